Background: an optimization exercise with open tools, aiming at small area. Do not read the settings as production practice.
Where RTL was checked, it was by simulation tests only, not by an equivalence proof against the original.
The runs stand in the order in which they began. Some may have run side by side, so a run need not build on the results above it, and the first need not be the original design.
Some runs may be left out. An edit can pass the tests and still lose a function that they never use.
Only the layout flow was run in runs 17 and 18; the RTL was not checked for function there.
Power is estimated from default activity; no workload was simulated.

--- run.sh ---
#!/bin/bash
# synth_recipe.tcl (not shown) runs the flow's synth.tcl, then flattens the netlist and writes it again
# the make line also repeats each setting of config.mk as NAME=value (left out here)
make -C /OpenROAD-flow-scripts/flow DESIGN_CONFIG=/design/flow/config.mk WORK_HOME=/design/flow/orfs CLKGATE_MAP_FILE= SYNTH_SCRIPT=/design/flow/synth_recipe.tcl finish
--- config.mk ---
export PLATFORM = sky130hd
export DESIGN_NAME = isb_top
export DESIGN_NICKNAME = isb_top
export VERILOG_FILES = /design/flow/design.v
export SDC_FILE = /design/flow/constraint.sdc
export NUM_CORES = 4
export LEC_CHECK = 0
export CAP_MARGIN = 20
export CORE_MARGIN = 2
export CORE_UTILIZATION = 40
export SLEW_MARGIN = 20
--- constraint.sdc ---
create_clock -name core_clock -period 10.0 [get_ports {clk}]
set_input_delay 2.0000 -clock core_clock [delete_from_list [all_inputs] [get_ports {clk}]]
set_output_delay 2.0000 -clock core_clock [all_outputs]
set_load 0.01 [all_outputs]
--- design.v ---
`default_nettype none
package isb_pkg;
    localparam int TU_ENTRIES = 4;
    localparam int TU_IDX_W = 2;
    localparam int PS_ENTRIES = 32;
    localparam int PS_IDX_W = 5;
    localparam int SP_ENTRIES = 8;
    localparam int SP_SLOTS = 4;
    localparam int SP_IDX_W = 3;
    localparam int SLOT_W = 2;
    localparam int SA_SPACE = 32;
    localparam int STREAM_CHUNK = 16;
    localparam int CONF_MAX = 3;
    typedef logic [15:0] pc_t;
    typedef logic [15:0] paddr_t;
    typedef logic [5:0] saddr_t;
    typedef logic [1:0] conf_t;
    typedef struct packed {
        logic   valid;
        paddr_t tag;
        saddr_t sa;
        conf_t  conf;
    } ps_entry_t;
endpackage
`default_nettype wire
`default_nettype none
module training_unit (
    input  logic           clk,
    input  logic           rst_i,
    input  logic           access_v_i,
    input  isb_pkg::pc_t   access_pc_i,
    input  isb_pkg::paddr_t access_addr_i,
    output logic           tu_hit_o,
    output isb_pkg::paddr_t tu_last_o
);
    logic [isb_pkg::TU_ENTRIES-1:0] tu_valid;
    isb_pkg::pc_t                   tu_pc [isb_pkg::TU_ENTRIES];
    isb_pkg::paddr_t                tu_last [isb_pkg::TU_ENTRIES];
    logic [isb_pkg::TU_IDX_W-1:0] lru_order [isb_pkg::TU_ENTRIES];
    logic                hit;
    logic [isb_pkg::TU_IDX_W-1:0] hit_idx;
    logic [isb_pkg::TU_IDX_W-1:0] use_idx;
    logic [isb_pkg::TU_IDX_W-1:0] use_pos;
    always_comb begin
        hit = 1'b0;
        hit_idx = '0;
        for (int i = 0; i < isb_pkg::TU_ENTRIES; i++) begin
            if (tu_valid[i] && tu_pc[i] == access_pc_i) begin
                hit = 1'b1;
                hit_idx = (isb_pkg::TU_IDX_W)'(i);
            end
        end
    end
    always_comb begin
        use_idx = hit ? hit_idx : lru_order[0];
        use_pos = '0;
        for (int i = 0; i < isb_pkg::TU_ENTRIES; i++) begin
            if (lru_order[i] == use_idx) begin
                use_pos = (isb_pkg::TU_IDX_W)'(i);
            end
        end
    end
    assign tu_hit_o = hit;
    assign tu_last_o = tu_last[hit_idx];
    always_ff @(posedge clk) begin
        if (rst_i) begin
            tu_valid <= '0;
            for (int i = 0; i < isb_pkg::TU_ENTRIES; i++) begin
                lru_order[i] <= (isb_pkg::TU_IDX_W)'(i);
            end
        end else if (access_v_i) begin
            tu_valid[use_idx] <= 1'b1;
            for (int i = 0; i < isb_pkg::TU_ENTRIES - 1; i++) begin
                if (i >= use_pos) begin
                    lru_order[i] <= lru_order[i+1];
                end
            end
            lru_order[isb_pkg::TU_ENTRIES-1] <= use_idx;
        end
    end
    always_ff @(posedge clk) begin
        if (access_v_i) begin
            tu_pc[use_idx] <= access_pc_i;
            tu_last[use_idx] <= access_addr_i;
        end
    end
endmodule
`default_nettype wire
`default_nettype none
module ps_amc (
    input  logic            clk,
    input  logic            rst_i,
    input  isb_pkg::paddr_t rd_a_addr_i,
    input  isb_pkg::paddr_t rd_b_addr_i,
    output logic            rd_a_hit_o,
    output logic            rd_b_hit_o,
    output isb_pkg::saddr_t rd_a_sa_o,
    output isb_pkg::saddr_t rd_b_sa_o,
    output isb_pkg::conf_t  rd_b_conf_o,
    input  logic            wr_a_i,
    input  logic            wr_b_i,
    input  isb_pkg::paddr_t wr_a_addr_i,
    input  isb_pkg::paddr_t wr_b_addr_i,
    input  isb_pkg::saddr_t wr_a_sa_i,
    input  isb_pkg::saddr_t wr_b_sa_i,
    input  isb_pkg::conf_t  wr_b_conf_i
);
    logic [isb_pkg::PS_ENTRIES-1:0] ps_valid;
    isb_pkg::paddr_t                ps_tag [isb_pkg::PS_ENTRIES];
    isb_pkg::saddr_t                ps_sa [isb_pkg::PS_ENTRIES];
    isb_pkg::conf_t                 ps_conf [isb_pkg::PS_ENTRIES];
    logic [isb_pkg::PS_IDX_W-1:0] idx_a;
    logic [isb_pkg::PS_IDX_W-1:0] idx_b;
    logic [isb_pkg::PS_IDX_W-1:0] wr_idx_a;
    logic [isb_pkg::PS_IDX_W-1:0] wr_idx_b;
    assign idx_a = rd_a_addr_i[isb_pkg::PS_IDX_W-1:0];
    assign idx_b = rd_b_addr_i[isb_pkg::PS_IDX_W-1:0];
    assign wr_idx_a = wr_a_addr_i[isb_pkg::PS_IDX_W-1:0];
    assign wr_idx_b = wr_b_addr_i[isb_pkg::PS_IDX_W-1:0];
    assign rd_a_hit_o = ps_valid[idx_a] && ps_tag[idx_a] == rd_a_addr_i;
    assign rd_b_hit_o = ps_valid[idx_b] && ps_tag[idx_b] == rd_b_addr_i;
    assign rd_a_sa_o = ps_sa[idx_a];
    assign rd_b_sa_o = ps_sa[idx_b];
    assign rd_b_conf_o = ps_conf[idx_b];
    always_ff @(posedge clk) begin
        if (rst_i) begin
            ps_valid <= '0;
        end else begin
            if (wr_a_i) begin
                ps_valid[wr_idx_a] <= 1'b1;
            end
            if (wr_b_i) begin
                ps_valid[wr_idx_b] <= 1'b1;
            end
        end
    end
    always_ff @(posedge clk) begin
        if (!rst_i) begin
            if (wr_a_i) begin
                ps_tag[wr_idx_a] <= wr_a_addr_i;
                ps_sa[wr_idx_a] <= wr_a_sa_i;
                ps_conf[wr_idx_a] <= 2'(isb_pkg::CONF_MAX);
            end
            if (wr_b_i) begin
                ps_tag[wr_idx_b] <= wr_b_addr_i;
                ps_sa[wr_idx_b] <= wr_b_sa_i;
                ps_conf[wr_idx_b] <= wr_b_conf_i;
            end
        end
    end
endmodule
`default_nettype wire
`default_nettype none
module sp_amc (
    input  logic            clk,
    input  logic            rst_i,
    input  logic            wr0_i,
    input  logic            wr1_i,
    input  isb_pkg::saddr_t wr0_sa_i,
    input  isb_pkg::saddr_t wr1_sa_i,
    input  isb_pkg::paddr_t wr0_pa_i,
    input  isb_pkg::paddr_t wr1_pa_i,
    input  isb_pkg::saddr_t rd_sa_i,
    output logic            rd_v_o,
    output isb_pkg::paddr_t rd_pa_o
);
    localparam int SA_W = 6;
    localparam int BLK_W = SA_W - isb_pkg::SLOT_W;
    localparam int NSLOT = isb_pkg::SP_ENTRIES * isb_pkg::SP_SLOTS;
    logic [NSLOT-1:0]  sp_valid;
    logic [BLK_W-1:0]  sp_tag [isb_pkg::SP_ENTRIES];
    isb_pkg::paddr_t   sp_pa [NSLOT];
    logic [NSLOT-1:0]  v_mid;
    logic [NSLOT-1:0]  nxt_valid;
    logic [BLK_W-1:0]  tag_mid [isb_pkg::SP_ENTRIES];
    logic [BLK_W-1:0]  nxt_tag [isb_pkg::SP_ENTRIES];
    logic [isb_pkg::SP_IDX_W-1:0] idx0;
    logic [isb_pkg::SP_IDX_W-1:0] idx1;
    logic [isb_pkg::SP_IDX_W-1:0] rd_idx;
    assign idx0 = wr0_sa_i[isb_pkg::SP_IDX_W+isb_pkg::SLOT_W-1:isb_pkg::SLOT_W];
    assign idx1 = wr1_sa_i[isb_pkg::SP_IDX_W+isb_pkg::SLOT_W-1:isb_pkg::SLOT_W];
    assign rd_idx = rd_sa_i[isb_pkg::SP_IDX_W+isb_pkg::SLOT_W-1:isb_pkg::SLOT_W];
    always_comb begin
        v_mid = sp_valid;
        for (int e = 0; e < isb_pkg::SP_ENTRIES; e++) begin
            tag_mid[e] = sp_tag[e];
            if (wr0_i && idx0 == e) begin
                if (sp_valid[e*isb_pkg::SP_SLOTS +: isb_pkg::SP_SLOTS] == '0
                        || sp_tag[e] != wr0_sa_i[SA_W-1:isb_pkg::SLOT_W]) begin
                    v_mid[e*isb_pkg::SP_SLOTS +: isb_pkg::SP_SLOTS] = '0;
                    tag_mid[e] = wr0_sa_i[SA_W-1:isb_pkg::SLOT_W];
                end
                for (int s = 0; s < isb_pkg::SP_SLOTS; s++) begin
                    if (wr0_sa_i[isb_pkg::SLOT_W-1:0] == s) begin
                        v_mid[e*isb_pkg::SP_SLOTS+s] = 1'b1;
                    end
                end
            end
        end
        nxt_valid = v_mid;
        for (int e = 0; e < isb_pkg::SP_ENTRIES; e++) begin
            nxt_tag[e] = tag_mid[e];
            if (wr1_i && idx1 == e) begin
                if (v_mid[e*isb_pkg::SP_SLOTS +: isb_pkg::SP_SLOTS] == '0
                        || tag_mid[e] != wr1_sa_i[SA_W-1:isb_pkg::SLOT_W]) begin
                    nxt_valid[e*isb_pkg::SP_SLOTS +: isb_pkg::SP_SLOTS] = '0;
                    nxt_tag[e] = wr1_sa_i[SA_W-1:isb_pkg::SLOT_W];
                end
                for (int s = 0; s < isb_pkg::SP_SLOTS; s++) begin
                    if (wr1_sa_i[isb_pkg::SLOT_W-1:0] == s) begin
                        nxt_valid[e*isb_pkg::SP_SLOTS+s] = 1'b1;
                    end
                end
            end
        end
    end
    always_ff @(posedge clk) begin
        if (rst_i) begin
            sp_valid <= '0;
        end else begin
            sp_valid <= nxt_valid;
        end
    end
    always_ff @(posedge clk) begin
        for (int e = 0; e < isb_pkg::SP_ENTRIES; e++) begin
            sp_tag[e] <= nxt_tag[e];
        end
        if (wr0_i) begin
            sp_pa[wr0_sa_i[isb_pkg::SP_IDX_W+isb_pkg::SLOT_W-1:0]] <= wr0_pa_i;
        end
        if (wr1_i) begin
            sp_pa[wr1_sa_i[isb_pkg::SP_IDX_W+isb_pkg::SLOT_W-1:0]] <= wr1_pa_i;
        end
    end
    assign rd_v_o = rd_sa_i < 6'(isb_pkg::SA_SPACE)
                    && sp_valid[rd_sa_i[isb_pkg::SP_IDX_W+isb_pkg::SLOT_W-1:0]]
                    && sp_tag[rd_idx] == rd_sa_i[SA_W-1:isb_pkg::SLOT_W];
    assign rd_pa_o = sp_pa[rd_sa_i[isb_pkg::SP_IDX_W+isb_pkg::SLOT_W-1:0]];
endmodule
`default_nettype wire
`default_nettype none
module isb_trainer (
    input  logic            clk,
    input  logic            rst_i,
    input  logic            access_v_i,
    input  logic            tu_hit_i,
    input  isb_pkg::paddr_t tu_last_i,
    input  isb_pkg::paddr_t access_addr_i,
    input  logic            a_hit_i,
    input  logic            b_hit_i,
    input  isb_pkg::saddr_t a_sa_i,
    input  isb_pkg::saddr_t b_sa_i,
    input  isb_pkg::conf_t  b_conf_i,
    output logic            ps_wr_a_o,
    output logic            ps_wr_b_o,
    output isb_pkg::paddr_t ps_wr_a_addr_o,
    output isb_pkg::paddr_t ps_wr_b_addr_o,
    output isb_pkg::saddr_t ps_wr_a_sa_o,
    output isb_pkg::saddr_t ps_wr_b_sa_o,
    output isb_pkg::conf_t  ps_wr_b_conf_o,
    output logic            sp_wr0_o,
    output logic            sp_wr1_o,
    output isb_pkg::saddr_t sp_wr0_sa_o,
    output isb_pkg::saddr_t sp_wr1_sa_o,
    output isb_pkg::paddr_t sp_wr0_pa_o,
    output isb_pkg::paddr_t sp_wr1_pa_o
);
    isb_pkg::saddr_t next_sa;
    isb_pkg::saddr_t a_succ;
    isb_pkg::saddr_t b_tgt;
    isb_pkg::conf_t  b_conf_new;
    logic   train;
    logic   do_alloc;
    logic   map_b_req;
    logic   ctr_b;
    logic   map_a;
    logic   map_b;
    assign train = access_v_i && tu_hit_i && tu_last_i != access_addr_i;
    assign a_succ = a_sa_i + 1'b1;
    always_comb begin
        do_alloc = 1'b0;
        map_b_req = 1'b0;
        ctr_b = 1'b0;
        b_tgt = a_succ;
        b_conf_new = b_conf_i;
        if (train) begin
            case ({a_hit_i, b_hit_i})
                2'b00: begin
                    do_alloc = 1'b1;
                    map_b_req = 1'b1;
                    b_tgt = next_sa + 1'b1;
                end
                2'b01: begin
                    do_alloc = 1'b1;
                    if (b_conf_i == 2'(1)) begin
                        map_b_req = 1'b1;
                        b_tgt = next_sa + 1'b1;
                    end else begin
                        ctr_b = 1'b1;
                        b_conf_new = b_conf_i - 1'b1;
                    end
                end
                2'b10: begin
                    map_b_req = 1'b1;
                end
                default: begin
                    if (b_sa_i == a_succ) begin
                        ctr_b = 1'b1;
                        if (b_conf_i != 2'(isb_pkg::CONF_MAX)) begin
                            b_conf_new = b_conf_i + 1'b1;
                        end
                    end else if (b_conf_i == 2'(1)) begin
                        map_b_req = 1'b1;
                    end else begin
                        ctr_b = 1'b1;
                        b_conf_new = b_conf_i - 1'b1;
                    end
                end
            endcase
        end
    end
    assign map_a = do_alloc && next_sa < isb_pkg::SA_SPACE;
    assign map_b = map_b_req && b_tgt < isb_pkg::SA_SPACE;
    assign ps_wr_a_o = map_a;
    assign ps_wr_a_addr_o = tu_last_i;
    assign ps_wr_a_sa_o = next_sa;
    assign ps_wr_b_o = map_b || ctr_b;
    assign ps_wr_b_addr_o = access_addr_i;
    assign ps_wr_b_sa_o = map_b ? b_tgt : b_sa_i;
    assign ps_wr_b_conf_o = map_b ? 2'(isb_pkg::CONF_MAX) : b_conf_new;
    assign sp_wr0_o = map_a;
    assign sp_wr0_sa_o = next_sa;
    assign sp_wr0_pa_o = tu_last_i;
    assign sp_wr1_o = map_b;
    assign sp_wr1_sa_o = b_tgt;
    assign sp_wr1_pa_o = access_addr_i;
    always_ff @(posedge clk) begin
        if (rst_i) begin
            next_sa <= '0;
        end else if (do_alloc) begin
            if (next_sa >= isb_pkg::SA_SPACE - isb_pkg::STREAM_CHUNK) begin
                next_sa <= 6'(isb_pkg::SA_SPACE);
            end else begin
                next_sa <= next_sa + 6'(isb_pkg::STREAM_CHUNK);
            end
        end
    end
endmodule
`default_nettype wire
`default_nettype none
module stream_predictor (
    input  logic            clk,
    input  logic            rst_i,
    input  logic            access_v_i,
    input  logic            b_hit_i,
    input  isb_pkg::saddr_t b_sa_i,
    output isb_pkg::saddr_t sp_rd_sa_o,
    input  logic            sp_rd_v_i,
    input  isb_pkg::paddr_t sp_rd_pa_i,
    output logic            prefetch_v_o,
    output isb_pkg::paddr_t prefetch_addr_o
);
    logic fire;
    assign sp_rd_sa_o = b_sa_i + 1'b1;
    assign fire = access_v_i && b_hit_i && sp_rd_v_i;
    always_ff @(posedge clk) begin
        if (rst_i) begin
            prefetch_v_o <= 1'b0;
        end else begin
            prefetch_v_o <= fire;
        end
    end
    always_ff @(posedge clk) begin
        if (fire) begin
            prefetch_addr_o <= sp_rd_pa_i;
        end
    end
endmodule
`default_nettype wire
`default_nettype none
module isb_top (
    input  logic            clk,
    input  logic            rst_i,
    input  logic            access_v_i,
    input  isb_pkg::pc_t    access_pc_i,
    input  isb_pkg::paddr_t access_addr_i,
    output logic            prefetch_v_o,
    output isb_pkg::paddr_t prefetch_addr_o
);
    logic   tu_hit;
    isb_pkg::paddr_t tu_last;
    logic   a_hit;
    logic   b_hit;
    isb_pkg::saddr_t a_sa;
    isb_pkg::saddr_t b_sa;
    isb_pkg::conf_t  b_conf;
    logic   ps_wr_a;
    logic   ps_wr_b;
    isb_pkg::paddr_t ps_wr_a_addr;
    isb_pkg::paddr_t ps_wr_b_addr;
    isb_pkg::saddr_t ps_wr_a_sa;
    isb_pkg::saddr_t ps_wr_b_sa;
    isb_pkg::conf_t  ps_wr_b_conf;
    logic   sp_wr0;
    logic   sp_wr1;
    isb_pkg::saddr_t sp_wr0_sa;
    isb_pkg::saddr_t sp_wr1_sa;
    isb_pkg::paddr_t sp_wr0_pa;
    isb_pkg::paddr_t sp_wr1_pa;
    isb_pkg::saddr_t sp_rd_sa;
    logic   sp_rd_v;
    isb_pkg::paddr_t sp_rd_pa;
    training_unit u_tu (
        .clk          (clk),
        .rst_i        (rst_i),
        .access_v_i   (access_v_i),
        .access_pc_i  (access_pc_i),
        .access_addr_i(access_addr_i),
        .tu_hit_o     (tu_hit),
        .tu_last_o    (tu_last)
    );
    ps_amc u_ps (
        .clk        (clk),
        .rst_i      (rst_i),
        .rd_a_addr_i(tu_last),
        .rd_b_addr_i(access_addr_i),
        .rd_a_hit_o (a_hit),
        .rd_b_hit_o (b_hit),
        .rd_a_sa_o  (a_sa),
        .rd_b_sa_o  (b_sa),
        .rd_b_conf_o(b_conf),
        .wr_a_i     (ps_wr_a),
        .wr_b_i     (ps_wr_b),
        .wr_a_addr_i(ps_wr_a_addr),
        .wr_b_addr_i(ps_wr_b_addr),
        .wr_a_sa_i  (ps_wr_a_sa),
        .wr_b_sa_i  (ps_wr_b_sa),
        .wr_b_conf_i(ps_wr_b_conf)
    );
    sp_amc u_sp (
        .clk     (clk),
        .rst_i   (rst_i),
        .wr0_i   (sp_wr0),
        .wr1_i   (sp_wr1),
        .wr0_sa_i(sp_wr0_sa),
        .wr1_sa_i(sp_wr1_sa),
        .wr0_pa_i(sp_wr0_pa),
        .wr1_pa_i(sp_wr1_pa),
        .rd_sa_i (sp_rd_sa),
        .rd_v_o  (sp_rd_v),
        .rd_pa_o (sp_rd_pa)
    );
    isb_trainer u_trainer (
        .clk           (clk),
        .rst_i         (rst_i),
        .access_v_i    (access_v_i),
        .tu_hit_i      (tu_hit),
        .tu_last_i     (tu_last),
        .access_addr_i (access_addr_i),
        .a_hit_i       (a_hit),
        .b_hit_i       (b_hit),
        .a_sa_i        (a_sa),
        .b_sa_i        (b_sa),
        .b_conf_i      (b_conf),
        .ps_wr_a_o     (ps_wr_a),
        .ps_wr_b_o     (ps_wr_b),
        .ps_wr_a_addr_o(ps_wr_a_addr),
        .ps_wr_b_addr_o(ps_wr_b_addr),
        .ps_wr_a_sa_o  (ps_wr_a_sa),
        .ps_wr_b_sa_o  (ps_wr_b_sa),
        .ps_wr_b_conf_o(ps_wr_b_conf),
        .sp_wr0_o      (sp_wr0),
        .sp_wr1_o      (sp_wr1),
        .sp_wr0_sa_o   (sp_wr0_sa),
        .sp_wr1_sa_o   (sp_wr1_sa),
        .sp_wr0_pa_o   (sp_wr0_pa),
        .sp_wr1_pa_o   (sp_wr1_pa)
    );
    stream_predictor u_pred (
        .clk            (clk),
        .rst_i          (rst_i),
        .access_v_i     (access_v_i),
        .b_hit_i        (b_hit),
        .b_sa_i         (b_sa),
        .sp_rd_sa_o     (sp_rd_sa),
        .sp_rd_v_i      (sp_rd_v),
        .sp_rd_pa_i     (sp_rd_pa),
        .prefetch_v_o   (prefetch_v_o),
        .prefetch_addr_o(prefetch_addr_o)
    );
endmodule
`default_nettype wire
==> out/metrics.cfg, run 1 <==
[floorplan]
top_level_ports=52
core_area_sq_um=204600
die_area_sq_um=209600
die_h_um=457.9
die_width_um=457.9
rows=166
start_util_pct=40.27

[logic_synthesis]
syn-cell-area_sq_um=82390
synth_flop_cell=edfxtp_1
syn_nets=6470
synth-edff-count=1440
ys_ff_latch=1535
yosysSeqAreaShare_pct=54.79
synth-async-reset-ratio_pct=0
synth_cells=6418
yosysWarnings=9
syn_avg_cell_area_sq_um=12.84
synth.distinct_cells=112

[clock_tree]
ctsResizeCount=0
cts.clk_slew.worst_paths_ns=0.06
cts_buffer_depth=3
hold_buffers=0
cts-root-buf=clkbuf_16
cts_tree=done
clock_sinks=1535
ctsHtreeMaxLevel=4
postCtsSetupRepairBufs=0
cts-buffers-inserted=172
clock_latency_ns=0.87

[place]
place_inst=9191
place_congestion=0.9922
dpl.hpwl_um=227900
pre_cts_slack_ns=-0.2619
portBuffers=51
placed_cell_area_sq_um=91050

[final_layout]
fin_nets=6729
final_area_sq_um=96700
fin_cells=9514
layout-drive-gt1-share_pct=29.95
areaGrowthSynthToFinish_pct=17.36
layout_common_cells=edfxtp_1, nor2_1, buf_4
layout_commonest_cell=edfxtp_1

[timing]
holdWs_ns=0.4752
maxSlewViolCount=0
finClkSkew_ns=0.04463
slew_headroom_pct=18.35
hold_viol=0
finalSetupViolations=0
tightest_slew_ns=1.225
layout_setup_ws_ns=0.2748
fmax_ghz=0.1028
fin_crit_sh_pct=97.25
rsz0062_at_grt=no
fin_crit_ns=9.725

[routing]
wl_um=329600
wl_per_cell_um=34.64
vias=61720
drtAntennaViolNets=0
firstDrtPassIters=6
drcViolationCount=0
drt_iter0_drc=10120
avgViaCountPerCell=6.487

[hold_path]
whs_path_depth=2
hold_start=u_tu.tu_valid[0]
worst_hold_path.endpoint=u_tu.tu_valid[0]
hold_path_class=reg2reg

[setup_path]
path_max_fanout=44
worst_ep_arrival_time_ns=10.32
critical_path_class=in2reg
cp-end-kind=flop
start_kind=input port
required_ns=10.60
rr_worst_depth=23
reg2reg_to=u_ps.ps_tag[26][10]
r2r_start=u_tu.tu_pc[3][5]
rrSetupSlack_ns=1.69

[global_routing]
grt_pass1_vias=59310
met3_usage_pct=8.506
grt_use_total_pct=30.82
grt_max_degree=95
grt_pass1_wl_um=461400
grt-ovfl-total=0
grtUsageMet2_pct=47.17
grt_antenna_before_repair=24
met1_usage_pct=41.29
top_usage_layer=met2

[pwr]
power_leakage_nw=33.79
ir_worst_vdd_v=0.0001701
power_mw=16.51
p_per_area_nw_per_um2=170.7

[job]
drv_cap=0

[run_status]
status=timing/DRC/antenna clean

[report_power, final]
part / total, mW / internal (mW) / leakage, nW / switching, mW
combinational: 2.91 / 1.06 / 16.7 / 1.85
sequential: 7.15 / 7.13 / 14.4 / 0.0165
clock: 6.44 / 3.58 / 2.72 / 2.87
total: 16.5 / 11.8 / 33.8 / 4.73
[worst max-delay path, stage by stage]
cell and delay (ns):
clkdlybuf4s50_1 0.65, xnor2_1 0.33, nand4_1 0.16, nor4_2 0.57, nand2_1 0.29, mux2_2 0.64, nand4_1 0.81, nor2_1 0.98
buf_4 0.25, a22oi_1 0.06, nand4_1 0.16, nor3_1 0.08, buf_4 0.15, xnor2_1 0.12, or4_4 0.58, nor4_4 0.51
buf_4 0.22, a31oi_4 0.10, nor2_1 0.17, o211a_2 0.29, buf_12 0.27, and3_1 0.29, buf_12 0.16, mux2_2 0.34
[registers in the layout (all words and copies together), names as in the netlist, 2 cells and up]
| name | cells |
|---|---|
| u_ps.ps_sa | 192 |
| u_sp.sp_valid | 32 |
| u_tu.tu_last | 64 |
| u_tu.tu_valid | 4 |
| u_pred.prefetch_addr_o | 16 |
| u_sp.sp_tag | 32 |
| u_ps.ps_tag | 512 |
| u_ps.ps_valid | 32 |
| u_tu.lru_order | 8 |
| u_tu.tu_pc | 64 |
| u_trainer.next_sa | 2 |
| u_ps.ps_conf | 64 |
| u_sp.sp_pa | 512 |
[layer usage]
layer  wire length (um)  vias to the layer above
li1                   -                    25110
met1             127200                    31560
met2             147700                     4226
met3              38610                      813
met4              15840                       18
met5                163                        -
[layout make-up]
type                            count  area [sq um]
Clock inverter                     95          1102
Antenna cell                        9         22.52
Timing Repair Buffer              780          7873
Fill cell                       17920        107900
Tap cell                         2688          3363
Multi-Input combinational cell   4139         34470
Clock buffer                      219          4522
Inverter                           49         201.4
Sequential cell                  1535         45140
[how the worst max path moves through the flow]
| stage | slack (ns) | start | endpoint |
|---|---|---|---|
| detailed placement | -0.26 | access_pc_i[5] | u_ps.ps_tag[9][8] |
| global route | 0.14 | access_pc_i[3] | u_sp.sp_valid[11] |
| CTS | 0.60 | access_pc_i[5] | u_ps.ps_tag[9][8] |
| finish | 0.27 | access_pc_i[14] | u_ps.ps_tag[26][10] |
| floorplan | 0.98 | access_pc_i[15] | u_ps.ps_conf[29][0] |
| global placement | -0.24 | access_pc_i[5] | u_ps.ps_tag[14][15] |
[synth_stat cells, types with 95 or more instances]
| master | count | share of area (%) |
|---|---|---|
| a22oi_1 | 112 | 1.0 |
| a21oi_1 | 432 | 2.6 |
| o21ai_0 | 150 | 0.91 |
| dfxtp_1 | 95 | 2.3 |
| edfxtp_1 | 1440 | 52 |
| mux2i_1 | 207 | 2.5 |
| buf_2 | 161 | 0.98 |
| mux2_2 | 472 | 6.5 |
| clkbuf_1 | 382 | 1.7 |
| mux4_2 | 371 | 10 |
| a211oi_1 | 122 | 1.1 |
| nor2_1 | 623 | 2.8 |
| nand3_1 | 142 | 0.86 |
| mux2_1 | 95 | 1.3 |
| and3_1 | 137 | 1.0 |
| nand2_1 | 420 | 1.9 |
[metrics by stage]
stage          setup TNS, ns  utilization, %
3_3_place_gp         -140.52           44.50
4_1_cts                    0           47.25
6_report                   0           47.27
5_1_grt                    0           47.26
2_1_floorplan              0               -
3_5_place_dp         -176.01           44.50
[cells by family (layout without fill, tap and decap cells)]
group                    after synthesis  count (layout)  share of synthesized area, %
AO/OA/AOI/OAI                       1136            1136                         8.623
XOR/XNOR                             163             163                         1.759
adder cells (fa/ha/maj)               17              17                        0.2582
buffers and inverters                744            1143                         4.314
flip-flops                          1535            1535                         54.79
multiplexers                        1171            1171                         20.88
other                                  0               9                             0
AND/OR/NAND/NOR                     1652            1652                         9.379
==> inputs of run 2 (changes only) <==
==> design.v (replaced) <==
`default_nettype none
package isb_pkg;
    localparam int TU_ENTRIES = 4;
    localparam int TU_IDX_W = 2;
    localparam int PS_ENTRIES = 32;
    localparam int PS_IDX_W = 5;
    localparam int SP_ENTRIES = 8;
    localparam int SP_SLOTS = 4;
    localparam int SP_IDX_W = 3;
    localparam int SLOT_W = 2;
    localparam int SA_SPACE = 32;
    localparam int STREAM_CHUNK = 16;
    localparam int CONF_MAX = 3;
    typedef logic [15:0] pc_t;
    typedef logic [15:0] paddr_t;
    typedef logic [5:0] saddr_t;
    typedef logic [1:0] conf_t;
    typedef struct packed {
        logic   valid;
        paddr_t tag;
        saddr_t sa;
        conf_t  conf;
    } ps_entry_t;
endpackage
`default_nettype wire
`default_nettype none
module isb_top (
    input  logic            clk,
    input  logic            rst_i,
    input  logic            access_v_i,
    input  isb_pkg::pc_t    access_pc_i,
    input  isb_pkg::paddr_t access_addr_i,
    output logic            prefetch_v_o,
    output isb_pkg::paddr_t prefetch_addr_o
);
    logic [3:0]  tu_valid;
    logic [15:0] tu_pc [4];
    logic [15:0] tu_last [4];
    logic        l01, l02, l03, l12, l13, l23;
    logic [3:0]  pc_match;
    logic [3:0]  victim;
    logic [3:0]  use_oh;
    logic        tu_hit;
    logic [15:0] last;
    always_comb begin
        for (int i = 0; i < 4; i++) begin
            pc_match[i] = tu_valid[i] && tu_pc[i] == access_pc_i;
        end
    end
    assign tu_hit = |pc_match;
    assign victim[0] = l01 & l02 & l03;
    assign victim[1] = ~l01 & l12 & l13;
    assign victim[2] = ~l02 & ~l12 & l23;
    assign victim[3] = ~l03 & ~l13 & ~l23;
    assign use_oh = tu_hit ? pc_match : victim;
    always_comb begin
        last = '0;
        for (int i = 0; i < 4; i++) begin
            last = last | (tu_last[i] & {16{pc_match[i]}});
        end
    end
    always_ff @(posedge clk) begin
        if (rst_i) begin
            tu_valid <= '0;
            {l01, l02, l03, l12, l13, l23} <= 6'b111111;
        end else if (access_v_i) begin
            tu_valid <= tu_valid | use_oh;
            if (use_oh[0]) begin l01 <= 1'b0; l02 <= 1'b0; l03 <= 1'b0; end
            if (use_oh[1]) begin l01 <= 1'b1; l12 <= 1'b0; l13 <= 1'b0; end
            if (use_oh[2]) begin l02 <= 1'b1; l12 <= 1'b1; l23 <= 1'b0; end
            if (use_oh[3]) begin l03 <= 1'b1; l13 <= 1'b1; l23 <= 1'b1; end
        end
    end
    always_ff @(posedge clk) begin
        for (int i = 0; i < 4; i++) begin
            if (access_v_i && use_oh[i]) begin
                tu_pc[i] <= access_pc_i;
                tu_last[i] <= access_addr_i;
            end
        end
    end
    logic [1:0]  ps_conf [32];
    logic [10:0] ps_tag [32];
    logic [4:0]  ps_sa [32];
    logic        p0_v, p1_v;
    logic [15:0] p0_a, p1_a;
    logic [4:0]  ia, ib;
    logic        sh0a, sh1a, sh0b, sh1b;
    logic        a_hit, b_hit;
    logic [4:0]  a_sa, b_sa;
    logic [1:0]  b_conf;
    assign ia = last[4:0];
    assign ib = access_addr_i[4:0];
    assign sh0a = p0_v && p0_a[4:0] == ia;
    assign sh1a = p1_v && p1_a[4:0] == ia;
    assign sh0b = p0_v && p0_a[4:0] == ib;
    assign sh1b = p1_v && p1_a[4:0] == ib;
    assign a_hit = (sh0a || sh1a)
                   ? ((sh0a && p0_a[15:5] == last[15:5]) || (sh1a && p1_a[15:5] == last[15:5]))
                   : (ps_conf[ia] != 2'd0 && ps_tag[ia] == last[15:5]);
    assign b_hit = (sh0b || sh1b)
                   ? ((sh0b && p0_a[15:5] == access_addr_i[15:5]) || (sh1b && p1_a[15:5] == access_addr_i[15:5]))
                   : (ps_conf[ib] != 2'd0 && ps_tag[ib] == access_addr_i[15:5]);
    assign a_sa = sh1a ? 5'd16 : sh0a ? 5'd0 : ps_sa[ia];
    assign b_sa = sh1b ? 5'd16 : sh0b ? 5'd0 : ps_sa[ib];
    assign b_conf = (sh0b || sh1b) ? 2'd3 : ps_conf[ib];
    logic [1:0]  ns;             
    logic        train;
    logic        do_alloc;
    logic        map_b_req;
    logic        ctr_b;
    logic        ext;
    logic [5:0]  a_succ;
    logic [5:0]  b_tgt;
    logic [1:0]  b_conf_new;
    logic        map_a;
    logic        map_b;
    logic        wr_b;
    logic [4:0]  wr_sa;
    logic [1:0]  wr_conf;
    assign train = access_v_i && tu_hit && last != access_addr_i;
    assign a_succ = {1'b0, a_sa} + 6'd1;
    always_comb begin
        do_alloc = 1'b0;
        map_b_req = 1'b0;
        ctr_b = 1'b0;
        ext = 1'b0;
        b_tgt = a_succ;
        b_conf_new = b_conf;
        if (train) begin
            case ({a_hit, b_hit})
                2'b00: begin
                    do_alloc = 1'b1;
                    map_b_req = 1'b1;
                    b_tgt = {ns == 2'd2, ns == 2'd1, 4'd1};
                end
                2'b01: begin
                    do_alloc = 1'b1;
                    if (b_conf == 2'd1) begin
                        map_b_req = 1'b1;
                        b_tgt = {ns == 2'd2, ns == 2'd1, 4'd1};
                    end else begin
                        ctr_b = 1'b1;
                        b_conf_new = b_conf - 2'd1;
                    end
                end
                2'b10: begin
                    map_b_req = 1'b1;
                    ext = 1'b1;
                end
                default: begin
                    if ({1'b0, b_sa} == a_succ) begin
                        ctr_b = 1'b1;
                        if (b_conf != 2'd3) begin
                            b_conf_new = b_conf + 2'd1;
                        end
                    end else if (b_conf == 2'd1) begin
                        map_b_req = 1'b1;
                        ext = 1'b1;
                    end else begin
                        ctr_b = 1'b1;
                        b_conf_new = b_conf - 2'd1;
                    end
                end
            endcase
        end
    end
    assign map_a = do_alloc && ns != 2'd2;
    assign map_b = map_b_req && !b_tgt[5];
    assign wr_b = map_b || ctr_b;
    assign wr_sa = map_b ? b_tgt[4:0] : b_sa;
    assign wr_conf = map_b ? 2'd3 : b_conf_new;
    always_ff @(posedge clk) begin
        if (rst_i) begin
            ns <= 2'd0;
        end else if (do_alloc && ns != 2'd2) begin
            ns <= ns + 2'd1;
        end
    end
    always_ff @(posedge clk) begin
        for (int e = 0; e < 32; e++) begin
            if (rst_i) begin
                ps_conf[e] <= 2'd0;
            end else if (wr_b && ib == e) begin
                ps_conf[e] <= wr_conf;
            end
            if (wr_b && ib == e) begin
                ps_tag[e] <= access_addr_i[15:5];
                ps_sa[e] <= wr_sa;
            end
        end
    end
    always_ff @(posedge clk) begin
        if (rst_i) begin
            p0_v <= 1'b0;
        end else if (map_a && ns == 2'd0) begin
            p0_v <= !(wr_b && ib == ia);
        end else if ((wr_b && p0_a[4:0] == ib) || (map_a && p0_a[4:0] == ia)) begin
            p0_v <= 1'b0;
        end
        if (map_a && ns == 2'd0) begin
            p0_a <= last;
        end
    end
    always_ff @(posedge clk) begin
        if (rst_i) begin
            p1_v <= 1'b0;
        end else if (map_a && ns == 2'd1) begin
            p1_v <= !(wr_b && ib == ia);
        end else if (wr_b && p1_a[4:0] == ib) begin
            p1_v <= 1'b0;
        end
        if (map_a && ns == 2'd1) begin
            p1_a <= last;
        end
    end
    logic [15:0] sp_pa [1:31];
    logic [4:0]  m0;             
    logic [3:0]  m1;             
    logic [4:0]  s;
    assign s = b_tgt[4:0];
    always_ff @(posedge clk) begin
        for (int e = 1; e < 32; e++) begin
            if (e == 16 && map_a && ns == 2'd1) begin
                sp_pa[e] <= last;
            end else if (map_b && s == e) begin
                sp_pa[e] <= access_addr_i;
            end
        end
    end
    always_ff @(posedge clk) begin
        if (map_a && ns == 2'd0) begin
            m0 <= {4'd0, map_b};
        end else if (map_b && s == m0 + 5'd1) begin
            m0 <= s;
        end
        if (map_a && ns == 2'd1) begin
            m1 <= {3'd0, map_b};
        end else if (map_b && ns == 2'd2 && s[4] && {1'b0, s[3:0]} == {1'b0, m1} + 5'd1) begin
            m1 <= s[3:0];
        end
    end
    logic [4:0]  rd;
    logic        rd_v;
    logic        fire;
    assign rd = b_sa + 5'd1;
    assign rd_v = b_sa != 5'd31
                  && ((ns != 2'd0 && rd <= m0) || (ns == 2'd2 && rd[4] && rd[3:0] <= m1));
    assign fire = access_v_i && b_hit && rd_v;
    always_ff @(posedge clk) begin
        if (rst_i) begin
            prefetch_v_o <= 1'b0;
        end else begin
            prefetch_v_o <= fire;
        end
    end
    always_ff @(posedge clk) begin
        prefetch_addr_o <= sp_pa[rd];
    end
endmodule
`default_nettype wire
==> run 2 against run 1 <==
Effect of this change:
- combinational power fell by 66%
- critical path depth did not move
- largest power group unchanged
- register-to-register slack improved by 0.60 ns
- sequential power fell by 17%
- clock-buffer cell count fell by 33
- power fell by 26%
- global-route usage rose by 6.4 points
- sequential cell count fell by 263
- via count fell by 24%
- clock skew rose by 0.025 ns
- die area fell by 31%
==> out/metrics.cfg, run 2 <==
[hold_path]
hold_start=l03
whs_path_depth=2  ; unchanged
hold_path_class=reg2reg
worst_hold_path.endpoint=l03

[setup_path]
timing.critical_path.from=access_pc_i[4]
reg2reg_to=ps_tag[31][2]
required_ns=10.52  ; -0.08 ns
start_kind=input port
r2r_start=tu_pc[1][3]
path_max_fanout=29  ; -34%
rr_worst_depth=22  ; -4.3%
worst_path_most_repeated_cell=buf_4
cp-end-kind=flop
critical_path_class=in2reg
path_cells=clkdlybuf4s50_1 > inv_2 > o2111ai_1 > or3_1 > o32ai_1 > nor2_2 > inv_2 > buf_12 > nand2_1 > buf_4 > nor2_1 > a32oi_1 > o221ai_1 > nor4_1 > buf_4 > mux2_2 > and3_2 > a31o_1 > a21boi_2 > o21bai_4 > or2_1 > or3_1 > o21ai_1 > buf_4
rrSetupSlack_ns=2.29  ; +0.60 ns
critPathMaxStageDelay_ns=0.78  ; -0.20 ns
critPathSlowestCell=nor2_2
worst_ep_arrival_time_ns=9.84  ; -0.48 ns

[clock_tree]
postCtsSetupRepairBufs=0  ; unchanged
ctsResizeCount=0  ; unchanged
hold_buffers=0  ; unchanged
cts-buffers-inserted=141  ; -18%
ctsHtreeMaxLevel=4  ; unchanged
cts-root-buf=clkbuf_16
clock_latency_ns=0.84  ; -0.03 ns
cts_buffer_depth=3  ; unchanged
clock_sinks=1272  ; -17%
cts_tree=done
cts.clk_slew.worst_paths_ns=0.06  ; about the same

[final_layout]
fin_nets=4712  ; -30%
layout_commonest_cell=edfxtp_1
top_register=sp_pa
utilization_pct=47.78  ; +0.52 points
largest_reg_flops=496
fin_cells=6672  ; -30%
areaGrowthSynthToFinish_pct=18.80
layout-drive-gt1-share_pct=16.75  ; -13 points
layout_common_cells=edfxtp_1, buf_4, a22oi_1

[pwr]
power.switching_mw=3.045  ; -36%
power_leakage_nw=23.02  ; -32%
p_per_area_nw_per_um2=180.7  ; +5.8%
ir_worst_vdd_v=0.0001467  ; -14%
switching_share_pct=24.94  ; -3.7 points
power_mw=12.21  ; -26%
pwr-share-comb_pct=8.1  ; -9.5 points
p_clk_share_pct=43.5  ; +4.5 points
p_int_mw=9.163  ; -22%
seqPwrFrac_pct=48.4  ; +5.1 points

[floorplan]
die_width_um=381.1  ; -17%
top_level_ports=52  ; unchanged
die_h_um=381.1  ; -17%
die_area_sq_um=145200  ; -31%
rows=138  ; -17%
core_area_sq_um=141400  ; -31%
start_util_pct=40.22  ; -0.053 points

[timing]
hold_viol=0  ; unchanged
tightest_slew_ns=1.310  ; +0.08542 ns
fmax_ghz=0.1073  ; +4.3%
setup_tns_ns=0  ; unchanged
fin_crit_sh_pct=93.21  ; -4.0 points
rsz0062_at_grt=no
maxSlewViolCount=0  ; unchanged
finClkSkew_ns=0.07011  ; +0.02548 ns
fin_crit_ns=9.321  ; -0.4042 ns
finalSetupViolations=0  ; unchanged
slew_headroom_pct=12.56  ; -5.8 points

[logic_synthesis]
syn-cell-area_sq_um=56880  ; -31%
synth_common_cells=edfxtp_1, a22oi_1, nand2_1
yosysWarnings=23  ; +14
synth_cells=4325  ; -33%
yosysSeqAreaShare_pct=65.36  ; +11 points
synth_top_area_share_pct=61.77  ; +9.3 points
synth-async-reset-ratio_pct=0  ; unchanged
yosys-top-cells-area=edfxtp_1, a22oi_1, dfxtp_1
synth-edff-count=1170  ; -19%
synth.distinct_cells=115  ; +2.7%
synth.most_common_cell=edfxtp_1
syn_nets=4385  ; -32%
synth_area_leader_cell=edfxtp_1
ys_ff_latch=1272  ; -17%
syn_avg_cell_area_sq_um=13.15  ; +2.4%
synth_flop_cell=edfxtp_1

[place]
place_congestion=1.035  ; +4.3%
place_inst=6399  ; -30%
portBuffers=51  ; unchanged
dpl.hpwl_um=187400  ; -18%

[global_routing]
grt-ovfl-total=0  ; unchanged
grt_max_degree=70  ; -26%
grt_pass1_vias=43520  ; -27%
grt_pass1_wl_um=372400  ; -19%
grt_antenna_before_repair=26  ; +8.3%
grt_use_total_pct=37.22  ; +6.4 points

[routing]
wl_met2_um=113900  ; -23%
avgViaCountPerCell=7.028  ; +8.3%
drcViolationCount=0  ; unchanged
drtAntennaViolNets=0  ; unchanged
drt_iter0_drc=9209  ; -9.0%
vias=46890  ; -24%
wl_per_cell_um=41.53  ; +20%
wl_met3_um=39460  ; +2.2%
wl_met1_um=103700  ; -19%
firstDrtPassIters=12  ; +6
top_layer_used=met5
wl_um=277100  ; -16%

[job]
drv_cap=0  ; unchanged

[run_status]
status=timing/DRC/antenna clean

## run 2: power groups by stage
stage / combinational [mW] / sequential [mW] / clock, mW
finish: 0.989 / 5.91 / 5.31
global route: 1.02 / 5.91 / 5.55
CTS: 0.960 / 5.91 / 5.33
detailed placement: 0.958 / 6.02 / 0
global placement: 0.953 / 6.02 / 0
floorplan: 0.422 / 6.04 / 0
## run 2: critical path, delay by kind of cell
family,cells,cell delay [ns]
mux,1,0.35
simple gates,8,3.40
compound gates,8,2.12
buf+inv,7,1.91
## run 2: cells by family after synthesis
logic type               after synthesis  synth area share [%]
flip-flops                          1272                 65.36
AND/OR/NAND/NOR                     1204                 10.58
AO/OA/AOI/OAI                       1134                 15.61
XOR/XNOR                             157                 2.466
adder cells (fa/ha/maj)               25                0.5500
buffers and inverters                398                 3.003
multiplexers                         135                 2.431
## run 2: final cells by class
cell class                      count  area (sq um)
Fill cell                       12460         73850
Sequential cell                  1272         37180
Multi-Input combinational cell   2655         18300
Timing Repair Buffer              457          4464
Clock buffer                      186          3789
Tap cell                         1890          2365
Clock inverter                     74         954.7
Inverter                          125         486.7
Antenna cell                       13         32.53
## run 2: worst max path at each step
| stage | depth (start not counted) | end |
|---|---|---|
| after floorplan | 27 | sp_pa[21][0] |
| after global placement | 24 | ps_tag[31][2] |
| after detailed placement | 24 | ps_sa[9][0] |
| after CTS | 24 | ps_tag[31][2] |
| after global routing | 24 | ps_tag[11][2] |
| final | 24 | sp_pa[16][15] |
## run 2: per-layer routing
layer / GRT usage, % / up-vias
li1: - / 18110
met1: 49.06 / 23350
met2: 52.25 / 4367
met3: 13.52 / 1053
met4: 22.25 / 18
met5: 0 / -
## run 2: per-stage QoR
stage / hold slack (ns) / worst slack [ns] / cell area (sq um)
finish: 0.4636 / 0.6791 / 67570
global route: 0.4921 / 0.6067 / 67540
CTS: 0.4672 / 0.9949 / 67510
detailed placement: 0.4579 / 0.1238 / 62770
global placement: 0.4493 / 0.1748 / 62770
floorplan: 0.4337 / 1.684 / 56880
==> inputs of run 3 (changes only) <==
--- a/design.v
+++ b/design.v
@@ -36,15 +36,23 @@
     logic [3:0]  tu_valid;
     logic [15:0] tu_pc [4];
     logic [15:0] tu_last [4];
+    logic [3:0]  c_hit;          
+    logic [4:0]  c_sa [4];       
     logic        l01, l02, l03, l12, l13, l23;
     logic [3:0]  pc_match;
+    logic [3:0]  idx_eq;         
+    logic [3:0]  addr_eq;        
     logic [3:0]  victim;
     logic [3:0]  use_oh;
     logic        tu_hit;
     logic [15:0] last;
+    logic        arr_hit_a;
+    logic [4:0]  arr_sa_a;
     always_comb begin
         for (int i = 0; i < 4; i++) begin
             pc_match[i] = tu_valid[i] && tu_pc[i] == access_pc_i;
+            idx_eq[i] = tu_last[i][4:0] == access_addr_i[4:0];
+            addr_eq[i] = idx_eq[i] && tu_last[i][15:5] == access_addr_i[15:5];
         end
     end
     assign tu_hit = |pc_match;
@@ -55,8 +63,12 @@
     assign use_oh = tu_hit ? pc_match : victim;
     always_comb begin
         last = '0;
+        arr_hit_a = 1'b0;
+        arr_sa_a = '0;
         for (int i = 0; i < 4; i++) begin
             last = last | (tu_last[i] & {16{pc_match[i]}});
+            arr_hit_a = arr_hit_a | (c_hit[i] & pc_match[i]);
+            arr_sa_a = arr_sa_a | (c_sa[i] & {5{pc_match[i]}});
         end
     end
     always_ff @(posedge clk) begin
@@ -71,45 +83,50 @@
             if (use_oh[3]) begin l03 <= 1'b1; l13 <= 1'b1; l23 <= 1'b1; end
         end
     end
-    always_ff @(posedge clk) begin
-        for (int i = 0; i < 4; i++) begin
-            if (access_v_i && use_oh[i]) begin
-                tu_pc[i] <= access_pc_i;
-                tu_last[i] <= access_addr_i;
-            end
-        end
-    end
     logic [1:0]  ps_conf [32];
     logic [10:0] ps_tag [32];
     logic [4:0]  ps_sa [32];
     logic        p0_v, p1_v;
     logic [15:0] p0_a, p1_a;
-    logic [4:0]  ia, ib;
+    logic [31:0] sel_b;
+    logic [1:0]  rb_conf;
+    logic [10:0] rb_tag;
+    logic [4:0]  rb_sa;
+    logic        arr_hit_b;
     logic        sh0a, sh1a, sh0b, sh1b;
     logic        a_hit, b_hit;
     logic [4:0]  a_sa, b_sa;
     logic [1:0]  b_conf;
-    assign ia = last[4:0];
-    assign ib = access_addr_i[4:0];
-    assign sh0a = p0_v && p0_a[4:0] == ia;
-    assign sh1a = p1_v && p1_a[4:0] == ia;
-    assign sh0b = p0_v && p0_a[4:0] == ib;
-    assign sh1b = p1_v && p1_a[4:0] == ib;
+    always_comb begin
+        rb_conf = '0;
+        rb_tag = '0;
+        rb_sa = '0;
+        for (int e = 0; e < 32; e++) begin
+            sel_b[e] = access_addr_i[4:0] == 5'(e);
+            rb_conf = rb_conf | (ps_conf[e] & {2{sel_b[e]}});
+            rb_tag = rb_tag | (ps_tag[e] & {11{sel_b[e]}});
+            rb_sa = rb_sa | (ps_sa[e] & {5{sel_b[e]}});
+        end
+    end
+    assign arr_hit_b = rb_conf != 2'd0 && rb_tag == access_addr_i[15:5];
+    assign sh0a = p0_v && p0_a[4:0] == last[4:0];
+    assign sh1a = p1_v && p1_a[4:0] == last[4:0];
+    assign sh0b = p0_v && p0_a[4:0] == access_addr_i[4:0];
+    assign sh1b = p1_v && p1_a[4:0] == access_addr_i[4:0];
     assign a_hit = (sh0a || sh1a)
                    ? ((sh0a && p0_a[15:5] == last[15:5]) || (sh1a && p1_a[15:5] == last[15:5]))
-                   : (ps_conf[ia] != 2'd0 && ps_tag[ia] == last[15:5]);
+                   : arr_hit_a;
     assign b_hit = (sh0b || sh1b)
                    ? ((sh0b && p0_a[15:5] == access_addr_i[15:5]) || (sh1b && p1_a[15:5] == access_addr_i[15:5]))
-                   : (ps_conf[ib] != 2'd0 && ps_tag[ib] == access_addr_i[15:5]);
-    assign a_sa = sh1a ? 5'd16 : sh0a ? 5'd0 : ps_sa[ia];
-    assign b_sa = sh1b ? 5'd16 : sh0b ? 5'd0 : ps_sa[ib];
-    assign b_conf = (sh0b || sh1b) ? 2'd3 : ps_conf[ib];
+                   : arr_hit_b;
+    assign a_sa = sh1a ? 5'd16 : sh0a ? 5'd0 : arr_sa_a;
+    assign b_sa = sh1b ? 5'd16 : sh0b ? 5'd0 : rb_sa;
+    assign b_conf = (sh0b || sh1b) ? 2'd3 : rb_conf;
     logic [1:0]  ns;             
     logic        train;
     logic        do_alloc;
     logic        map_b_req;
     logic        ctr_b;
-    logic        ext;
     logic [5:0]  a_succ;
     logic [5:0]  b_tgt;
     logic [1:0]  b_conf_new;
@@ -118,13 +135,12 @@
     logic        wr_b;
     logic [4:0]  wr_sa;
     logic [1:0]  wr_conf;
-    assign train = access_v_i && tu_hit && last != access_addr_i;
+    assign train = access_v_i && tu_hit && !(|(pc_match & addr_eq));
     assign a_succ = {1'b0, a_sa} + 6'd1;
     always_comb begin
         do_alloc = 1'b0;
         map_b_req = 1'b0;
         ctr_b = 1'b0;
-        ext = 1'b0;
         b_tgt = a_succ;
         b_conf_new = b_conf;
         if (train) begin
@@ -146,7 +162,6 @@
                 end
                 2'b10: begin
                     map_b_req = 1'b1;
-                    ext = 1'b1;
                 end
                 default: begin
                     if ({1'b0, b_sa} == a_succ) begin
@@ -156,7 +171,6 @@
                         end
                     end else if (b_conf == 2'd1) begin
                         map_b_req = 1'b1;
-                        ext = 1'b1;
                     end else begin
                         ctr_b = 1'b1;
                         b_conf_new = b_conf - 2'd1;
@@ -173,7 +187,7 @@
     always_ff @(posedge clk) begin
         if (rst_i) begin
             ns <= 2'd0;
-        end else if (do_alloc && ns != 2'd2) begin
+        end else if (map_a) begin
             ns <= ns + 2'd1;
         end
     end
@@ -181,21 +195,34 @@
         for (int e = 0; e < 32; e++) begin
             if (rst_i) begin
                 ps_conf[e] <= 2'd0;
-            end else if (wr_b && ib == e) begin
+            end else if (wr_b && sel_b[e]) begin
                 ps_conf[e] <= wr_conf;
             end
-            if (wr_b && ib == e) begin
+            if (wr_b && sel_b[e]) begin
                 ps_tag[e] <= access_addr_i[15:5];
                 ps_sa[e] <= wr_sa;
             end
         end
     end
     always_ff @(posedge clk) begin
+        for (int i = 0; i < 4; i++) begin
+            if (access_v_i && use_oh[i]) begin
+                tu_pc[i] <= access_pc_i;
+                tu_last[i] <= access_addr_i;
+                c_hit[i] <= wr_b || arr_hit_b;
+                c_sa[i] <= wr_b ? wr_sa : rb_sa;
+            end else if (wr_b && idx_eq[i]) begin
+                c_hit[i] <= addr_eq[i];
+                c_sa[i] <= wr_sa;
+            end
+        end
+    end
+    always_ff @(posedge clk) begin
         if (rst_i) begin
             p0_v <= 1'b0;
         end else if (map_a && ns == 2'd0) begin
-            p0_v <= !(wr_b && ib == ia);
-        end else if ((wr_b && p0_a[4:0] == ib) || (map_a && p0_a[4:0] == ia)) begin
+            p0_v <= !(wr_b && access_addr_i[4:0] == last[4:0]);
+        end else if ((wr_b && p0_a[4:0] == access_addr_i[4:0]) || (map_a && p0_a[4:0] == last[4:0])) begin
             p0_v <= 1'b0;
         end
         if (map_a && ns == 2'd0) begin
@@ -206,8 +233,8 @@
         if (rst_i) begin
             p1_v <= 1'b0;
         end else if (map_a && ns == 2'd1) begin
-            p1_v <= !(wr_b && ib == ia);
-        end else if (wr_b && p1_a[4:0] == ib) begin
+            p1_v <= !(wr_b && access_addr_i[4:0] == last[4:0]);
+        end else if (wr_b && p1_a[4:0] == access_addr_i[4:0]) begin
             p1_v <= 1'b0;
         end
         if (map_a && ns == 2'd1) begin
@@ -223,7 +250,7 @@
         for (int e = 1; e < 32; e++) begin
             if (e == 16 && map_a && ns == 2'd1) begin
                 sp_pa[e] <= last;
-            end else if (map_b && s == e) begin
+            end else if (map_b && s == 5'(e)) begin
                 sp_pa[e] <= access_addr_i;
             end
         end
@@ -243,10 +270,17 @@
     logic [4:0]  rd;
     logic        rd_v;
     logic        fire;
+    logic [15:0] rd_pa;
     assign rd = b_sa + 5'd1;
     assign rd_v = b_sa != 5'd31
                   && ((ns != 2'd0 && rd <= m0) || (ns == 2'd2 && rd[4] && rd[3:0] <= m1));
     assign fire = access_v_i && b_hit && rd_v;
+    always_comb begin
+        rd_pa = '0;
+        for (int e = 1; e < 32; e++) begin
+            rd_pa = rd_pa | (sp_pa[e] & {16{rd == 5'(e)}});
+        end
+    end
     always_ff @(posedge clk) begin
         if (rst_i) begin
             prefetch_v_o <= 1'b0;
@@ -255,7 +289,7 @@
         end
     end
     always_ff @(posedge clk) begin
-        prefetch_addr_o <= sp_pa[rd];
+        prefetch_addr_o <= rd_pa;
     end
 endmodule
 `default_nettype wire
==> run 3 against run 2 <==
Effect of this change:
- hold slack got worse by 0.0010 ns
- synthesized cell count decreased by 13%
- non-clock buffer count decreased by 171
- critical path depth decreased by 5
- sequential share of layout area increased by 5.5 points
- fmax increased by 11%
- wire length decreased by 32%
- highest routed layer unchanged
- combinational power increased by 0.8%
==> out/metrics.cfg, run 3 <==
[floorplan]
die_h_um=372.1  ; -2.3%
die_area_sq_um=138500  ; -4.6%
start_util_pct=40.17  ; -0.053 points
rows=135  ; -2.2%
die_width_um=372.1  ; -2.3%
top_level_ports=52  ; unchanged
core_area_sq_um=135000  ; -4.6%

[setup_path]
critPathSlowestCell=mux2_2
rr_worst_depth=18  ; -18%
critical_path_class=in2reg
reg2reg_to=c_sa[3][4]
timing.critical_path.from=access_pc_i[12]
rrSetupSlack_ns=3.09  ; +0.80 ns
path_max_fanout=36  ; +24%
cp-end-kind=flop
start_kind=input port
worst_ep_arrival_time_ns=8.86  ; -0.98 ns
r2r_start=tu_pc[0][12]
required_ns=10.48  ; -0.04 ns
path_cells=clkdlybuf4s50_1 > xnor2_1 > nand4_1 > or3_1 > o32a_1 > a21boi_0 > o22ai_1 > or4_1 > nand2_1 > inv_2 > ha_1 > xnor2_1 > nor3b_1 > a31oi_1 > a2111oi_2 > a41oi_4 > nand3_1 > mux2_2 > mux2_2
critPathMaxStageDelay_ns=0.70  ; -0.08 ns

[routing]
avgViaCountPerCell=6.324  ; -10%
wl_per_cell_um=32.00  ; -23%
drtAntennaViolNets=0  ; unchanged
wl_um=187700  ; -32%
vias=37090  ; -21%
drt_iter0_drc=5728  ; -38%
firstDrtPassIters=8  ; -4
drcViolationCount=0  ; unchanged

[logic_synthesis]
synth_top_area_share_pct=66.14  ; +4.4 points
synth_cells=3756  ; -13%
syn-cell-area_sq_um=54210  ; -4.7%
syn_avg_cell_area_sq_um=14.43  ; +9.8%
synth_area_leader_cell=edfxtp_1
synth-edff-count=1194  ; +2.1%
ys_ff_latch=1296  ; +1.9%
synth_common_cells=edfxtp_1, nand3_1, a22oi_1
yosysSeqAreaShare_pct=69.91  ; +4.5 points
synth-async-reset-ratio_pct=0  ; unchanged
syn_nets=3816  ; -13%
synth.most_common_cell=edfxtp_1
synth.distinct_cells=97  ; -16%
yosysWarnings=8  ; -65%
synth_flop_cell=edfxtp_1
yosys-top-cells-area=edfxtp_1, dfxtp_1, a22oi_1

[hold_path]
hold_path_class=reg2reg
worst_hold_path.endpoint=l23
whs_path_depth=2  ; unchanged
hold_start=l23

[final_layout]
fin_cells=5865  ; -12%
final_area_sq_um=62640  ; -7.3%
layout-drive-gt1-share_pct=15.02  ; -1.7 points
fillCellCount=11700  ; -6.1%
areaGrowthSynthToFinish_pct=15.56
regArea_sq_um=37900  ; +1.9%
fin_nets=4023  ; -15%
top_register=sp_pa
largest_reg_flops=496  ; unchanged
utilization_pct=46.42  ; -1.4 points
layout_commonest_cell=edfxtp_1
multi_input_area_sq_um=15430  ; -16%
layout_common_cells=edfxtp_1, nand3_1, buf_4

[clock_tree]
cts-root-buf=clkbuf_16
hold_buffers=0  ; unchanged
cts_tree=done
clock_sinks=1296  ; +1.9%
cts_buffer_depth=3  ; unchanged
clock_latency_ns=0.83  ; about the same
ctsResizeCount=0  ; unchanged
ctsHtreeMaxLevel=4  ; unchanged
postCtsSetupRepairBufs=0  ; unchanged
cts.clk_slew.worst_paths_ns=0.06  ; about the same
cts-buffers-inserted=139  ; -1.4%

[timing]
hold_viol=0  ; unchanged
fin_crit_ns=8.379  ; -0.9419 ns
tightest_slew_ns=1.148  ; -0.1626 ns
fmax_ghz=0.1193  ; +11%
rsz0062_at_grt=no
setup_tns_ns=0  ; unchanged
finalSetupViolations=0  ; unchanged
maxSlewViolCount=0  ; unchanged
layout_setup_ws_ns=1.621  ; +0.9419 ns
slew_headroom_pct=21.52  ; +9.0 points
finClkSkew_ns=0.09390  ; +0.02379 ns
holdWs_ns=0.4626  ; -0.001007 ns
fin_crit_sh_pct=83.79  ; -9.4 points

[pwr]
power_mw=12.15  ; -0.48%
switching_share_pct=24.44  ; -0.50 points
p_per_area_nw_per_um2=193.9  ; +7.3%
seqPwrFrac_pct=49.7  ; +1.3 points
power_leakage_nw=20.81  ; -9.6%
p_clk_share_pct=42.1  ; -1.4 points
p_int_mw=9.179  ; +0.18%
ir_worst_vdd_v=0.0001245  ; -15%
pwr-share-comb_pct=8.2  ; about the same
power.switching_mw=2.969  ; -2.5%

[place]
place_congestion=0.9370  ; -9.4%
placed_cell_area_sq_um=58100  ; -7.4%
pre_cts_slack_ns=0.8990  ; +0.7752 ns
dpl.hpwl_um=119600  ; -36%
place_inst=5603  ; -12%
portBuffers=51  ; unchanged

[global_routing]
grt_pass1_vias=35070  ; -19%
grt_antenna_before_repair=8  ; -69%
grt_use_total_pct=26.82  ; -10 points
grt_pass1_wl_um=264500  ; -29%
grt_max_degree=78  ; +11%
grt-ovfl-total=0  ; unchanged

[job]
drv_cap=0  ; unchanged

[run_status]
status=timing/DRC/antenna clean

run 3: changes by cell type after synthesis, sizes merged, moves of 54 or more:
| cell | delta |
|---|---|
| a221oi | -98 |
| a22o | -77 |
| a22oi | -56 |
| mux2i | -54 |
| nand2 | -151 |
| nand3 | +90 |
| nor2 | -147 |
| o21bai | +56 |
run 3: cell families after synthesis:
kind of cell | synth area share, %
xor+xnor | 3.208
flops | 69.91
mux | 2.170
simple gates | 10.83
fa+ha+maj | 0.5770
compound gates | 11.03
buf+inv | 2.276
run 3: worst max path at each step:
stage                     slack [ns]            end
final                           1.62     c_sa[3][4]
after global routing            1.24     c_sa[3][4]
after CTS                       1.70     c_sa[3][4]
after detailed placement        0.90     c_sa[3][4]
after global placement          1.02  ps_tag[29][5]
after floorplan                 1.68   sp_pa[18][0]
run 3: power groups by stage:
stage / registers (mW) / clock network, mW / logic, mW
global placement: 6.15 / 0 / 0.986
CTS: 6.04 / 5.17 / 0.994
finish: 6.04 / 5.11 / 0.997
global route: 6.04 / 5.36 / 1.05
floorplan: 6.16 / 0 / 0.437
detailed placement: 6.16 / 0 / 0.992
run 3: per-layer routing:
metal  track usage (%)  part of all wire [%]  up-vias
li1                  -                     -    15470
met1             37.46                    40    18790
met2             40.90                    45     2470
met3             6.304                    12      362
met4             9.553                   3.7        2
met5                 0                0.0069        -
run 3: area by class of cell:
| type | instances | share of cell area, % |
|---|---|---|
| Sequential cell | 1296 | 60.49 |
| Multi-Input combinational cell | 2169 | 24.63 |
| Clock buffer | 178 | 5.802 |
| Timing Repair Buffer | 286 | 3.639 |
| Tap cell | 1781 | 3.557 |
| Clock inverter | 80 | 1.434 |
| Inverter | 71 | 0.4254 |
| Antenna cell | 4 | 0.01598 |
run 3: worst max-delay path: cells and delay by family:
family / cells / cell delay (ns)
AND/OR/NAND/NOR: 6 / 2.60
AO/OA/AOI/OAI: 6 / 1.55
multiplexers: 2 / 1.10
buffers and inverters: 2 / 0.81
XOR/XNOR: 2 / 0.47
adder cells (fa/ha/maj): 1 / 0.32
==> inputs of run 4 (changes only) <==
--- a/config.mk
+++ b/config.mk
@@ -8,4 +8,6 @@
 export CAP_MARGIN = 20
 export CORE_MARGIN = 2
 export CORE_UTILIZATION = 40
+export CTS_BUF_LIST = sky130_fd_sc_hd__clkbuf_8
+export CTS_CLUSTER_SIZE = 30
 export SLEW_MARGIN = 20
==> run 4 against run 3 <==
Effect of this change:
- still clean
- sequential power about the same
- global-route usage grew 0.15 points
- power shrank 5.5%
- first-iteration DRC count increased by 5.1%
- synthesized cell count did not move
- cell count up 2.0%
- utilization is 0.39 points lower
- clock-buffer cell count grew 46
- register-to-register slack better by 0.04 ns
- highest routed layer unchanged
==> out/metrics.cfg, run 4 <==
[clock_tree]
cts-buffers-inserted=208  ; +50%
cts-root-buf=clkbuf_8
ctsHtreeMaxLevel=4  ; unchanged
postCtsSetupRepairBufs=0  ; unchanged
cts_tree=done
cts.clk_slew.worst_paths_ns=0.06  ; about the same
ctsResizeCount=0  ; unchanged
cts_buffer_depth=3  ; unchanged
hold_buffers=0  ; unchanged
clock_sinks=1296  ; unchanged
clock_latency_ns=0.97  ; +0.14 ns

[floorplan]
core_area_sq_um=135000  ; unchanged
die_h_um=372.1  ; unchanged
die_area_sq_um=138500  ; unchanged
top_level_ports=52  ; unchanged
rows=135  ; unchanged
die_width_um=372.1  ; unchanged
start_util_pct=40.17  ; unchanged

[place]
dpl.hpwl_um=119600  ; unchanged
place_congestion=0.9370  ; unchanged
pre_cts_slack_ns=0.8990  ; unchanged
portBuffers=51  ; unchanged
placed_cell_area_sq_um=58100  ; unchanged

[logic_synthesis]
yosysSeqAreaShare_pct=69.91  ; unchanged
synth-edff-count=1194  ; unchanged
syn_avg_cell_area_sq_um=14.43  ; unchanged
syn-cell-area_sq_um=54210  ; unchanged
synth-async-reset-ratio_pct=0  ; unchanged
yosys-top-cells-area=edfxtp_1, dfxtp_1, a22oi_1
synth_top_area_share_pct=66.14  ; unchanged
synth_area_leader_cell=edfxtp_1
synth_cells=3756  ; unchanged
ys_ff_latch=1296  ; unchanged
yosysWarnings=8  ; unchanged
synth.most_common_cell=edfxtp_1
synth_flop_cell=edfxtp_1
synth_common_cells=edfxtp_1, nand3_1, a22oi_1
syn_nets=3816  ; unchanged
synth.distinct_cells=97  ; unchanged

[timing]
finalSetupViolations=0  ; unchanged
setup_tns_ns=0  ; unchanged
fin_crit_ns=8.210  ; -0.1694 ns
holdWs_ns=0.4626  ; -0.00003900 ns
slew_headroom_pct=23.15  ; +1.6 points
fin_crit_sh_pct=82.10  ; -1.7 points
layout_setup_ws_ns=1.790  ; +0.1694 ns
tightest_slew_ns=1.148  ; +0.0009290 ns
fmax_ghz=0.1218  ; +2.1%
finClkSkew_ns=0.09526  ; +0.001366 ns
hold_viol=0  ; unchanged
rsz0062_at_grt=no
maxSlewViolCount=0  ; unchanged

[routing]
wl_um=189300  ; +0.86%
wl_per_cell_um=31.66  ; -1.1%
drtAntennaViolNets=0  ; unchanged
drcViolationCount=0  ; unchanged
firstDrtPassIters=8  ; unchanged
drt_iter0_drc=6020  ; +5.1%
avgViaCountPerCell=6.292  ; -0.51%
vias=37620  ; +1.4%

[final_layout]
layout_common_cells=edfxtp_1, nand3_1, buf_4
final_area_sq_um=62120  ; -0.84%
areaGrowthSynthToFinish_pct=14.58
layout_commonest_cell=edfxtp_1
largest_reg_flops=496  ; unchanged
fin_nets=4092  ; +1.7%
layout-drive-gt1-share_pct=16.21  ; +1.2 points
top_register=sp_pa

[setup_path]
timing.critical_path.from=access_pc_i[12]
start_kind=input port
r2r_start=tu_pc[0][12]
worst_ep_arrival_time_ns=8.74  ; -0.12 ns
required_ns=10.53  ; +0.05 ns
critical_path_class=in2reg
rr_worst_depth=18  ; unchanged
path_max_fanout=30  ; -17%
cp-end-kind=flop

[global_routing]
grt_use_total_pct=26.97  ; +0.15 points
grt-ovfl-total=0  ; unchanged
grt_pass1_wl_um=265900  ; +0.51%
grt_pass1_vias=35600  ; +1.5%
grt_antenna_before_repair=11  ; +3
grt_max_degree=78  ; unchanged

[hold_path]
hold_start=l23
hold_path_class=reg2reg
whs_path_depth=2  ; unchanged

[job]
drv_cap=0  ; unchanged

[pwr]
power_leakage_nw=21.00  ; +0.94%
ir_worst_vdd_v=0.0001244  ; -0.13%
p_per_area_nw_per_um2=184.8  ; -4.7%
power_mw=11.48  ; -5.5%

[run_status]
status=timing/DRC/antenna clean

run 4: cell types whose count changed in the layout (fill, tap and decap cells not counted), sizes merged:
cell / change
bufinv: -3
clkbuf: +46
clkinv: -19
clkinvlp: -1
diode: -1
inv: +93
run 4: final timing paths:
check	end	slack [ns]
min reg2reg	l23	0.46
max	ps_tag[29][1]	1.79
min	l23	0.46
max reg2reg	ps_tag[29][1]	3.13
run 4: cell families (layout without fill, tap and decap cells):
family,count (synthesis),count (layout),share of synthesized area (%)
and+or+nand+nor,1063,1063,10.83
xor gates and xnor gates,197,197,3.208
muxes,109,109,2.170
DFF,1296,1296,69.91
AOI/OAI and AO/OA,775,775,11.03
other,0,3,0
buffers and inverters,291,731,2.276
adders and majority gates,25,25,0.5770
run 4: per-layer routing:
metal / global-route usage (%) / part of all wire, %
met1: 37.43 / 40
met2: 40.94 / 45
met3: 7.057 / 12
met4: 9.422 / 3.5
met5: 0 / 0.012
run 4: per-stage QoR:
step | utilization [%] | cells
global route | 46.02 | 5979
CTS | 46.02 | 5977
finish | 46.03 | 5980
floorplan | - | 3756
detailed placement | 43.05 | 5603
global placement | 43.04 | 5602
run 4: cell type report:
type                       instances  area (sq um)
clock buffer                     224          3083
fill                           11830         72840
clock inverter                   150         924.6
multi-input combinational       2169         15430
timing repair buffer             286          2280
sequential                      1296         37900
tap                             1781          2228
inverter                          71         266.5
antenna                            3         7.507
run 4: power breakdown:
part | total (mW) | internal, mW | switching (mW) | leakage, nW
clock | 4.44 | 2.24 | 2.20 | 2.36
combinational | 0.999 | 0.313 | 0.686 | 6.96
sequential | 6.04 | 6.01 | 0.0325 | 11.7
total | 11.5 | 8.56 | 2.92 | 21.0
run 4: critical path: stages:
cell and delay (ns):
clkdlybuf4s50_1 0.69, xnor2_1 0.20, nand4_1 0.43, or3_1 0.58
o32a_1 0.42, a21boi_0 0.18, o22ai_1 0.17, or4_1 0.68
nand2_1 0.39, inv_2 0.21, ha_1 0.32, xnor2_1 0.17
nor3b_1 0.18, a31oi_1 0.10, a2111oi_2 0.50, a41oi_4 0.18
buf_4 0.40, a2111oi_4 0.42, buf_4 0.47
==> inputs of run 5 (changes only) <==
==> config.mk (replaced) <==
export PLATFORM = sky130hd
export DESIGN_NAME = isb_top
export DESIGN_NICKNAME = isb_top
export VERILOG_FILES = /design/flow/design.v
export SDC_FILE = /design/flow/constraint.sdc
export NUM_CORES = 4
export LEC_CHECK = 0
export CAP_MARGIN = 0
export CORE_MARGIN = 2
export CORE_UTILIZATION = 40
export CTS_BUF_LIST = sky130_fd_sc_hd__clkbuf_8
export SLEW_MARGIN = 0
==> run 5 against run 4 <==
Effect of this change:
- cell area down 0.15%
- wire length decreased by 0.16%
- synthesized cell count is the same
- sequential share of layout area increased by 0.091 points
- critical path type unchanged
- power down 0.82%
- global-route usage about the same
- clock power decreased by 2%
- sequential cell count unchanged
- clock-buffer cell count down 11
- utilization shrank 0.069 points
- register-to-register slack worse by 0.03 ns
- combinational power about the same
==> out/metrics.cfg, run 5 <==
[global_routing]
grt-ovfl-total=0  ; unchanged
grt_max_degree=78  ; unchanged
grt_pass1_wl_um=266100  ; about the same
grt_use_total_pct=26.95  ; about the same
grt_antenna_before_repair=7  ; -4
grt_pass1_vias=35760  ; +0.46%

[logic_synthesis]
synth_area_leader_cell=edfxtp_1
syn_nets=3816  ; unchanged
syn-cell-area_sq_um=54210  ; unchanged
yosysSeqAreaShare_pct=69.91  ; unchanged
synth_flop_cell=edfxtp_1
synth.most_common_cell=edfxtp_1
synth-async-reset-ratio_pct=0  ; unchanged
synth_cells=3756  ; unchanged
synth-edff-count=1194  ; unchanged
synth_top_area_share_pct=66.14  ; unchanged
yosys-top-cells-area=edfxtp_1, dfxtp_1, a22oi_1
ys_ff_latch=1296  ; unchanged
synth_common_cells=edfxtp_1, nand3_1, a22oi_1
synth.distinct_cells=97  ; unchanged
syn_avg_cell_area_sq_um=14.43  ; unchanged
yosysWarnings=8  ; unchanged

[routing]
wl_met3_um=22150  ; -2.3%
wl_met2_um=84160  ; -0.97%
wl_per_cell_um=31.59  ; -0.23%
top_layer_used=met4
drtAntennaViolNets=0  ; unchanged
wl_um=189000  ; -0.16%
drt_iter0_drc=5808  ; -3.5%
wl_met1_um=75170  ; +0.10%
avgViaCountPerCell=6.277  ; -0.23%
firstDrtPassIters=6  ; -2
drcViolationCount=0  ; unchanged
vias=37560  ; -0.16%

[place]
portBuffers=51  ; unchanged
place_congestion=0.9370  ; unchanged
place_inst=5602  ; -0.018%
dpl.hpwl_um=119600  ; about the same

[final_layout]
top_register=sp_pa
areaGrowthSynthToFinish_pct=14.41
fillCellCount=11850  ; +0.15%
multi_input_area_sq_um=15430  ; about the same
fin_cells=5984  ; +0.067%
layout-drive-gt1-share_pct=16.21  ; about the same
fin_nets=4089  ; -0.073%
regArea_sq_um=37900  ; unchanged
layout_common_cells=edfxtp_1, nand3_1, buf_4
largest_reg_flops=496  ; unchanged
layout_commonest_cell=edfxtp_1

[setup_path]
critPathSlowestCell=or4_1
critical_path_class=in2reg
critPathBufInv=2  ; -2
worst_ep_arrival_time_ns=8.90  ; +0.16 ns
critPathMaxStageDelay_ns=0.68  ; about the same
start_kind=input port
path_max_fanout=36  ; +20%
rr_worst_depth=18  ; unchanged
reg2reg_to=c_sa[3][4]
required_ns=10.68  ; +0.15 ns
cpLargestDelayFamily=simple AND/OR/NAND/NOR gates
r2r_start=tu_pc[0][12]
rrSetupSlack_ns=3.10  ; -0.03 ns
cp-end-kind=flop
path_cells=clkdlybuf4s50_1 > xnor2_1 > nand4_1 > or3_1 > o32a_1 > a21boi_0 > o22ai_1 > or4_1 > nand2_1 > inv_2 > ha_1 > xnor2_1 > nor3b_1 > a31oi_1 > a2111oi_2 > a41oi_4 > nand3_1 > mux2_2 > mux2_2

[pwr]
ir_worst_vdd_v=0.0001128  ; -9.3%
p_int_mw=8.438  ; -1.4%
p_per_area_nw_per_um2=183.5  ; -0.68%
seqPwrFrac_pct=53.1  ; +0.5 points
power.switching_mw=2.946  ; +0.85%
power_leakage_nw=20.94  ; -0.29%
pwr-share-comb_pct=8.8  ; about the same
power_mw=11.38  ; -0.82%
p_clk_share_pct=38.2  ; -0.5 points
switching_share_pct=25.88  ; +0.43 points

[floorplan]
core_area_sq_um=135000  ; unchanged
rows=135  ; unchanged
die_width_um=372.1  ; unchanged
die_area_sq_um=138500  ; unchanged
die_h_um=372.1  ; unchanged
top_level_ports=52  ; unchanged
start_util_pct=40.17  ; unchanged

[run_status]
status=timing/DRC/antenna clean

[hold_path]
worst_hold_path.endpoint=l13
hold_start=l13
whs_path_depth=2  ; unchanged
hold_path_class=reg2reg

[timing]
setup_tns_ns=0  ; unchanged
tightest_slew_ns=1.336  ; +0.1880 ns
slew_headroom_pct=10.57  ; -13 points
fmax_ghz=0.1216  ; -0.18%
finalSetupViolations=0  ; unchanged
finClkSkew_ns=0.09833  ; +0.003068 ns
fin_crit_sh_pct=82.24  ; +0.15 points
maxSlewViolCount=0  ; unchanged
fin_crit_ns=8.224  ; +0.01453 ns
hold_viol=0  ; unchanged
rsz0062_at_grt=no

[clock_tree]
cts-root-buf=clkbuf_8
hold_buffers=0  ; unchanged
cts.clk_slew.worst_paths_ns=0.06  ; about the same
cts_tree=done
clock_sinks=1296  ; unchanged
cts-buffers-inserted=206  ; -0.96%
ctsResizeCount=0  ; unchanged
clock_latency_ns=1.01  ; +0.04 ns
cts_buffer_depth=3  ; unchanged
ctsHtreeMaxLevel=4  ; unchanged
postCtsSetupRepairBufs=0  ; unchanged

[job]
drv_cap=0  ; unchanged

==> run 5: cell types whose count changed in the layout (fill, tap and decap cells not counted), sizes merged <==
| cell | previous run | this run |
|---|---|---|
| clkinv | 39 | 77 |
| inv | 171 | 156 |
| clkinvlp | 5 | 1 |
| bufinv | 6 | 4 |
| diode | 3 | 2 |
| buf | 252 | 251 |
| clkbuf | 224 | 213 |
==> run 5: metal layers <==
layer	track usage [%]	up-vias
li1	-	15640
met1	37.26	18950
met2	40.81	2571
met3	6.911	404
met4	10.17	0
met5	0	-
==> run 5: metrics by stage <==
| stage | util, % | hold slack [ns] | setup WS [ns] | cell area (sq um) |
|---|---|---|---|---|
| global route | 45.95 | 0.4847 | 1.454 | 62020 |
| finish | 45.96 | 0.4628 | 1.776 | 62020 |
| CTS | 45.95 | 0.4636 | 1.925 | 62020 |
| floorplan | - | 0.4308 | 1.684 | 54210 |
| detailed placement | 43.04 | 0.4530 | 0.9383 | 58090 |
| global placement | 43.04 | 0.4471 | 1.016 | 58090 |
==> run 5: worst max-delay path by stage <==
stage	startpoint	slack (ns)	end	depth (start not counted)
2_1_floorplan	access_pc_i[3]	1.68	sp_pa[18][0]	22
3_3_place_gp	access_pc_i[12]	1.02	ps_tag[29][5]	19
3_5_place_dp	access_pc_i[12]	0.94	c_sa[0][4]	19
4_1_cts	access_pc_i[12]	1.93	c_sa[2][4]	19
5_1_grt	access_pc_i[12]	1.45	sp_pa[23][7]	21
6_report	access_pc_i[14]	1.78	c_sa[3][4]	19
==> run 5: logic make-up after synthesis <==
family,after synthesis,synth area share [%]
flops,1296,69.91
fa+ha+maj,25,0.5770
compound gates,775,11.03
mux,109,2.170
simple gates,1063,10.83
xor+xnor,197,3.208
buf+inv,291,2.276
==> run 5: worst register-to-register path, stage by stage, from the launching register on <==
cell and delay [ns]:
edfxtp_1 0.39, xnor2_1 0.22, nand4_1 0.44, or3_1 0.57, o32a_1 0.41, a21boi_0 0.18, o22ai_1 0.16, or4_1 0.68
nand2_1 0.40, inv_2 0.21, ha_1 0.33, xnor2_1 0.18, nor3b_1 0.20, a31oi_1 0.10, a2111oi_2 0.52, a41oi_4 0.18
nand3_1 0.34, mux2_2 0.68, mux2_2 0.44
==> run 5: area by class of cell <==
class	count	share of cell area, %
diodes	2	0.008069
multi-input cells	2169	24.87
well taps	1781	3.593
clock inverters	167	1.614
inverters	71	0.4297
clock buffers	213	4.727
repair buffers	285	3.657
flip-flops and latches	1296	61.10
==> run 5: power groups by stage <==
stage / Clock (mW) / Sequential, mW / Combinational [mW]
global route: 4.62 / 6.04 / 1.05
floorplan: 0 / 6.16 / 0.437
finish: 4.35 / 6.04 / 0.998
global placement: 0 / 6.15 / 0.986
CTS: 4.41 / 6.04 / 0.994
detailed placement: 0 / 6.16 / 0.992
==> inputs of run 6 (changes only) <==
==> config.mk (replaced) <==
export PLATFORM = sky130hd
export DESIGN_NAME = isb_top
export DESIGN_NICKNAME = isb_top
export VERILOG_FILES = /design/flow/design.v
export SDC_FILE = /design/flow/constraint.sdc
export NUM_CORES = 4
export LEC_CHECK = 0
export CAP_MARGIN = 20
export CORE_MARGIN = 2
export CORE_UTILIZATION = 40
export CTS_BUF_LIST = sky130_fd_sc_hd__clkbuf_4
export SLEW_MARGIN = 20
==> run 6 against run 5 <==
Effect of this change:
- still clean
- area after synthesis is the same
- first-iteration DRC count grew 0.15%
- non-clock buffer count grew 2
- cell count grew 3.5%
- hold slack lost 0.00088 ns
- fmax grew 2.7%
- sequential share of layout area shrank 0.29 points
- power grew 2.0%
- setup slack gained 0.22 ns
- clock power grew 5.1%
- critical endpoint is now c_sa[2][4]
- largest power group unchanged
- highest routed layer is now met5
==> out/metrics.cfg, run 6 <==
[setup_path]
path_max_fanout=36  ; unchanged
required_ns=10.96  ; +0.28 ns
critical_path_class=in2reg
cpLargestDelayFamily=simple AND/OR/NAND/NOR gates
worst_ep_arrival_time_ns=8.97  ; +0.07 ns
start_kind=input port
critPathSlowestCell=mux2_2
critPathBufInv=2  ; unchanged
path_cells=clkdlybuf4s50_1 > xnor2_1 > nand4_1 > or3_1 > o32a_1 > a21boi_0 > o22ai_1 > or4_1 > nand2_1 > inv_2 > ha_1 > xnor2_1 > nor3b_1 > a31oi_1 > a2111oi_2 > a41oi_4 > nand3_1 > mux2_2 > mux2_2
cp-end-kind=flop
critPathMaxStageDelay_ns=0.70  ; +0.02 ns

[timing]
slew_headroom_pct=22.81  ; +12 points
finalSetupViolations=0  ; unchanged
finClkSkew_ns=0.1454  ; +0.04708 ns
setup_tns_ns=0  ; unchanged
fmax_ghz=0.1249  ; +2.7%
rsz0062_at_grt=no
fin_crit_ns=8.007  ; -0.2171 ns
maxSlewViolCount=0  ; unchanged
hold_viol=0  ; unchanged
holdWs_ns=0.4619  ; -0.0008770 ns
tightest_slew_ns=1.155  ; -0.1811 ns
fin_crit_sh_pct=80.07  ; -2.2 points

[clock_tree]
ctsResizeCount=0  ; unchanged
ctsHtreeMaxLevel=5  ; +1
hold_buffers=0  ; unchanged
cts.clk_slew.worst_paths_ns=0.06  ; about the same
clock_latency_ns=1.33  ; +0.32 ns
cts_tree=done
cts-buffers-inserted=349  ; +69%
postCtsSetupRepairBufs=0  ; unchanged
clock_sinks=1296  ; unchanged
cts-root-buf=clkbuf_4
cts_buffer_depth=4  ; +1

[logic_synthesis]
syn-cell-area_sq_um=54210  ; unchanged
synth_cells=3756  ; unchanged
yosysWarnings=8  ; unchanged
syn_nets=3816  ; unchanged
synth_top_area_share_pct=66.14  ; unchanged
synth.most_common_cell=edfxtp_1
synth_area_leader_cell=edfxtp_1
synth_flop_cell=edfxtp_1
yosys-top-cells-area=edfxtp_1, dfxtp_1, a22oi_1
yosysSeqAreaShare_pct=69.91  ; unchanged
synth.distinct_cells=97  ; unchanged
synth-edff-count=1194  ; unchanged
syn_avg_cell_area_sq_um=14.43  ; unchanged
ys_ff_latch=1296  ; unchanged
synth-async-reset-ratio_pct=0  ; unchanged
synth_common_cells=edfxtp_1, nand3_1, a22oi_1

[routing]
drcViolationCount=0  ; unchanged
avgViaCountPerCell=6.179  ; -1.6%
drt_iter0_drc=5817  ; +0.15%
drtAntennaViolNets=0  ; unchanged
firstDrtPassIters=8  ; +2
wl_um=190300  ; +0.66%
wl_per_cell_um=30.72  ; -2.7%
vias=38270  ; +1.9%

[pwr]
power_mw=11.61  ; +2.0%
seqPwrFrac_pct=52.0  ; -1.1 points
p_per_area_nw_per_um2=186.3  ; +1.5%
ir_worst_vdd_v=0.00009734  ; -14%
p_int_mw=8.704  ; +3.1%
power.switching_mw=2.907  ; -1.3%
pwr-share-comb_pct=8.6  ; -0.2 points
switching_share_pct=25.04  ; -0.84 points
power_leakage_nw=21.15  ; +1.0%
p_clk_share_pct=39.4  ; +1.2 points

[place]
place_congestion=0.9370  ; unchanged
portBuffers=51  ; unchanged
place_inst=5603  ; +0.018%
dpl.hpwl_um=119600  ; about the same

[job]
drv_cap=0  ; unchanged

[final_layout]
fin_nets=4234  ; +3.5%
layout_common_cells=edfxtp_1, clkbuf_4, nand3_1
top_register=sp_pa
largest_reg_flops=496  ; unchanged
layout-drive-gt1-share_pct=21.24  ; +5.0 points
layout_commonest_cell=edfxtp_1
areaGrowthSynthToFinish_pct=14.97
fin_cells=6194  ; +3.5%
fillCellCount=11920  ; +0.59%
utilization_pct=46.18  ; +0.22 points

[global_routing]
grt_antenna_before_repair=10  ; +3
grt_pass1_vias=36890  ; +3.2%
grt_pass1_wl_um=268300  ; +0.86%
grt_max_degree=78  ; unchanged
grt_use_total_pct=27.17  ; +0.23 points
grt-ovfl-total=0  ; unchanged

[floorplan]
rows=135  ; unchanged
start_util_pct=40.17  ; unchanged
core_area_sq_um=135000  ; unchanged
die_width_um=372.1  ; unchanged
die_h_um=372.1  ; unchanged
die_area_sq_um=138500  ; unchanged
top_level_ports=52  ; unchanged

[run_status]
status=timing/DRC/antenna clean

[hold_path]
hold_path_class=reg2reg

[run 6: cell counts after synthesis]
Identical to the previous run, type by type.
[run 6: cells by family (layout without fill, tap and decap cells)]
kind of cell / Yosys count / in the layout / synth area share [%]
flip-flops: 1296 / 1296 / 69.91
AND/OR/NAND/NOR: 1063 / 1063 / 10.83
AO/OA/AOI/OAI: 775 / 775 / 11.03
buffers and inverters: 291 / 941 / 2.276
XOR/XNOR: 197 / 197 / 3.208
multiplexers: 109 / 109 / 2.170
adder cells (fa/ha/maj): 25 / 25 / 0.5770
other: 0 / 7 / 0
[run 6: layer usage]
| metal | track usage (%) | share of wire [%] | vias to the layer above |
|---|---|---|---|
| met4 | 10.63 | 3.7 | 10 |
| met5 | 0 | 0.038 | - |
| met1 | 37.13 | 40 | 19150 |
| met3 | 7.706 | 12 | 397 |
| met2 | 40.93 | 45 | 2600 |
| li1 | - | - | 16120 |
[run 6: worst paths after layout]
kind	cells after the start	end	startpoint	slack (ns)
setup / recovery	19	c_sa[2][4]	access_pc_i[12]	1.99
hold / removal	2	l23	l23	0.46
setup reg to reg	18	c_sa[2][4]	tu_pc[0][12]	2.99
hold reg to reg	2	l23	l23	0.46
[run 6: worst min-delay path, cell delays in order (launching register included)]
cell	delay, ns
dfxtp_1	0.32
nand2_1	0.06
nand2_1	0.04
[run 6: power by group through the flow]
stage	combinational [mW]	clock (mW)	sequential (mW)
floorplan	0.437	0	6.16
global placement	0.986	0	6.15
detailed placement	0.992	0	6.16
CTS	0.995	4.66	6.04
global route	1.05	4.92	6.04
finish	1.00	4.57	6.04
[run 6: layout make-up]
type / count / area (sq um) / area share (%)
flip-flops and latches: 1296 / 37900 / 60.81
multi-input cells: 2169 / 15430 / 24.76
clock buffers: 501 / 3761 / 6.035
repair buffers: 287 / 2300 / 3.690
well taps: 1781 / 2228 / 3.576
clock inverters: 82 / 424.2 / 0.6806
inverters: 71 / 266.5 / 0.4276
diodes: 7 / 17.52 / 0.02811
[run 6: per-stage QoR]
stage,setup slack (ns),cell area [sq um]
6_report,1.993,62320
5_1_grt,1.758,62320
4_1_cts,2.230,62280
3_5_place_dp,0.8990,58100
3_3_place_gp,1.016,58090
2_1_floorplan,1.684,54210
==> inputs of run 7 (changes only) <==
==> flow/run.sh (new file) <==
#!/bin/bash
set -euo pipefail
cat >> config.mk <<'EOC'
export CTS_ARGS = -sink_clustering_enable -repair_clock_nets -buf_list sky130_fd_sc_hd__clkbuf_8 -dont_use_dummy_load
EOC
bash standard.sh > standard.log 2>&1
==> standard.sh (new file) <==
#!/bin/bash
# synth_recipe.tcl (not shown) runs the flow's synth.tcl, then flattens the netlist and writes it again
# the make line also repeats each setting of config.mk as NAME=value (left out here)
make -C /OpenROAD-flow-scripts/flow DESIGN_CONFIG=/design/flow/config.mk WORK_HOME=/design/flow/orfs CLKGATE_MAP_FILE= SYNTH_SCRIPT=/design/flow/synth_recipe.tcl "${@:-finish}"
--- a/config.mk
+++ b/config.mk
@@ -8,5 +8,5 @@
 export CAP_MARGIN = 20
 export CORE_MARGIN = 2
 export CORE_UTILIZATION = 40
-export CTS_BUF_LIST = sky130_fd_sc_hd__clkbuf_4
 export SLEW_MARGIN = 20
+export CTS_ARGS = -sink_clustering_enable -repair_clock_nets -buf_list sky130_fd_sc_hd__clkbuf_8 -dont_use_dummy_load
removed: run.sh
==> run 7 against run 6 <==
Effect of this change:
- sequential cell count did not move
- critical path depth is the same
- clock skew grew 0.027 ns
- register-to-register slack improved by 0.07 ns
- clock-buffer cell count fell by 293
- cell area fell by 2.2%
- sequential power about the same
- die area did not move
- combinational power about the same
- wire length decreased by 1.2%
- highest routed layer unchanged
==> out/metrics.cfg, run 7 <==
[final_layout]
multi_input_area_sq_um=15430  ; about the same
fin_nets=4092  ; -3.4%
final_area_sq_um=60970  ; -2.2%
layout-drive-gt1-share_pct=15.58  ; -5.7 points
layout_commonest_cell=edfxtp_1
top_register=sp_pa
areaGrowthSynthToFinish_pct=12.47
layout_common_cells=edfxtp_1, nand3_1, buf_4
regArea_sq_um=37900  ; unchanged
fillCellCount=11880  ; -0.36%
largest_reg_flops=496  ; unchanged
fin_cells=5813  ; -6.2%

[floorplan]
die_width_um=372.1  ; unchanged
start_util_pct=40.17  ; unchanged
die_h_um=372.1  ; unchanged
rows=135  ; unchanged
die_area_sq_um=138500  ; unchanged
core_area_sq_um=135000  ; unchanged
top_level_ports=52  ; unchanged

[global_routing]
grt-ovfl-total=0  ; unchanged
grt_antenna_before_repair=11  ; +1
grt_pass1_wl_um=264400  ; -1.5%
grt_use_total_pct=26.84  ; -0.33 points
grt_max_degree=78  ; unchanged
grt_pass1_vias=35260  ; -4.4%

[clock_tree]
ctsHtreeMaxLevel=4  ; -1
cts_tree=done
postCtsSetupRepairBufs=0  ; unchanged
clock_sinks=1296  ; unchanged
cts.clk_slew.worst_paths_ns=0.06  ; about the same
cts-root-buf=clkbuf_8
clock_latency_ns=0.98  ; -0.35 ns
hold_buffers=0  ; unchanged
ctsResizeCount=0  ; unchanged
cts_buffer_depth=3  ; -1
cts-buffers-inserted=208  ; -40%

[timing]
fin_crit_sh_pct=83.18  ; +3.1 points
rsz0062_at_grt=no
hold_viol=0  ; unchanged
fin_crit_ns=8.318  ; +0.3111 ns
slew_headroom_pct=15.01  ; -7.8 points
setup_tns_ns=0  ; unchanged
fmax_ghz=0.1202  ; -3.7%
maxSlewViolCount=0  ; unchanged
tightest_slew_ns=1.243  ; +0.08725 ns
finClkSkew_ns=0.1721  ; +0.02673 ns
finalSetupViolations=0  ; unchanged

[place]
place_inst=5603  ; unchanged
place_congestion=0.9370  ; unchanged
placed_cell_area_sq_um=58100  ; unchanged
dpl.hpwl_um=119600  ; unchanged
portBuffers=51  ; unchanged

[setup_path]
timing.critical_path.from=access_pc_i[12]
rr_worst_depth=18  ; unchanged
cp-end-kind=flop
r2r_start=tu_pc[0][12]
rrSetupSlack_ns=3.06  ; +0.07 ns
required_ns=10.61  ; -0.35 ns
start_kind=input port
worst_ep_arrival_time_ns=8.93  ; -0.04 ns
cp-endpoint=c_sa[2][4]
reg2reg_to=c_sa[2][4]
critical_path_class=in2reg
path_max_fanout=36  ; unchanged

[logic_synthesis]
synth_top_area_share_pct=66.14  ; unchanged
synth_flop_cell=edfxtp_1
synth.distinct_cells=97  ; unchanged
syn_avg_cell_area_sq_um=14.43  ; unchanged
syn-cell-area_sq_um=54210  ; unchanged
synth-async-reset-ratio_pct=0  ; unchanged
synth_common_cells=edfxtp_1, nand3_1, a22oi_1
syn_nets=3816  ; unchanged
yosys-top-cells-area=edfxtp_1, dfxtp_1, a22oi_1
synth_cells=3756  ; unchanged
yosysWarnings=8  ; unchanged
synth_area_leader_cell=edfxtp_1
ys_ff_latch=1296  ; unchanged
yosysSeqAreaShare_pct=69.91  ; unchanged
synth.most_common_cell=edfxtp_1
synth-edff-count=1194  ; unchanged

[routing]
firstDrtPassIters=8  ; unchanged
vias=37150  ; -2.9%
wl_met3_um=21440  ; -4.2%
wl_per_cell_um=32.34  ; +5.3%
drtAntennaViolNets=0  ; unchanged
wl_met2_um=84110  ; -1.2%
avgViaCountPerCell=6.391  ; +3.4%
top_layer_used=met5
drcViolationCount=0  ; unchanged
wl_met1_um=75450  ; -0.26%
drt_iter0_drc=5959  ; +2.4%
wl_um=188000  ; -1.2%

[pwr]
ir_worst_vdd_v=0.0001202  ; +23%
p_per_area_nw_per_um2=176.5  ; -5.2%
power_leakage_nw=20.13  ; -4.8%

[run_status]
status=timing/DRC/antenna clean

[job]
drv_cap=0  ; unchanged

[hold_path]
hold_path_class=reg2reg

==> run 7: kinds of logic (layout without fill, tap and decap cells) <==
group                      after synthesis  in the layout  synth area share [%]
other                                    0              2                     0
adders and majority gates               25             25                0.5770
buffers and inverters                  291            565                 2.276
and+or+nand+nor                       1063           1063                 10.83
xor gates and xnor gates               197            197                 3.208
DFF                                   1296           1296                 69.91
AOI/OAI and AO/OA                      775            775                 11.03
muxes                                  109            109                 2.170
==> run 7: how the worst min path moves through the flow <==
stage          from   to  slack, ns  cells after the start
5_1_grt         l03  l03       0.49                      2
6_report        l03  l03       0.46                      2
3_3_place_gp    l23  l23       0.45                      2
2_1_floorplan   l23  l23       0.43                      2
3_5_place_dp    l03  l03       0.45                      2
4_1_cts         l03  l03       0.46                      2
==> run 7: routing by layer <==
| metal | up-vias | GRT usage, % |
|---|---|---|
| met4 | 6 | 9.794 |
| met1 | 18820 | 37.33 |
| met2 | 2476 | 40.73 |
| met3 | 386 | 6.643 |
| met5 | - | 0 |
| li1 | 15470 | - |
==> run 7: final cells by class <==
| cell class | instances | area share (%) |
|---|---|---|
| flip-flops and latches | 1296 | 62.16 |
| multi-input cells | 2169 | 25.31 |
| clock buffers | 208 | 4.696 |
| repair buffers | 286 | 3.739 |
| well taps | 1781 | 3.655 |
| inverters | 71 | 0.4371 |
| diodes | 2 | 0.008209 |
==> run 7: through the flow <==
stage	util, %	total power [mW]	hold WS [ns]	worst slack (ns)
global placement	43.04	7.140	0.4471	1.016
detailed placement	43.05	7.147	0.4527	0.8990
finish	45.17	10.76	0.4634	1.682
floorplan	-	6.598	0.4308	1.684
CTS	45.17	10.81	0.4638	1.857
global route	45.17	11.06	0.4877	1.376
==> run 7: where the power goes <==
part	internal, mW	switching, mW
combinational	0.313	0.684
clock	1.81	1.91
sequential	6.01	0.0321
==> run 7: worst max-delay path, stage by stage <==
cell	delay (ns)
clkdlybuf4s50_1	0.60
xnor2_1	0.31
nand4_1	0.44
or3_1	0.57
o32a_1	0.43
a21boi_0	0.20
o22ai_1	0.17
or4_1	0.69
nand2_1	0.39
inv_2	0.21
ha_1	0.32
xnor2_1	0.17
nor3b_1	0.18
a31oi_1	0.10
a2111oi_2	0.50
a41oi_4	0.18
nand3_1	0.33
mux2_2	0.70
mux2_2	0.41
==> inputs of run 8 (changes only) <==
==> run.sh (new file) <==
#!/bin/bash
# synth_recipe.tcl (not shown) runs the flow's synth.tcl, then flattens the netlist and writes it again
# the make line also repeats each setting of config.mk as NAME=value (left out here)
make -C /OpenROAD-flow-scripts/flow DESIGN_CONFIG=/design/flow/config.mk WORK_HOME=/design/flow/orfs CLKGATE_MAP_FILE= SYNTH_SCRIPT=/design/flow/synth_recipe.tcl finish
==> config.mk (replaced) <==
export PLATFORM = sky130hd
export DESIGN_NAME = isb_top
export DESIGN_NICKNAME = isb_top
export VERILOG_FILES = /design/flow/design.v
export SDC_FILE = /design/flow/constraint.sdc
export NUM_CORES = 4
export LEC_CHECK = 0
export CAP_MARGIN = 20
export CORE_MARGIN = 2
export CORE_UTILIZATION = 65
export CTS_BUF_LIST = sky130_fd_sc_hd__clkbuf_8
export PLACE_DENSITY = 0.75
export SLEW_MARGIN = 20
removed: flow/run.sh
removed: standard.sh
==> run 8 against run 7 <==
Effect of this change:
- critical path type unchanged
- clock power is 9.9% higher
- clock skew is 0.12 ns lower
- sequential power hardly changed
- global-route usage is 16 points higher
- still clean on timing, DRC and antenna
- wire length is 2.6% lower
- critical path depth is 4 higher
- sequential share of layout area is 0.31 points higher
- critical endpoint is now sp_pa[28][4]
- sequential cell count stayed put
- hold slack better by 0.0098 ns
- area after synthesis stayed put
- cell count is 9.8% lower
==> out/metrics.cfg, run 8 <==
[floorplan]
die_area_sq_um=85730  ; -38%
core_area_sq_um=82370  ; -39%
die_h_um=292.8  ; -21%
die_width_um=292.8  ; -21%
rows=105  ; -22%
top_level_ports=52  ; unchanged
start_util_pct=65.81  ; +26 points

[clock_tree]
cts_tree=done
ctsHtreeMaxLevel=4  ; unchanged
clock_sinks=1296  ; unchanged
clock_latency_ns=0.93  ; -0.05 ns
cts-root-buf=clkbuf_8
ctsResizeCount=0  ; unchanged
hold_buffers=0  ; unchanged
cts-buffers-inserted=196  ; -5.8%
cts_buffer_depth=3  ; unchanged
cts.clk_slew.worst_paths_ns=0.06  ; about the same
postCtsSetupRepairBufs=0  ; unchanged

[logic_synthesis]
syn_nets=3816  ; unchanged
synth-edff-count=1194  ; unchanged
synth_area_leader_cell=edfxtp_1
yosys-top-cells-area=edfxtp_1, dfxtp_1, a22oi_1
yosysWarnings=8  ; unchanged
syn-cell-area_sq_um=54210  ; unchanged
synth-async-reset-ratio_pct=0  ; unchanged
synth_top_area_share_pct=66.14  ; unchanged
syn_avg_cell_area_sq_um=14.43  ; unchanged
ys_ff_latch=1296  ; unchanged
synth_flop_cell=edfxtp_1
synth_common_cells=edfxtp_1, nand3_1, a22oi_1
synth_cells=3756  ; unchanged
synth.distinct_cells=97  ; unchanged
yosysSeqAreaShare_pct=69.91  ; unchanged
synth.most_common_cell=edfxtp_1

[routing]
drt_iter0_drc=6975  ; +17%
firstDrtPassIters=7  ; -1
wl_met3_um=25420  ; +19%
wl_per_cell_um=34.96  ; +8.1%
drtAntennaViolNets=0  ; unchanged
top_layer_used=met5
drcViolationCount=0  ; unchanged
vias=38700  ; +4.2%
wl_um=183200  ; -2.6%
wl_met2_um=81970  ; -2.5%
avgViaCountPerCell=7.383  ; +16%
wl_met1_um=62740  ; -17%

[setup_path]
critPathMaxStageDelay_ns=0.89  ; +0.19 ns
critical_path_class=in2reg
path_cells=clkdlybuf4s50_1 > inv_1 > a222oi_1 > and3_1 > buf_4 > nand3_1 > nand4_1 > xor2_1 > o41a_1 > nand2_1 > inv_2 > ha_1 > nand3_1 > xor2_1 > o21ai_0 > xnor2_1 > a41oi_2 > o211ai_2 > buf_4 > nand2b_1 > buf_4 > nor3_2 > buf_12
required_ns=10.62  ; about the same
worst_ep_arrival_time_ns=9.27  ; +0.34 ns
path_max_fanout=20  ; -44%
cp-end-kind=flop
worst_path_most_repeated_cell=buf_4
critPathSlowestCell=a222oi_1
start_kind=input port

[timing]
rsz0062_at_grt=no
slew_headroom_pct=17.60  ; +2.6 points
fin_crit_sh_pct=86.58  ; +3.4 points
tightest_slew_ns=1.235  ; -0.007945 ns
hold_viol=0  ; unchanged
finalSetupViolations=0  ; unchanged
setup_tns_ns=0  ; unchanged
fin_crit_ns=8.658  ; +0.3397 ns
finClkSkew_ns=0.05690  ; -0.1152 ns
maxSlewViolCount=0  ; unchanged
fmax_ghz=0.1155  ; -3.9%

[place]
place_congestion=0.9940  ; +6.1%
portBuffers=51  ; unchanged
dpl.hpwl_um=117700  ; -1.6%

[pwr]
p_clk_share_pct=36.9  ; +2.3 points
p_per_area_nw_per_um2=183.0  ; +3.6%
ir_worst_vdd_v=0.0001765  ; +47%
power.switching_mw=2.794  ; +6.5%
switching_share_pct=25.18  ; +0.80 points
power_mw=11.10  ; +3.1%
seqPwrFrac_pct=54.4  ; -1.8 points
pwr-share-comb_pct=8.7  ; -0.6 points
p_int_mw=8.304  ; +2.0%
power_leakage_nw=20.62  ; +2.4%

[final_layout]
largest_reg_flops=496  ; unchanged
layout_common_cells=edfxtp_1, nand3_1, a22oi_1
fin_nets=4056  ; -0.88%
areaGrowthSynthToFinish_pct=11.90
layout_commonest_cell=edfxtp_1
fillCellCount=5167  ; -56%
top_register=sp_pa
layout-drive-gt1-share_pct=15.46  ; -0.12 points

[global_routing]
grt_use_total_pct=42.62  ; +16 points
grt_pass1_vias=37280  ; +5.7%
grt-ovfl-total=0  ; unchanged
grt_pass1_wl_um=259700  ; -1.8%
grt_antenna_before_repair=17  ; +6
grt_max_degree=78  ; unchanged

[job]
drv_cap=0  ; unchanged

[hold_path]
hold_path_class=reg2reg

[run_status]
status=timing/DRC/antenna clean

## run 8: critical path: cells and delay by family
kind                     cells  cell delay [ns]
XOR/XNOR                     3             0.81
buffers and inverters        7             2.17
AND/OR/NAND/NOR              7             2.10
AO/OA/AOI/OAI                5             1.89
adder cells (fa/ha/maj)      1             0.30
## run 8: worst paths after layout
| path | startpoint | cells after the start | to | slack (ns) |
|---|---|---|---|---|
| worst max-delay path | access_pc_i[10] | 23 | sp_pa[28][4] | 1.34 |
| worst min-delay path | l03 | 2 | l03 | 0.47 |
| worst max register to register | tu_pc[2][10] | 21 | sp_pa[28][4] | 2.88 |
| worst min register to register | l03 | 2 | l03 | 0.47 |
## run 8: layer usage
metal	GRT usage [%]	vias to the layer above
met5	0	-
met1	55.52	18840
met4	25.74	16
met3	11.43	723
met2	64.74	3531
li1	-	15590
## run 8: area by class of cell
cell class | instances | area (sq um) | area share, %
Sequential cell | 1296 | 37900 | 62.47
Timing Repair Buffer | 262 | 2063 | 3.401
Antenna cell | 6 | 15.01 | 0.02475
Tap cell | 1070 | 1339 | 2.207
Clock inverter | 162 | 829.5 | 1.367
Inverter | 71 | 266.5 | 0.4393
Clock buffer | 205 | 2821 | 4.651
Multi-Input combinational cell | 2169 | 15430 | 25.44
## run 8: cell families (layout without fill, tap and decap cells)
| family | count (synthesis) | in the layout | synth area share [%] |
|---|---|---|---|
| DFF | 1296 | 1296 | 69.91 |
| buffers and inverters | 291 | 700 | 2.276 |
| other | 0 | 6 | 0 |
| xor gates and xnor gates | 197 | 197 | 3.208 |
| adders and majority gates | 25 | 25 | 0.5770 |
| and+or+nand+nor | 1063 | 1063 | 10.83 |
| AOI/OAI and AO/OA | 775 | 775 | 11.03 |
| muxes | 109 | 109 | 2.170 |
## run 8: power groups by stage
stage	clock network, mW	logic (mW)	registers (mW)
after floorplan	0	0.437	6.16
after global placement	0	0.908	6.15
after detailed placement	0	0.926	6.15
after CTS	4.08	0.930	6.04
after global routing	4.32	0.995	6.04
final	4.09	0.968	6.04
## run 8: metrics by stage
stage	instance area (sq um)	utilization (%)	hold slack (ns)	setup slack, ns	instances
after floorplan	54210	-	0.4308	1.684	3756
after global placement	56970	69.17	0.4433	0.9006	4867
after detailed placement	56970	69.17	0.4514	0.7100	4867
after CTS	60630	73.60	0.4677	1.633	5234
after global routing	60650	73.63	0.4945	0.9059	5237
final	60660	73.64	0.4732	1.342	5241
==> inputs of run 9 (changes only) <==
==> flow/run.sh (new file) <==
#!/bin/bash
set -euo pipefail
cat >> config.mk <<'EOC'
export CTS_ARGS = -sink_clustering_enable -repair_clock_nets -buf_list sky130_fd_sc_hd__clkbuf_8 -dont_use_dummy_load -sink_buffer_max_cap_derate 0.05
EOC
bash standard.sh > standard.log 2>&1
==> standard.sh (new file) <==
#!/bin/bash
# synth_recipe.tcl (not shown) runs the flow's synth.tcl, then flattens the netlist and writes it again
# the make line also repeats each setting of config.mk as NAME=value (left out here)
make -C /OpenROAD-flow-scripts/flow DESIGN_CONFIG=/design/flow/config.mk WORK_HOME=/design/flow/orfs CLKGATE_MAP_FILE= SYNTH_SCRIPT=/design/flow/synth_recipe.tcl "${@:-finish}"
--- a/config.mk
+++ b/config.mk
@@ -8,6 +8,6 @@
 export CAP_MARGIN = 20
 export CORE_MARGIN = 2
 export CORE_UTILIZATION = 65
-export CTS_BUF_LIST = sky130_fd_sc_hd__clkbuf_8
 export PLACE_DENSITY = 0.75
 export SLEW_MARGIN = 20
+export CTS_ARGS = -sink_clustering_enable -repair_clock_nets -buf_list sky130_fd_sc_hd__clkbuf_8 -dont_use_dummy_load -sink_buffer_max_cap_derate 0.05
removed: run.sh
==> run 9 against run 8 <==
Effect of this change:
- utilization decreased by 1.2 points
- fmax increased by 0.69%
- global-route usage about the same
- wire length decreased by 0.27%
- setup slack improved by 0.060 ns
- hold slack got worse by 0.0067 ns
- sequential cell count unchanged
- critical endpoint is now sp_pa[28][8]
- highest routed layer unchanged
==> out/metrics.cfg, run 9 <==
[final_layout]
top_register=sp_pa
layout-drive-gt1-share_pct=14.98  ; -0.49 points
layout_commonest_cell=edfxtp_1
areaGrowthSynthToFinish_pct=10.12
fin_nets=4055  ; -0.025%
utilization_pct=72.47  ; -1.2 points
largest_reg_flops=496  ; unchanged
layout_common_cells=edfxtp_1, nand3_1, a22oi_1
final_area_sq_um=59700  ; -1.6%
fin_cells=5069  ; -3.3%

[clock_tree]
ctsHtreeMaxLevel=4  ; unchanged
cts_buffer_depth=3  ; unchanged
clock_latency_ns=0.91  ; -0.02 ns
cts_tree=done
clock_sinks=1296  ; unchanged
hold_buffers=0  ; unchanged
cts.clk_slew.worst_paths_ns=0.06  ; about the same
cts-root-buf=clkbuf_8
cts-buffers-inserted=196  ; unchanged
postCtsSetupRepairBufs=0  ; unchanged
ctsResizeCount=0  ; unchanged

[hold_path]
whs_path_depth=2  ; unchanged
hold_start=tu_valid[3]
worst_hold_path.endpoint=tu_valid[3]
hold_path_class=reg2reg

[routing]
avgViaCountPerCell=7.573  ; +2.6%
firstDrtPassIters=9  ; +2
wl_per_cell_um=36.05  ; +3.1%
vias=38390  ; -0.80%
drcViolationCount=0  ; unchanged
wl_um=182700  ; -0.27%
drtAntennaViolNets=0  ; unchanged
drt_iter0_drc=6745  ; -3.3%

[global_routing]
grt_use_total_pct=42.57  ; -0.047 points
grt_pass1_vias=36940  ; -0.90%
grt_pass1_wl_um=259200  ; -0.18%
grtUsageMet2_pct=64.89  ; +0.16 points
met1_usage_pct=55.23  ; -0.29 points
grt-ovfl-total=0  ; unchanged
met3_usage_pct=11.81  ; +0.38 points
grt_antenna_before_repair=12  ; -5
grt_max_degree=78  ; unchanged
top_usage_layer=met2

[floorplan]
die_width_um=292.8  ; unchanged
core_area_sq_um=82370  ; unchanged
die_h_um=292.8  ; unchanged
rows=105  ; unchanged
die_area_sq_um=85730  ; unchanged
start_util_pct=65.81  ; unchanged
top_level_ports=52  ; unchanged

[setup_path]
cp-end-kind=flop
critPathBufInv=7  ; unchanged
path_max_fanout=20  ; unchanged
worst_path_most_repeated_cell=buf_4
critical_path_class=in2reg
reg2reg_to=sp_pa[28][8]
start_kind=input port
rrSetupSlack_ns=2.98  ; +0.10 ns
critPathSlowestCell=a222oi_1
rr_worst_depth=21  ; unchanged
cpLargestDelayFamily=buffers and inverters
required_ns=10.58  ; -0.04 ns
worst_ep_arrival_time_ns=9.17  ; -0.10 ns
r2r_start=tu_pc[2][10]
critPathMaxStageDelay_ns=0.81  ; -0.08 ns
path_cells=clkdlybuf4s50_1 > inv_1 > a222oi_1 > and3_1 > buf_4 > nand3_1 > nand4_1 > xor2_1 > o41a_1 > nand2_1 > inv_2 > ha_1 > nand3_1 > xor2_1 > o21ai_0 > xnor2_1 > a41oi_2 > o211ai_2 > buf_4 > nand2b_1 > buf_4 > nor3_2 > buf_12

[pwr]
p_int_mw=8.028  ; -3.3%
ir_worst_vdd_v=0.0001856  ; +5.1%
switching_share_pct=23.88  ; -1.3 points
p_per_area_nw_per_um2=176.7  ; -3.4%
pwr-share-comb_pct=9.2  ; +0.5 points
power.switching_mw=2.518  ; -9.9%
seqPwrFrac_pct=57.3  ; +2.9 points
p_clk_share_pct=33.5  ; -3.4 points
power_leakage_nw=19.90  ; -3.5%

[place]
place_inst=4867  ; unchanged
place_congestion=0.9940  ; unchanged
placed_cell_area_sq_um=56970  ; unchanged
portBuffers=51  ; unchanged
dpl.hpwl_um=117700  ; unchanged

[timing]
slew_headroom_pct=13.43  ; -4.2 points
fmax_ghz=0.1163  ; +0.69%
maxSlewViolCount=0  ; unchanged
finClkSkew_ns=0.09908  ; +0.04217 ns
hold_viol=0  ; unchanged
rsz0062_at_grt=no
fin_crit_sh_pct=85.98  ; -0.60 points
finalSetupViolations=0  ; unchanged
setup_tns_ns=0  ; unchanged
tightest_slew_ns=1.297  ; +0.06238 ns
fin_crit_ns=8.598  ; -0.05970 ns

[logic_synthesis]
synth.most_common_cell=edfxtp_1
synth_cells=3756  ; unchanged
synth_top_area_share_pct=66.14  ; unchanged
synth_area_leader_cell=edfxtp_1
synth-edff-count=1194  ; unchanged
yosysWarnings=8  ; unchanged
synth-async-reset-ratio_pct=0  ; unchanged
syn_avg_cell_area_sq_um=14.43  ; unchanged
synth_flop_cell=edfxtp_1
syn-cell-area_sq_um=54210  ; unchanged
ys_ff_latch=1296  ; unchanged
synth.distinct_cells=97  ; unchanged
yosys-top-cells-area=edfxtp_1, dfxtp_1, a22oi_1
yosysSeqAreaShare_pct=69.91  ; unchanged
syn_nets=3816  ; unchanged
synth_common_cells=edfxtp_1, nand3_1, a22oi_1

[job]
drv_cap=0  ; unchanged

[run_status]
status=timing/DRC/antenna clean

==> run 9: cell counts after synthesis <==
No cell type changed its count.
==> run 9: cell type report <==
class / count / area, sq um
Multi-Input combinational cell: 2169 / 15430
Clock buffer: 196 / 2698
Timing Repair Buffer: 261 / 2052
Fill cell: 5240 / 22680
Sequential cell: 1296 / 37900
Antenna cell: 6 / 15.01
Inverter: 71 / 266.5
Tap cell: 1070 / 1339
==> run 9: logic make-up (layout without fill, tap and decap cells) <==
family | count (synthesis) | after routing | share of synthesized area [%]
compound gates | 775 | 775 | 11.03
xor+xnor | 197 | 197 | 3.208
fa+ha+maj | 25 | 25 | 0.5770
buf+inv | 291 | 528 | 2.276
flops | 1296 | 1296 | 69.91
mux | 109 | 109 | 2.170
other cells | 0 | 6 | 0
simple gates | 1063 | 1063 | 10.83
==> run 9: worst max-delay path by stage <==
stage,from,endpoint,slack (ns),cells after the start
2_1_floorplan,access_pc_i[3],sp_pa[18][0],1.68,22
3_3_place_gp,access_pc_i[10],ps_sa[10][0],0.90,19
3_5_place_dp,access_pc_i[10],sp_pa[28][11],0.71,23
4_1_cts,access_pc_i[10],sp_pa[28][8],1.61,23
5_1_grt,access_pc_i[10],sp_pa[28][8],0.88,23
6_report,access_pc_i[10],sp_pa[28][8],1.40,23
==> run 9: metal layers <==
metal / part of all wire, % / up-vias
li1: - / 15400
met1: 34 / 18860
met2: 45 / 3424
met3: 14 / 688
met4: 6.7 / 12
met5: 0.045 / -
==> run 9: power groups by stage <==
stage / Combinational [mW] / Sequential [mW] / Clock [mW]
2_1_floorplan: 0.437 / 6.16 / 0
3_3_place_gp: 0.908 / 6.15 / 0
3_5_place_dp: 0.926 / 6.15 / 0
4_1_cts: 0.930 / 6.04 / 3.53
5_1_grt: 0.996 / 6.04 / 3.75
6_report: 0.965 / 6.04 / 3.54
==> run 9: through the flow <==
step	hold WS, ns	total power [mW]	setup WS (ns)
global route	0.4934	10.79	0.8806
floorplan	0.4308	6.598	1.684
global placement	0.4433	7.058	0.9006
detailed placement	0.4514	7.079	0.7100
finish	0.4664	10.55	1.402
CTS	0.4658	10.51	1.608
==> run 9: worst min-delay path: cells and delay by family (launching register included) <==
kind / cells / cell delay (ns)
DFF: 1 / 0.32
and+or+nand+nor: 2 / 0.12
==> inputs of run 10 (changes only) <==
==> flow/run.sh (replaced) <==
#!/bin/bash
set -euo pipefail
cat >> config.mk <<'EOC'
export CTS_ARGS = -sink_clustering_enable -repair_clock_nets -buf_list sky130_fd_sc_hd__clkbuf_8 -dont_use_dummy_load -sink_buffer_max_cap_derate 0.2
EOC
bash standard.sh > standard.log 2>&1
--- a/config.mk
+++ b/config.mk
@@ -10,4 +10,4 @@
 export CORE_UTILIZATION = 65
 export PLACE_DENSITY = 0.75
 export SLEW_MARGIN = 20
-export CTS_ARGS = -sink_clustering_enable -repair_clock_nets -buf_list sky130_fd_sc_hd__clkbuf_8 -dont_use_dummy_load -sink_buffer_max_cap_derate 0.05
+export CTS_ARGS = -sink_clustering_enable -repair_clock_nets -buf_list sky130_fd_sc_hd__clkbuf_8 -dont_use_dummy_load -sink_buffer_max_cap_derate 0.2
==> run 10 against run 9 <==
Effect of this change:
- non-clock buffer count is the same
- synthesized cell count unchanged
- clock power is essentially flat
- cell count did not move
- first-iteration DRC count stayed put
- largest power group unchanged
- register-to-register slack about the same
- sequential power about the same
==> out/metrics.cfg, run 10 <==
[run_status]
status=timing/DRC/antenna clean

[hold_path]
hold_path_class=reg2reg
hold_start=tu_valid[3]
whs_path_depth=2  ; unchanged
worst_hold_path.endpoint=tu_valid[3]

[pwr]
seqPwrFrac_pct=57.3  ; about the same
p_per_area_nw_per_um2=176.7  ; unchanged
pwr-share-comb_pct=9.2  ; about the same
ir_worst_vdd_v=0.0001856  ; unchanged
power_leakage_nw=19.90  ; unchanged
p_clk_share_pct=33.5  ; about the same
power.switching_mw=2.518  ; unchanged
p_int_mw=8.028  ; unchanged
switching_share_pct=23.88  ; unchanged

[final_layout]
fin_nets=4055  ; unchanged
areaGrowthSynthToFinish_pct=10.12  ; unchanged
layout_common_cells=edfxtp_1, nand3_1, a22oi_1
multi_input_area_sq_um=15430  ; unchanged
utilization_pct=72.47  ; unchanged
layout-drive-gt1-share_pct=14.98  ; unchanged
largest_reg_flops=496  ; unchanged
fillCellCount=5240  ; unchanged
top_register=sp_pa
regArea_sq_um=37900  ; unchanged
layout_commonest_cell=edfxtp_1

[global_routing]
grt_max_degree=78  ; unchanged
grt_pass1_wl_um=259200  ; unchanged
grt_antenna_before_repair=12  ; unchanged
grt_use_total_pct=42.57  ; unchanged
grt_pass1_vias=36940  ; unchanged
grt-ovfl-total=0  ; unchanged

[timing]
holdWs_ns=0.4664  ; unchanged
hold_viol=0  ; unchanged
fmax_ghz=0.1163  ; unchanged
slew_headroom_pct=13.43  ; unchanged
rsz0062_at_grt=no
finClkSkew_ns=0.09908  ; unchanged
tightest_slew_ns=1.297  ; unchanged
layout_setup_ws_ns=1.402  ; unchanged
fin_crit_sh_pct=85.98  ; unchanged
fin_crit_ns=8.598  ; unchanged
setup_tns_ns=0  ; unchanged
finalSetupViolations=0  ; unchanged
maxSlewViolCount=0  ; unchanged

[logic_synthesis]
yosysSeqAreaShare_pct=69.91  ; unchanged
ys_ff_latch=1296  ; unchanged
synth.most_common_cell=edfxtp_1
syn_avg_cell_area_sq_um=14.43  ; unchanged
synth_common_cells=edfxtp_1, nand3_1, a22oi_1
syn_nets=3816  ; unchanged
synth_area_leader_cell=edfxtp_1
synth-async-reset-ratio_pct=0  ; unchanged
synth_top_area_share_pct=66.14  ; unchanged
synth.distinct_cells=97  ; unchanged
yosys-top-cells-area=edfxtp_1, dfxtp_1, a22oi_1
yosysWarnings=8  ; unchanged
synth-edff-count=1194  ; unchanged
syn-cell-area_sq_um=54210  ; unchanged
synth_flop_cell=edfxtp_1
synth_cells=3756  ; unchanged

[clock_tree]
hold_buffers=0  ; unchanged
cts-buffers-inserted=196  ; unchanged
ctsResizeCount=0  ; unchanged
cts_buffer_depth=3  ; unchanged
cts-root-buf=clkbuf_8
ctsHtreeMaxLevel=4  ; unchanged
postCtsSetupRepairBufs=0  ; unchanged
cts.clk_slew.worst_paths_ns=0.06  ; about the same
clock_latency_ns=0.91  ; about the same
clock_sinks=1296  ; unchanged
cts_tree=done

[setup_path]
start_kind=input port
critical_path_class=in2reg
rrSetupSlack_ns=2.98  ; about the same
rr_worst_depth=21  ; unchanged
reg2reg_to=sp_pa[28][8]
required_ns=10.58  ; about the same
path_max_fanout=20  ; unchanged
r2r_start=tu_pc[2][10]
worst_ep_arrival_time_ns=9.17  ; about the same
cp-end-kind=flop

[floorplan]
rows=105  ; unchanged
start_util_pct=65.81  ; unchanged
top_level_ports=52  ; unchanged
core_area_sq_um=82370  ; unchanged
die_area_sq_um=85730  ; unchanged
die_h_um=292.8  ; unchanged
die_width_um=292.8  ; unchanged

[job]
drv_cap=0  ; unchanged

[routing]
wl_um=182700  ; unchanged
vias=38390  ; unchanged
drcViolationCount=0  ; unchanged
drt_iter0_drc=6745  ; unchanged
wl_per_cell_um=36.05  ; unchanged
drtAntennaViolNets=0  ; unchanged
firstDrtPassIters=9  ; unchanged
avgViaCountPerCell=7.573  ; unchanged

[place]
pre_cts_slack_ns=0.7100  ; unchanged
dpl.hpwl_um=117700  ; unchanged
portBuffers=51  ; unchanged
place_congestion=0.9940  ; unchanged

[run 10: cell counts in the layout (fill, tap and decap cells not counted)]
No cell type changed its count.
[run 10: per-layer routing]
layer / part of all wire, % / track usage (%) / vias up
li1: - / - / 15400
met1: 34 / 55.23 / 18860
met2: 45 / 64.89 / 3424
met3: 14 / 11.81 / 688
met4: 6.7 / 25.12 / 12
met5: 0.045 / 0 / -
[run 10: worst max path at each step]
| stage | startpoint | end | slack (ns) | depth (start not counted) |
|---|---|---|---|---|
| floorplan | access_pc_i[3] | sp_pa[18][0] | 1.68 | 22 |
| global placement | access_pc_i[10] | ps_sa[10][0] | 0.90 | 19 |
| detailed placement | access_pc_i[10] | sp_pa[28][11] | 0.71 | 23 |
| CTS | access_pc_i[10] | sp_pa[28][8] | 1.61 | 23 |
| global route | access_pc_i[10] | sp_pa[28][8] | 0.88 | 23 |
| finish | access_pc_i[10] | sp_pa[28][8] | 1.40 | 23 |
[run 10: cell families after synthesis]
| family | count (synthesis) | synth area share [%] |
|---|---|---|
| and+or+nand+nor | 1063 | 10.83 |
| DFF | 1296 | 69.91 |
| xor gates and xnor gates | 197 | 3.208 |
| muxes | 109 | 2.170 |
| adders and majority gates | 25 | 0.5770 |
| AOI/OAI and AO/OA | 775 | 11.03 |
| buffers and inverters | 291 | 2.276 |
[run 10: per-stage QoR]
| step | total power, mW | cells | cell area [sq um] |
|---|---|---|---|
| 2_1_floorplan | 6.598 | 3756 | 54210 |
| 3_3_place_gp | 7.058 | 4867 | 56970 |
| 3_5_place_dp | 7.079 | 4867 | 56970 |
| 4_1_cts | 10.51 | 5063 | 59670 |
| 5_1_grt | 10.79 | 5064 | 59680 |
| 6_report | 10.55 | 5069 | 59700 |
[run 10: cell type report]
| class | instances | area share [%] |
|---|---|---|
| repair buffers | 261 | 3.437 |
| diodes | 6 | 0.02515 |
| well taps | 1070 | 2.243 |
| inverters | 71 | 0.4464 |
| flip-flops and latches | 1296 | 63.48 |
| clock buffers | 196 | 4.519 |
| multi-input cells | 2169 | 25.85 |
[run 10: power by group through the flow]
| stage | Sequential, mW | Combinational [mW] | Clock [mW] |
|---|---|---|---|
| after floorplan | 6.16 | 0.437 | 0 |
| after global placement | 6.15 | 0.908 | 0 |
| after detailed placement | 6.15 | 0.926 | 0 |
| after CTS | 6.04 | 0.930 | 3.53 |
| after global routing | 6.04 | 0.996 | 3.75 |
| final | 6.04 | 0.965 | 3.54 |
[run 10: critical path: stages]
cell             delay, ns
clkdlybuf4s50_1       0.69
inv_1                 0.15
a222oi_1              0.81
and3_1                0.62
buf_4                 0.33
nand3_1               0.13
nand4_1               0.22
xor2_1                0.42
o41a_1                0.26
nand2_1               0.30
inv_2                 0.31
ha_1                  0.31
nand3_1               0.11
xor2_1                0.16
o21ai_0               0.28
xnor2_1               0.22
a41oi_2               0.33
o211ai_2              0.13
buf_4                 0.22
nand2b_1              0.15
buf_4                 0.23
nor3_2                0.53
buf_12                0.23
==> inputs of run 11 (changes only) <==
--- a/design.v
+++ b/design.v
@@ -38,6 +38,8 @@
     logic [15:0] tu_last [4];
     logic [3:0]  c_hit;          
     logic [4:0]  c_sa [4];       
+    logic        dup [4][4];
+    logic        xdup [4][4];
     logic        l01, l02, l03, l12, l13, l23;
     logic [3:0]  pc_match;
     logic [3:0]  idx_eq;         
@@ -46,8 +48,9 @@
     logic [3:0]  use_oh;
     logic        tu_hit;
     logic [15:0] last;
-    logic        arr_hit_a;
-    logic [4:0]  arr_sa_a;
+    logic [3:0]  dup_h;          
+    logic [3:0]  xdup_h;         
+    logic        ia_eq_ib;
     always_comb begin
         for (int i = 0; i < 4; i++) begin
             pc_match[i] = tu_valid[i] && tu_pc[i] == access_pc_i;
@@ -63,12 +66,24 @@
     assign use_oh = tu_hit ? pc_match : victim;
     always_comb begin
         last = '0;
-        arr_hit_a = 1'b0;
-        arr_sa_a = '0;
+        a_hit = 1'b0;
+        a_sa = '0;
+        ia_eq_ib = 1'b0;
         for (int i = 0; i < 4; i++) begin
             last = last | (tu_last[i] & {16{pc_match[i]}});
-            arr_hit_a = arr_hit_a | (c_hit[i] & pc_match[i]);
-            arr_sa_a = arr_sa_a | (c_sa[i] & {5{pc_match[i]}});
+            a_hit = a_hit | (c_hit[i] & pc_match[i]);
+            a_sa = a_sa | (c_sa[i] & {5{pc_match[i]}});
+            ia_eq_ib = ia_eq_ib | (idx_eq[i] & pc_match[i]);
+        end
+        for (int i = 0; i < 4; i++) begin
+            dup_h[i] = 1'b0;
+            xdup_h[i] = 1'b0;
+            for (int j = 0; j < 4; j++) begin
+                if (j != i) begin
+                    dup_h[i] = dup_h[i] | (dup[i][j] & pc_match[j]);
+                    xdup_h[i] = xdup_h[i] | (xdup[i][j] & pc_match[j]);
+                end
+            end
         end
     end
     always_ff @(posedge clk) begin
@@ -89,39 +104,27 @@
     logic        p0_v, p1_v;
     logic [15:0] p0_a, p1_a;
     logic [31:0] sel_b;
-    logic [1:0]  rb_conf;
-    logic [10:0] rb_tag;
-    logic [4:0]  rb_sa;
-    logic        arr_hit_b;
-    logic        sh0a, sh1a, sh0b, sh1b;
+    logic        sh_b;
+    logic [10:0] b_tag;
+    logic        sh0b, sh1b;
     logic        a_hit, b_hit;
     logic [4:0]  a_sa, b_sa;
     logic [1:0]  b_conf;
+    assign sh0b = p0_v && p0_a[4:0] == access_addr_i[4:0];
+    assign sh1b = p1_v && p1_a[4:0] == access_addr_i[4:0];
+    assign sh_b = sh0b || sh1b;
     always_comb begin
-        rb_conf = '0;
-        rb_tag = '0;
-        rb_sa = '0;
+        b_conf = {2{sh_b}};
+        b_tag = (p0_a[15:5] & {11{sh0b}}) | (p1_a[15:5] & {11{sh1b}});
+        b_sa = {sh1b, 4'd0};
         for (int e = 0; e < 32; e++) begin
             sel_b[e] = access_addr_i[4:0] == 5'(e);
-            rb_conf = rb_conf | (ps_conf[e] & {2{sel_b[e]}});
-            rb_tag = rb_tag | (ps_tag[e] & {11{sel_b[e]}});
-            rb_sa = rb_sa | (ps_sa[e] & {5{sel_b[e]}});
+            b_conf = b_conf | (ps_conf[e] & {2{sel_b[e] & !sh_b}});
+            b_tag = b_tag | (ps_tag[e] & {11{sel_b[e] & !sh_b}});
+            b_sa = b_sa | (ps_sa[e] & {5{sel_b[e] & !sh_b}});
         end
     end
-    assign arr_hit_b = rb_conf != 2'd0 && rb_tag == access_addr_i[15:5];
-    assign sh0a = p0_v && p0_a[4:0] == last[4:0];
-    assign sh1a = p1_v && p1_a[4:0] == last[4:0];
-    assign sh0b = p0_v && p0_a[4:0] == access_addr_i[4:0];
-    assign sh1b = p1_v && p1_a[4:0] == access_addr_i[4:0];
-    assign a_hit = (sh0a || sh1a)
-                   ? ((sh0a && p0_a[15:5] == last[15:5]) || (sh1a && p1_a[15:5] == last[15:5]))
-                   : arr_hit_a;
-    assign b_hit = (sh0b || sh1b)
-                   ? ((sh0b && p0_a[15:5] == access_addr_i[15:5]) || (sh1b && p1_a[15:5] == access_addr_i[15:5]))
-                   : arr_hit_b;
-    assign a_sa = sh1a ? 5'd16 : sh0a ? 5'd0 : arr_sa_a;
-    assign b_sa = sh1b ? 5'd16 : sh0b ? 5'd0 : rb_sa;
-    assign b_conf = (sh0b || sh1b) ? 2'd3 : rb_conf;
+    assign b_hit = b_conf != 2'd0 && b_tag == access_addr_i[15:5];
     logic [1:0]  ns;             
     logic        train;
     logic        do_alloc;
@@ -135,6 +138,7 @@
     logic        wr_b;
     logic [4:0]  wr_sa;
     logic [1:0]  wr_conf;
+    logic        a_eff;          
     assign train = access_v_i && tu_hit && !(|(pc_match & addr_eq));
     assign a_succ = {1'b0, a_sa} + 6'd1;
     always_comb begin
@@ -184,6 +188,7 @@
     assign wr_b = map_b || ctr_b;
     assign wr_sa = map_b ? b_tgt[4:0] : b_sa;
     assign wr_conf = map_b ? 2'd3 : b_conf_new;
+    assign a_eff = map_a && !(wr_b && ia_eq_ib);
     always_ff @(posedge clk) begin
         if (rst_i) begin
             ns <= 2'd0;
@@ -209,11 +214,22 @@
             if (access_v_i && use_oh[i]) begin
                 tu_pc[i] <= access_pc_i;
                 tu_last[i] <= access_addr_i;
-                c_hit[i] <= wr_b || arr_hit_b;
-                c_sa[i] <= wr_b ? wr_sa : rb_sa;
+                c_hit[i] <= wr_b || (b_hit && !(a_eff && ia_eq_ib));
+                c_sa[i] <= wr_b ? wr_sa : b_sa;
+                for (int j = 0; j < 4; j++) begin
+                    if (j != i) begin
+                        dup[i][j] <= addr_eq[j];
+                        dup[j][i] <= addr_eq[j];
+                        xdup[i][j] <= idx_eq[j];
+                        xdup[j][i] <= idx_eq[j];
+                    end
+                end
             end else if (wr_b && idx_eq[i]) begin
                 c_hit[i] <= addr_eq[i];
                 c_sa[i] <= wr_sa;
+            end else if (a_eff && xdup_h[i]) begin
+                c_hit[i] <= dup_h[i];
+                c_sa[i] <= {ns == 2'd1, 4'd0};
             end
         end
     end
@@ -221,7 +237,7 @@
         if (rst_i) begin
             p0_v <= 1'b0;
         end else if (map_a && ns == 2'd0) begin
-            p0_v <= !(wr_b && access_addr_i[4:0] == last[4:0]);
+            p0_v <= !(wr_b && ia_eq_ib);
         end else if ((wr_b && p0_a[4:0] == access_addr_i[4:0]) || (map_a && p0_a[4:0] == last[4:0])) begin
             p0_v <= 1'b0;
         end
@@ -233,7 +249,7 @@
         if (rst_i) begin
             p1_v <= 1'b0;
         end else if (map_a && ns == 2'd1) begin
-            p1_v <= !(wr_b && access_addr_i[4:0] == last[4:0]);
+            p1_v <= !(wr_b && ia_eq_ib);
         end else if (wr_b && p1_a[4:0] == access_addr_i[4:0]) begin
             p1_v <= 1'b0;
         end
==> flow/run.sh (replaced) <==
#!/bin/bash
set -euo pipefail
cat >> config.mk <<'EOC'
export CTS_ARGS = -sink_clustering_enable -repair_clock_nets -buf_list sky130_fd_sc_hd__clkbuf_8 -dont_use_dummy_load -sink_buffer_max_cap_derate 0.05
export BUFFER_PORTS_ARGS = -buffer_cell sky130_fd_sc_hd__buf_1
EOC
bash standard.sh > standard.log 2>&1
--- a/config.mk
+++ b/config.mk
@@ -10,4 +10,5 @@
 export CORE_UTILIZATION = 65
 export PLACE_DENSITY = 0.75
 export SLEW_MARGIN = 20
-export CTS_ARGS = -sink_clustering_enable -repair_clock_nets -buf_list sky130_fd_sc_hd__clkbuf_8 -dont_use_dummy_load -sink_buffer_max_cap_derate 0.2
+export CTS_ARGS = -sink_clustering_enable -repair_clock_nets -buf_list sky130_fd_sc_hd__clkbuf_8 -dont_use_dummy_load -sink_buffer_max_cap_derate 0.05
+export BUFFER_PORTS_ARGS = -buffer_cell sky130_fd_sc_hd__buf_1
==> run 11 against run 10 <==
Effect of this change:
- combinational power shrank 4.0%
- non-clock buffer count shrank 15
- largest power group unchanged
- highest routed layer unchanged
- global-route usage grew 1.0 points
- still clean on timing, DRC and antenna
- area after synthesis shrank 1.8%
- power grew 0.83%
- cell area shrank 2.2%
- setup slack gained 0.28 ns
- hold slack lost 0.0082 ns
- clock power grew 2%
- critical path depth shrank 6
- fmax grew 3.3%
==> out/metrics.cfg, run 11 <==
[final_layout]
areaGrowthSynthToFinish_pct=9.660
top_register=sp_pa
fin_cells=4884  ; -3.6%
layout_commonest_cell=edfxtp_1
layout-drive-gt1-share_pct=15.10  ; +0.13 points
regArea_sq_um=38260  ; +0.95%
multi_input_area_sq_um=14120  ; -8.5%
fillCellCount=5108  ; -2.5%
largest_reg_flops=496  ; unchanged
layout_common_cells=edfxtp_1, a22oi_1, nand2_1
fin_nets=3876  ; -4.4%

[clock_tree]
ctsHtreeMaxLevel=4  ; unchanged
postCtsSetupRepairBufs=0  ; unchanged
clock_sinks=1308  ; +0.93%
cts.clk_slew.worst_paths_ns=0.06  ; about the same
cts-buffers-inserted=199  ; +1.5%
cts_tree=done
ctsResizeCount=0  ; unchanged
cts-root-buf=clkbuf_8
clock_latency_ns=0.91  ; about the same
cts_buffer_depth=3  ; unchanged
hold_buffers=0  ; unchanged

[logic_synthesis]
syn_nets=3634  ; -4.8%
yosysWarnings=10  ; +2
yosys-top-cells-area=edfxtp_1, dfxtp_1, a22oi_1
synth_compound_area_share_pct=11.34  ; +0.31 points
synth.most_common_cell=edfxtp_1
synth_flop_cell=edfxtp_1
syn-cell-area_sq_um=53260  ; -1.8%
synth_top_area_share_pct=68.00  ; +1.9 points
yosysSeqAreaShare_pct=71.83  ; +1.9 points
syn_avg_cell_area_sq_um=14.90  ; +3.3%
synthXorXnorAreaFrac_pct=2.699  ; -0.51 points
synth.distinct_cells=101  ; +4.1%
muxShareOfSynthArea_pct=2.525  ; +0.36 points
synth_cells=3574  ; -4.8%
synth-simple-area-share_pct=8.878  ; -2.0 points
synth_area_leader_cell=edfxtp_1
synth-async-reset-ratio_pct=0  ; unchanged
synth_comb_area_leader=compound AO/OA/AOI/OAI gates
ys_ff_latch=1308  ; +0.93%
synth-edff-count=1206  ; +1.0%
synthAdderAreaFrac_pct=0.5873  ; +0.010 points
synth_common_cells=edfxtp_1, a22oi_1, nand2_1

[pwr]
ir_worst_vdd_v=0.0001187  ; -36%
p_int_mw=8.056  ; +0.35%
pwr-share-comb_pct=8.7  ; -0.5 points
power_leakage_nw=18.99  ; -4.6%
seqPwrFrac_pct=57.5  ; +0.2 points
switching_share_pct=24.24  ; +0.36 points
p_per_area_nw_per_um2=182.1  ; +3.1%
power.switching_mw=2.577  ; +2.4%
p_clk_share_pct=33.8  ; +0.3 points

[place]
place_congestion=0.9962  ; +0.22%
place_inst=4673  ; -4.0%
pre_cts_slack_ns=1.288  ; +0.5784 ns
portBuffers=51  ; unchanged
dpl.hpwl_um=117700  ; about the same

[job]
drv_cap=0  ; unchanged

[setup_path]
cp-end-kind=flop
path_max_fanout=61  ; +200%
path_cells=clkbuf_4 > buf_12 > nor4bb_4 > buf_4 > and3_1 > a211oi_1 > nand3_1 > o31a_1 > inv_1 > xnor2_1 > o311ai_0 > or3_1 > o21ai_0 > a31oi_2 > nand2b_1 > nor2_2 > buf_4
critPathMaxStageDelay_ns=0.80  ; about the same
worst_ep_arrival_time_ns=8.78  ; -0.39 ns
required_ns=10.45  ; -0.13 ns
worst_path_most_repeated_cell=buf_4
critPathSlowestCell=nor4bb_4
critical_path_class=in2reg
start_kind=input port

[timing]
maxSlewViolCount=0  ; unchanged
tightest_slew_ns=1.236  ; -0.06148 ns
finalSetupViolations=0  ; unchanged
hold_viol=0  ; unchanged
finClkSkew_ns=0.1638  ; +0.06477 ns
fmax_ghz=0.1202  ; +3.3%
setup_tns_ns=0  ; unchanged
rsz0062_at_grt=no
slew_headroom_pct=17.46  ; +4.0 points
layout_setup_ws_ns=1.678  ; +0.2765 ns
fin_crit_ns=8.322  ; -0.2765 ns
fin_crit_sh_pct=83.22  ; -2.8 points

[global_routing]
grt-ovfl-total=0  ; unchanged
grt_pass1_wl_um=260400  ; +0.45%
grt_use_total_pct=43.58  ; +1.0 points
grt_antenna_before_repair=10  ; -2
grt_max_degree=71  ; -9.0%
grt_pass1_vias=35950  ; -2.7%

[floorplan]
die_width_um=290.3  ; -0.87%
die_area_sq_um=84250  ; -1.7%
top_level_ports=52  ; unchanged
start_util_pct=65.91  ; +0.10 points
core_area_sq_um=80810  ; -1.9%
rows=104  ; -0.95%
die_h_um=290.3  ; -0.87%

[routing]
wl_per_cell_um=37.96  ; +5.3%
vias=37590  ; -2.1%
avgViaCountPerCell=7.697  ; +1.6%
wl_um=185400  ; +1.5%
drt_iter0_drc=7816  ; +16%
drtAntennaViolNets=0  ; unchanged
firstDrtPassIters=9  ; unchanged
drcViolationCount=0  ; unchanged

[hold_path]
hold_path_class=reg2reg

[run_status]
status=timing/DRC/antenna clean

==> run 11: path summary, 6_finish.rpt <==
path | endpoint | cells after the start | start | slack [ns]
max reg2reg | ps_tag[17][6] | 18 | tu_pc[0][15] | 3.14
min | ps_conf[14][1] | 2 | ps_conf[14][1] | 0.46
min reg2reg | ps_conf[14][1] | 2 | ps_conf[14][1] | 0.46
max | ps_tag[17][6] | 17 | access_addr_i[1] | 1.68
==> run 11: cell families (layout without fill, tap and decap cells) <==
kind of cell | count (synthesis) | after routing
flip-flops | 1308 | 1308
other | 0 | 10
AND/OR/NAND/NOR | 901 | 901
multiplexers | 125 | 125
buffers and inverters | 263 | 503
XOR/XNOR | 161 | 161
adder cells (fa/ha/maj) | 25 | 25
AO/OA/AOI/OAI | 791 | 791
==> run 11: metal layers <==
metal  GRT usage [%]  routed length, um  vias to the layer above
li1                -                  -                    14660
met1           59.63              63740                    18280
met2           61.43              77650                     3850
met3           17.03              32640                      786
met4           21.35              11310                        8
met5               0                 57                        -
==> run 11: power by group through the flow <==
| stage | Sequential, mW | Combinational (mW) | Clock [mW] |
|---|---|---|---|
| after floorplan | 6.21 | 0.430 | 0 |
| after global routing | 6.11 | 0.942 | 3.79 |
| final | 6.11 | 0.926 | 3.60 |
| after global placement | 6.22 | 0.856 | 0 |
| after CTS | 6.11 | 0.882 | 3.58 |
| after detailed placement | 6.22 | 0.877 | 0 |
==> run 11: final cells by class <==
type	instances	area share, %
Antenna cell	10	0.04285
Clock buffer	199	4.689
Inverter	58	0.3728
Multi-Input combinational cell	2003	24.17
Sequential cell	1308	65.50
Tap cell	1060	2.271
Timing Repair Buffer	246	2.950
==> run 11: critical path: cells and delay by family <==
| family | cells | cell delay, ns |
|---|---|---|
| AOI/OAI and AO/OA | 5 | 1.60 |
| buffers and inverters | 5 | 2.10 |
| and+or+nand+nor | 6 | 2.79 |
| xor gates and xnor gates | 1 | 0.20 |
==> run 11: through the flow <==
step / hold slack [ns] / total power [mW] / utilization (%) / instance area, sq um
global route: 0.4829 / 10.85 / 72.25 / 58380
floorplan: 0.4308 / 6.644 / - / 53260
finish: 0.4582 / 10.63 / 72.28 / 58400
CTS: 0.4586 / 10.57 / 72.22 / 58360
detailed placement: 0.4508 / 7.096 / 68.83 / 55620
global placement: 0.4429 / 7.073 / 68.82 / 55610
==> inputs of run 12 (changes only) <==
==> flow/run.sh (replaced) <==
#!/bin/bash
set -euo pipefail
cat >> config.mk <<'EOC'
export CTS_ARGS = -sink_clustering_enable -repair_clock_nets -dont_use_dummy_load -buf_list sky130_fd_sc_hd__clkbuf_8 -sink_clustering_size 16 -sink_clustering_max_diameter 45
export BUFFER_PORTS_ARGS = -buffer_cell sky130_fd_sc_hd__buf_1
EOC
bash standard.sh > standard.log 2>&1
--- a/config.mk
+++ b/config.mk
@@ -10,5 +10,5 @@
 export CORE_UTILIZATION = 65
 export PLACE_DENSITY = 0.75
 export SLEW_MARGIN = 20
-export CTS_ARGS = -sink_clustering_enable -repair_clock_nets -buf_list sky130_fd_sc_hd__clkbuf_8 -dont_use_dummy_load -sink_buffer_max_cap_derate 0.05
+export CTS_ARGS = -sink_clustering_enable -repair_clock_nets -dont_use_dummy_load -buf_list sky130_fd_sc_hd__clkbuf_8 -sink_clustering_size 16 -sink_clustering_max_diameter 45
 export BUFFER_PORTS_ARGS = -buffer_cell sky130_fd_sc_hd__buf_1
==> run 12 against run 11 <==
Effect of this change:
- combinational power hardly changed
- hold slack gained 0.0022 ns
- die area unchanged
- synthesized cell count stayed put
- via count fell by 1.5%
- utilization fell by 1.1 points
- cell count down 1.3%
- cell area decreased by 1.5%
- sequential share of layout area rose by 0.97 points
- non-clock buffer count is 1 lower
- sequential power about the same
==> out/metrics.cfg, run 12 <==
[routing]
vias=37030  ; -1.5%
drcViolationCount=0  ; unchanged
wl_per_cell_um=38.10  ; +0.38%
avgViaCountPerCell=7.682  ; -0.19%
firstDrtPassIters=9  ; unchanged
wl_um=183700  ; -0.93%
drtAntennaViolNets=0  ; unchanged
drt_iter0_drc=7548  ; -3.4%

[hold_path]
hold_path_class=reg2reg
hold_start=ps_conf[14][1]

[clock_tree]
postCtsSetupRepairBufs=0  ; unchanged
cts-root-buf=clkbuf_8
ctsHtreeMaxLevel=4  ; unchanged
cts_buffer_depth=3  ; unchanged
cts_tree=done
cts.clk_slew.worst_paths_ns=0.07  ; about the same
clock_latency_ns=0.86  ; -0.05 ns
clock_sinks=1308  ; unchanged
hold_buffers=0  ; unchanged
ctsResizeCount=0  ; unchanged
cts-buffers-inserted=138  ; -31%

[setup_path]
required_ns=10.45  ; about the same
start_kind=input port
timing.critical_path.from=access_addr_i[1]
worst_ep_arrival_time_ns=8.85  ; +0.07 ns
critical_path_class=in2reg
cp-end-kind=flop
r2r_start=tu_pc[0][15]
path_max_fanout=61  ; unchanged

[logic_synthesis]
syn_avg_cell_area_sq_um=14.90  ; unchanged
syn-cell-area_sq_um=53260  ; unchanged
synth.most_common_cell=edfxtp_1
synth.distinct_cells=101  ; unchanged
synth_top_area_share_pct=68.00  ; unchanged
yosysSeqAreaShare_pct=71.83  ; unchanged
synth_common_cells=edfxtp_1, a22oi_1, nand2_1
yosys-top-cells-area=edfxtp_1, dfxtp_1, a22oi_1
synth_area_leader_cell=edfxtp_1
syn_nets=3634  ; unchanged
synth_flop_cell=edfxtp_1
synth-async-reset-ratio_pct=0  ; unchanged
yosysWarnings=10  ; unchanged
synth-edff-count=1206  ; unchanged
ys_ff_latch=1308  ; unchanged
synth_cells=3574  ; unchanged

[final_layout]
fillCellCount=5250  ; +2.8%
fin_nets=3814  ; -1.6%
layout_commonest_cell=edfxtp_1
final_area_sq_um=57550  ; -1.5%
largest_reg_flops=496  ; unchanged
top_register=sp_pa
areaGrowthSynthToFinish_pct=8.060
utilization_pct=71.22  ; -1.1 points
fin_cells=4820  ; -1.3%
layout_common_cells=edfxtp_1, a22oi_1, nand2_1
layout-drive-gt1-share_pct=13.70  ; -1.4 points

[timing]
rsz0062_at_grt=no
tightest_slew_ns=1.245  ; +0.009743 ns
hold_viol=0  ; unchanged
maxSlewViolCount=0  ; unchanged
fmax_ghz=0.1191  ; -0.92%
fin_crit_ns=8.399  ; +0.07754 ns
finalSetupViolations=0  ; unchanged
fin_crit_sh_pct=83.99  ; +0.78 points
finClkSkew_ns=0.1267  ; -0.03711 ns
setup_tns_ns=0  ; unchanged
slew_headroom_pct=16.81  ; -0.65 points

[place]
place_congestion=0.9962  ; unchanged
place_inst=4673  ; unchanged
dpl.hpwl_um=117700  ; unchanged
placed_cell_area_sq_um=55620  ; unchanged
portBuffers=51  ; unchanged

[global_routing]
grt_antenna_before_repair=8  ; -2
grt_max_degree=71  ; unchanged
grt_use_total_pct=43.19  ; -0.39 points
grt-ovfl-total=0  ; unchanged
grt_pass1_wl_um=257600  ; -1.1%
grt_pass1_vias=35480  ; -1.3%

[floorplan]
rows=104  ; unchanged
start_util_pct=65.91  ; unchanged
top_level_ports=52  ; unchanged
die_area_sq_um=84250  ; unchanged
die_h_um=290.3  ; unchanged
core_area_sq_um=80810  ; unchanged
die_width_um=290.3  ; unchanged

[run_status]
status=timing/DRC/antenna clean

[job]
drv_cap=0  ; unchanged

[pwr]
p_per_area_nw_per_um2=173.2  ; -4.8%
power_leakage_nw=18.55  ; -2.3%
ir_worst_vdd_v=0.0001316  ; +11%

[run 12: cell counts after synthesis]
Identical to the previous run, type by type.
[run 12: layer usage]
layer / GRT usage (%) / part of all wire [%]
met1: 59.21 / 35
met2: 61.08 / 42
met3: 16.95 / 17
met4: 20.38 / 5.6
met5: 0 / 0.0098
[run 12: worst paths after layout]
check	slack, ns	end	cells past startpoint
hold reg to reg	0.46	ps_conf[14][1]	2
setup / recovery	1.60	ps_tag[17][4]	17
hold / removal	0.46	ps_conf[14][1]	2
setup reg to reg	3.17	ps_tag[17][4]	18
[run 12: report_power, final]
group	internal [mW]	switching, mW
clock network	1.23	1.72
logic	0.251	0.674
registers	6.05	0.0462
total	7.53	2.44
[run 12: critical path, cell delays in order]
cell and delay [ns]:
clkbuf_4 0.74, buf_12 0.33, nor4bb_4 0.83, buf_4 0.34, and3_1 0.29, a211oi_1 0.13, nand3_1 0.24, o31a_1 0.53
inv_1 0.19, xnor2_1 0.20, o311ai_0 0.21, or3_1 0.39, o21ai_0 0.40, a31oi_2 0.33, nand2b_1 0.51, nor2_2 0.59
buf_4 0.49
[run 12: cell type report]
type / instances / area [sq um] / area share [%]
Timing Repair Buffer: 245 / 1715 / 2.981
Clock buffer: 138 / 1899 / 3.300
Tap cell: 1060 / 1326 / 2.304
Antenna cell: 8 / 20.02 / 0.03478
Sequential cell: 1308 / 38260 / 66.47
Inverter: 58 / 217.7 / 0.3783
Multi-Input combinational cell: 2003 / 14120 / 24.53
[run 12: stage by stage]
stage	worst slack (ns)	power, mW	hold WS (ns)
final	1.601	9.970	0.4604
after global routing	1.663	10.16	0.4827
after CTS	2.110	9.909	0.4617
after detailed placement	1.288	7.096	0.4508
after global placement	1.311	7.073	0.4429
after floorplan	2.218	6.644	0.4308
[run 12: kinds of logic after synthesis]
group	after synthesis	share of synthesized area, %
AO/OA/AOI/OAI	791	11.34
XOR/XNOR	161	2.699
buffers and inverters	263	2.138
AND/OR/NAND/NOR	901	8.878
flip-flops	1308	71.83
adder cells (fa/ha/maj)	25	0.5873
multiplexers	125	2.525
==> inputs of run 13 (changes only) <==
==> flow/run.sh (replaced) <==
#!/bin/bash
set -euo pipefail
cat >> config.mk <<'EOC'
export CTS_ARGS = -sink_clustering_enable -repair_clock_nets -dont_use_dummy_load -buf_list sky130_fd_sc_hd__clkbuf_8 -sink_clustering_size 14 -sink_clustering_max_diameter 60
export BUFFER_PORTS_ARGS = -buffer_cell sky130_fd_sc_hd__buf_1
EOC
bash standard.sh > standard.log 2>&1
--- a/config.mk
+++ b/config.mk
@@ -10,5 +10,5 @@
 export CORE_UTILIZATION = 65
 export PLACE_DENSITY = 0.75
 export SLEW_MARGIN = 20
-export CTS_ARGS = -sink_clustering_enable -repair_clock_nets -dont_use_dummy_load -buf_list sky130_fd_sc_hd__clkbuf_8 -sink_clustering_size 16 -sink_clustering_max_diameter 45
+export CTS_ARGS = -sink_clustering_enable -repair_clock_nets -dont_use_dummy_load -buf_list sky130_fd_sc_hd__clkbuf_8 -sink_clustering_size 14 -sink_clustering_max_diameter 60
 export BUFFER_PORTS_ARGS = -buffer_cell sky130_fd_sc_hd__buf_1
==> run 13 against run 12 <==
Effect of this change:
- still clean
- die area is the same
- cell area fell by 0.64%
- critical path depth stayed put
- sequential share of layout area up 0.43 points
- clock power is 11% lower
- critical endpoint is now ps_tag[17][1]
- largest cell class unchanged
==> out/metrics.cfg, run 13 <==
[run_status]
status=timing/DRC/antenna clean

[routing]
drt_iter0_drc=8042  ; +6.5%
drcViolationCount=0  ; unchanged
firstDrtPassIters=9  ; unchanged
wl_per_cell_um=38.18  ; +0.20%
wl_um=183200  ; -0.24%
vias=37090  ; +0.17%
drtAntennaViolNets=0  ; unchanged
avgViaCountPerCell=7.729  ; +0.61%

[setup_path]
cp-end-kind=flop
critical_path_class=in2reg
path_cells=clkbuf_4 > buf_12 > nor4bb_4 > buf_4 > and3_1 > a211oi_1 > nand3_1 > o31a_1 > inv_1 > xnor2_1 > o311ai_0 > or3_1 > o21ai_0 > a31oi_2 > nand2b_1 > nor2_2 > buf_4
critPathMaxStageDelay_ns=0.83  ; about the same
critPathSlowestCell=nor4bb_4
required_ns=10.43  ; -0.02 ns
path_max_fanout=61  ; unchanged
worst_ep_arrival_time_ns=8.78  ; -0.07 ns
worst_path_most_repeated_cell=buf_4
rrSetupSlack_ns=3.27  ; +0.10 ns
start_kind=input port

[logic_synthesis]
syn-cell-area_sq_um=53260  ; unchanged
yosys-top-cells-area=edfxtp_1, dfxtp_1, a22oi_1
synth_common_cells=edfxtp_1, a22oi_1, nand2_1
synth_area_leader_cell=edfxtp_1
synth.distinct_cells=101  ; unchanged
synth-edff-count=1206  ; unchanged
synth-async-reset-ratio_pct=0  ; unchanged
yosysSeqAreaShare_pct=71.83  ; unchanged
ys_ff_latch=1308  ; unchanged
synth_cells=3574  ; unchanged
syn_nets=3634  ; unchanged
synth_flop_cell=edfxtp_1
syn_avg_cell_area_sq_um=14.90  ; unchanged
synth_top_area_share_pct=68.00  ; unchanged
yosysWarnings=10  ; unchanged
synth.most_common_cell=edfxtp_1

[timing]
hold_viol=0  ; unchanged
setup_tns_ns=0  ; unchanged
finClkSkew_ns=0.1435  ; +0.01681 ns
fmax_ghz=0.1197  ; +0.55%
slew_headroom_pct=13.38  ; -3.4 points
rsz0062_at_grt=no
fin_crit_sh_pct=83.53  ; -0.46 points
tightest_slew_ns=1.263  ; +0.01774 ns
maxSlewViolCount=0  ; unchanged
fin_crit_ns=8.353  ; -0.04629 ns
finalSetupViolations=0  ; unchanged

[final_layout]
layout_commonest_cell=edfxtp_1
top_register=sp_pa
layout_common_cells=edfxtp_1, a22oi_1, nand2_1
fillCellCount=5244  ; -0.11%
largest_reg_flops=496  ; unchanged
areaGrowthSynthToFinish_pct=7.365
fin_nets=3786  ; -0.73%
layout-drive-gt1-share_pct=13.05  ; -0.65 points

[clock_tree]
clock_latency_ns=0.85  ; about the same
cts.clk_slew.worst_paths_ns=0.09  ; +0.02 ns
cts-root-buf=clkbuf_8
postCtsSetupRepairBufs=0  ; unchanged
cts_tree=done
hold_buffers=0  ; unchanged
clock_sinks=1308  ; unchanged
ctsResizeCount=0  ; unchanged
ctsHtreeMaxLevel=3  ; -1
cts-buffers-inserted=109  ; -21%
cts_buffer_depth=3  ; unchanged

[pwr]
power_leakage_nw=18.34  ; -1.1%
ir_worst_vdd_v=0.0001337  ; +1.6%
power_mw=9.654  ; -3.2%
p_per_area_nw_per_um2=168.8  ; -2.5%

[hold_path]
hold_path_class=reg2reg

[job]
drv_cap=0  ; unchanged

[global_routing]
grt_pass1_wl_um=257200  ; -0.18%
grt_use_total_pct=42.96  ; -0.24 points
grt_pass1_vias=35110  ; -1.0%
grt-ovfl-total=0  ; unchanged
grt_max_degree=71  ; unchanged
grt_antenna_before_repair=9  ; +1

[floorplan]
rows=104  ; unchanged
core_area_sq_um=80810  ; unchanged
top_level_ports=52  ; unchanged
die_area_sq_um=84250  ; unchanged
die_width_um=290.3  ; unchanged
die_h_um=290.3  ; unchanged
start_util_pct=65.91  ; unchanged

[place]
dpl.hpwl_um=117700  ; unchanged
place_congestion=0.9962  ; unchanged
portBuffers=51  ; unchanged

## run 13: cell count changes in the layout (fill, tap and decap cells not counted)
cell,change
buf_6,+1
diode_2,+7
clkbuf_8,-29
## run 13: cell type report
type                       instances  area (sq um)  share of cell area, %
clock buffer                     109          1500                  2.624
sequential                      1308         38260                  66.90
tap                             1060          1326                  2.319
antenna                           15         37.54                0.06564
inverter                          58         217.7                 0.3807
timing repair buffer             246          1727                  3.020
multi-input combinational       2003         14120                  24.69
## run 13: kinds of logic after synthesis
kind of cell | synth area share, %
buffers and inverters | 2.138
muxes | 2.525
DFF | 71.83
xor gates and xnor gates | 2.699
adders and majority gates | 0.5873
AOI/OAI and AO/OA | 11.34
and+or+nand+nor | 8.878
## run 13: through the flow
| stage | hold WS [ns] | setup slack (ns) | util, % | std cells | cell area, sq um |
|---|---|---|---|---|---|
| after detailed placement | 0.4508 | 1.288 | 68.83 | 4673 | 55620 |
| after floorplan | 0.4308 | 2.218 | - | 3574 | 53260 |
| after global routing | 0.4870 | 1.618 | 70.73 | 4788 | 57150 |
| after CTS | 0.4637 | 2.083 | 70.68 | 4782 | 57120 |
| final | 0.4600 | 1.647 | 70.76 | 4799 | 57180 |
| after global placement | 0.4429 | 1.311 | 68.82 | 4673 | 55610 |
## run 13: power breakdown
part	switching [mW]	total (mW)	leakage, nW	internal, mW
logic	0.674	0.925	5.87	0.251
registers	0.0459	6.09	11.7	6.05
clock network	1.67	2.63	0.784	0.967
total	2.39	9.65	18.3	7.27
## run 13: path summary, 6_finish.rpt
kind | startpoint | end | cells after the start
max | access_addr_i[1] | ps_tag[17][1] | 17
min | ps_conf[14][1] | ps_conf[14][1] | 2
max reg2reg | tu_pc[0][15] | ps_tag[17][1] | 18
min reg2reg | ps_conf[14][1] | ps_conf[14][1] | 2
## run 13: critical path, delay by kind of cell
kind / cells / cell delay [ns]
AOI/OAI and AO/OA: 5 / 1.58
buffers and inverters: 5 / 2.07
xor gates and xnor gates: 1 / 0.21
and+or+nand+nor: 6 / 2.83
## run 13: metal layers
layer  GRT usage (%)  routed length (um)  vias to the layer above
met2           61.29               77910                     3702
met5               0                  13                        -
met4           18.95               10110                        2
met3           15.30               31500                      689
met1           60.06               63690                    18200
li1                -                   -                    14500
==> inputs of run 14 (changes only) <==
--- a/config.mk
+++ b/config.mk
@@ -7,8 +7,8 @@
 export LEC_CHECK = 0
 export CAP_MARGIN = 20
 export CORE_MARGIN = 2
-export CORE_UTILIZATION = 65
-export PLACE_DENSITY = 0.75
+export CORE_UTILIZATION = 75
+export PLACE_DENSITY = 0.85
 export SLEW_MARGIN = 20
 export CTS_ARGS = -sink_clustering_enable -repair_clock_nets -dont_use_dummy_load -buf_list sky130_fd_sc_hd__clkbuf_8 -sink_clustering_size 14 -sink_clustering_max_diameter 60
 export BUFFER_PORTS_ARGS = -buffer_cell sky130_fd_sc_hd__buf_1
==> run 14 against run 13 <==
Effect of this change:
- sequential cell count did not move
- power rose by 0.12%
- non-clock buffer count fell by 13
- synthesized cell count did not move
- critical path type unchanged
- highest routed layer unchanged
==> out/metrics.cfg, run 14 <==
[floorplan]
die_width_um=270.5  ; -6.8%
die_h_um=270.5  ; -6.8%
rows=97  ; -6.7%
start_util_pct=75.92  ; +10 points
die_area_sq_um=73160  ; -13%
top_level_ports=52  ; unchanged
core_area_sq_um=70150  ; -13%

[logic_synthesis]
yosysWarnings=10  ; unchanged
synth.most_common_cell=edfxtp_1
yosys-top-cells-area=edfxtp_1, dfxtp_1, a22oi_1
synth-async-reset-ratio_pct=0  ; unchanged
synth_flop_cell=edfxtp_1
synth_cells=3574  ; unchanged
synth-edff-count=1206  ; unchanged
ys_ff_latch=1308  ; unchanged
synth_common_cells=edfxtp_1, a22oi_1, nand2_1
synth.distinct_cells=101  ; unchanged
synth_top_area_share_pct=68.00  ; unchanged
yosysSeqAreaShare_pct=71.83  ; unchanged
syn_avg_cell_area_sq_um=14.90  ; unchanged
syn_nets=3634  ; unchanged
synth_area_leader_cell=edfxtp_1
syn-cell-area_sq_um=53260  ; unchanged

[hold_path]
worst_hold_path.endpoint=ps_conf[22][1]
hold_start=ps_conf[22][1]
hold_path_class=reg2reg
whs_path_depth=2  ; unchanged

[routing]
drcViolationCount=0  ; unchanged
firstDrtPassIters=14  ; +5
drtAntennaViolNets=0  ; unchanged
wl_um=191400  ; +4.5%
drt_iter0_drc=10280  ; +28%
wl_per_cell_um=41.14  ; +7.8%
avgViaCountPerCell=8.485  ; +9.8%
vias=39480  ; +6.4%

[clock_tree]
hold_buffers=0  ; unchanged
cts-root-buf=clkbuf_8
cts_tree=done
clock_sinks=1308  ; unchanged
postCtsSetupRepairBufs=0  ; unchanged
clock_latency_ns=0.86  ; about the same
cts.clk_slew.worst_paths_ns=0.09  ; about the same
cts_buffer_depth=3  ; unchanged
ctsHtreeMaxLevel=3  ; unchanged
ctsResizeCount=0  ; unchanged
cts-buffers-inserted=104  ; -4.6%

[timing]
slew_headroom_pct=17.69  ; +4.3 points
maxSlewViolCount=0  ; unchanged
hold_viol=0  ; unchanged
fmax_ghz=0.1139  ; -4.9%
finalSetupViolations=0  ; unchanged
finClkSkew_ns=0.1506  ; +0.007037 ns
tightest_slew_ns=1.230  ; -0.03303 ns
fin_crit_ns=8.779  ; +0.4263 ns
setup_tns_ns=0  ; unchanged
fin_crit_sh_pct=87.79  ; +4.3 points
rsz0062_at_grt=no

[setup_path]
timing.critical_path.from=access_addr_i[2]
critical_path_class=in2reg
rrSetupSlack_ns=3.19  ; -0.08 ns
reg2reg_to=ps_sa[2][4]
r2r_start=tu_pc[2][14]
rr_worst_depth=17  ; -1
start_kind=input port
worst_ep_arrival_time_ns=9.29  ; +0.51 ns
cp-end-kind=flop
path_max_fanout=58  ; -4.9%
required_ns=10.51  ; +0.08 ns

[global_routing]
grt_max_degree=84  ; +18%
grt_pass1_vias=37590  ; +7.1%
grt_antenna_before_repair=10  ; +1
grt-ovfl-total=0  ; unchanged
grt_use_total_pct=51.97  ; +9.0 points
grt_pass1_wl_um=267000  ; +3.8%

[pwr]
power_leakage_nw=18.24  ; -0.59%
ir_worst_vdd_v=0.0001547  ; +16%
p_per_area_nw_per_um2=170.0  ; +0.73%

[final_layout]
areaGrowthSynthToFinish_pct=6.721
layout_common_cells=edfxtp_1, a22oi_1, nand2_1
fin_nets=3768  ; -0.48%
largest_reg_flops=496  ; unchanged
layout_commonest_cell=edfxtp_1
fin_cells=4653  ; -3.0%
layout-drive-gt1-share_pct=12.44  ; -0.61 points
top_register=sp_pa

[place]
place_congestion=1.029  ; +3.3%
place_inst=4540  ; -2.8%
portBuffers=51  ; unchanged
dpl.hpwl_um=117600  ; about the same

[run_status]
status=timing/DRC/antenna clean

[job]
drv_cap=0  ; unchanged

## run 14: where the power goes
part           total [mW]  switching (mW)  internal (mW)
sequential           6.10          0.0483           6.05
clock                2.61            1.69          0.925
combinational       0.958           0.708          0.250
total                9.67            2.44           7.22
## run 14: critical path, stage by stage
cell,delay (ns)
clkbuf_4,0.42
buf_4,0.40
nor4bb_4,0.97
buf_4,0.45
and3_1,0.22
a221o_1,0.32
a2111oi_0,0.18
a31oi_1,0.67
or3_1,0.22
o2111ai_1,0.29
nor4_4,0.67
a21oi_2,0.28
mux2i_2,0.29
nor3_1,0.43
nand3_1,0.26
nor2_1,0.72
buf_4,0.39
## run 14: cells by family after synthesis
group / Yosys count / share of synthesized area [%]
compound gates: 791 / 11.34
flops: 1308 / 71.83
xor+xnor: 161 / 2.699
fa+ha+maj: 25 / 0.5873
mux: 125 / 2.525
buf+inv: 263 / 2.138
simple gates: 901 / 8.878
## run 14: per-stage QoR
step	instance area (sq um)	total power [mW]	worst slack (ns)	utilization, %	hold WS (ns)
floorplan	53260	6.644	2.218	-	0.4308
global placement	55360	7.026	1.140	78.92	0.4442
detailed placement	55360	7.077	1.057	78.92	0.4539
CTS	56800	9.511	1.823	80.96	0.4657
global route	56830	9.766	1.307	81.01	0.4943
finish	56840	9.666	1.221	81.03	0.4656
## run 14: layout make-up
cell class / count / area, sq um
Sequential cell: 1308 / 38260
Multi-Input combinational cell: 2003 / 14100
Fill cell: 3464 / 13310
Timing Repair Buffer: 233 / 1640
Clock buffer: 104 / 1431
Tap cell: 940 / 1176
Inverter: 58 / 217.7
Antenna cell: 7 / 17.52
## run 14: metal layers
| metal | track usage (%) | vias up | share of wire (%) |
|---|---|---|---|
| met2 | 72.94 | 5226 | 41 |
| li1 | - | 14460 | - |
| met4 | 30.90 | 14 | 9.4 |
| met3 | 25.30 | 1486 | 20 |
| met1 | 65.85 | 18300 | 30 |
| met5 | 0.5263 | - | 0.081 |
## run 14: worst max-delay path by stage
| stage | end | slack (ns) | cells past startpoint |
|---|---|---|---|
| after floorplan | sp_pa[6][0] | 2.22 | 22 |
| after global placement | ps_sa[14][0] | 1.14 | 19 |
| after detailed placement | sp_pa[30][15] | 1.06 | 17 |
| after CTS | sp_pa[30][1] | 1.82 | 17 |
| after global routing | sp_pa[30][1] | 1.31 | 16 |
| final | sp_pa[30][1] | 1.22 | 17 |
==> inputs of run 15 (changes only) <==
==> flow/run.sh (replaced) <==
#!/bin/bash
set -euo pipefail
cat >> config.mk <<'EOC'
export CTS_ARGS = -sink_clustering_enable -repair_clock_nets -dont_use_dummy_load -buf_list sky130_fd_sc_hd__clkbuf_8 -sink_clustering_size 14 -sink_clustering_max_diameter 60
export BUFFER_PORTS_ARGS = -buffer_cell sky130_fd_sc_hd__buf_1
export GPL_KEEP_OVERFLOW = 0
EOC
bash standard.sh > standard.log 2>&1
--- a/config.mk
+++ b/config.mk
@@ -7,8 +7,9 @@
 export LEC_CHECK = 0
 export CAP_MARGIN = 20
 export CORE_MARGIN = 2
-export CORE_UTILIZATION = 75
-export PLACE_DENSITY = 0.85
+export CORE_UTILIZATION = 65
+export PLACE_DENSITY = 0.75
 export SLEW_MARGIN = 20
 export CTS_ARGS = -sink_clustering_enable -repair_clock_nets -dont_use_dummy_load -buf_list sky130_fd_sc_hd__clkbuf_8 -sink_clustering_size 14 -sink_clustering_max_diameter 60
 export BUFFER_PORTS_ARGS = -buffer_cell sky130_fd_sc_hd__buf_1
+export GPL_KEEP_OVERFLOW = 0
==> run 15 against run 14 <==
Effect of this change:
- still clean
- die area grew 15%
- sequential cell count stayed put
- hold slack worse by 0.00066 ns
- sequential share of layout area down 2.1 points
- fmax down 6.7%
- first-iteration DRC count shrank 24%
- via count is 7.3% lower
- wire length is 8.5% lower
- highest routed layer unchanged
==> out/metrics.cfg, run 15 <==
[clock_tree]
ctsResizeCount=0  ; unchanged
cts.clk_slew.worst_paths_ns=0.08  ; about the same
cts-buffers-inserted=107  ; +2.9%
clock_sinks=1308  ; unchanged
cts-root-buf=clkbuf_8
ctsHtreeMaxLevel=3  ; unchanged
cts_tree=done
clock_latency_ns=0.80  ; -0.06 ns
cts_buffer_depth=3  ; unchanged
postCtsSetupRepairBufs=0  ; unchanged
hold_buffers=0  ; unchanged

[place]
dpl.hpwl_um=119600  ; +1.7%
portBuffers=51  ; unchanged
pre_cts_slack_ns=0.05872  ; -0.9983 ns
place_inst=4641  ; +2.2%
place_congestion=1.032  ; +0.29%

[logic_synthesis]
synth.most_common_cell=edfxtp_1
syn_nets=3634  ; unchanged
synth.distinct_cells=101  ; unchanged
synth-async-reset-ratio_pct=0  ; unchanged
synth_top_area_share_pct=68.00  ; unchanged
synthXorXnorAreaFrac_pct=2.699  ; unchanged
synth_cells=3574  ; unchanged
synth-edff-count=1206  ; unchanged
synth_common_cells=edfxtp_1, a22oi_1, nand2_1
synth-simple-area-share_pct=8.878  ; unchanged
synth_area_leader_cell=edfxtp_1
synth_compound_area_share_pct=11.34  ; unchanged
muxShareOfSynthArea_pct=2.525  ; unchanged
syn_avg_cell_area_sq_um=14.90  ; unchanged
yosysSeqAreaShare_pct=71.83  ; unchanged
synthAdderAreaFrac_pct=0.5873  ; unchanged
yosys-top-cells-area=edfxtp_1, dfxtp_1, a22oi_1
ys_ff_latch=1308  ; unchanged
yosysWarnings=10  ; unchanged
synth_comb_area_leader=compound AO/OA/AOI/OAI gates
syn-cell-area_sq_um=53260  ; unchanged
synth_flop_cell=edfxtp_1

[timing]
fmax_ghz=0.1062  ; -6.7%
finClkSkew_ns=0.1145  ; -0.03605 ns
finalSetupViolations=0  ; unchanged
maxSlewViolCount=0  ; unchanged
fin_crit_ns=9.414  ; +0.6350 ns
holdWs_ns=0.4649  ; -0.0006610 ns
slew_headroom_pct=11.96  ; -5.7 points
rsz0062_at_grt=no
tightest_slew_ns=1.316  ; +0.08562 ns
setup_tns_ns=0  ; unchanged
hold_viol=0  ; unchanged
fin_crit_sh_pct=94.14  ; +6.3 points
layout_setup_ws_ns=0.5858  ; -0.6350 ns

[setup_path]
critPathBufInv=5  ; +1
path_max_fanout=36  ; -38%
path_cells=buf_2 > buf_12 > buf_12 > nand2_1 > nor2_2 > a2111oi_0 > nand3_1 > o31a_1 > inv_1 > xnor2_1 > o311ai_0 > or3_1 > o21ai_0 > a31oi_4 > buf_16 > nand2b_1 > nor2_4
critPathMaxStageDelay_ns=0.96  ; about the same
cpLargestDelayFamily=simple AND/OR/NAND/NOR gates
rrSetupSlack_ns=2.02  ; -1.17 ns
rr_worst_depth=16  ; -1
reg2reg_to=ps_tag[21][9]
r2r_start=tu_pc[0][0]
cp-end-kind=flop
required_ns=10.37  ; -0.14 ns
worst_ep_arrival_time_ns=9.79  ; +0.50 ns
critPathSlowestCell=nor2_4
worst_path_most_repeated_cell=buf_12
start_kind=input port
critical_path_class=in2reg

[run_status]
status=timing/DRC/antenna clean

[final_layout]
layout-drive-gt1-share_pct=14.04  ; +1.6 points
multi_input_area_sq_um=14540  ; +3.1%
layout_commonest_cell=edfxtp_1
regArea_sq_um=38260  ; unchanged
areaGrowthSynthToFinish_pct=10.19
fin_nets=3751  ; -0.45%
fin_cells=4753  ; +2.1%
top_register=sp_pa
largest_reg_flops=496  ; unchanged
layout_common_cells=edfxtp_1, a22oi_1, nand2_1
fillCellCount=5004  ; +44%

[floorplan]
rows=104  ; +7.2%
die_h_um=290.3  ; +7.3%
die_width_um=290.3  ; +7.3%
top_level_ports=52  ; unchanged
core_area_sq_um=80810  ; +15%
start_util_pct=65.91  ; -10 points
die_area_sq_um=84250  ; +15%

[global_routing]
grt_max_degree=72  ; -14%
grt-ovfl-total=0  ; unchanged
grt_use_total_pct=41.19  ; -11 points
grt_pass1_vias=34920  ; -7.1%
grt_antenna_before_repair=8  ; -2
grt_pass1_wl_um=248500  ; -6.9%

[pwr]
p_per_area_nw_per_um2=163.8  ; -3.7%
power_leakage_nw=18.62  ; +2.1%
power_mw=9.614  ; -0.53%
ir_worst_vdd_v=0.0001427  ; -7.7%

[routing]
firstDrtPassIters=8  ; -6
wl_per_cell_um=36.87  ; -10%
avgViaCountPerCell=7.703  ; -9.2%
wl_um=175200  ; -8.5%
drt_iter0_drc=7829  ; -24%
drtAntennaViolNets=0  ; unchanged
drcViolationCount=0  ; unchanged
vias=36610  ; -7.3%

[hold_path]
worst_hold_path.endpoint=l13
hold_start=l13
hold_path_class=reg2reg
whs_path_depth=2  ; unchanged

[job]
drv_cap=0  ; unchanged

run 15: changes by cell type in the layout (fill, tap and decap cells not counted), moves of 5 or more:
cell / previous run / this run
buf_2: 8 / 23
buf_8: 0 / 23
buf_12: 4 / 52
nor2_1: 121 / 72
inv_2: 3 / 9
buf_6: 1 / 29
nor2b_1: 18 / 13
buf_4: 175 / 25
buf_16: 0 / 26
nor2_2: 35 / 44
nor2b_4: 2 / 7
clkbuf_4: 6 / 0
nor2_4: 0 / 40
inv_1: 54 / 47
run 15: final cells by class:
cell class / count / area share [%]
diodes: 4 / 0.01706
clock buffers: 107 / 2.509
inverters: 58 / 0.3752
multi-input cells: 2003 / 24.77
flip-flops and latches: 1308 / 65.19
well taps: 1060 / 2.260
repair buffers: 213 / 4.878
run 15: worst max-delay path by stage:
stage	startpoint	end	depth (start not counted)
6_report	access_addr_i[1]	ps_tag[21][9]	17
2_1_floorplan	access_addr_i[4]	sp_pa[6][0]	22
3_5_place_dp	access_addr_i[1]	ps_tag[21][9]	17
3_3_place_gp	access_addr_i[1]	ps_sa[27][2]	13
4_1_cts	access_addr_i[1]	ps_sa[21][2]	17
5_1_grt	access_pc_i[9]	ps_sa[21][2]	17
run 15: through the flow:
step	area (sq um)	utilization, %
6_report	58690	72.62
3_3_place_gp	53860	66.65
4_1_cts	58650	72.58
2_1_floorplan	53260	-
5_1_grt	58680	72.62
3_5_place_dp	57170	70.75
run 15: kinds of logic after synthesis:
family	Yosys count
buffers and inverters	263
muxes	125
adders and majority gates	25
AOI/OAI and AO/OA	791
and+or+nand+nor	901
xor gates and xnor gates	161
DFF	1308
run 15: worst reg2reg max path, stage by stage (launching register included):
cell and delay (ns):
edfxtp_1 0.39, xnor2_1 0.16, nand3_1 0.12, nor3_1 0.13
and3_2 0.52, a22o_1 0.31, a221oi_2 0.79, inv_1 0.45
ha_1 0.42, xnor2_2 0.79, xnor2_1 0.18, or3_1 0.45
o21ai_0 0.65, a31oi_4 0.34, buf_16 0.29, nand2b_1 0.63
nor2_4 0.96
run 15: metal layers:
layer | wire (um) | GRT usage, %
met5 | 116 | 0.7374
met4 | 10310 | 18.56
met3 | 30180 | 14.65
met2 | 74180 | 59.02
met1 | 60440 | 57.15
run 15: where the power goes:
part / internal (mW) / switching [mW] / leakage [nW]
registers: 6.05 / 0.0355 / 11.7
logic: 0.284 / 0.664 / 6.16
clock network: 0.951 / 1.63 / 0.769
==> inputs of run 16 (changes only) <==
==> flow/run.sh (replaced) <==
#!/bin/bash
set -euo pipefail
cat >> config.mk <<'EOC'
export CTS_ARGS = -sink_clustering_enable -repair_clock_nets -dont_use_dummy_load -buf_list sky130_fd_sc_hd__clkbuf_8 -sink_clustering_size 16 -sink_clustering_max_diameter 55
export BUFFER_PORTS_ARGS = -buffer_cell sky130_fd_sc_hd__buf_1
EOC
bash standard.sh > standard.log 2>&1
--- a/config.mk
+++ b/config.mk
@@ -10,6 +10,5 @@
 export CORE_UTILIZATION = 65
 export PLACE_DENSITY = 0.75
 export SLEW_MARGIN = 20
-export CTS_ARGS = -sink_clustering_enable -repair_clock_nets -dont_use_dummy_load -buf_list sky130_fd_sc_hd__clkbuf_8 -sink_clustering_size 14 -sink_clustering_max_diameter 60
+export CTS_ARGS = -sink_clustering_enable -repair_clock_nets -dont_use_dummy_load -buf_list sky130_fd_sc_hd__clkbuf_8 -sink_clustering_size 16 -sink_clustering_max_diameter 55
 export BUFFER_PORTS_ARGS = -buffer_cell sky130_fd_sc_hd__buf_1
-export GPL_KEEP_OVERFLOW = 0
==> run 16 against run 15 <==
Effect of this change:
- clock-buffer cell count unchanged
- synthesized cell count did not move
- critical path depth did not move
- utilization fell by 1.9 points
- fmax increased by 12%
- non-clock buffer count is 33 higher
- sequential power about the same
- die area stayed put
- first-iteration DRC count rose by 1.4%
- largest power group unchanged
==> out/metrics.cfg, run 16 <==
[run_status]
status=timing/DRC/antenna clean

[global_routing]
grt_use_total_pct=42.89  ; +1.7 points
grt_antenna_before_repair=7  ; -1
grt_pass1_vias=34890  ; -0.080%
grt_pass1_wl_um=257100  ; +3.5%
grt_max_degree=71  ; -1.4%
grt-ovfl-total=0  ; unchanged

[floorplan]
die_h_um=290.3  ; unchanged
rows=104  ; unchanged
top_level_ports=52  ; unchanged
start_util_pct=65.91  ; unchanged
die_area_sq_um=84250  ; unchanged
core_area_sq_um=80810  ; unchanged
die_width_um=290.3  ; unchanged

[routing]
wl_per_cell_um=38.18  ; +3.6%
avgViaCountPerCell=7.668  ; -0.45%
drcViolationCount=0  ; unchanged
drt_iter0_drc=7937  ; +1.4%
drtAntennaViolNets=0  ; unchanged
vias=36740  ; +0.35%
wl_um=182900  ; +4.4%
firstDrtPassIters=10  ; +2

[timing]
fin_crit_ns=8.374  ; -1.040 ns
maxSlewViolCount=0  ; unchanged
finClkSkew_ns=0.1421  ; +0.02754 ns
finalSetupViolations=0  ; unchanged
slew_headroom_pct=18.06  ; +6.1 points
fin_crit_sh_pct=83.74  ; -10 points
hold_viol=0  ; unchanged
tightest_slew_ns=1.195  ; -0.1207 ns
setup_tns_ns=0  ; unchanged
fmax_ghz=0.1194  ; +12%
rsz0062_at_grt=no

[final_layout]
utilization_pct=70.70  ; -1.9 points
fin_nets=3784  ; +0.88%
areaGrowthSynthToFinish_pct=7.276
top_register=sp_pa
layout_commonest_cell=edfxtp_1
layout_common_cells=edfxtp_1, a22oi_1, nand2_1
largest_reg_flops=496  ; unchanged
layout-drive-gt1-share_pct=13.00  ; -1.0 points

[logic_synthesis]
synth_flop_cell=edfxtp_1
syn-cell-area_sq_um=53260  ; unchanged
synth_cells=3574  ; unchanged
synth-async-reset-ratio_pct=0  ; unchanged
syn_nets=3634  ; unchanged
synth-edff-count=1206  ; unchanged
syn_avg_cell_area_sq_um=14.90  ; unchanged
synth.distinct_cells=101  ; unchanged
yosys-top-cells-area=edfxtp_1, dfxtp_1, a22oi_1
ys_ff_latch=1308  ; unchanged
yosysWarnings=10  ; unchanged
synth_area_leader_cell=edfxtp_1
synth.most_common_cell=edfxtp_1
synth_top_area_share_pct=68.00  ; unchanged
synth_common_cells=edfxtp_1, a22oi_1, nand2_1
yosysSeqAreaShare_pct=71.83  ; unchanged

[clock_tree]
postCtsSetupRepairBufs=0  ; unchanged
cts_tree=done
cts-buffers-inserted=107  ; unchanged
hold_buffers=0  ; unchanged
cts.clk_slew.worst_paths_ns=0.09  ; about the same
cts_buffer_depth=3  ; unchanged
cts-root-buf=clkbuf_8
clock_sinks=1308  ; unchanged
ctsResizeCount=0  ; unchanged
clock_latency_ns=0.80  ; about the same
ctsHtreeMaxLevel=3  ; unchanged

[place]
dpl.hpwl_um=117700  ; -1.6%
portBuffers=51  ; unchanged
place_congestion=0.9962  ; -3.5%

[setup_path]
rrSetupSlack_ns=3.27  ; +1.25 ns
r2r_start=tu_pc[0][15]
path_max_fanout=61  ; +69%
rr_worst_depth=18  ; +2
cp-endpoint=ps_sa[17][3]
cp-end-kind=flop
timing.critical_path.from=access_addr_i[1]
worst_ep_arrival_time_ns=8.80  ; -0.99 ns
critical_path_class=in2reg
start_kind=input port
required_ns=10.43  ; +0.06 ns
reg2reg_to=ps_sa[17][3]

[pwr]
power_leakage_nw=18.33  ; -1.6%
p_per_area_nw_per_um2=168.6  ; +2.9%
ir_worst_vdd_v=0.0001465  ; +2.6%

[job]
drv_cap=0  ; unchanged

[hold_path]
hold_path_class=reg2reg

run 16: cell counts after synthesis:
Identical to the previous run, type by type.
run 16: power by group:
part / internal (mW) / leakage (nW) / switching [mW]
Combinational: 0.251 / 5.86 / 0.668
Clock: 0.950 / 0.769 / 1.67
Sequential: 6.05 / 11.7 / 0.0463
Total: 7.25 / 18.3 / 2.38
run 16: layout make-up:
cell class | instances | area (sq um)
antenna | 9 | 22.52
clock buffer | 107 | 1473
fill | 5275 | 23670
inverter | 58 | 217.7
multi-input combinational | 2003 | 14110
sequential | 1308 | 38260
tap | 1060 | 1326
timing repair buffer | 246 | 1727
run 16: how the worst min path moves through the flow:
stage,startpoint,to,cells past startpoint
detailed placement,l02,l02,2
finish,ps_conf[14][1],ps_conf[14][1],2
global placement,ps_conf[14][1],ps_conf[14][1],2
CTS,ps_conf[14][1],ps_conf[14][1],2
global route,ps_conf[8][1],ps_conf[8][1],2
floorplan,l23,l23,2
run 16: logic make-up (layout without fill, tap and decap cells):
family,Yosys count,count (layout),synth area share (%)
flops,1308,1308,71.83
compound gates,791,791,11.34
simple gates,901,901,8.878
fa+ha+maj,25,25,0.5873
xor+xnor,161,161,2.699
mux,125,125,2.525
buf+inv,263,411,2.138
other cells,0,9,0
run 16: per-stage QoR:
step	hold slack, ns	worst slack (ns)	power (mW)	std cells	area (sq um)
CTS	0.4612	2.075	9.559	4780	57090
finish	0.4574	1.626	9.631	4791	57130
global placement	0.4429	1.311	7.073	4673	55610
global route	0.4859	1.631	9.811	4784	57120
detailed placement	0.4508	1.288	7.096	4673	55620
floorplan	0.4308	2.218	6.644	3574	53260
run 16: metal layers:
layer | vias up | share of wire (%) | track usage, % | routed length (um)
li1 | 14480 | - | - | -
met1 | 18050 | 35 | 59.58 | 63780
met2 | 3585 | 43 | 61.13 | 77930
met3 | 620 | 17 | 15.67 | 31550
met4 | 2 | 5.3 | 19.26 | 9640
met5 | - | 0.0060 | 0 | 11
run 16: worst max-delay path: stages:
cell      delay [ns]
clkbuf_4        0.73
buf_12          0.32
nor4bb_4        0.85
buf_4           0.33
and3_1          0.28
a211oi_1        0.12
nand3_1         0.23
o31a_1          0.52
inv_1           0.20
xnor2_1         0.20
o311ai_0        0.22
or3_1           0.38
o21ai_0         0.39
a31oi_2         0.32
nand2b_1        0.50
nor2_2          0.59
buf_4           0.48
==> inputs of run 17 (changes only) <==
--- a/design.v
+++ b/design.v
@@ -262,14 +262,18 @@
     logic [3:0]  m1;             
     logic [4:0]  s;
     assign s = b_tgt[4:0];
+    logic        f16;
     always_ff @(posedge clk) begin
         for (int e = 1; e < 32; e++) begin
-            if (e == 16 && map_a && ns == 2'd1) begin
-                sp_pa[e] <= last;
-            end else if (map_b && s == 5'(e)) begin
+            if (map_b && s == 5'(e)) begin
                 sp_pa[e] <= access_addr_i;
             end
         end
+        if (map_a && ns == 2'd1) begin
+            f16 <= 1'b1;
+        end else if (map_b && s == 5'd16) begin
+            f16 <= 1'b0;
+        end
     end
     always_ff @(posedge clk) begin
         if (map_a && ns == 2'd0) begin
@@ -294,7 +298,11 @@
     always_comb begin
         rd_pa = '0;
         for (int e = 1; e < 32; e++) begin
-            rd_pa = rd_pa | (sp_pa[e] & {16{rd == 5'(e)}});
+            if (e == 16) begin
+                rd_pa = rd_pa | ((f16 ? p1_a : sp_pa[e]) & {16{rd == 5'(e)}});
+            end else begin
+                rd_pa = rd_pa | (sp_pa[e] & {16{rd == 5'(e)}});
+            end
         end
     end
     always_ff @(posedge clk) begin
==> flow/run.sh (replaced) <==
#!/bin/bash
set -euo pipefail
cat >> config.mk <<'EOC'
export CTS_ARGS = -sink_clustering_enable -repair_clock_nets -dont_use_dummy_load -buf_list sky130_fd_sc_hd__clkbuf_8 -sink_clustering_size 14 -sink_clustering_max_diameter 60
export BUFFER_PORTS_ARGS = -buffer_cell sky130_fd_sc_hd__buf_1
EOC
bash standard.sh > standard.log 2>&1
--- a/config.mk
+++ b/config.mk
@@ -10,5 +10,5 @@
 export CORE_UTILIZATION = 65
 export PLACE_DENSITY = 0.75
 export SLEW_MARGIN = 20
-export CTS_ARGS = -sink_clustering_enable -repair_clock_nets -dont_use_dummy_load -buf_list sky130_fd_sc_hd__clkbuf_8 -sink_clustering_size 16 -sink_clustering_max_diameter 55
+export CTS_ARGS = -sink_clustering_enable -repair_clock_nets -dont_use_dummy_load -buf_list sky130_fd_sc_hd__clkbuf_8 -sink_clustering_size 14 -sink_clustering_max_diameter 60
 export BUFFER_PORTS_ARGS = -buffer_cell sky130_fd_sc_hd__buf_1
==> run 17 against run 16 <==
Effect of this change:
- sequential cell count rose by 1
- setup slack got worse by 0.11 ns
- combinational power fell by 5.8%
- wire length fell by 0.24%
- utilization fell by 0.39 points
- sequential power barely moved
- first-iteration DRC count fell by 13%
- critical path depth fell by 1
- non-clock buffer count rose by 8
- clock power barely moved
- clock skew fell by 0.041 ns
- largest power group unchanged
- highest routed layer unchanged
==> out/metrics.cfg, run 17 <==
[clock_tree]
cts_tree=done
cts_buffer_depth=3  ; unchanged
cts-root-buf=clkbuf_8
clock_latency_ns=0.83  ; +0.03 ns
ctsResizeCount=0  ; unchanged
cts.clk_slew.worst_paths_ns=0.09  ; about the same
clock_sinks=1309  ; +0.076%
cts-buffers-inserted=108  ; +0.93%
ctsHtreeMaxLevel=3  ; unchanged
hold_buffers=0  ; unchanged
postCtsSetupRepairBufs=0  ; unchanged

[routing]
firstDrtPassIters=9  ; -1
drt_iter0_drc=6893  ; -13%
wl_um=182500  ; -0.24%
avgViaCountPerCell=7.665  ; about the same
drcViolationCount=0  ; unchanged
wl_per_cell_um=37.75  ; -1.1%
drtAntennaViolNets=0  ; unchanged
vias=37050  ; +0.85%

[timing]
slew_headroom_pct=13.32  ; -4.7 points
setup_tns_ns=0  ; unchanged
fmax_ghz=0.1179  ; -1.3%
fin_crit_sh_pct=84.85  ; +1.1 points
finClkSkew_ns=0.1011  ; -0.04094 ns
hold_viol=0  ; unchanged
finalSetupViolations=0  ; unchanged
rsz0062_at_grt=no
maxSlewViolCount=0  ; unchanged
layout_setup_ws_ns=1.515  ; -0.1110 ns
fin_crit_ns=8.485  ; +0.1110 ns
tightest_slew_ns=1.299  ; +0.1042 ns

[final_layout]
final_area_sq_um=57830  ; +1.2%
layout_commonest_cell=edfxtp_1
layout-drive-gt1-share_pct=12.81  ; -0.20 points
largest_reg_flops=496  ; unchanged
areaGrowthSynthToFinish_pct=6.957
top_register=sp_pa
layout_common_cells=edfxtp_1, a22oi_1, buf_4
fin_nets=3818  ; +0.90%

[hold_path]
whs_path_depth=2  ; unchanged
hold_path_class=reg2reg

[logic_synthesis]
synth-edff-count=1206  ; unchanged
ys_ff_latch=1309  ; +0.076%
synth_cells=3647  ; +2.0%
synth-async-reset-ratio_pct=0  ; unchanged
synth_top_area_share_pct=66.98  ; -1.0 points
yosysWarnings=10  ; unchanged
syn_nets=3707  ; +2.0%
synth_flop_cell=edfxtp_1
yosysSeqAreaShare_pct=70.80  ; -1.0 points
syn-cell-area_sq_um=54070  ; +1.5%
synth.distinct_cells=103  ; +2.0%
synth.most_common_cell=edfxtp_1
syn_avg_cell_area_sq_um=14.82  ; -0.52%
synth_common_cells=edfxtp_1, a22oi_1, clkbuf_1
yosys-top-cells-area=edfxtp_1, dfxtp_1, a22oi_1
synth_area_leader_cell=edfxtp_1

[place]
dpl.hpwl_um=116700  ; -0.82%
place_congestion=1.050  ; +5.4%
pre_cts_slack_ns=1.162  ; -0.1267 ns
portBuffers=51  ; unchanged
placed_cell_area_sq_um=56290  ; +1.2%

[global_routing]
grt_max_degree=75  ; +5.6%
grt_pass1_wl_um=254900  ; -0.87%
grt_antenna_before_repair=17  ; +10
grt-ovfl-total=0  ; unchanged
grt_pass1_vias=35000  ; +0.30%
grt_use_total_pct=42.37  ; -0.52 points

[setup_path]
critical_path_class=in2reg
worst_ep_arrival_time_ns=8.91  ; +0.11 ns
start_kind=input port
rr_worst_depth=12  ; -6
cp-end-kind=flop
required_ns=10.42  ; about the same
path_max_fanout=25  ; -59%

[run_status]
status=timing/DRC/antenna clean

[pwr]
power_leakage_nw=18.62  ; +1.6%
p_per_area_nw_per_um2=165.2  ; -2.0%
ir_worst_vdd_v=0.0001457  ; -0.52%

[job]
drv_cap=0  ; unchanged

[floorplan]
die_width_um=292.4  ; +0.74%
die_area_sq_um=85500  ; +1.5%
core_area_sq_um=82240  ; +1.8%
top_level_ports=52  ; unchanged
die_h_um=292.4  ; +0.74%
start_util_pct=65.74  ; -0.17 points
rows=105  ; +0.96%

[run 17: worst paths after layout]
kind,from,endpoint,slack (ns)
worst max-delay path,access_addr_i[2],sp_pa[30][13],1.51
worst min-delay path,l13,l13,0.47
worst max register to register,ps_sa[16][4],sp_pa[30][13],3.62
worst min register to register,l13,l13,0.47
[run 17: per-layer routing]
layer	wire [um]	vias to the layer above	share of wire [%]	track usage [%]
li1	-	14760	-	-
met2	81460	3432	45	64.71
met4	14540	10	8.0	27.63
met5	69	-	0.038	0
met1	61070	18080	33	54.83
met3	25340	767	14	10.22
[run 17: kinds of logic (layout without fill, tap and decap cells)]
group,Yosys count,in the layout,share of synthesized area [%]
other cells,0,8,0
compound gates,840,840,12.09
flops,1309,1309,70.80
buf+inv,303,412,2.620
simple gates,910,910,9.340
fa+ha+maj,25,25,0.5786
xor+xnor,169,169,2.791
mux,91,91,1.784
[run 17: power by group]
group,internal [mW],leakage [nW],switching (mW)
clock,0.958,0.777,1.64
sequential,6.05,11.8,0.0330
combinational,0.238,6.06,0.628
[run 17: critical path, stage by stage]
cell,delay (ns)
clkbuf_4,0.42
buf_4,0.42
nor3b_2,0.09
buf_4,0.24
and3_1,0.21
a2111oi_0,1.01
nand4b_1,0.33
o32ai_2,0.98
inv_1,0.21
o22ai_1,0.21
o21ai_0,0.17
a41o_1,0.27
a211oi_4,0.76
nand2_2,0.19
or3_4,0.47
nor2_2,0.83
[run 17: through the flow]
step / power (mW) / hold slack (ns) / utilization, % / cells
2_1_floorplan: 6.637 / 0.4308 / - / 3647
3_3_place_gp: 7.018 / 0.4448 / 68.41 / 4715
3_5_place_dp: 7.040 / 0.4531 / 68.44 / 4716
4_1_cts: 9.513 / 0.4680 / 70.25 / 4824
5_1_grt: 9.750 / 0.4898 / 70.29 / 4827
6_report: 9.553 / 0.4706 / 70.31 / 4834
[run 17: cell type report]
class / instances / area (sq um)
multi-input cells: 2035 / 14720
diodes: 8 / 20.02
repair buffers: 254 / 1799
clock buffers: 108 / 1486
fillers: 5408 / 24410
flip-flops and latches: 1309 / 38280
well taps: 1070 / 1339
inverters: 50 / 187.7
==> inputs of run 18 (changes only) <==
--- a/design.v
+++ b/design.v
@@ -110,8 +110,8 @@
     logic        a_hit, b_hit;
     logic [4:0]  a_sa, b_sa;
     logic [1:0]  b_conf;
-    assign sh0b = p0_v && p0_a[4:0] == access_addr_i[4:0];
     assign sh1b = p1_v && p1_a[4:0] == access_addr_i[4:0];
+    assign sh0b = p0_v && p0_a[4:0] == access_addr_i[4:0] && !sh1b;
     assign sh_b = sh0b || sh1b;
     always_comb begin
         b_conf = {2{sh_b}};
@@ -238,7 +238,7 @@
             p0_v <= 1'b0;
         end else if (map_a && ns == 2'd0) begin
             p0_v <= !(wr_b && ia_eq_ib);
-        end else if ((wr_b && p0_a[4:0] == access_addr_i[4:0]) || (map_a && p0_a[4:0] == last[4:0])) begin
+        end else if (wr_b && p0_a[4:0] == access_addr_i[4:0]) begin
             p0_v <= 1'b0;
         end
         if (map_a && ns == 2'd0) begin
@@ -262,18 +262,14 @@
     logic [3:0]  m1;             
     logic [4:0]  s;
     assign s = b_tgt[4:0];
-    logic        f16;
     always_ff @(posedge clk) begin
         for (int e = 1; e < 32; e++) begin
-            if (map_b && s == 5'(e)) begin
+            if (e == 16 && map_a && ns == 2'd1) begin
+                sp_pa[e] <= last;
+            end else if (map_b && s == 5'(e)) begin
                 sp_pa[e] <= access_addr_i;
             end
         end
-        if (map_a && ns == 2'd1) begin
-            f16 <= 1'b1;
-        end else if (map_b && s == 5'd16) begin
-            f16 <= 1'b0;
-        end
     end
     always_ff @(posedge clk) begin
         if (map_a && ns == 2'd0) begin
@@ -298,11 +294,7 @@
     always_comb begin
         rd_pa = '0;
         for (int e = 1; e < 32; e++) begin
-            if (e == 16) begin
-                rd_pa = rd_pa | ((f16 ? p1_a : sp_pa[e]) & {16{rd == 5'(e)}});
-            end else begin
-                rd_pa = rd_pa | (sp_pa[e] & {16{rd == 5'(e)}});
-            end
+            rd_pa = rd_pa | (sp_pa[e] & {16{b_sa == 5'(e - 1)}});
         end
     end
     always_ff @(posedge clk) begin
==> run 18 against run 17 <==
Effect of this change:
- setup slack improved by 0.32 ns
- cell count increased by 1.7%
- via count down 0.21%
- global-route usage decreased by 0.74 points
- combinational power decreased by 2%
- utilization fell by 0.067 points
- die area barely moved
- sequential power hardly changed
- clock-buffer cell count is 1 lower
- hold slack got worse by 0.0011 ns
- first-iteration DRC count decreased by 3.7%
- largest cell class unchanged
==> out/metrics.cfg, run 18 <==
[timing]
fin_crit_ns=8.170  ; -0.3152 ns
fin_crit_sh_pct=81.70  ; -3.2 points
holdWs_ns=0.4695  ; -0.001068 ns
slew_headroom_pct=18.97  ; +5.6 points
finClkSkew_ns=0.1145  ; +0.01338 ns
rsz0062_at_grt=no
fmax_ghz=0.1224  ; +3.9%
hold_viol=0  ; unchanged
finalSetupViolations=0  ; unchanged
tightest_slew_ns=1.213  ; -0.08634 ns
setup_tns_ns=0  ; unchanged
maxSlewViolCount=0  ; unchanged

[setup_path]
reg2reg_to=c_sa[0][2]
cp-end-kind=flop
required_ns=10.41  ; about the same
start_kind=input port
path_max_fanout=51  ; +100%
r2r_start=tu_pc[0][11]
critical_path_class=in2reg
worst_ep_arrival_time_ns=8.58  ; -0.33 ns
rr_worst_depth=13  ; +1
rrSetupSlack_ns=3.48  ; -0.14 ns

[hold_path]
hold_path_class=reg2reg
worst_hold_path.endpoint=l23
whs_path_depth=2  ; unchanged
hold_start=l23

[logic_synthesis]
syn_nets=3763  ; +1.5%
synth_area_leader_cell=edfxtp_1
yosysWarnings=10  ; unchanged
synth-edff-count=1206  ; unchanged
synth_common_cells=edfxtp_1, nand2_1, nor2_1
syn-cell-area_sq_um=54080  ; about the same
yosysSeqAreaShare_pct=70.74  ; about the same
syn_avg_cell_area_sq_um=14.60  ; -1.5%
synth.most_common_cell=edfxtp_1
ys_ff_latch=1308  ; -0.076%
synth_flop_cell=edfxtp_1
synth.distinct_cells=103  ; unchanged
synth-async-reset-ratio_pct=0  ; unchanged
synth_top_area_share_pct=66.97  ; about the same
yosys-top-cells-area=edfxtp_1, dfxtp_1, mux2i_1
synth_cells=3703  ; +1.5%

[global_routing]
top_usage_layer=met2
grt_antenna_before_repair=8  ; -9
met3_usage_pct=11.35  ; +1.1 points
grt_use_total_pct=41.63  ; -0.74 points
grt-ovfl-total=0  ; unchanged
grt_max_degree=80  ; +6.7%
grtUsageMet2_pct=62.52  ; -2.2 points
met1_usage_pct=57.22  ; +2.4 points
grt_pass1_vias=35210  ; +0.61%
grt_pass1_wl_um=253100  ; -0.72%

[place]
place_inst=4802  ; +1.8%
place_congestion=1.033  ; -1.6%
placed_cell_area_sq_um=56250  ; about the same
dpl.hpwl_um=117300  ; +0.51%
portBuffers=51  ; unchanged

[pwr]
power_mw=9.519  ; -0.35%
p_clk_share_pct=27.2  ; about the same
p_int_mw=7.228  ; -0.31%
ir_worst_vdd_v=0.0001491  ; +2.3%
seqPwrFrac_pct=63.9  ; +0.2 points
p_per_area_nw_per_um2=164.8  ; -0.26%
pwr-share-comb_pct=9.0  ; about the same
power_leakage_nw=18.91  ; +1.6%
power.switching_mw=2.292  ; -0.50%
switching_share_pct=24.07  ; -0.036 points

[final_layout]
areaGrowthSynthToFinish_pct=6.830
top_register=sp_pa
final_area_sq_um=57770  ; about the same
largest_reg_flops=496  ; unchanged
fillCellCount=5482  ; +1.4%
layout-drive-gt1-share_pct=11.64  ; -1.2 points
fin_cells=4917  ; +1.7%
fin_nets=3903  ; +2.2%
layout_commonest_cell=edfxtp_1
layout_common_cells=edfxtp_1, nand2_1, buf_4

[clock_tree]
cts_tree=done
cts.clk_slew.worst_paths_ns=0.09  ; about the same
hold_buffers=0  ; unchanged
postCtsSetupRepairBufs=0  ; unchanged
cts-root-buf=clkbuf_8
ctsHtreeMaxLevel=3  ; unchanged
clock_latency_ns=0.80  ; -0.03 ns
cts_buffer_depth=3  ; unchanged
ctsResizeCount=0  ; unchanged
cts-buffers-inserted=107  ; -0.93%
clock_sinks=1308  ; -0.076%

[floorplan]
die_h_um=292.4  ; about the same
core_area_sq_um=82240  ; unchanged
top_level_ports=52  ; unchanged
die_area_sq_um=85520  ; about the same
die_width_um=292.4  ; about the same
rows=105  ; unchanged
start_util_pct=65.76  ; about the same

[routing]
drtAntennaViolNets=0  ; unchanged
vias=36980  ; -0.21%
wl_um=179600  ; -1.6%
firstDrtPassIters=8  ; -1
drcViolationCount=0  ; unchanged
wl_per_cell_um=36.53  ; -3.2%
avgViaCountPerCell=7.520  ; -1.9%
drt_iter0_drc=6639  ; -3.7%

[run_status]
status=timing/DRC/antenna clean

[job]
drv_cap=0  ; unchanged

-- run 18: changes by cell type in the layout (fill, tap and decap cells not counted), moves of 36 or more --
cell | previous run | this run
o21ai_0 | 50 | 97
a311oi_1 | 66 | 9
nor2_1 | 106 | 143
xnor2_1 | 112 | 75
a22oi_1 | 251 | 138
nand2_1 | 123 | 223
nand2b_1 | 18 | 54
mux2i_1 | 50 | 132
-- run 18: cell families (layout without fill, tap and decap cells) --
| family | count (synthesis) | count (layout) | share of synthesized area, % |
|---|---|---|---|
| other cells | 0 | 6 | 0 |
| compound gates | 783 | 783 | 11.03 |
| buf+inv | 278 | 416 | 2.323 |
| mux | 172 | 172 | 3.304 |
| simple gates | 978 | 978 | 9.442 |
| flops | 1308 | 1308 | 70.74 |
| fa+ha+maj | 25 | 25 | 0.5784 |
| xor+xnor | 159 | 159 | 2.575 |
-- run 18: power by group through the flow --
stage | Clock (mW) | Combinational [mW] | Sequential, mW
global placement | 0 | 0.799 | 6.20
detailed placement | 0 | 0.818 | 6.20
global route | 2.76 | 0.873 | 6.08
finish | 2.59 | 0.852 | 6.08
floorplan | 0 | 0.409 | 6.21
CTS | 2.58 | 0.821 | 6.08
-- run 18: worst max-delay path by stage --
| stage | start | to | cells past startpoint | slack [ns] |
|---|---|---|---|---|
| 2_1_floorplan | access_addr_i[4] | sp_pa[16][0] | 24 | 2.84 |
| 3_3_place_gp | access_addr_i[2] | ps_sa[29][2] | 15 | 1.14 |
| 3_5_place_dp | access_addr_i[2] | ps_sa[21][3] | 17 | 1.49 |
| 4_1_cts | access_addr_i[2] | ps_tag[21][5] | 17 | 2.19 |
| 5_1_grt | access_addr_i[3] | c_sa[0][2] | 16 | 1.79 |
| 6_report | access_addr_i[2] | ps_tag[21][5] | 17 | 1.83 |
-- run 18: cell type report --
type | instances | area [sq um] | area share, %
Antenna cell | 6 | 15.01 | 0.02599
Clock buffer | 107 | 1473 | 2.549
Inverter | 65 | 244.0 | 0.4223
Multi-Input combinational cell | 2117 | 14750 | 25.54
Sequential cell | 1308 | 38260 | 66.22
Tap cell | 1070 | 1339 | 2.317
Timing Repair Buffer | 244 | 1690 | 2.926
-- run 18: worst max-delay path, cell delays in order --
cell and delay (ns):
clkbuf_4 0.61, buf_4 0.37, nor3b_1 0.73, buf_4 0.30, a21boi_0 0.38, a2111o_1 0.17, nor4_1 0.07, a31oi_1 0.24
xor2_1 0.12, a2111oi_0 0.51, nor4b_4 0.44, and3_1 0.59, nand2_4 0.16, a21oi_4 0.27, nand2_1 0.41, nor2_2 0.68
buf_4 0.39
-- run 18: layer usage --
layer | wire length, um | up-vias
met2 | 79080 | 3286
met5 | 47 | -
met4 | 11160 | 6
met3 | 24940 | 651
li1 | - | 14800
met1 | 64380 | 18240
-- run 18: metrics by stage --
| step | util [%] | setup WS, ns |
|---|---|---|
| CTS | 70.19 | 2.193 |
| detailed placement | 68.40 | 1.493 |
| global placement | 68.39 | 1.142 |
| global route | 70.23 | 1.789 |
| floorplan | - | 2.843 |
| finish | 70.25 | 1.830 |

-- afterwards: timing with drivers on the ports --
The flow's constraints put no driver on any port. The routed layouts listed below were extracted and timed again, unchanged, in two steps. Step 1, drivers: a clkbuf_16 drives clk and a buf_2 each remaining input, both assumed. Step 2, shift: input delay + t, output delay - t, t = (earliest + latest rising clock arrival at the registers) / 2. This alone moves slack from input paths to output paths. Slacks: ideal / step 1 / step 2; pairs: ideal / step 1.
| run | shift t [ns] | setup WS [ns] | latest minus earliest clock arrival (ns) | worst register clock-pin slew, ns | pins driven straight from the clock port |
|---|---|---|---|---|---|
| run 1 | 0.936 | 0.275 / 0.343 / -0.594 | 0.044 / 0.045 | 0.07 / 0.07 | 1 |
| run 2 | 0.897 | 0.679 / 0.737 / -0.161 | 0.070 / 0.071 | 0.07 / 0.07 | 1 |
| run 3 | 0.860 | 1.621 / 1.680 / 0.820 | 0.094 / 0.094 | 0.07 / 0.07 | 1 |
| run 4 | 1.006 | 1.790 / 1.850 / 0.844 | 0.096 / 0.096 | 0.07 / 0.07 | 1 |
| run 5 | 1.042 | 1.776 / 1.832 / 0.790 | 0.099 / 0.099 | 0.07 / 0.07 | 1 |
| run 6 | 1.329 | 1.993 / 2.041 / 0.712 | 0.145 / 0.145 | 0.08 / 0.08 | 1 |
| run 7 | 0.969 | 1.682 / 1.732 / 0.763 | 0.173 / 0.172 | 0.06 / 0.06 | 1 |
| run 8 | 0.972 | 1.342 / 1.384 / 0.412 | 0.057 / 0.057 | 0.07 / 0.07 | 1 |
| run 9 | 0.925 | 1.402 / 1.443 / 0.517 | 0.099 / 0.099 | 0.07 / 0.07 | 1 |
| run 10 | 0.925 | 1.402 / 1.443 / 0.517 | 0.099 / 0.099 | 0.07 / 0.07 | 1 |
| run 11 | 0.898 | 1.678 / 1.704 / 0.806 | 0.164 / 0.164 | 0.07 / 0.07 | 1 |
| run 12 | 0.864 | 1.601 / 1.627 / 0.763 | 0.127 / 0.127 | 0.10 / 0.10 | 1 |
| run 13 | 0.846 | 1.647 / 1.673 / 0.827 | 0.143 / 0.144 | 0.10 / 0.10 | 1 |
| run 14 | 0.855 | 1.221 / 1.255 / 0.401 | 0.151 / 0.151 | 0.11 / 0.11 | 1 |
| run 15 | 0.802 | 0.586 / 0.620 / -0.183 | 0.115 / 0.115 | 0.10 / 0.10 | 1 |
| run 16 | 0.801 | 1.626 / 1.650 / 0.849 | 0.142 / 0.142 | 0.11 / 0.11 | 1 |
| run 17 | 0.850 | 1.515 / 1.502 / 0.652 | 0.101 / 0.101 | 0.10 / 0.10 | 1 |
| run 18 | 0.813 | 1.830 / 1.867 / 1.054 | 0.120 / 0.120 | 0.10 / 0.10 | 1 |
With both steps, setup timing fails in run 1, run 2 and run 15, where it was met with ideal ports. For run 6, which loses most, drivers alone change the setup slack by +0.048 ns; drivers and shift together by -1.281 ns.
